Background: an optimization exercise with open tools, aiming at small area. Do not read the settings as production practice. RTL that was checked went through simulation tests only; none was proved equivalent to the original. The runs stand in the order in which they began. Some may have run side by side, so a run need not build on the results above it, and the first need not be the original design. Not every run is shown, and edits may drop behaviour that the tests do not exercise. The RTL of runs 7, 10, 12, 13, 15, 19 and 20 was laid out without a check of its function. Power figures rest on the tool's default switching activity, not on a simulated workload.

==> design.v <==
`timescale 1ns/1ps
`default_nettype none
package seqPkg;
	localparam int ADDR_W     = 16;
	localparam int DATA_W     = 32;
	localparam int DELAY_TRIM = 4;	 
	typedef enum logic [7:0] {
		PP_NOP     = 8'h00,
		PP_LDWR    = 8'h01,	 
		PP_LDWI    = 8'h03,	 
		PP_STWR    = 8'h04,	 
		PP_STWI    = 8'h05,	 
		PP_LDINDF  = 8'h06,	 
		PP_STINDF  = 8'h07,	 
		PP_CLRW    = 8'h08,
		PP_CMP     = 8'h09,
		PP_CMPI    = 8'h0a,
		PP_JMP     = 8'h10,
		PP_JMPZ    = 8'h11,
		PP_JMPNZ   = 8'h12,
		PP_JMPG    = 8'h13,
		PP_JMPL    = 8'h14,
		PP_JMPGE   = 8'h15,
		PP_JMPLE   = 8'h16,
		PP_ANDW    = 8'h17,
		PP_ADDW    = 8'h19,
		PP_ADDI    = 8'h21,
		PP_INC     = 8'h23,
		PP_INCI    = 8'h24,
		PP_DEC     = 8'h25,
		PP_DECI    = 8'h26,
		PP_SUB     = 8'h29,
		PP_SUBI    = 8'h31,
		PP_SHL     = 8'h33,
		PP_SHR     = 8'h35,
		PP_DELAY   = 8'h42,
		PP_WAITL   = 8'h44,
		PP_COUNT   = 8'h45,
		PP_SHUTTER = 8'h52,
		PP_STOP    = 8'hFF
	} opcode_e;
	typedef enum logic [1:0] {CF_EQ = 2'h0, CF_G = 2'h1, CF_L = 2'h2, CF_UNK = 2'h3} cmpFlag_e;
	typedef enum logic {RUN_IDLE, RUN_ACTIVE} runState_e;
	typedef enum logic [1:0] {EX_IDLE, EX_EXEC, EX_WAIT} execState_e;
	typedef enum logic [1:0] {WAIT_DELAY, WAIT_LINE, WAIT_COUNT} waitKind_e;
	typedef struct packed {
		opcode_e           op;
		logic [7:0]        reserved;
		logic [ADDR_W-1:0] addr;
	} instrAddr_t;
	typedef struct packed {
		opcode_e     op;
		logic        direct;	 
		logic [22:0] value;
	} instrDirect_t;
	typedef union packed {
		instrAddr_t   a;
		instrDirect_t d;
	} instrWord_t;
	typedef struct packed {
		logic              re;
		logic              we;
		logic [ADDR_W-1:0] addr;
		logic [DATA_W-1:0] wrData;
	} memReq_t;
endpackage
`default_nettype wire
`timescale 1ns/1ps
`default_nettype none
module memArbiter (
	input  logic              wClk_i,
	input  logic              rst_i,
	input  seqPkg::memReq_t           fetchReq_i,
	input  seqPkg::memReq_t           execReq_i,
	input  logic [seqPkg::DATA_W-1:0] memRdData_i,
	output logic              fetchGrant_o,
	output logic              fetchDataValid_o,
	output logic              execDataValid_o,
	output logic [seqPkg::DATA_W-1:0] rdData_o,
	output logic [seqPkg::ADDR_W-1:0] memAddr_o,
	output logic [seqPkg::DATA_W-1:0] memWrData_o,
	output logic              memWe_o
);
	logic    execOwns;
	seqPkg::memReq_t portReq;
	assign execOwns     = execReq_i.re | execReq_i.we;	 
	assign portReq      = execOwns ? execReq_i : fetchReq_i;
	assign fetchGrant_o = fetchReq_i.re & ~execOwns;
	assign memAddr_o   = portReq.addr;
	assign memWrData_o = portReq.wrData;
	assign memWe_o     = portReq.we;
	assign rdData_o    = memRdData_i;
	always_ff @(posedge wClk_i)
	begin
		if (rst_i)
		begin
			fetchDataValid_o <= 1'b0;
			execDataValid_o  <= 1'b0;
		end
		else
		begin
			fetchDataValid_o <= fetchGrant_o;
			execDataValid_o  <= execOwns & execReq_i.re;
		end
	end
endmodule
`default_nettype wire
`timescale 1ns/1ps
`default_nettype none
module fetchUnit #(
	parameter logic [seqPkg::ADDR_W-1:0] START_ADDR_RESET = 16'hFFFF
) (
	input  logic              wClk_i,
	input  logic              rst_i,
	input  logic [seqPkg::ADDR_W-1:0] startAddr_i,
	input  logic              startTrig_i,
	input  logic              stopTrig_i,
	input  logic              stopExec_i,
	input  logic              fetchGrant_i,
	input  logic              fetchDataValid_i,
	input  logic [seqPkg::DATA_W-1:0] rdData_i,
	input  logic              instrTake_i,
	input  logic              redirect_i,
	input  logic [seqPkg::ADDR_W-1:0] redirectAddr_i,
	output seqPkg::memReq_t           fetchReq_o,
	output seqPkg::instrWord_t        instr_o,
	output logic              instrValid_o,
	output logic              busy_o
);
	seqPkg::runState_e         runState;
	logic [seqPkg::ADDR_W-1:0] pc;
	logic              dropRd;	 
	logic              loadWord;
	seqPkg::instrWord_t        instrBuf;
	assign busy_o   = (runState == seqPkg::RUN_ACTIVE);
	assign loadWord = fetchDataValid_i & ~dropRd & busy_o;
	assign instr_o  = instrBuf;
	assign fetchReq_o.re     = busy_o & (~instrValid_o | instrTake_i) & ~fetchDataValid_i;
	assign fetchReq_o.we     = 1'b0;
	assign fetchReq_o.addr   = pc;
	assign fetchReq_o.wrData = '0;
	always_ff @(posedge wClk_i)
	begin
		if (rst_i)
		begin
			runState     <= seqPkg::RUN_IDLE;
			pc           <= START_ADDR_RESET;
			instrValid_o <= 1'b0;
			dropRd       <= 1'b0;
		end
		else
		begin
			dropRd <= redirect_i & fetchGrant_i;
			if (instrTake_i)
				instrValid_o <= 1'b0;
			if (loadWord)
				instrValid_o <= 1'b1;
			if (redirect_i)
				pc <= redirectAddr_i;	 
			else if (fetchGrant_i)
				pc <= pc + seqPkg::ADDR_W'(1);
			case (runState)
				seqPkg::RUN_IDLE:
					if (startTrig_i)
					begin
						runState <= seqPkg::RUN_ACTIVE;
						pc       <= startAddr_i;
					end
				default:
					if (stopTrig_i | stopExec_i)
					begin
						runState     <= seqPkg::RUN_IDLE;
						instrValid_o <= 1'b0;
					end
			endcase
		end
	end
	always_ff @(posedge wClk_i)
	begin
		if (loadWord)
			instrBuf <= rdData_i;
	end
endmodule
`default_nettype wire
`timescale 1ns/1ps
`default_nettype none
module execUnit (
	input  logic              wClk_i,
	input  logic              rst_i,
	input  seqPkg::instrWord_t        instr_i,
	input  logic              instrValid_i,
	input  logic              execDataValid_i,
	input  logic [seqPkg::DATA_W-1:0] rdData_i,
	input  logic              waitBusy_i,
	input  logic              countDone_i,
	input  logic [seqPkg::DATA_W-1:0] photonCount_i,
	output seqPkg::memReq_t           execReq_o,
	output logic              instrTake_o,
	output logic              redirect_o,
	output logic [seqPkg::ADDR_W-1:0] redirectAddr_o,
	output logic              stopExec_o,
	output logic              waitStart_o,
	output seqPkg::waitKind_e         waitKind_o,
	output logic [seqPkg::DATA_W-1:0] waitCount_o,
	output logic [7:0]        shutter_o
);
	function automatic logic readsOperand(input seqPkg::opcode_e op);
		readsOperand = (op == seqPkg::PP_LDWR || op == seqPkg::PP_LDWI || op == seqPkg::PP_LDINDF || op == seqPkg::PP_CMP || op == seqPkg::PP_CMPI || op == seqPkg::PP_ANDW || op == seqPkg::PP_ADDW || op == seqPkg::PP_ADDI || op == seqPkg::PP_SUB || op == seqPkg::PP_SUBI || op == seqPkg::PP_SHL || op == seqPkg::PP_SHR || op == seqPkg::PP_DELAY || op == seqPkg::PP_COUNT || op == seqPkg::PP_SHUTTER);
	endfunction
	function automatic logic runsAlu(input seqPkg::opcode_e op);
		runsAlu = readsOperand(op) ||
			((op == seqPkg::PP_CLRW || op == seqPkg::PP_INC || op == seqPkg::PP_DEC || op == seqPkg::PP_INCI || op == seqPkg::PP_DECI || op == seqPkg::PP_WAITL));
	endfunction
	function automatic logic jumpTaken(input seqPkg::opcode_e op, input seqPkg::cmpFlag_e flag);
		case (op)
			seqPkg::PP_JMP:   jumpTaken = 1'b1;
			seqPkg::PP_JMPZ:  jumpTaken = flag == seqPkg::CF_EQ;
			seqPkg::PP_JMPNZ: jumpTaken = flag == seqPkg::CF_G || flag == seqPkg::CF_L;	 
			seqPkg::PP_JMPG:  jumpTaken = flag == seqPkg::CF_G;
			seqPkg::PP_JMPL:  jumpTaken = flag == seqPkg::CF_L;
			seqPkg::PP_JMPGE: jumpTaken = flag == seqPkg::CF_EQ || flag == seqPkg::CF_G;
			seqPkg::PP_JMPLE: jumpTaken = flag == seqPkg::CF_EQ || flag == seqPkg::CF_L;
			default:  jumpTaken = 1'b0;
		endcase
	endfunction
	function automatic seqPkg::cmpFlag_e compare(input logic [seqPkg::DATA_W-1:0] a, input logic [seqPkg::DATA_W-1:0] b);
		compare = (a > b) ? seqPkg::CF_G : ((a < b) ? seqPkg::CF_L : seqPkg::CF_EQ);
	endfunction
	seqPkg::execState_e        state;
	seqPkg::instrWord_t        cmdReg;
	seqPkg::opcode_e           takeOp;
	seqPkg::opcode_e           curOp;
	logic [seqPkg::DATA_W-1:0] wReg;
	logic [seqPkg::ADDR_W-1:0] iReg;
	seqPkg::cmpFlag_e          cmpFlag;
	logic [seqPkg::DATA_W-1:0] operand;
	logic              isWait;
	assign takeOp = instr_i.a.op;
	assign curOp  = cmdReg.a.op;
	assign instrTake_o    = (state == seqPkg::EX_IDLE) & instrValid_i;
	assign redirect_o     = instrTake_o & jumpTaken(takeOp, cmpFlag);
	assign redirectAddr_o = instr_i.a.addr;
	assign stopExec_o     = instrTake_o & (takeOp == seqPkg::PP_STOP);
	assign execReq_o.re     = instrTake_o & readsOperand(takeOp) & ~instr_i.d.direct;
	assign execReq_o.we     = instrTake_o & ((takeOp == seqPkg::PP_STWR || takeOp == seqPkg::PP_STWI || takeOp == seqPkg::PP_STINDF));
	assign execReq_o.addr   = (takeOp == seqPkg::PP_LDWI || takeOp == seqPkg::PP_STWI) ? iReg : instr_i.a.addr;
	assign execReq_o.wrData = (takeOp == seqPkg::PP_STINDF) ? seqPkg::DATA_W'(iReg) : wReg;
	assign operand = execDataValid_i ? rdData_i : seqPkg::DATA_W'(cmdReg.d.value);
	assign isWait  = (curOp == seqPkg::PP_DELAY || curOp == seqPkg::PP_WAITL || curOp == seqPkg::PP_COUNT);
	assign waitStart_o = (state == seqPkg::EX_EXEC) & isWait;
	assign waitCount_o = operand;
	always_comb
	begin
		case (curOp)
			seqPkg::PP_WAITL: waitKind_o = seqPkg::WAIT_LINE;
			seqPkg::PP_COUNT: waitKind_o = seqPkg::WAIT_COUNT;
			default:  waitKind_o = seqPkg::WAIT_DELAY;
		endcase
	end
	always_ff @(posedge wClk_i)
	begin
		if (instrTake_o)
			cmdReg <= instr_i;
	end
	always_ff @(posedge wClk_i)
	begin
		if (rst_i)
		begin
			state     <= seqPkg::EX_IDLE;
			wReg      <= '0;
			iReg      <= '0;
			cmpFlag   <= seqPkg::CF_UNK;
			shutter_o <= 8'h00;
		end
		else
		begin
			case (state)
				seqPkg::EX_IDLE:
					if (instrTake_o && runsAlu(takeOp))
						state <= seqPkg::EX_EXEC;
				seqPkg::EX_EXEC:
				begin
					state <= isWait ? seqPkg::EX_WAIT : seqPkg::EX_IDLE;
					case (curOp)
						seqPkg::PP_LDWR, seqPkg::PP_LDWI:  wReg <= operand;
						seqPkg::PP_LDINDF:         iReg <= operand[seqPkg::ADDR_W-1:0];
						seqPkg::PP_CLRW, seqPkg::PP_COUNT: wReg <= '0;	 
						seqPkg::PP_CMP:            cmpFlag <= compare(wReg, operand);
						seqPkg::PP_CMPI:           cmpFlag <= compare(seqPkg::DATA_W'(iReg), seqPkg::DATA_W'(operand[seqPkg::ADDR_W-1:0]));
						seqPkg::PP_ANDW:           wReg <= wReg & operand;
						seqPkg::PP_ADDW:           wReg <= wReg + operand;
						seqPkg::PP_SUB:            wReg <= wReg - operand;
						seqPkg::PP_SHL:            wReg <= wReg << operand;
						seqPkg::PP_SHR:            wReg <= wReg >> operand;
						seqPkg::PP_INC:            wReg <= wReg + seqPkg::DATA_W'(1);
						seqPkg::PP_DEC:            wReg <= wReg - seqPkg::DATA_W'(1);
						seqPkg::PP_ADDI:           iReg <= iReg + operand[seqPkg::ADDR_W-1:0];
						seqPkg::PP_SUBI:           iReg <= iReg - operand[seqPkg::ADDR_W-1:0];
						seqPkg::PP_INCI:           iReg <= iReg + seqPkg::ADDR_W'(1);
						seqPkg::PP_DECI:           iReg <= iReg - seqPkg::ADDR_W'(1);
						seqPkg::PP_SHUTTER:        shutter_o <= operand[7:0];
						default:           ;
					endcase
				end
				seqPkg::EX_WAIT:
				begin
					if (countDone_i)
						wReg <= photonCount_i;
					if (!waitBusy_i)
						state <= seqPkg::EX_IDLE;
				end
				default:
					state <= seqPkg::EX_IDLE;
			endcase
		end
	end
endmodule
`default_nettype wire
`timescale 1ns/1ps
`default_nettype none
module waitUnit (
	input  logic              wClk_i,
	input  logic              rst_i,
	input  logic              waitStart_i,
	input  seqPkg::waitKind_e         waitKind_i,
	input  logic [seqPkg::DATA_W-1:0] waitCount_i,
	input  logic              lineTrig_i,
	input  logic              pmt_i,
	output logic              waitBusy_o,
	output logic              countDone_o,
	output logic [seqPkg::DATA_W-1:0] photonCount_o
);
	seqPkg::waitKind_e         kindReg;
	logic [seqPkg::DATA_W-1:0] cnt;
	logic [seqPkg::DATA_W-1:0] acc;
	logic [seqPkg::DATA_W-1:0] delayLoad;
	logic [seqPkg::DATA_W-1:0] startCnt;
	assign delayLoad = (waitCount_i > seqPkg::DATA_W'(seqPkg::DELAY_TRIM)) ? waitCount_i - seqPkg::DATA_W'(seqPkg::DELAY_TRIM) : '0;
	assign startCnt  = (waitKind_i == seqPkg::WAIT_DELAY) ? delayLoad : waitCount_i;
	assign photonCount_o = acc;
	always_ff @(posedge wClk_i)
	begin
		if (rst_i)
		begin
			waitBusy_o  <= 1'b0;
			countDone_o <= 1'b0;
		end
		else
		begin
			countDone_o <= 1'b0;
			if (waitStart_i)
				waitBusy_o <= (waitKind_i == seqPkg::WAIT_LINE) || (startCnt != '0);
			else if (waitBusy_o)
			begin
				if (kindReg == seqPkg::WAIT_LINE)
					waitBusy_o <= ~lineTrig_i;	 
				else if (cnt == seqPkg::DATA_W'(1))
				begin
					waitBusy_o  <= 1'b0;
					countDone_o <= (kindReg == seqPkg::WAIT_COUNT);
				end
			end
		end
	end
	always_ff @(posedge wClk_i)
	begin
		if (waitStart_i)
		begin
			kindReg <= waitKind_i;
			cnt     <= startCnt;
			acc     <= '0;
		end
		else if (waitBusy_o)
		begin
			cnt <= cnt - seqPkg::DATA_W'(1);
			acc <= acc + seqPkg::DATA_W'(pmt_i);
		end
	end
endmodule
`default_nettype wire
`timescale 1ns/1ps
`default_nettype none
module seqTop #(
	parameter logic [seqPkg::ADDR_W-1:0] START_ADDR_RESET = 16'hFFFF
) (
	input  logic              wClk_i,
	input  logic              rst_i,
	input  logic [seqPkg::ADDR_W-1:0] startAddr_i,
	input  logic              startTrig_i,
	input  logic              stopTrig_i,
	input  logic              lineTrig_i,
	input  logic              pmt_i,
	input  logic [seqPkg::DATA_W-1:0] memRdData_i,
	output logic              busy_o,
	output logic [seqPkg::ADDR_W-1:0] memAddr_o,
	output logic [seqPkg::DATA_W-1:0] memWrData_o,
	output logic              memWe_o,
	output logic [7:0]        shutter_o
);
	seqPkg::memReq_t           fetchReq;
	seqPkg::memReq_t           execReq;
	logic              fetchGrant;
	logic              fetchDataValid;
	logic              execDataValid;
	logic [seqPkg::DATA_W-1:0] rdData;
	seqPkg::instrWord_t        instr;
	logic              instrValid;
	logic              instrTake;
	logic              redirect;
	logic [seqPkg::ADDR_W-1:0] redirectAddr;
	logic              stopExec;
	logic              waitStart;
	seqPkg::waitKind_e         waitKind;
	logic [seqPkg::DATA_W-1:0] waitCount;
	logic              waitBusy;
	logic              countDone;
	logic [seqPkg::DATA_W-1:0] photonCount;
	memArbiter memArbiter_inst (
		.wClk_i(wClk_i), .rst_i(rst_i),
		.fetchReq_i(fetchReq), .execReq_i(execReq), .memRdData_i(memRdData_i),
		.fetchGrant_o(fetchGrant), .fetchDataValid_o(fetchDataValid),
		.execDataValid_o(execDataValid), .rdData_o(rdData),
		.memAddr_o(memAddr_o), .memWrData_o(memWrData_o), .memWe_o(memWe_o)
	);
	fetchUnit #(.START_ADDR_RESET(START_ADDR_RESET)) fetchUnit_inst (
		.wClk_i(wClk_i), .rst_i(rst_i),
		.startAddr_i(startAddr_i), .startTrig_i(startTrig_i), .stopTrig_i(stopTrig_i),
		.stopExec_i(stopExec), .fetchGrant_i(fetchGrant), .fetchDataValid_i(fetchDataValid),
		.rdData_i(rdData), .instrTake_i(instrTake),
		.redirect_i(redirect), .redirectAddr_i(redirectAddr),
		.fetchReq_o(fetchReq), .instr_o(instr), .instrValid_o(instrValid), .busy_o(busy_o)
	);
	execUnit execUnit_inst (
		.wClk_i(wClk_i), .rst_i(rst_i),
		.instr_i(instr), .instrValid_i(instrValid),
		.execDataValid_i(execDataValid), .rdData_i(rdData),
		.waitBusy_i(waitBusy), .countDone_i(countDone), .photonCount_i(photonCount),
		.execReq_o(execReq), .instrTake_o(instrTake),
		.redirect_o(redirect), .redirectAddr_o(redirectAddr), .stopExec_o(stopExec),
		.waitStart_o(waitStart), .waitKind_o(waitKind), .waitCount_o(waitCount),
		.shutter_o(shutter_o)
	);
	waitUnit waitUnit_inst (
		.wClk_i(wClk_i), .rst_i(rst_i),
		.waitStart_i(waitStart), .waitKind_i(waitKind), .waitCount_i(waitCount),
		.lineTrig_i(lineTrig_i), .pmt_i(pmt_i),
		.waitBusy_o(waitBusy), .countDone_o(countDone), .photonCount_o(photonCount)
	);
endmodule
`default_nettype wire
==> run.sh <==
#!/bin/bash
# synth_recipe.tcl (not shown) runs the flow's synth.tcl, then flattens the netlist and writes it again
# the make line also repeats each setting of config.mk as NAME=value (left out here)
make -C /OpenROAD-flow-scripts/flow DESIGN_CONFIG=/design/flow/config.mk WORK_HOME=/design/flow/orfs CLKGATE_MAP_FILE= SYNTH_SCRIPT=/design/flow/synth_recipe.tcl finish
==> config.mk <==
export PLATFORM = sky130hd
export DESIGN_NAME = seqTop
export DESIGN_NICKNAME = seqTop
export VERILOG_FILES = /design/flow/design.v
export SDC_FILE = /design/flow/constraint.sdc
export NUM_CORES = 4
export LEC_CHECK = 0
export CAP_MARGIN = 20
export CORE_MARGIN = 2
export CORE_UTILIZATION = 40
export SLEW_MARGIN = 20
==> constraint.sdc <==
create_clock -name core_clock -period 8.0 [get_ports {wClk_i}]
set_input_delay 1.6000 -clock core_clock [delete_from_list [all_inputs] [get_ports {wClk_i}]]
set_output_delay 1.6000 -clock core_clock [all_outputs]
set_load 0.01 [all_outputs]
==> results.sh, run 1 <==
export IMPL_highest_clock_rate_mhz=155
export IMPL_post_route_drc_count=0
export IMPL_route_final_wire_length_mm=104
export IMPL_chipWidth_um=240
export IMPL_cts_htree_levels=1
export IMPL_synth_async_sr_flop_share=0
export IMPL_antenna_violations_before_repair=2
export IMPL_clk_insertion_delay_late_ps=610
export IMPL_core_rowCount=86
export IMPL_flop_and_latch_count_out_of_synthesis=212
export IMPL_post_cts_hold_buffer_count=0
export IMPL_worst_hold_path_type="reg2reg"
export IMPL_drt_antenna_violating_nets=0
export IMPL_yosysUniqueCellTypes=100
export IMPL_final_hold_violation_count=0
export IMPL_post_synthesis_cell_area_um2=22200
export IMPL_cp_slowest_cell="sky130_fd_sc_hd__nor4_2"
export IMPL_first_iter_violations=3036
export IMPL_dieArea_um2=57500
export IMPL_critical_path_arrival_ps=6960
export IMPL_cts_root_buffer_cell="sky130_fd_sc_hd__clkbuf_16"
export IMPL_fin_crit_ps=6450
export IMPL_grt_setup_unrepaired="no"
export IMPL_drv_slew=0
export IMPL_ordered_list_of_cells_on_the_worst_path="clkdlybuf4s50_1 -> o21ai_0 -> o211ai_1 -> nor4_2 -> nand2_1 -> nor2_1 -> nand2_1 -> xnor2_1 -> o21ai_0 -> ha_1 -> a21o_1 -> a21o_1 -> a2111oi_0 -> o21bai_1 -> o21ai_0 -> mux2i_1 -> a221oi_1 -> a221oi_1"
export IMPL_finalSetupViolations=0
export IMPL_gpl_congestion=1.00
export IMPL_num_ports=112
export IMPL_slew_limit_headroom=0.182
export IMPL_area_delta_synth_final_pct=13.0
export IMPL_grt_pass1_vias=22200
export IMPL_insertedDiodeCount=0
export IMPL_start_util=0.404
export IMPL_design_core_area_um2=55100
export IMPL_post_cts_resized=0
export IMPL_io_buffer_count=111
export IMPL_layout_nets=3074
export IMPL_hpwlAfterDp_mm=77.3
export IMPL_tritoncts="done"
export IMPL_globalRouteOverflowTotal=0
export IMPL_tritoncts_num_sinks=212
export IMPL_worst_pin_slew_ps=1210
export IMPL_critical_path_peak_fanout=7
export IMPL_cp_buffers_inverters=1
export IMPL_cts_setup_buffers=0
export IMPL_drt_pass1_iter_count=5
export IMPL_post_drt_wl_per_cell_um=28.4
export IMPL_worst_setup_hold_path_clk_slew_ps=60
export IMPL_pwr_density_cell_nw_per_um2=108
export IMPL_largest_stage_delay_on_the_critical_path_ps=760
export IMPL_synth_yosys_seq_area_share=0.234
export IMPL_grt_pass1_wl_mm=150
export IMPL_fin_worst_skew_ps=26.5
export IMPL_max_clock_path_buffers=3
export IMPL_synth_fp_nets=3045
export IMPL_period_share=0.806
export IMPL_route_vias_total=23900
export IMPL_route_detailed_vias_per_inst=6.55
export IMPL_post_synth_top_flop="sky130_fd_sc_hd__dfxtp_1"
export IMPL_pre_cts_slack_ps=1200
export IMPL_yosysWarningCount=4
export IMPL_cts_inserted_buffers=29
export IMPL_vdd_drop_max_mv=0.241
export IMPL_static_leakage_power_nw=9.75
export IMPL_endpoint_kind="flop"
export IMPL_synth_edff_count=97
export IMPL_path_common_cell="sky130_fd_sc_hd__o21ai_0"
export IMPL_grt_total_usage=0.351
export IMPL_syn_mean_instance_area_um2=7.81
export IMPL_drv_cap=0
export IMPL_synthesis_instances=2849
export IMPL_grt_max_degree=97
export IMPL_final_critical_path_setup_slack_ps=1550
export IMPL_critical_path_top_delay_family="compound AO/OA/AOI/OAI gates"
export IMPL_dieHeight_um=240
export IMPL_timing_critical_path_required_ps=8510
export IMPL_crit_path_start_kind="input port"
export IMPL_layout_drive_gt1_share=0.0738
export IMPL_post_layout_total_power_w=0.00272
export IMPL_outcome="finished clean"
export IMPL_crit_type="in2reg"
export IMPL_timing_setup_tns_ps=0
-- metal layers --
layer | up-vias | track usage | part of all wire
li1 | 10700 | - | -
met1 | 11500 | 0.491 | 0.43
met2 | 1392 | 0.531 | 0.43
met3 | 266 | 0.0632 | 0.094
met4 | 4 | 0.147 | 0.047
met5 | - | 0 | 0.00025
-- cell type report --
cell class                      instances  area (µm²)
Fill cell                            5620       29900
Multi-Input combinational cell       2367       16000
Sequential cell                       212        5220
Timing Repair Buffer                  189        1690
Tap cell                              748         936
Clock buffer                           36         782
Inverter                               79         297
Clock inverter                         18         196
-- kinds of logic after synthesis --
kind of cell | count (synthesis) | synth area share
and+or+nand+nor | 1006 | 0.221
AOI/OAI and AO/OA | 843 | 0.245
DFF | 212 | 0.234
buffers and inverters | 270 | 0.0489
adders and majority gates | 142 | 0.0812
xor gates and xnor gates | 183 | 0.0720
muxes | 193 | 0.0973
-- cell usage in the layout, fill, tap and decap left out, types with 12 or more instances in the layout --
| cell type | count |
|---|---|
| sky130_fd_sc_hd__a211oi_1 | 49 |
| sky130_fd_sc_hd__a221oi_1 | 23 |
| sky130_fd_sc_hd__o211ai_1 | 22 |
| sky130_fd_sc_hd__and2_1 | 13 |
| sky130_fd_sc_hd__and3_1 | 54 |
| sky130_fd_sc_hd__ha_1 | 138 |
| sky130_fd_sc_hd__o221ai_1 | 19 |
| sky130_fd_sc_hd__inv_1 | 75 |
| sky130_fd_sc_hd__edfxtp_1 | 97 |
| sky130_fd_sc_hd__nand2_1 | 265 |
| sky130_fd_sc_hd__buf_4 | 78 |
| sky130_fd_sc_hd__o21ai_0 | 199 |
| sky130_fd_sc_hd__xor2_1 | 60 |
| sky130_fd_sc_hd__o31ai_1 | 12 |
| sky130_fd_sc_hd__clkdlybuf4s50_1 | 110 |
| sky130_fd_sc_hd__a21oi_1 | 247 |
| sky130_fd_sc_hd__xnor2_1 | 123 |
| sky130_fd_sc_hd__nor2b_1 | 17 |
| sky130_fd_sc_hd__o22ai_1 | 27 |
| sky130_fd_sc_hd__or3_1 | 29 |
| sky130_fd_sc_hd__mux2i_1 | 160 |
| sky130_fd_sc_hd__nor2_1 | 273 |
| sky130_fd_sc_hd__a21o_1 | 39 |
| sky130_fd_sc_hd__or4_1 | 15 |
| sky130_fd_sc_hd__a311oi_1 | 17 |
| sky130_fd_sc_hd__nand3_1 | 89 |
| sky130_fd_sc_hd__mux4_2 | 13 |
| sky130_fd_sc_hd__or2_2 | 12 |
| sky130_fd_sc_hd__nand2b_1 | 29 |
| sky130_fd_sc_hd__nor3_1 | 85 |
| sky130_fd_sc_hd__nand4_1 | 33 |
| sky130_fd_sc_hd__o21a_1 | 19 |
| sky130_fd_sc_hd__nor3b_1 | 14 |
| sky130_fd_sc_hd__a211o_1 | 13 |
| sky130_fd_sc_hd__dfxtp_1 | 114 |
| sky130_fd_sc_hd__o2111ai_1 | 12 |
| sky130_fd_sc_hd__clkbuf_16 | 29 |
| sky130_fd_sc_hd__nor4_1 | 22 |
| sky130_fd_sc_hd__a31oi_1 | 26 |
-- flip-flops by register name, indices dropped and copies added (netlist names), 2 cells and up --
| register | flops |
|---|---|
| fetchUnit_inst.pc | 16 |
| execUnit_inst.cmdReg | 31 |
| execUnit_inst.shutter_o | 8 |
| waitUnit_inst.cnt | 32 |
| waitUnit_inst.kindReg | 2 |
| execUnit_inst.iReg | 16 |
| waitUnit_inst.acc | 32 |
| execUnit_inst.cmpFlag | 2 |
| fetchUnit_inst.instrBuf | 32 |
| execUnit_inst.wReg | 32 |
| execUnit_inst.state | 2 |
-- report_power, final --
group | leakage [nW] | switching, W | internal (W)
clock | 0.476 | 0.000562 | 0.000793
combinational | 7.47 | 0.000114 | 0.0000911
sequential | 1.81 | 0.0000205 | 0.00114
total | 9.75 | 0.000697 | 0.00203
-- metrics by stage --
stage               area (µm²)  utilization  hold slack (ps)  instances
global route             25200        0.457              427       3649
global placement         24200        0.439              401       3595
finish                   25200        0.457              418       3649
detailed placement       24200        0.439              405       3595
CTS                      25200        0.457              416       3649
floorplan                22200            -              400       2849
-- final timing paths --
| path | start | end | slack (ps) | cells past startpoint |
|---|---|---|---|---|
| min | fetchUnit_inst.instrBuf[17] | execUnit_inst.cmdReg[17] | 420 | 0 |
| max reg2reg | memArbiter_inst.execDataValid_o | execUnit_inst.wReg[29] | 1900 | 19 |
| max | memRdData_i[3] | execUnit_inst.wReg[29] | 1550 | 18 |
| min reg2reg | fetchUnit_inst.instrBuf[17] | execUnit_inst.cmdReg[17] | 420 | 0 |
-- synth_stat cells (14+ instances only) --
library cell               instances  area share
sky130_fd_sc_hd__o221ai_1         19      0.0075
sky130_fd_sc_hd__a31oi_1          26      0.0073
sky130_fd_sc_hd__a21oi_1         248       0.056
sky130_fd_sc_hd__inv_1            76       0.013
sky130_fd_sc_hd__clkbuf_1        138       0.023
sky130_fd_sc_hd__nand2b_1         29      0.0082
sky130_fd_sc_hd__nand4_1          33      0.0093
sky130_fd_sc_hd__o22ai_1          27      0.0076
sky130_fd_sc_hd__mux2i_1         160       0.072
sky130_fd_sc_hd__a221oi_1         23      0.0091
sky130_fd_sc_hd__xor2_1           60       0.024
sky130_fd_sc_hd__o21ai_0         200       0.045
sky130_fd_sc_hd__nand3_1          90       0.020
sky130_fd_sc_hd__a21o_1           39       0.013
sky130_fd_sc_hd__a211oi_1         49       0.017
sky130_fd_sc_hd__nor2_1          274       0.046
sky130_fd_sc_hd__and3_1           54       0.015
sky130_fd_sc_hd__a311oi_1         17      0.0067
sky130_fd_sc_hd__nor3_1           85       0.019
sky130_fd_sc_hd__or4_1            15      0.0051
sky130_fd_sc_hd__ha_1            138       0.078
sky130_fd_sc_hd__buf_1            17      0.0029
sky130_fd_sc_hd__nor2b_1          18      0.0051
sky130_fd_sc_hd__edfxtp_1         97        0.13
sky130_fd_sc_hd__dfxtp_1         115        0.10
sky130_fd_sc_hd__nand2_1         265       0.045
sky130_fd_sc_hd__o21a_1           19      0.0064
sky130_fd_sc_hd__xnor2_1         123       0.048
sky130_fd_sc_hd__or3_1            29      0.0082
sky130_fd_sc_hd__buf_2            28      0.0063
sky130_fd_sc_hd__nor3b_1          14      0.0047
sky130_fd_sc_hd__o211ai_1         22      0.0074
sky130_fd_sc_hd__nor4_1           23      0.0065
==> inputs of run 2 (changes only) <==
==> design.v (replaced) <==
`timescale 1ns/1ps
`default_nettype none
package seqPkg;
	localparam int ADDR_W     = 16;
	localparam int DATA_W     = 32;
	localparam int DELAY_TRIM = 4;	 
	typedef enum logic [7:0] {
		PP_NOP     = 8'h00,
		PP_LDWR    = 8'h01,	 
		PP_LDWI    = 8'h03,	 
		PP_STWR    = 8'h04,	 
		PP_STWI    = 8'h05,	 
		PP_LDINDF  = 8'h06,	 
		PP_STINDF  = 8'h07,	 
		PP_CLRW    = 8'h08,
		PP_CMP     = 8'h09,
		PP_CMPI    = 8'h0a,
		PP_JMP     = 8'h10,
		PP_JMPZ    = 8'h11,
		PP_JMPNZ   = 8'h12,
		PP_JMPG    = 8'h13,
		PP_JMPL    = 8'h14,
		PP_JMPGE   = 8'h15,
		PP_JMPLE   = 8'h16,
		PP_ANDW    = 8'h17,
		PP_ADDW    = 8'h19,
		PP_ADDI    = 8'h21,
		PP_INC     = 8'h23,
		PP_INCI    = 8'h24,
		PP_DEC     = 8'h25,
		PP_DECI    = 8'h26,
		PP_SUB     = 8'h29,
		PP_SUBI    = 8'h31,
		PP_SHL     = 8'h33,
		PP_SHR     = 8'h35,
		PP_DELAY   = 8'h42,
		PP_WAITL   = 8'h44,
		PP_COUNT   = 8'h45,
		PP_SHUTTER = 8'h52,
		PP_STOP    = 8'hFF
	} opcode_e;
	typedef enum logic [1:0] {CF_EQ = 2'h0, CF_G = 2'h1, CF_L = 2'h2, CF_UNK = 2'h3} cmpFlag_e;
	typedef enum logic {RUN_IDLE, RUN_ACTIVE} runState_e;
	typedef enum logic [1:0] {EX_IDLE, EX_EXEC, EX_WAIT} execState_e;
	typedef enum logic [1:0] {WAIT_DELAY, WAIT_LINE, WAIT_COUNT} waitKind_e;
	typedef struct packed {
		opcode_e           op;
		logic [7:0]        reserved;
		logic [ADDR_W-1:0] addr;
	} instrAddr_t;
	typedef struct packed {
		opcode_e     op;
		logic        direct;	 
		logic [22:0] value;
	} instrDirect_t;
	typedef union packed {
		instrAddr_t   a;
		instrDirect_t d;
	} instrWord_t;
	typedef struct packed {
		logic              re;
		logic              we;
		logic [ADDR_W-1:0] addr;
		logic [DATA_W-1:0] wrData;
	} memReq_t;
endpackage
`default_nettype wire
`timescale 1ns/1ps
`default_nettype none
module seqTop #(
	parameter logic [seqPkg::ADDR_W-1:0] START_ADDR_RESET = 16'hFFFF
) (
	input  logic              wClk_i,
	input  logic              rst_i,
	input  logic [seqPkg::ADDR_W-1:0] startAddr_i,
	input  logic              startTrig_i,
	input  logic              stopTrig_i,
	input  logic              lineTrig_i,
	input  logic              pmt_i,
	input  logic [seqPkg::DATA_W-1:0] memRdData_i,
	output logic              busy_o,
	output logic [seqPkg::ADDR_W-1:0] memAddr_o,
	output logic [seqPkg::DATA_W-1:0] memWrData_o,
	output logic              memWe_o,
	output logic [7:0]        shutter_o
);
	logic        run;		 
	logic [15:0] pc;
	logic        iv;		 
	logic        dropRd;	 
	logic        fdv;		 
	logic        edv;		 
	logic [31:0] ib;		 
	logic        exS;		 
	logic        wtS;		 
	logic [31:0] wReg;		 
	logic [15:0] iReg;
	logic [1:0]  cmpFlag;	 
	logic        wb;		 
	logic        kLine;		 
	logic        kCnt;		 
	logic [31:0] cnt;
	logic [7:0]  op;
	assign op = ib[31:24];
	function automatic logic is(input logic [7:0] o, input logic [7:0] v);
		is = (o == v);
	endfunction
	logic dLd, dLdInd, dClr, dCmp, dCmpI, dAnd, dAdd, dSub, dAddI, dSubI, dInc, dDec, dIncI, dDecI;
	logic dShl, dShr, dDelay, dWaitL, dCount, dShut, dStore, dUseI, dStInd, dStop;
	logic rdOp, runsAlu, isWait, jt;
	assign dLd    = is(op, 8'h01) | is(op, 8'h03);
	assign dLdInd = is(op, 8'h06);
	assign dClr   = is(op, 8'h08);
	assign dCmp   = is(op, 8'h09);
	assign dCmpI  = is(op, 8'h0a);
	assign dAnd   = is(op, 8'h17);
	assign dAdd   = is(op, 8'h19);
	assign dAddI  = is(op, 8'h21);
	assign dInc   = is(op, 8'h23);
	assign dIncI  = is(op, 8'h24);
	assign dDec   = is(op, 8'h25);
	assign dDecI  = is(op, 8'h26);
	assign dSub   = is(op, 8'h29);
	assign dSubI  = is(op, 8'h31);
	assign dShl   = is(op, 8'h33);
	assign dShr   = is(op, 8'h35);
	assign dDelay = is(op, 8'h42);
	assign dWaitL = is(op, 8'h44);
	assign dCount = is(op, 8'h45);
	assign dShut  = is(op, 8'h52);
	assign dStop  = is(op, 8'hFF);
	assign dStore = is(op, 8'h04) | is(op, 8'h05) | is(op, 8'h07);
	assign dStInd = is(op, 8'h07);
	assign dUseI  = is(op, 8'h03) | is(op, 8'h05);
	assign rdOp   = dLd | dLdInd | dCmp | dCmpI | dAnd | dAdd | dAddI | dSub | dSubI |
	                dShl | dShr | dDelay | dCount | dShut;
	assign runsAlu = rdOp | dClr | dInc | dDec | dIncI | dDecI | dWaitL;
	assign isWait = dDelay | dWaitL | dCount;
	always_comb
	begin
		case (op)
			8'h10:   jt = 1'b1;
			8'h11:   jt = cmpFlag == 2'd0;
			8'h12:   jt = cmpFlag == 2'd1 || cmpFlag == 2'd2;
			8'h13:   jt = cmpFlag == 2'd1;
			8'h14:   jt = cmpFlag == 2'd2;
			8'h15:   jt = cmpFlag == 2'd0 || cmpFlag == 2'd1;
			8'h16:   jt = cmpFlag == 2'd0 || cmpFlag == 2'd2;
			default: jt = 1'b0;
		endcase
	end
	logic take, redirect, stopNow, eRe, eWe, eOwn, fRe, fGrant, loadWord;
	assign take     = ~exS & ~wtS & iv;
	assign redirect = take & jt;
	assign stopNow  = stopTrig_i | (take & dStop);
	assign eRe      = take & rdOp & ~ib[23];
	assign eWe      = take & dStore;
	assign eOwn     = eRe | eWe;
	assign fRe      = run & (~iv | take) & ~fdv;
	assign fGrant   = fRe & ~eOwn;
	assign loadWord = fdv & ~dropRd & run;
	assign busy_o      = run;
	assign memWe_o     = eWe;
	assign memAddr_o   = eOwn ? (dUseI ? iReg : ib[15:0]) : pc;
	assign memWrData_o = dStInd ? {16'h0, iReg} : wReg;
	always_ff @(posedge wClk_i)
	begin
		if (rst_i)
		begin
			run    <= 1'b0;
			iv     <= 1'b0;
			dropRd <= 1'b0;
			fdv    <= 1'b0;
			edv    <= 1'b0;
		end
		else
		begin
			dropRd <= redirect & fGrant;
			fdv    <= fGrant;
			edv    <= eRe;
			if (!run)
				run <= startTrig_i;
			else if (stopNow)
				run <= 1'b0;
			if (run & stopNow)
				iv <= 1'b0;
			else if (loadWord)
				iv <= 1'b1;
			else if (take)
				iv <= 1'b0;
		end
	end
	always_ff @(posedge wClk_i)
	begin
		if (!run)
			pc <= startAddr_i;
		else if (redirect)
			pc <= ib[15:0];
		else if (fGrant)
			pc <= pc + 16'd1;
	end
	always_ff @(posedge wClk_i)
	begin
		if (loadWord)
			ib <= memRdData_i;
	end
	logic [31:0] operand;
	assign operand = edv ? memRdData_i : {9'h0, ib[22:0]};
	logic        useI, useB, inv, cin;
	logic [31:0] aIn, bIn;
	logic [32:0] sum;
	logic        c16, zLo, zHi;
	logic        cntRun;
	assign cntRun = wb & kCnt;
	assign useI = dAddI | dSubI | dIncI | dDecI | dCmpI;
	assign useB = dAdd | dSub | dCmp | dAddI | dSubI | dCmpI;
	assign inv  = exS & (dSub | dCmp | dSubI | dCmpI | dDec | dDecI);
	assign cin  = exS ? (dSub | dCmp | dSubI | dCmpI | dInc | dIncI) : pmt_i;
	assign aIn  = {wReg[31:16], (exS & useI) ? iReg : wReg[15:0]};
	assign bIn  = ((exS & useB) ? operand : 32'h0) ^ {32{inv}};
	assign sum  = {1'b0, aIn} + {1'b0, bIn} + {32'h0, cin};
	assign c16  = sum[16] ^ aIn[16] ^ bIn[16];
	assign zLo  = sum[15:0] == 16'h0;
	assign zHi  = sum[31:16] == 16'h0;
	logic [31:0] shIn, shOut, shRes;
	logic        shBig;
	always_comb
	begin
		for (int k = 0; k < 32; k++)
			shIn[k] = dShr ? wReg[31-k] : wReg[k];
		shOut = shIn << operand[4:0];
		for (int k = 0; k < 32; k++)
			shRes[k] = dShr ? shOut[31-k] : shOut[k];
	end
	assign shBig = |operand[31:5];
	logic [1:0] newFlag;
	always_comb
	begin
		if (dCmpI)
			newFlag = zLo ? 2'd0 : (c16 ? 2'd1 : 2'd2);
		else
			newFlag = (zLo & zHi) ? 2'd0 : (sum[32] ? 2'd1 : 2'd2);
	end
	always_ff @(posedge wClk_i)
	begin
		if (rst_i)
		begin
			exS       <= 1'b0;
			wtS       <= 1'b0;
			wReg      <= 32'h0;
			iReg      <= 16'h0;
			cmpFlag   <= 2'd3;
			shutter_o <= 8'h00;
		end
		else
		begin
			exS <= take & runsAlu;
			if (exS)
				wtS <= isWait;
			else if (!wb)
				wtS <= 1'b0;
			if (exS)
			begin
				if (dLd)
					wReg <= operand;
				else if (dClr | dCount)
					wReg <= 32'h0;
				else if (dAnd)
					wReg <= wReg & operand;
				else if (dAdd | dSub | dInc | dDec)
					wReg <= sum[31:0];
				else if (dShl | dShr)
					wReg <= shBig ? 32'h0 : shRes;
				if (dLdInd)
					iReg <= operand[15:0];
				else if (dAddI | dSubI | dIncI | dDecI)
					iReg <= sum[15:0];
				if (dCmp | dCmpI)
					cmpFlag <= newFlag;
				if (dShut)
					shutter_o <= operand[7:0];
			end
			else if (cntRun)
				wReg <= sum[31:0];
		end
	end
	logic cntEnd, waitStart, nz, gt4;
	assign waitStart = exS & isWait;
	assign nz     = |operand;
	assign gt4    = (|operand[31:3]) | (operand[2] & (operand[1] | operand[0]));
	assign cntEnd = (cnt[31:3] == 29'h0) & (cnt[2] == ~kCnt) & ~cnt[1] & cnt[0];
	always_ff @(posedge wClk_i)
	begin
		if (rst_i)
			wb <= 1'b0;
		else if (waitStart)
			wb <= dWaitL | (dCount ? nz : gt4);
		else if (wb)
		begin
			if (kLine)
				wb <= ~lineTrig_i;
			else if (cntEnd)
				wb <= 1'b0;
		end
	end
	always_ff @(posedge wClk_i)
	begin
		if (waitStart)
		begin
			kLine <= dWaitL;
			kCnt  <= dCount;
			cnt   <= operand;
		end
		else if (wb)
			cnt <= cnt - 32'd1;
	end
endmodule
`default_nettype wire
==> run 2 against run 1 <==
Against the previous run:
- still clean on timing, DRC and antenna
- non-clock buffer count decreased by 23
- core utilization grew 1.7 points
- clock power decreased by 42%
- fmax decreased by 5.4%
- critical path depth up 1
- first-iteration DRC count shrank 37%
- sequential power fell by 28%
- highest routed layer is now met4
==> results.sh, run 2 <==
export IMPL_timing_setup_tns_ps=0
export IMPL_synth_edff_count=82
export IMPL_yosysUniqueCellTypes=92
export IMPL_worst_pin_slew_ps=1140
export IMPL_outcome="finished clean"
export IMPL_antenna_violations_before_repair=2
export IMPL_cts_setup_buffers=0
export IMPL_pwr_density_cell_nw_per_um2=109
export IMPL_yosysWarningCount=1
export IMPL_period_share=0.853
export IMPL_num_ports=112
export IMPL_layout_nets=1930
export IMPL_clk_insertion_delay_late_ps=460
export IMPL_post_synth_most_frequent_cells="sky130_fd_sc_hd__nand2_1 (203), sky130_fd_sc_hd__nor2_1 (197), sky130_fd_sc_hd__a21oi_1 (135)"
export IMPL_tritoncts_num_sinks=148
export IMPL_synth_area_leaders="sky130_fd_sc_hd__edfxtp_1 (17%), sky130_fd_sc_hd__dfxtp_1 (9.3%), sky130_fd_sc_hd__nand2_1 (5.4%)"
export IMPL_drt_pass1_iter_count=5
export IMPL_route_detailed_vias_per_inst=6.54
export IMPL_fin_crit_ps=6820
export IMPL_route_final_wire_length_mm=64.9
export IMPL_worst_setup_hold_path_clk_slew_ps=70
export IMPL_route_vias_total=15100
export IMPL_critical_path_peak_fanout=19
export IMPL_dieHeight_um=192
export IMPL_highest_clock_rate_mhz=147
export IMPL_chipWidth_um=192
export IMPL_slew_limit_headroom=0.231
export IMPL_layout_drive_gt1_share=0.112
export IMPL_synth_top_cell_area_share=0.174
export IMPL_cts_inserted_buffers=17
export IMPL_post_synthesis_cell_area_um2=14200
export IMPL_drt_antenna_violating_nets=0
export IMPL_first_iter_violations=1900
export IMPL_post_cts_resized=0
export IMPL_endpoint_kind="flop"
export IMPL_largest_registers="cnt (32), ib (32), wReg (32)"
export IMPL_flop_and_latch_count_out_of_synthesis=148
export IMPL_dieArea_um2=37000
export IMPL_grt_total_usage=0.348
export IMPL_post_route_drc_count=0
export IMPL_fin_area_um2=16400
export IMPL_finalSetupViolations=0
export IMPL_post_dp_cell_area_um2=15800
export IMPL_vdd_drop_max_mv=0.146
export IMPL_timing_critical_path_required_ps=8330
export IMPL_start_util=0.409
export IMPL_area_delta_synth_final_pct=15.8
export IMPL_core_rowCount=68
export IMPL_crit_type="reg2reg"
export IMPL_max_clock_path_buffers=2
export IMPL_drv_cap=0
export IMPL_io_buffer_count=111
export IMPL_synthDominantAreaCellType="sky130_fd_sc_hd__edfxtp_1"
export IMPL_static_leakage_power_nw=5.93
export IMPL_drv_slew=0
export IMPL_tritoncts="done"
export IMPL_design_core_area_um2=34700
export IMPL_post_drt_wl_per_cell_um=28.1
export IMPL_synthesis_instances=1777
export IMPL_grt_pass1_vias=14400
export IMPL_synth_most_common_cell="sky130_fd_sc_hd__nand2_1"
export IMPL_cts_root_buffer_cell="sky130_fd_sc_hd__clkbuf_16"
export IMPL_post_cts_hold_buffer_count=0
export IMPL_synth_async_sr_flop_share=0
export IMPL_grt_setup_unrepaired="no"
export IMPL_critical_path_arrival_ps=7150
export IMPL_cts_htree_levels=4
export IMPL_post_synth_top_flop="sky130_fd_sc_hd__edfxtp_1"
export IMPL_hpwlAfterDp_mm=49.0
export IMPL_synth_yosys_seq_area_share=0.267
export IMPL_gpl_congestion=1.03
export IMPL_grt_max_degree=63
export IMPL_layout_commonest_cell="sky130_fd_sc_hd__nand2_1"
export IMPL_crit_path_start_kind="flop"
export IMPL_fin_worst_skew_ps=14.5
export IMPL_final_cell_mix="sky130_fd_sc_hd__nand2_1 (203), sky130_fd_sc_hd__nor2_1 (196), sky130_fd_sc_hd__a21oi_1 (134), sky130_fd_sc_hd__o21ai_0 (121), sky130_fd_sc_hd__clkdlybuf4s50_1 (110)"
export IMPL_synth_fp_nets=1869
export IMPL_globalRouteOverflowTotal=0
export IMPL_final_hold_violation_count=0
export IMPL_worst_hold_path_type="reg2reg"
export IMPL_syn_mean_instance_area_um2=7.98
export IMPL_grt_pass1_wl_mm=94.4
[run 2: layout make-up]
class	count	area, µm²
clock buffers	17	425
fillers	3450	18300
multi-input cells	1485	9910
flip-flops and latches	148	3780
diodes	3	7.51
well taps	455	569
inverters	20	75.1
clock inverters	15	120
repair buffers	166	1530
[run 2: final timing paths]
kind / startpoint / end / slack [ps] / depth (start not counted)
max: ib[28] / cmpFlag[0] / 1180 / 19
min reg2reg: wtS / wtS / 480 / 2
min: wtS / wtS / 480 / 2
max reg2reg: ib[28] / cmpFlag[0] / 1180 / 19
[run 2: cells by family after synthesis]
kind of cell / count (synthesis) / synth area share
xor gates and xnor gates: 98 / 0.0605
and+or+nand+nor: 683 / 0.229
buffers and inverters: 144 / 0.0405
AOI/OAI and AO/OA: 508 / 0.231
DFF: 148 / 0.267
muxes: 158 / 0.138
adders and majority gates: 38 / 0.0346
[run 2: metal layers]
layer  vias to the layer above  GRT usage  wire [µm]
met5                         -          0          0
met4                         0      0.144       2590
met3                       139     0.0833       6330
met1                      7329      0.472      27700
li1                       6790          -          -
met2                       839      0.529      28200
[run 2: stage by stage]
stage / cells / hold WS, ps / worst slack [ps] / total power (W) / util
after floorplan: 1777 / 421 / 1720 / 0.000920 / -
after global placement: 2273 / 458 / 1090 / 0.00101 / 0.456
after detailed placement: 2273 / 453 / 1000 / 0.00101 / 0.456
after CTS: 2305 / 480 / 1330 / 0.00180 / 0.472
after global routing: 2306 / 496 / 966 / 0.00184 / 0.473
final: 2309 / 483 / 1180 / 0.00180 / 0.473
[run 2: critical path: stages, from the launching register on]
cell	delay (ps)
sky130_fd_sc_hd__edfxtp_1	580
sky130_fd_sc_hd__nor4_4	570
sky130_fd_sc_hd__nor3b_1	460
sky130_fd_sc_hd__a22o_1	220
sky130_fd_sc_hd__buf_4	300
sky130_fd_sc_hd__nand2_1	110
sky130_fd_sc_hd__xnor2_1	160
sky130_fd_sc_hd__nor2_1	80
sky130_fd_sc_hd__fa_1	460
sky130_fd_sc_hd__fa_1	430
sky130_fd_sc_hd__a211oi_2	370
sky130_fd_sc_hd__o21ai_2	180
sky130_fd_sc_hd__xor2_1	200
sky130_fd_sc_hd__or4_1	470
sky130_fd_sc_hd__or3b_1	380
sky130_fd_sc_hd__or4b_1	500
sky130_fd_sc_hd__nor4_2	560
sky130_fd_sc_hd__nand3_1	170
sky130_fd_sc_hd__nor4_2	340
sky130_fd_sc_hd__o311ai_1	140
[run 2: power breakdown]
part | switching, W | internal, W | total [W]
Clock | 0.000391 | 0.000405 | 0.000795
Sequential | 0.0000181 | 0.000815 | 0.000834
Combinational | 0.0000866 | 0.0000800 | 0.000167
Total | 0.000496 | 0.00130 | 0.00180
==> inputs of run 3 (changes only) <==
==> flow/run.sh (new file) <==
#!/bin/bash
# Own layout flow: the standard ORFS flow (standard.sh) with
#  - Yosys's ABC mapping run with flow/area.abc instead of ORFS's speed script
#    (registers are mapped before ABC runs, so they are the standard synthesis's),
#  - sky130_fd_sc_hd__buf_1 as the port buffer,
#  - CTS without dummy loads,
#  - area and power recovery (repair_timing -recover_power) after global routing.
# Each step's full output is in orfs/logs/; make's output is in flow.log.
set -euo pipefail
HERE=$PWD
ABC_SCRIPT=$HERE/flow/area.abc
{
	echo "proc abc {args} { set i \[lsearch \$args -script\]; if {\$i >= 0} { lset args \[expr {\$i + 1}\] $ABC_SCRIPT }; yosys abc {*}\$args }"
	cat synth_recipe.tcl
} > my_synth.tcl
sed "s#SYNTH_SCRIPT=[^ ]*#SYNTH_SCRIPT=$HERE/my_synth.tcl#" standard.sh > my_standard.sh
export BUFFER_PORTS_ARGS="-buffer_cell sky130_fd_sc_hd__buf_1"
export CTS_ARGS="-sink_clustering_enable -repair_clock_nets -dont_use_dummy_load"
export RECOVER_POWER=100
bash my_standard.sh > flow.log 2>&1
==> flow/area.abc (new file) <==
strash
&get -n
&fraig -x
&put
scorr
dc2
balance
rewrite
refactor
balance
rewrite
rewrite -z
balance
refactor -z
rewrite -z
balance
strash
&get -n
&dch -f
&nf -p -R 1000
&put
buffer -c
topo
stime -c
upsize -c
dnsize -c
==> standard.sh (new file) <==
#!/bin/bash
# synth_recipe.tcl (not shown) runs the flow's synth.tcl, then flattens the netlist and writes it again
# the make line also repeats each setting of config.mk as NAME=value (left out here)
make -C /OpenROAD-flow-scripts/flow DESIGN_CONFIG=/design/flow/config.mk WORK_HOME=/design/flow/orfs CLKGATE_MAP_FILE= SYNTH_SCRIPT=/design/flow/synth_recipe.tcl "${@:-finish}"
removed: run.sh
==> run 3 against run 2 <==
Against the previous run:
- the run now fails in synthesis
==> results.sh, run 3 <==
export IMPL_failing_step="synthesis"
export IMPL_outcome="stopped before the end"
export IMPL_stop_error="ERROR: TCL interpreter returned an error: wrong # args: should be \"set varName ?newValue?\""
export IMPL_yosysWarningCount=1
==> inputs of run 4 (changes only) <==
--- a/flow/run.sh
+++ b/flow/run.sh
@@ -8,9 +8,15 @@
 # Each step's full output is in orfs/logs/; make's output is in flow.log.
 set -euo pipefail
 HERE=$PWD
-ABC_SCRIPT=$HERE/flow/area.abc
+export MY_ABC_SCRIPT=$HERE/flow/area.abc
 {
-	echo "proc abc {args} { set i \[lsearch \$args -script\]; if {\$i >= 0} { lset args \[expr {\$i + 1}\] $ABC_SCRIPT }; yosys abc {*}\$args }"
+	cat <<'EOT'
+proc abc {args} {
+	set i [lsearch $args -script]
+	if {$i >= 0} { lset args [expr {$i + 1}] $::env(MY_ABC_SCRIPT) }
+	yosys abc {*}$args
+}
+EOT
 	cat synth_recipe.tcl
 } > my_synth.tcl
 sed "s#SYNTH_SCRIPT=[^ ]*#SYNTH_SCRIPT=$HERE/my_synth.tcl#" standard.sh > my_standard.sh
==> run 4 against run 3 <==
Against the previous run:
- the layout now fails its checks (capacitance limit, slew limit)
==> results.sh, run 4 <==
export IMPL_outcome="finished with violations"
export IMPL_layout_failed_checks="capacitance limit, slew limit"
export IMPL_final_cell_mix="sky130_fd_sc_hd__nor2_1 (229), sky130_fd_sc_hd__a21oi_1 (190), sky130_fd_sc_hd__mux2i_1 (124), sky130_fd_sc_hd__o21ai_0 (121), sky130_fd_sc_hd__nand2_1 (111)"
export IMPL_route_vias_total=13100
export IMPL_design_core_area_um2=31600
export IMPL_grt_max_degree=67
export IMPL_synthDominantAreaCellType="sky130_fd_sc_hd__edfxtp_1"
export IMPL_hp_start="wtS"
export IMPL_chipWidth_um=184
export IMPL_layout_nets=1781
export IMPL_vdd_drop_max_mv=0.148
export IMPL_final_util=0.444
export IMPL_flop_and_latch_count_out_of_synthesis=148
export IMPL_synth_fp_nets=1734
export IMPL_num_ports=112
export IMPL_antenna_violations_before_repair=0
export IMPL_post_cts_hold_buffer_count=0
export IMPL_pwr_density_cell_nw_per_um2=115
export IMPL_r2r_end="cmpFlag[0]"
export IMPL_crit_type="reg2reg"
export IMPL_post_dp_cell_area_um2=13700
export IMPL_grt_setup_unrepaired="no"
export IMPL_timing_setup_tns_ps=0
export IMPL_hpwlAfterDp_mm=36.8
export IMPL_slew_limit_headroom=-0.893
export IMPL_post_route_drc_count=0
export IMPL_cts_root_buffer_cell="sky130_fd_sc_hd__clkbuf_16"
export IMPL_reg2reg_from="ib[25]"
export IMPL_tritoncts="done"
export IMPL_fin_worst_skew_ps=20.4
export IMPL_cts_htree_levels=4
export IMPL_clk_insertion_delay_late_ps=440
export IMPL_largest_stage_delay_on_the_critical_path_ps=530
export IMPL_first_iter_violations=1394
export IMPL_layout_commonest_cell="sky130_fd_sc_hd__nor2_1"
export IMPL_worst_hold_path_type="reg2reg"
export IMPL_yosysUniqueCellTypes=65
export IMPL_synthesis_instances=1642
export IMPL_syn_mean_instance_area_um2=7.85
export IMPL_pre_cts_slack_ps=435
export IMPL_worst_setup_hold_path_clk_slew_ps=60
export IMPL_final_hold_violation_count=0
export IMPL_static_leakage_power_nw=5.39
export IMPL_largest_registers="cnt (32), ib (32), wReg (32)"
export IMPL_post_synth_most_frequent_cells="sky130_fd_sc_hd__nor2_1 (229), sky130_fd_sc_hd__a21oi_1 (188), sky130_fd_sc_hd__mux2i_1 (126)"
export IMPL_route_detailed_vias_per_inst=6.29
export IMPL_grt_total_usage=0.292
export IMPL_drt_pass1_iter_count=6
export IMPL_worstHoldPathCells=2
export IMPL_dieHeight_um=184
export IMPL_worst_pin_slew_ps=2830
export IMPL_start_util=0.407
export IMPL_ff2ff_path_depth=36
export IMPL_dieArea_um2=33700
export IMPL_critical_path_arrival_ps=7810
export IMPL_route_final_wire_length_mm=49.2
export IMPL_highest_clock_rate_mhz=133
export IMPL_period_share=0.937
export IMPL_min_to="wtS"
export IMPL_post_synthesis_cell_area_um2=12900
export IMPL_area_delta_synth_final_pct=9.04
export IMPL_critical_path_peak_fanout=10
export IMPL_gpl_congestion=0.984
export IMPL_insertedDiodeCount=0
export IMPL_path_common_cell="sky130_fd_sc_hd__a21oi_1"
export IMPL_timing_critical_path_required_ps=8310
export IMPL_synth_most_common_cell="sky130_fd_sc_hd__nor2_1"
export IMPL_post_drt_wl_per_cell_um=23.6
export IMPL_drv_slew=122
export IMPL_drv_cap=5
export IMPL_final_critical_path_setup_slack_ps=501
export IMPL_post_synth_top_flop="sky130_fd_sc_hd__edfxtp_1"
export IMPL_synth_top_cell_area_share=0.191
export IMPL_crit_path_start_kind="flop"
export IMPL_drt_antenna_violating_nets=0
export IMPL_fin_area_um2=14100
export IMPL_fin_crit_ps=7500
export IMPL_tritoncts_num_sinks=148
export IMPL_grt_pass1_vias=12000
export IMPL_core_rowCount=65
export IMPL_endpoint_kind="flop"
export IMPL_synth_yosys_seq_area_share=0.294
export IMPL_yosysWarningCount=1
export IMPL_synth_area_leaders="sky130_fd_sc_hd__edfxtp_1 (19%), sky130_fd_sc_hd__dfxtp_1 (10%), sky130_fd_sc_hd__mux2i_1 (9.8%)"
export IMPL_regToRegSetupSlack_ps=500
export IMPL_fill_cell_total_of_the_finished_layout=3259
export IMPL_max_clock_path_buffers=2
export IMPL_finalSetupViolations=0
export IMPL_io_buffer_count=111
export IMPL_layout_drive_gt1_share=0.0717
export IMPL_synth_async_sr_flop_share=0
export IMPL_globalRouteOverflowTotal=0
export IMPL_cts_inserted_buffers=17
export IMPL_grt_pass1_wl_mm=74.4
export IMPL_synth_edff_count=82
export IMPL_cp_slowest_cell="sky130_fd_sc_hd__or4_1"
[run 4: what timing repair did]
item,CTS,global route
resized for setup,0,1
setup buffers,0,0
endpoints found under the setup margin,0,1
[run 4: how the worst max path moves through the flow]
stage,startpoint,endpoint,slack [ps],cells after the start
final,ib[25],cmpFlag[0],500,36
after global routing,ib[25],cmpFlag[0],9,41
after CTS,ib[25],cmpFlag[0],510,36
after detailed placement,memRdData_i[0],cmpFlag[0],440,30
after global placement,memRdData_i[0],cmpFlag[0],520,30
after floorplan,memRdData_i[0],cmpFlag[0],670,35
[run 4: routing by layer]
metal | GRT usage | routed length [µm]
met5 | 0 | 0
met4 | 0.120 | 1880
met3 | 0.0491 | 4460
met2 | 0.434 | 20900
met1 | 0.417 | 21900
[run 4: cell families after synthesis]
kind of cell,after synthesis,synth area share
AND/OR/NAND/NOR,551,0.197
flip-flops,148,0.294
XOR/XNOR,48,0.0326
buffers and inverters,157,0.0458
multiplexers,180,0.145
AO/OA/AOI/OAI,520,0.248
adder cells (fa/ha/maj),38,0.0381
[run 4: final cells by class]
type                       count  area (µm²)  share of cell area
tap                          402         503              0.0358
multi-input combinational   1337        8530               0.607
timing repair buffer         149         669              0.0476
inverter                      36         135             0.00962
clock buffer                  17         425              0.0303
sequential                   148        3790               0.269
[run 4: report_power, final]
| part | switching [W] | internal, W |
|---|---|---|
| clock | 0.000300 | 0.000368 |
| sequential | 0.0000155 | 0.000819 |
| combinational | 0.0000792 | 0.0000413 |
[run 4: stage by stage]
step | std cells | hold WS [ps] | power (W)
6_report | 2089 | 480 | 0.00162
3_5_place_dp | 2071 | 474 | 0.000969
3_3_place_gp | 2071 | 468 | 0.000967
4_1_cts | 2088 | 482 | 0.00163
5_1_grt | 2089 | 517 | 0.00168
2_1_floorplan | 1642 | 447 | 0.000917
[run 4: critical path, delay by kind of cell, from the launching register on]
| family | cells | cell delay (ps) |
|---|---|---|
| simple gates | 15 | 3220 |
| compound gates | 16 | 2330 |
| fa+ha+maj | 2 | 880 |
| flops | 1 | 480 |
| buf+inv | 2 | 300 |
| xor+xnor | 1 | 160 |
==> inputs of run 5 (changes only) <==
--- a/design.v
+++ b/design.v
@@ -99,9 +99,27 @@
 	logic        wb;		 
 	logic        kLine;		 
 	logic        kCnt;		 
-	logic [31:0] cnt;
+	logic [31:0] cntN;		 
 	logic [7:0]  op;
 	assign op = ib[31:24];
+	function automatic logic [31:0] inc32(input logic [31:0] x);
+		logic c;
+		c = 1'b1;
+		for (int k = 0; k < 32; k++)
+		begin
+			inc32[k] = x[k] ^ c;
+			c = c & x[k];
+		end
+	endfunction
+	function automatic logic [15:0] inc16(input logic [15:0] x);
+		logic c;
+		c = 1'b1;
+		for (int k = 0; k < 16; k++)
+		begin
+			inc16[k] = x[k] ^ c;
+			c = c & x[k];
+		end
+	endfunction
 	function automatic logic is(input logic [7:0] o, input logic [7:0] v);
 		is = (o == v);
 	endfunction
@@ -288,7 +306,7 @@
 	assign waitStart = exS & isWait;
 	assign nz     = |operand;
 	assign gt4    = (|operand[31:3]) | (operand[2] & (operand[1] | operand[0]));
-	assign cntEnd = (cnt[31:3] == 29'h0) & (cnt[2] == ~kCnt) & ~cnt[1] & cnt[0];
+	assign cntEnd = (&cntN[31:3]) & (cntN[2] == kCnt) & cntN[1] & ~cntN[0];
 	always_ff @(posedge wClk_i)
 	begin
 		if (rst_i)
@@ -309,10 +327,14 @@
 		begin
 			kLine <= dWaitL;
 			kCnt  <= dCount;
-			cnt   <= operand;
 		end
-		else if (wb)
-			cnt <= cnt - 32'd1;
+	end
+	always_ff @(posedge wClk_i)
+	begin
+		if (waitStart)
+			cntN <= ~operand;
+		else
+			cntN <= inc32(cntN);
 	end
 endmodule
 `default_nettype wire
--- a/flow/run.sh
+++ b/flow/run.sh
@@ -4,7 +4,8 @@
 #    (registers are mapped before ABC runs, so they are the standard synthesis's),
 #  - sky130_fd_sc_hd__buf_1 as the port buffer,
 #  - CTS without dummy loads,
-#  - area and power recovery (repair_timing -recover_power) after global routing.
+#  - area recovery (repair_timing -recover_power) after global routing, then
+#    repair_design again (flow/post_grt.tcl) for the slews it may have broken.
 # Each step's full output is in orfs/logs/; make's output is in flow.log.
 set -euo pipefail
 HERE=$PWD
@@ -23,4 +24,5 @@
 export BUFFER_PORTS_ARGS="-buffer_cell sky130_fd_sc_hd__buf_1"
 export CTS_ARGS="-sink_clustering_enable -repair_clock_nets -dont_use_dummy_load"
 export RECOVER_POWER=100
+export POST_GLOBAL_ROUTE_TCL=$HERE/flow/post_grt.tcl
 bash my_standard.sh > flow.log 2>&1
==> flow/post_grt.tcl (new file) <==
# After power/area recovery: repair slews and capacitances again, then timing.
global_route -start_incremental
repair_design_helper
detailed_placement
global_route -end_incremental
estimate_parasitics -global_routing
global_route -start_incremental
repair_timing_helper
detailed_placement
global_route -end_incremental
estimate_parasitics -global_routing
==> run 5 against run 4 <==
Against the previous run:
- now clean on timing, DRC and antenna
- cell count shrank 2.2%
- core utilization is 0.90 points higher
- combinational power grew 18%
- critical path type unchanged
- clock skew up 7.2 ps
- critical endpoint unchanged
- highest routed layer unchanged
==> results.sh, run 5 <==
export IMPL_layout_nets=1769
export IMPL_worstHoldPathCells=1
export IMPL_largest_registers="cntN (32), ib (32), wReg (32)"
export IMPL_globalRouteOverflowTotal=0
export IMPL_worst_hold_path_type="reg2reg"
export IMPL_post_synthesis_cell_area_um2=12500
export IMPL_synth_edff_count=50
export IMPL_fin_area_um2=13900
export IMPL_tritoncts="done"
export IMPL_final_hold_violation_count=0
export IMPL_layout_commonest_cell="sky130_fd_sc_hd__nor2_1"
export IMPL_regToRegSetupSlack_ps=420
export IMPL_cp_slowest_cell="sky130_fd_sc_hd__or4_1"
export IMPL_final_critical_path_setup_slack_ps=425
export IMPL_cts_root_buffer_cell="sky130_fd_sc_hd__clkbuf_16"
export IMPL_post_cts_hold_buffer_count=0
export IMPL_design_core_area_um2=30700
export IMPL_hpwlAfterDp_mm=35.2
export IMPL_final_cell_mix="sky130_fd_sc_hd__nor2_1 (174), sky130_fd_sc_hd__a21oi_1 (151), sky130_fd_sc_hd__nand2_1 (133), sky130_fd_sc_hd__o21ai_0 (133), sky130_fd_sc_hd__mux2i_1 (116)"
export IMPL_grt_pass1_vias=11900
export IMPL_num_ports=112
export IMPL_multi_input_comb_area_um2=8510
export IMPL_syn_mean_instance_area_um2=7.88
export IMPL_synth_async_sr_flop_share=0
export IMPL_crit_type="reg2reg"
export IMPL_dieHeight_um=181
export IMPL_clk_insertion_delay_late_ps=450
export IMPL_drv_cap=0
export IMPL_gpl_congestion=0.979
export IMPL_core_rowCount=64
export IMPL_period_share=0.947
export IMPL_register_area_um2=3470
export IMPL_worst_setup_hold_path_clk_slew_ps=70
export IMPL_yosysWarningCount=1
export IMPL_largest_stage_delay_on_the_critical_path_ps=550
export IMPL_synthDominantAreaCellType="sky130_fd_sc_hd__dfxtp_1"
export IMPL_synth_yosys_seq_area_share=0.278
export IMPL_antenna_violations_before_repair=0
export IMPL_post_cts_resized=0
export IMPL_synth_fp_nets=1704
export IMPL_chipWidth_um=181
export IMPL_layout_drive_gt1_share=0.105
export IMPL_reg2reg_from="ib[28]"
export IMPL_post_drt_wl_per_cell_um=23.2
export IMPL_synth_area_leaders="sky130_fd_sc_hd__dfxtp_1 (16%), sky130_fd_sc_hd__edfxtp_1 (12%), sky130_fd_sc_hd__mux2i_1 (9.6%)"
export IMPL_yosysUniqueCellTypes=68
export IMPL_timing_setup_tns_ps=0
export IMPL_worst_pin_slew_ps=1020
export IMPL_io_buffer_count=111
export IMPL_start_util=0.407
export IMPL_route_final_wire_length_mm=47.4
export IMPL_cts_htree_levels=4
export IMPL_finalSetupViolations=0
export IMPL_max_clock_path_buffers=2
export IMPL_drt_pass1_iter_count=6
export IMPL_synth_top_cell_area_share=0.157
export IMPL_cts_inserted_buffers=17
export IMPL_flop_and_latch_count_out_of_synthesis=148
export IMPL_critical_path_arrival_ps=7910
export IMPL_endpoint_kind="flop"
export IMPL_static_leakage_power_nw=5.74
export IMPL_grt_pass1_wl_mm=72.4
export IMPL_grt_total_usage=0.284
export IMPL_post_synth_most_frequent_cells="sky130_fd_sc_hd__nor2_1 (177), sky130_fd_sc_hd__a21oi_1 (156), sky130_fd_sc_hd__nand2_1 (133), sky130_fd_sc_hd__o21ai_0 (133), sky130_fd_sc_hd__mux2i_1 (119)"
export IMPL_drt_antenna_violating_nets=0
export IMPL_first_iter_violations=1441
export IMPL_synth_most_common_cell="sky130_fd_sc_hd__nor2_1"
export IMPL_vdd_drop_max_mv=0.139
export IMPL_route_vias_total=12800
export IMPL_cts_setup_buffers=0
export IMPL_fin_worst_skew_ps=27.6
export IMPL_dieArea_um2=32600
export IMPL_path_common_cell="sky130_fd_sc_hd__a21oi_1"
export IMPL_tritoncts_num_sinks=148
export IMPL_drv_slew=0
export IMPL_ff2ff_path_depth=35
export IMPL_r2r_end="cmpFlag[0]"
export IMPL_route_detailed_vias_per_inst=6.27
export IMPL_slew_limit_headroom=0.315
export IMPL_outcome="finished clean"
export IMPL_critical_path_peak_fanout=6
export IMPL_pwr_density_cell_nw_per_um2=118
export IMPL_endpoint_of_the_worst_setup_timing_path="cmpFlag[0]"
export IMPL_fill_cell_total_of_the_finished_layout=3059
export IMPL_area_delta_synth_final_pct=11.5
export IMPL_post_dp_cell_area_um2=13300
export IMPL_crit_path_start_kind="flop"
export IMPL_pre_cts_slack_ps=136
export IMPL_critical_path_startpoint="ib[28]"
export IMPL_highest_clock_rate_mhz=132
export IMPL_fin_crit_ps=7580
export IMPL_post_synth_top_flop="sky130_fd_sc_hd__dfxtp_1"
export IMPL_grt_max_degree=67
export IMPL_timing_critical_path_required_ps=8330
export IMPL_post_route_drc_count=0
export IMPL_synthesis_instances=1583
-- run 5: cell count changes after synthesis, moves of 7 or more --
cell,previous run,this run
sky130_fd_sc_hd__a21oi_1,188,156
sky130_fd_sc_hd__dfxtp_1,66,98
sky130_fd_sc_hd__edfxtp_1,82,50
sky130_fd_sc_hd__nand3_1,32,13
sky130_fd_sc_hd__nor2_1,229,177
sky130_fd_sc_hd__nand4_1,7,15
sky130_fd_sc_hd__mux2i_1,126,119
sky130_fd_sc_hd__o21ai_0,119,133
sky130_fd_sc_hd__ha_1,36,65
sky130_fd_sc_hd__nand2_1,108,133
-- run 5: area by class of cell --
cell class / count / area share
diodes: 1 / 0.000180
clock buffers: 17 / 0.0306
inverters: 39 / 0.0105
multi-input cells: 1275 / 0.613
flip-flops and latches: 148 / 0.249
well taps: 396 / 0.0356
repair buffers: 167 / 0.0611
-- run 5: cells by family after synthesis --
| kind of cell | after synthesis | share of synthesized area |
|---|---|---|
| flops | 148 | 0.278 |
| buf+inv | 160 | 0.0482 |
| mux | 179 | 0.150 |
| fa+ha+maj | 68 | 0.0692 |
| xor+xnor | 38 | 0.0267 |
| simple gates | 483 | 0.176 |
| compound gates | 507 | 0.252 |
-- run 5: how the worst min path moves through the flow --
stage,startpoint,endpoint,slack [ps]
after global placement,cntN[0],cntN[0],460
after floorplan,cntN[0],cntN[0],440
final,cntN[0],cntN[0],480
after CTS,cntN[0],cntN[0],480
after detailed placement,cntN[0],cntN[0],460
-- run 5: critical path: cells and delay by family (launching register included) --
family,cells,cell delay (ps)
adder cells (fa/ha/maj),1,400
flip-flops,1,470
buffers and inverters,1,90
XOR/XNOR,1,180
AO/OA/AOI/OAI,17,2430
AND/OR/NAND/NOR,15,3880
-- run 5: power breakdown --
part | internal, W | total (W) | switching [W]
combinational | 0.0000525 | 0.000141 | 0.0000882
clock | 0.000368 | 0.000668 | 0.000300
sequential | 0.000811 | 0.000836 | 0.0000248
-- run 5: metal layers --
layer  wire, µm  global-route usage  vias to the layer above
met5          0                   0                        -
met4       1400              0.0948                        0
met3       3780              0.0463                       76
met2      20800               0.445                      651
met1      21400               0.398                     6091
li1           -                   -                     5995
-- run 5: metrics by stage --
stage | utilization | hold slack [ps] | std cells | power, W
4_1_cts | 0.449 | 475 | 2031 | 0.00165
3_5_place_dp | 0.435 | 462 | 2014 | 0.000990
3_3_place_gp | 0.435 | 457 | 2014 | 0.000986
2_1_floorplan | - | 436 | 1583 | 0.000933
6_report | 0.453 | 479 | 2043 | 0.00165
==> inputs of run 6 (changes only) <==
==> flow/run.sh (replaced) <==
#!/bin/bash
# Own layout flow: the standard ORFS flow (standard.sh) with
#  - Yosys's ABC mapping run with flow/area.abc instead of ORFS's speed script
#    (registers are mapped before ABC runs, so they are the standard synthesis's),
#  - sky130_fd_sc_hd__buf_1 as the port buffer,
#  - CTS without dummy loads.
# Each step's full output is in orfs/logs/; make's output is in flow.log.
set -euo pipefail
HERE=$PWD
export MY_ABC_SCRIPT=$HERE/flow/area.abc
{
	cat <<'EOT'
proc abc {args} {
	set i [lsearch $args -script]
	if {$i >= 0} { lset args [expr {$i + 1}] $::env(MY_ABC_SCRIPT) }
	yosys abc {*}$args
}
EOT
	cat synth_recipe.tcl
} > my_synth.tcl
sed "s#SYNTH_SCRIPT=[^ ]*#SYNTH_SCRIPT=$HERE/my_synth.tcl#" standard.sh > my_standard.sh
export BUFFER_PORTS_ARGS="-buffer_cell sky130_fd_sc_hd__buf_1"
export CTS_ARGS="-sink_clustering_enable -repair_clock_nets -dont_use_dummy_load"
bash my_standard.sh > flow.log 2>&1
removed: flow/post_grt.tcl
==> run 6 against run 5 <==
Against the previous run:
- synthesized cell count did not move
- worst hold slack got worse by 0.55 ps
- still clean on timing, DRC and antenna
- via count shrank 0.25%
- critical endpoint unchanged
==> results.sh, run 6 <==
export IMPL_route_detailed_vias_per_inst=6.27
export IMPL_cts_htree_levels=4
export IMPL_synth_compound_area_share=0.252
export IMPL_endpoint_kind="flop"
export IMPL_drv_slew=0
export IMPL_post_cts_hold_buffer_count=0
export IMPL_final_hold_violation_count=0
export IMPL_vdd_drop_max_mv=0.138
export IMPL_path_common_cell="sky130_fd_sc_hd__a21oi_1"
export IMPL_pwr_density_cell_nw_per_um2=118
export IMPL_netSwitchingFraction=0.250
export IMPL_post_drt_wl_per_cell_um=23.2
export IMPL_chipWidth_um=181
export IMPL_num_ports=112
export IMPL_max_clock_path_buffers=2
export IMPL_highest_clock_rate_mhz=131
export IMPL_static_leakage_power_nw=5.75
export IMPL_layout_drive_gt1_share=0.107
export IMPL_largest_registers="cntN (32), ib (32), wReg (32)"
export IMPL_tritoncts="done"
export IMPL_drv_cap=0
export IMPL_globalRouteOverflowTotal=0
export IMPL_internal_power_w=0.00123
export IMPL_synthDominantAreaCellType="sky130_fd_sc_hd__dfxtp_1"
export IMPL_syn_mean_instance_area_um2=7.88
export IMPL_core_rowCount=64
export IMPL_final_cell_mix="sky130_fd_sc_hd__nor2_1 (174), sky130_fd_sc_hd__a21oi_1 (151), sky130_fd_sc_hd__nand2_1 (133), sky130_fd_sc_hd__o21ai_0 (133), sky130_fd_sc_hd__mux2i_1 (116)"
export IMPL_synthesis_instances=1583
export IMPL_start_util=0.407
export IMPL_critical_path_arrival_ps=7990
export IMPL_grt_max_degree=67
export IMPL_yosys_area_share_simple=0.176
export IMPL_finalNonFillerCells=2040
export IMPL_post_synth_most_frequent_cells="sky130_fd_sc_hd__nor2_1 (177), sky130_fd_sc_hd__a21oi_1 (156), sky130_fd_sc_hd__nand2_1 (133), sky130_fd_sc_hd__o21ai_0 (133), sky130_fd_sc_hd__mux2i_1 (119)"
export IMPL_synth_area_mux_share=0.150
export IMPL_post_route_drc_count=0
export IMPL_dieArea_um2=32600
export IMPL_io_buffer_count=111
export IMPL_synth_area_leaders="sky130_fd_sc_hd__dfxtp_1 (16%), sky130_fd_sc_hd__edfxtp_1 (12%), sky130_fd_sc_hd__mux2i_1 (9.6%)"
export IMPL_crit_type="reg2reg"
export IMPL_slew_limit_headroom=0.323
export IMPL_period_share=0.956
export IMPL_worst_hold_path_type="reg2reg"
export IMPL_synth_top_cell_area_share=0.157
export IMPL_crit_path_start_kind="flop"
export IMPL_route_vias_total=12800
export IMPL_synth_edff_count=50
export IMPL_netSwitchingPower_w=0.000411
export IMPL_layout_nets=1767
export IMPL_worst_hold_slack_ps=479
export IMPL_post_dp_cell_area_um2=13300
export IMPL_route_final_wire_length_mm=47.4
export IMPL_fin_area_um2=13900
export IMPL_area_delta_synth_final_pct=11.6
export IMPL_clk_insertion_delay_late_ps=440
export IMPL_cts_inserted_buffers=17
export IMPL_share_seq_of_total_power=0.508
export IMPL_gpl_congestion=0.979
export IMPL_grt_pass1_wl_mm=72.4
export IMPL_synth_yosys_seq_area_share=0.278
export IMPL_drt_pass1_iter_count=6
export IMPL_synthesized_area_fraction_occupied_by_adder_cells=0.0692
export IMPL_synth_fp_nets=1704
export IMPL_drt_antenna_violating_nets=0
export IMPL_yosysWarningCount=1
export IMPL_fin_worst_skew_ps=28.1
export IMPL_cp_slowest_cell="sky130_fd_sc_hd__or4_1"
export IMPL_finalSetupViolations=0
export IMPL_flop_and_latch_count_out_of_synthesis=148
export IMPL_design_core_area_um2=30700
export IMPL_layout_commonest_cell="sky130_fd_sc_hd__nor2_1"
export IMPL_first_iter_violations=1473
export IMPL_dieHeight_um=181
export IMPL_combinational_family_with_the_most_area_after_synthesis="compound AO/OA/AOI/OAI gates"
export IMPL_worst_pin_slew_ps=1010
export IMPL_critical_path_peak_fanout=6
export IMPL_grt_total_usage=0.284
export IMPL_largest_stage_delay_on_the_critical_path_ps=550
export IMPL_worst_setup_hold_path_clk_slew_ps=70
export IMPL_fin_crit_ps=7650
export IMPL_place_inst=2014
export IMPL_cts_root_buffer_cell="sky130_fd_sc_hd__clkbuf_16"
export IMPL_hpwlAfterDp_mm=35.2
export IMPL_post_synth_top_flop="sky130_fd_sc_hd__dfxtp_1"
export IMPL_combinationalPowerShare=0.086
export IMPL_synth_async_sr_flop_share=0
export IMPL_yosys_area_share_xor_xnor=0.0267
export IMPL_tritoncts_num_sinks=148
export IMPL_antenna_violations_before_repair=0
export IMPL_grt_pass1_vias=11900
export IMPL_p_clk_frac=0.405
export IMPL_insertedDiodeCount=0
export IMPL_post_synthesis_cell_area_um2=12500
export IMPL_timing_critical_path_required_ps=8330
export IMPL_outcome="finished clean"
export IMPL_yosysUniqueCellTypes=68
export IMPL_synth_most_common_cell="sky130_fd_sc_hd__nor2_1"
[run 6: changes by cell type in the layout (fill, tap and decap cells not counted), moves of 2 or more]
cell,delta
sky130_fd_sc_hd__buf_12,-2
sky130_fd_sc_hd__buf_4,+9
sky130_fd_sc_hd__clkbuf_1,-6
sky130_fd_sc_hd__clkbuf_4,-2
sky130_fd_sc_hd__buf_1,+4
sky130_fd_sc_hd__clkbuf_2,-5
[run 6: area by class of cell]
| type | count | area, µm² |
|---|---|---|
| fill | 3059 | 16800 |
| multi-input combinational | 1275 | 8530 |
| sequential | 148 | 3470 |
| timing repair buffer | 165 | 852 |
| tap | 396 | 495 |
| clock buffer | 17 | 425 |
| inverter | 39 | 146 |
[run 6: kinds of logic (layout without fill, tap and decap cells)]
kind of cell,Yosys count,in the layout
fa+ha+maj,68,68
buf+inv,160,221
xor+xnor,38,38
simple gates,483,483
mux,179,179
flops,148,148
compound gates,507,507
[run 6: critical path, delay by kind of cell, from the launching register on]
| family | cells | cell delay, ps |
|---|---|---|
| AOI/OAI and AO/OA | 17 | 2490 |
| xor gates and xnor gates | 1 | 190 |
| adders and majority gates | 1 | 400 |
| buffers and inverters | 1 | 90 |
| DFF | 1 | 470 |
| and+or+nand+nor | 15 | 3900 |
[run 6: power groups by stage]
stage / sequential [W] / clock [W] / combinational (W)
after floorplan: 0.000844 / 0 / 0.0000890
after CTS: 0.000835 / 0.000680 / 0.000139
after global routing: 0.000840 / 0.000701 / 0.000163
after detailed placement: 0.000851 / 0 / 0.000138
final: 0.000836 / 0.000666 / 0.000142
after global placement: 0.000851 / 0 / 0.000136
[run 6: per-layer routing]
metal | up-vias | track usage | share of wire
met5 | - | 0 | 0
met2 | 679 | 0.445 | 0.44
met4 | 0 | 0.0948 | 0.032
met3 | 83 | 0.0463 | 0.085
li1 | 5984 | - | -
met1 | 6035 | 0.398 | 0.45
[run 6: repair_timing]
action | 4_1_cts | 5_1_grt
resized for setup | 0 | 11
setup endpoints to repair | 0 | 4
setup buffers | 0 | 8
[run 6: final timing paths]
kind,slack (ps),to,startpoint,depth (start not counted)
min reg2reg,480,cntN[0],cntN[0],1
min,480,cntN[0],cntN[0],1
max,350,cmpFlag[0],ib[28],35
max reg2reg,350,cmpFlag[0],ib[28],35
[run 6: through the flow]
stage	TNS (ps)	power [W]	setup slack (ps)	util
after floorplan	0	0.000933	364	-
after global placement	0	0.000986	202	0.435
after detailed placement	0	0.000990	136	0.435
after CTS	0	0.00165	237	0.449
after global routing	-117	0.00170	-63.2	0.454
final	0	0.00164	348	0.454
==> inputs of run 7 (changes only) <==
--- a/design.v
+++ b/design.v
@@ -230,12 +230,21 @@
 	logic        c16, zLo, zHi;
 	logic        cntRun;
 	assign cntRun = wb & kCnt;
-	assign useI = dAddI | dSubI | dIncI | dDecI | dCmpI;
-	assign useB = dAdd | dSub | dCmp | dAddI | dSubI | dCmpI;
-	assign inv  = exS & (dSub | dCmp | dSubI | dCmpI | dDec | dDecI);
-	assign cin  = exS ? (dSub | dCmp | dSubI | dCmpI | dInc | dIncI) : pmt_i;
-	assign aIn  = {wReg[31:16], (exS & useI) ? iReg : wReg[15:0]};
-	assign bIn  = ((exS & useB) ? operand : 32'h0) ^ {32{inv}};
+	logic        xUseI, xUseB, xInv, xCin, xShr;
+	always_ff @(posedge wClk_i)
+	begin
+		xUseI <= ~rst_i & take & (dAddI | dSubI | dIncI | dDecI | dCmpI);
+		xUseB <= ~rst_i & take & (dAdd | dSub | dCmp | dAddI | dSubI | dCmpI | dAnd);
+		xInv  <= ~rst_i & take & (dSub | dCmp | dSubI | dCmpI | dDec | dDecI);
+		xCin  <= ~rst_i & take & (dSub | dCmp | dSubI | dCmpI | dInc | dIncI);
+		xShr  <= dShr;
+	end
+	assign useI = xUseI;
+	assign useB = xUseB;
+	assign inv  = xInv;
+	assign cin  = exS ? xCin : pmt_i;
+	assign aIn  = {wReg[31:16], useI ? iReg : wReg[15:0]};
+	assign bIn  = (useB ? operand : 32'h0) ^ {32{inv}};
 	assign sum  = {1'b0, aIn} + {1'b0, bIn} + {32'h0, cin};
 	assign c16  = sum[16] ^ aIn[16] ^ bIn[16];
 	assign zLo  = sum[15:0] == 16'h0;
@@ -245,10 +254,10 @@
 	always_comb
 	begin
 		for (int k = 0; k < 32; k++)
-			shIn[k] = dShr ? wReg[31-k] : wReg[k];
+			shIn[k] = xShr ? wReg[31-k] : wReg[k];
 		shOut = shIn << operand[4:0];
 		for (int k = 0; k < 32; k++)
-			shRes[k] = dShr ? shOut[31-k] : shOut[k];
+			shRes[k] = xShr ? shOut[31-k] : shOut[k];
 	end
 	assign shBig = |operand[31:5];
 	logic [1:0] newFlag;
@@ -284,7 +293,7 @@
 				else if (dClr | dCount)
 					wReg <= 32'h0;
 				else if (dAnd)
-					wReg <= wReg & operand;
+					wReg <= aIn & bIn;
 				else if (dAdd | dSub | dInc | dDec)
 					wReg <= sum[31:0];
 				else if (dShl | dShr)
--- a/flow/run.sh
+++ b/flow/run.sh
@@ -3,7 +3,7 @@
 #  - Yosys's ABC mapping run with flow/area.abc instead of ORFS's speed script
 #    (registers are mapped before ABC runs, so they are the standard synthesis's),
 #  - sky130_fd_sc_hd__buf_1 as the port buffer,
-#  - CTS without dummy loads.
+#  - CTS without dummy loads, with clkbuf_8 below a clkbuf_16 root.
 # Each step's full output is in orfs/logs/; make's output is in flow.log.
 set -euo pipefail
 HERE=$PWD
@@ -20,5 +20,5 @@
 } > my_synth.tcl
 sed "s#SYNTH_SCRIPT=[^ ]*#SYNTH_SCRIPT=$HERE/my_synth.tcl#" standard.sh > my_standard.sh
 export BUFFER_PORTS_ARGS="-buffer_cell sky130_fd_sc_hd__buf_1"
-export CTS_ARGS="-sink_clustering_enable -repair_clock_nets -dont_use_dummy_load"
+export CTS_ARGS="-sink_clustering_enable -repair_clock_nets -dont_use_dummy_load -root_buf sky130_fd_sc_hd__clkbuf_16 -buf_list sky130_fd_sc_hd__clkbuf_8"
 bash my_standard.sh > flow.log 2>&1
==> run 7 against run 6 <==
Against the previous run:
- still clean on timing, DRC and antenna
- synthesized area hardly changed
- critical path depth fell by 5
- clock skew hardly changed
- first-iteration DRC count is 19% lower
- sequential power up 11%
- worst setup slack improved by 110 ps
- critical path type is now in2reg
- largest cell class unchanged
- highest routed layer unchanged
==> results.sh, run 7 <==
export IMPL_yosysUniqueCellTypes=60
export IMPL_critical_path_top_delay_family="simple AND/OR/NAND/NOR gates"
export IMPL_drv_slew=0
export IMPL_combinational_family_with_the_most_area_after_synthesis="compound AO/OA/AOI/OAI gates"
export IMPL_worst_hold_path_type="reg2reg"
export IMPL_final_cell_mix="sky130_fd_sc_hd__nor2_1 (180), sky130_fd_sc_hd__o21ai_0 (171), sky130_fd_sc_hd__nand2_1 (166), sky130_fd_sc_hd__a21oi_1 (147), sky130_fd_sc_hd__buf_1 (109)"
export IMPL_area_delta_synth_final_pct=9.75
export IMPL_globalRouteOverflowTotal=0
export IMPL_first_iter_violations=1186
export IMPL_cp_buffers_inverters=1
export IMPL_drv_cap=0
export IMPL_pwr_density_cell_nw_per_um2=120
export IMPL_drt_pass1_iter_count=6
export IMPL_yosys_area_share_simple=0.205
export IMPL_reg2reg_from="edv"
export IMPL_largest_registers="cntN (32), ib (32), wReg (32)"
export IMPL_post_drt_wl_per_cell_um=22.0
export IMPL_layout_nets=1807
export IMPL_worst_hold_slack_ps=498
export IMPL_highest_clock_rate_mhz=133
export IMPL_vdd_drop_max_mv=0.105
export IMPL_dieHeight_um=181
export IMPL_route_vias_total=12500
export IMPL_chipWidth_um=181
export IMPL_endpoint_kind="flop"
export IMPL_synthesis_instances=1626
export IMPL_crit_type="in2reg"
export IMPL_yosys_area_share_xor_xnor=0.0457
export IMPL_route_detailed_vias_per_inst=5.99
export IMPL_synth_top_cell_area_share=0.165
export IMPL_worst_setup_hold_path_clk_slew_ps=80
export IMPL_layout_commonest_cell="sky130_fd_sc_hd__nor2_1"
export IMPL_route_final_wire_length_mm=45.7
export IMPL_hp_start="shutter_o[3]"
export IMPL_tritoncts_num_sinks=153
export IMPL_critical_path_startpoint="memRdData_i[0]"
export IMPL_critical_path_peak_fanout=3
export IMPL_static_leakage_power_nw=5.27
export IMPL_synth_async_sr_flop_share=0
export IMPL_design_core_area_um2=30700
export IMPL_yosysWarningCount=1
export IMPL_antenna_violations_before_repair=0
export IMPL_core_rowCount=64
export IMPL_pre_cts_slack_ps=-62.5
export IMPL_final_hold_violation_count=0
export IMPL_grt_pass1_wl_mm=69.9
export IMPL_post_synthesis_cell_area_um2=12500
export IMPL_slew_limit_headroom=0.299
export IMPL_worstHoldPathCells=2
export IMPL_gpl_congestion=0.997
export IMPL_synth_edff_count=50
export IMPL_cp_slowest_cell="sky130_fd_sc_hd__or4_1"
export IMPL_synth_yosys_seq_area_share=0.286
export IMPL_fin_worst_skew_ps=27.9
export IMPL_fin_crit_ps=7540
export IMPL_dieArea_um2=32600
export IMPL_finalNonFillerCells=2079
export IMPL_synthDominantAreaCellType="sky130_fd_sc_hd__dfxtp_1"
export IMPL_syn_mean_instance_area_um2=7.67
export IMPL_tritoncts="done"
export IMPL_hpwlAfterDp_mm=34.4
export IMPL_fill_cell_total_of_the_finished_layout=3150
export IMPL_drt_antenna_violating_nets=0
export IMPL_clk_insertion_delay_late_ps=390
export IMPL_num_ports=112
export IMPL_register_area_um2=3570
export IMPL_timing_critical_path_required_ps=8280
export IMPL_start_util=0.406
export IMPL_synth_most_common_cell="sky130_fd_sc_hd__nor2_1"
export IMPL_post_layout_total_power_w=0.00164
export IMPL_cts_htree_levels=4
export IMPL_place_inst=2059
export IMPL_finalSetupViolations=0
export IMPL_grt_setup_unrepaired="no"
export IMPL_insertedDiodeCount=0
export IMPL_multi_input_comb_area_um2=8450
export IMPL_post_dp_cell_area_um2=13400
export IMPL_crit_path_start_kind="input port"
export IMPL_ff2ff_path_depth=27
export IMPL_grt_max_degree=68
export IMPL_path_depth=30
export IMPL_grt_pass1_vias=11600
export IMPL_synthesized_area_fraction_occupied_by_adder_cells=0.0695
export IMPL_io_buffer_count=111
export IMPL_grt_total_usage=0.276
export IMPL_post_route_drc_count=0
export IMPL_outcome="finished clean"
export IMPL_max_clock_path_buffers=2
export IMPL_largest_stage_delay_on_the_critical_path_ps=590
export IMPL_period_share=0.942
export IMPL_final_critical_path_setup_slack_ps=461
export IMPL_flop_and_latch_count_out_of_synthesis=153
export IMPL_synth_area_leaders="sky130_fd_sc_hd__dfxtp_1 (17%), sky130_fd_sc_hd__edfxtp_1 (12%), sky130_fd_sc_hd__o21ai_0 (6.9%)"
export IMPL_layout_drive_gt1_share=0.106
export IMPL_synth_area_mux_share=0.112
export IMPL_cts_root_buffer_cell="sky130_fd_sc_hd__clkbuf_16"
export IMPL_cts_inserted_buffers=17
export IMPL_synth_compound_area_share=0.236
export IMPL_worst_pin_slew_ps=1050
export IMPL_post_synth_top_flop="sky130_fd_sc_hd__dfxtp_1"
export IMPL_synth_fp_nets=1748
export IMPL_fin_area_um2=13700
export IMPL_post_synth_most_frequent_cells="sky130_fd_sc_hd__nor2_1 (182), sky130_fd_sc_hd__o21ai_0 (171), sky130_fd_sc_hd__nand2_1 (167)"
export IMPL_critical_path_arrival_ps=7820
[run 7: stage by stage]
step	setup TNS [ps]	util
global route	0	0.446
CTS	0	0.444
floorplan	0	-
finish	0	0.446
detailed placement	-75.3	0.436
global placement	0	0.436
[run 7: kinds of logic (layout without fill, tap and decap cells)]
group | Yosys count | count (layout)
AOI/OAI and AO/OA | 499 | 499
xor gates and xnor gates | 65 | 65
adders and majority gates | 68 | 68
buffers and inverters | 152 | 209
DFF | 153 | 153
muxes | 131 | 131
and+or+nand+nor | 558 | 558
[run 7: area by class of cell]
class	count	area share
Sequential cell	153	0.261
Clock buffer	17	0.0179
Inverter	33	0.00905
Timing Repair Buffer	159	0.0587
Multi-Input combinational cell	1321	0.617
Tap cell	396	0.0362
[run 7: final timing paths]
check / endpoint / slack [ps]
max: cmpFlag[0] / 460
min reg2reg: shutter_o[3] / 500
max reg2reg: cmpFlag[0] / 1020
min: shutter_o[3] / 500
[run 7: worst register-to-register path: stages, from the launching register on]
cell and delay, ps:
sky130_fd_sc_hd__dfxtp_2 550, sky130_fd_sc_hd__buf_4 320, sky130_fd_sc_hd__mux2_2 390, sky130_fd_sc_hd__nand2_1 80, sky130_fd_sc_hd__xnor2_1 180, sky130_fd_sc_hd__ha_1 300
sky130_fd_sc_hd__a21o_1 190, sky130_fd_sc_hd__a21oi_2 170, sky130_fd_sc_hd__o21bai_1 100, sky130_fd_sc_hd__a21oi_2 180, sky130_fd_sc_hd__o21bai_1 100, sky130_fd_sc_hd__a21oi_2 180
sky130_fd_sc_hd__o21bai_1 100, sky130_fd_sc_hd__a21oi_2 170, sky130_fd_sc_hd__nand3b_1 150, sky130_fd_sc_hd__a31oi_1 130, sky130_fd_sc_hd__xor2_1 190, sky130_fd_sc_hd__or4_1 550
sky130_fd_sc_hd__or4_1 480, sky130_fd_sc_hd__or4_1 580, sky130_fd_sc_hd__or4_1 430, sky130_fd_sc_hd__or4_1 520, sky130_fd_sc_hd__nor4_2 170, sky130_fd_sc_hd__nand3b_1 130
sky130_fd_sc_hd__o31ai_2 260, sky130_fd_sc_hd__nor2_1 70, sky130_fd_sc_hd__a31oi_1 140, sky130_fd_sc_hd__o21ai_1 70
[run 7: routing by layer]
metal	GRT usage	vias up	wire length, µm
li1	-	6007	-
met1	0.393	5936	21200
met2	0.420	472	20000
met3	0.0550	48	3370
met4	0.0832	0	1090
met5	0	-	0
[run 7: what timing repair did]
| item | 4_1_cts | 5_1_grt |
|---|---|---|
| hold buffers | 0 | 0 |
| resized for setup | 0 | 4 |
| setup buffers | 0 | 1 |
| setup endpoints to repair | 0 | 3 |
[run 7: report_power, final]
part	leakage [nW]	total (W)	internal [W]	switching, W
Combinational	3.83	0.000235	0.000101	0.000134
Sequential	1.32	0.000931	0.000880	0.0000507
Clock	0.127	0.000477	0.000201	0.000276
Total	5.27	0.00164	0.00118	0.000460
==> inputs of run 8 (changes only) <==
--- a/design.v
+++ b/design.v
@@ -230,21 +230,12 @@
 	logic        c16, zLo, zHi;
 	logic        cntRun;
 	assign cntRun = wb & kCnt;
-	logic        xUseI, xUseB, xInv, xCin, xShr;
-	always_ff @(posedge wClk_i)
-	begin
-		xUseI <= ~rst_i & take & (dAddI | dSubI | dIncI | dDecI | dCmpI);
-		xUseB <= ~rst_i & take & (dAdd | dSub | dCmp | dAddI | dSubI | dCmpI | dAnd);
-		xInv  <= ~rst_i & take & (dSub | dCmp | dSubI | dCmpI | dDec | dDecI);
-		xCin  <= ~rst_i & take & (dSub | dCmp | dSubI | dCmpI | dInc | dIncI);
-		xShr  <= dShr;
-	end
-	assign useI = xUseI;
-	assign useB = xUseB;
-	assign inv  = xInv;
-	assign cin  = exS ? xCin : pmt_i;
-	assign aIn  = {wReg[31:16], useI ? iReg : wReg[15:0]};
-	assign bIn  = (useB ? operand : 32'h0) ^ {32{inv}};
+	assign useI = dAddI | dSubI | dIncI | dDecI | dCmpI;
+	assign useB = dAdd | dSub | dCmp | dAddI | dSubI | dCmpI | dAnd;
+	assign inv  = exS & (dSub | dCmp | dSubI | dCmpI | dDec | dDecI);
+	assign cin  = exS ? (dSub | dCmp | dSubI | dCmpI | dInc | dIncI) : pmt_i;
+	assign aIn  = {wReg[31:16], (exS & useI) ? iReg : wReg[15:0]};
+	assign bIn  = ((exS & useB) ? operand : 32'h0) ^ {32{inv}};
 	assign sum  = {1'b0, aIn} + {1'b0, bIn} + {32'h0, cin};
 	assign c16  = sum[16] ^ aIn[16] ^ bIn[16];
 	assign zLo  = sum[15:0] == 16'h0;
@@ -254,10 +245,10 @@
 	always_comb
 	begin
 		for (int k = 0; k < 32; k++)
-			shIn[k] = xShr ? wReg[31-k] : wReg[k];
+			shIn[k] = dShr ? wReg[31-k] : wReg[k];
 		shOut = shIn << operand[4:0];
 		for (int k = 0; k < 32; k++)
-			shRes[k] = xShr ? shOut[31-k] : shOut[k];
+			shRes[k] = dShr ? shOut[31-k] : shOut[k];
 	end
 	assign shBig = |operand[31:5];
 	logic [1:0] newFlag;
--- a/config.mk
+++ b/config.mk
@@ -7,5 +7,5 @@
 export LEC_CHECK = 0
 export CAP_MARGIN = 20
 export CORE_MARGIN = 2
-export CORE_UTILIZATION = 40
+export CORE_UTILIZATION = 65
 export SLEW_MARGIN = 20
==> run 8 against run 7 <==
Against the previous run:
- sequential cell count down 5
- synthesized area decreased by 1.7%
- cell count is 7.7% lower
- critical path type unchanged
- combinational power fell by about 40%
- fmax shrank 2.2%
- worst setup slack worse by 170 ps
- worst hold slack improved by 1.4 ps
- total power decreased by 12%
- largest cell class unchanged
- final area down 2.1%
- sequential share of layout area is 0.19 points lower
==> results.sh, run 8 <==
export IMPL_highest_clock_rate_mhz=130
export IMPL_crit_type="in2reg"
export IMPL_layout_commonest_cell="sky130_fd_sc_hd__nor2_1"
export IMPL_dieHeight_um=141
export IMPL_ff2ff_path_depth=30
export IMPL_post_synth_top_flop="sky130_fd_sc_hd__dfxtp_1"
export IMPL_grt_pass1_wl_mm=66.6
export IMPL_min_to="wtS"
export IMPL_drt_pass1_iter_count=9
export IMPL_io_buffer_count=111
export IMPL_path_common_cell="sky130_fd_sc_hd__a21o_1"
export IMPL_endpoint_kind="flop"
export IMPL_largest_stage_delay_on_the_critical_path_ps=540
export IMPL_post_route_drc_count=0
export IMPL_start_util=0.660
export IMPL_reg2reg_from="ib[30]"
export IMPL_pwr_density_cell_nw_per_um2=107
export IMPL_drv_cap=0
export IMPL_route_detailed_vias_per_inst=6.83
export IMPL_vdd_drop_max_mv=0.117
export IMPL_worstHoldPathCells=2
export IMPL_synth_fp_nets=1736
export IMPL_worst_pin_slew_ps=1100
export IMPL_yosysWarningCount=1
export IMPL_drt_antenna_violating_nets=0
export IMPL_synth_most_common_cell="sky130_fd_sc_hd__nor2_1"
export IMPL_gpl_congestion=1.01
export IMPL_cp_slowest_cell="sky130_fd_sc_hd__or4_4"
export IMPL_worst_hold_slack_ps=499
export IMPL_critical_path_arrival_ps=7950
export IMPL_hp_start="wtS"
export IMPL_finalSetupViolations=0
export IMPL_slew_limit_headroom=0.262
export IMPL_post_synthesis_cell_area_um2=12300
export IMPL_chipWidth_um=141
export IMPL_synth_yosys_seq_area_share=0.283
export IMPL_synth_edff_count=50
export IMPL_first_iter_violations=1783
export IMPL_final_hold_violation_count=0
export IMPL_post_cts_hold_buffer_count=0
export IMPL_tritoncts="done"
export IMPL_core_rowCount=50
export IMPL_max_clock_path_buffers=2
export IMPL_outcome="finished clean"
export IMPL_cts_htree_levels=4
export IMPL_num_ports=112
export IMPL_worst_hold_path_type="reg2reg"
export IMPL_post_drt_wl_per_cell_um=23.0
export IMPL_timing_critical_path_required_ps=8250
export IMPL_dieArea_um2=20000
export IMPL_worst_setup_hold_path_clk_slew_ps=80
export IMPL_route_final_wire_length_mm=44.0
export IMPL_cts_root_buffer_cell="sky130_fd_sc_hd__clkbuf_16"
export IMPL_globalRouteOverflowTotal=0
export IMPL_grt_total_usage=0.429
export IMPL_grt_max_degree=67
export IMPL_area_delta_synth_final_pct=9.27
export IMPL_synth_area_leaders="sky130_fd_sc_hd__dfxtp_1 (16%), sky130_fd_sc_hd__edfxtp_1 (12%), sky130_fd_sc_hd__mux2i_1 (9.6%)"
export IMPL_static_leakage_power_nw=5.60
export IMPL_hpwlAfterDp_mm=32.2
export IMPL_route_vias_total=13100
export IMPL_r2r_end="cmpFlag[0]"
export IMPL_cts_inserted_buffers=17
export IMPL_tritoncts_num_sinks=148
export IMPL_crit_path_start_kind="input port"
export IMPL_yosysUniqueCellTypes=54
export IMPL_timing_setup_tns_ps=0
export IMPL_regToRegSetupSlack_ps=350
export IMPL_fin_worst_skew_ps=35.1
export IMPL_flop_and_latch_count_out_of_synthesis=148
export IMPL_synth_async_sr_flop_share=0
export IMPL_post_synth_most_frequent_cells="sky130_fd_sc_hd__nor2_1 (263), sky130_fd_sc_hd__a21oi_1 (188), sky130_fd_sc_hd__o21ai_0 (155)"
export IMPL_largest_registers="cntN (32), ib (32), wReg (32)"
export IMPL_fin_crit_ps=7700
export IMPL_syn_mean_instance_area_um2=7.59
export IMPL_insertedDiodeCount=0
export IMPL_synthDominantAreaCellType="sky130_fd_sc_hd__dfxtp_1"
export IMPL_clk_insertion_delay_late_ps=390
export IMPL_final_cell_mix="sky130_fd_sc_hd__nor2_1 (254), sky130_fd_sc_hd__a21oi_1 (185), sky130_fd_sc_hd__o21ai_0 (153), sky130_fd_sc_hd__mux2i_1 (115), sky130_fd_sc_hd__buf_1 (110)"
export IMPL_layout_drive_gt1_share=0.0938
export IMPL_grt_pass1_vias=11800
export IMPL_design_core_area_um2=18600
export IMPL_period_share=0.963
export IMPL_drv_slew=0
export IMPL_layout_nets=1808
export IMPL_critical_path_peak_fanout=3
export IMPL_antenna_violations_before_repair=0
export IMPL_post_layout_total_power_w=0.00144
export IMPL_synth_top_cell_area_share=0.160
export IMPL_synthesis_instances=1614
-- run 8: timing repair --
action | CTS | global route
gates resized for setup | 1 | 22
endpoints found under the hold margin | 0 | 0
pin swaps | 0 | 2
endpoints found under the setup margin | 2 | 3
gates cloned | 0 | 0
setup buffers | 0 | 9
-- run 8: power breakdown --
part / switching, W / internal (W) / total, W / leakage, nW
clock network: 0.000264 / 0.000201 / 0.000465 / 0.127
registers: 0.0000247 / 0.000809 / 0.000834 / 1.26
logic: 0.0000857 / 0.0000543 / 0.000140 / 4.21
-- run 8: layout make-up --
cell class | instances | area, µm²
multi-input cells | 1325 | 8440
fillers | 1560 | 5190
flip-flops and latches | 148 | 3470
repair buffers | 170 | 861
well taps | 234 | 293
clock buffers | 17 | 245
inverters | 24 | 90.1
-- run 8: worst max path at each step --
stage	from	endpoint	slack [ps]	cells after the start
4_1_cts	ib[28]	cmpFlag[0]	50	34
6_report	memRdData_i[0]	cmpFlag[0]	300	32
5_1_grt	ib[30]	cmpFlag[0]	-9	37
3_3_place_gp	memRdData_i[0]	cmpFlag[1]	100	32
2_1_floorplan	memRdData_i[0]	cmpFlag[1]	20	33
3_5_place_dp	memRdData_i[0]	cmpFlag[0]	-60	32
-- run 8: per-layer routing --
layer	wire, µm	part of all wire	global-route usage	vias to the layer above
met2	18800	0.43	0.649	943
met1	17300	0.39	0.594	5959
li1	-	-	-	6043
met3	5460	0.12	0.0719	155
met5	0	0	0	-
met4	2460	0.056	0.221	0
-- run 8: through the flow --
step	cell area, µm²	instances	worst slack (ps)	utilization
floorplan	12300	1614	18.4	-
global placement	13000	1892	98.9	0.699
detailed placement	13000	1892	-62.4	0.699
CTS	13200	1909	45.9	0.712
global route	13400	1918	-8.57	0.721
finish	13400	1918	295	0.721
-- run 8: logic make-up (layout without fill, tap and decap cells) --
family | after synthesis | count (layout) | synth area share
XOR/XNOR | 36 | 36 | 0.0257
buffers and inverters | 141 | 211 | 0.0432
AO/OA/AOI/OAI | 523 | 523 | 0.251
flip-flops | 148 | 148 | 0.283
adder cells (fa/ha/maj) | 68 | 68 | 0.0707
AND/OR/NAND/NOR | 542 | 542 | 0.196
multiplexers | 156 | 156 | 0.131
-- run 8: worst max-delay path: cells and delay by family --
family	cells	cell delay (ps)
and+or+nand+nor	13	3370
AOI/OAI and AO/OA	12	1810
adders and majority gates	2	610
buffers and inverters	3	250
muxes	1	170
xor gates and xnor gates	1	160
==> inputs of run 9 (changes only) <==
--- a/config.mk
+++ b/config.mk
@@ -7,5 +7,5 @@
 export LEC_CHECK = 0
 export CAP_MARGIN = 20
 export CORE_MARGIN = 2
-export CORE_UTILIZATION = 65
+export CORE_UTILIZATION = 40
 export SLEW_MARGIN = 20
==> run 9 against run 8 <==
Against the previous run:
- via count shrank 4.1%
- die area grew 61%
- critical endpoint unchanged
- combinational power is essentially flat
- routed wire length grew 5.2%
- first-iteration DRC count shrank 20%
- final area grew 1.8%
- register-to-register slack gained 80 ps
- worst setup slack gained 75 ps
- cell count grew 8.8%
- fmax grew 0.99%
==> results.sh, run 9 <==
export IMPL_outcome="finished clean"
export IMPL_cts_root_buffer_cell="sky130_fd_sc_hd__clkbuf_16"
export IMPL_antenna_violations_before_repair=0
export IMPL_path_common_cell="sky130_fd_sc_hd__or4_1"
export IMPL_route_vias_total=12600
export IMPL_synth_area_leaders="sky130_fd_sc_hd__dfxtp_1 (16%), sky130_fd_sc_hd__edfxtp_1 (12%), sky130_fd_sc_hd__mux2i_1 (9.6%)"
export IMPL_flop_and_latch_count_out_of_synthesis=148
export IMPL_drt_pass1_iter_count=6
export IMPL_final_hold_violation_count=0
export IMPL_drv_slew=0
export IMPL_post_route_drc_count=0
export IMPL_vdd_drop_max_mv=0.108
export IMPL_largest_stage_delay_on_the_critical_path_ps=530
export IMPL_worst_pin_slew_ps=1100
export IMPL_grt_pass1_vias=11300
export IMPL_largest_registers="cntN (32), ib (32), wReg (32)"
export IMPL_num_ports=112
export IMPL_grt_pass1_wl_mm=69.3
export IMPL_ff2ff_path_depth=33
export IMPL_final_cell_mix="sky130_fd_sc_hd__nor2_1 (258), sky130_fd_sc_hd__a21oi_1 (185), sky130_fd_sc_hd__o21ai_0 (153), sky130_fd_sc_hd__mux2i_1 (115), sky130_fd_sc_hd__buf_1 (110)"
export IMPL_post_synth_most_frequent_cells="sky130_fd_sc_hd__nor2_1 (263), sky130_fd_sc_hd__a21oi_1 (188), sky130_fd_sc_hd__o21ai_0 (155)"
export IMPL_synth_yosys_seq_area_share=0.283
export IMPL_gpl_congestion=0.942
export IMPL_yosysWarningCount=1
export IMPL_max_clock_path_buffers=2
export IMPL_highest_clock_rate_mhz=131
export IMPL_slew_limit_headroom=0.265
export IMPL_cts_htree_levels=4
export IMPL_syn_mean_instance_area_um2=7.59
export IMPL_cp_slowest_cell="sky130_fd_sc_hd__or4_1"
export IMPL_synth_most_common_cell="sky130_fd_sc_hd__nor2_1"
export IMPL_pwr_density_cell_nw_per_um2=106
export IMPL_worst_hold_slack_ps=479
export IMPL_timing_critical_path_required_ps=8280
export IMPL_drt_antenna_violating_nets=0
export IMPL_critical_path_arrival_ps=7910
export IMPL_post_layout_total_power_w=0.00145
export IMPL_post_synth_top_flop="sky130_fd_sc_hd__dfxtp_1"
export IMPL_fin_crit_ps=7630
export IMPL_fin_worst_skew_ps=28.9
export IMPL_grt_total_usage=0.286
export IMPL_synthDominantAreaCellType="sky130_fd_sc_hd__dfxtp_1"
export IMPL_period_share=0.954
export IMPL_route_final_wire_length_mm=46.3
export IMPL_cts_inserted_buffers=17
export IMPL_endpoint_kind="flop"
export IMPL_regToRegSetupSlack_ps=430
export IMPL_tritoncts_num_sinks=148
export IMPL_design_core_area_um2=30300
export IMPL_min_to="wtS"
export IMPL_layout_nets=1814
export IMPL_start_util=0.404
export IMPL_hp_start="wtS"
export IMPL_critical_path_peak_fanout=3
export IMPL_synth_async_sr_flop_share=0
export IMPL_post_drt_wl_per_cell_um=22.2
export IMPL_layout_drive_gt1_share=0.0929
export IMPL_dieArea_um2=32100
export IMPL_worst_hold_path_type="reg2reg"
export IMPL_worstHoldPathCells=2
export IMPL_route_detailed_vias_per_inst=6.02
export IMPL_hpwlAfterDp_mm=34.6
export IMPL_area_delta_synth_final_pct=11.2
export IMPL_layout_commonest_cell="sky130_fd_sc_hd__nor2_1"
export IMPL_tritoncts="done"
export IMPL_grt_max_degree=67
export IMPL_r2r_end="cmpFlag[0]"
export IMPL_synth_fp_nets=1736
export IMPL_chipWidth_um=179
export IMPL_globalRouteOverflowTotal=0
export IMPL_first_iter_violations=1429
export IMPL_core_rowCount=64
export IMPL_drv_cap=0
export IMPL_finalSetupViolations=0
export IMPL_timing_setup_tns_ps=0
export IMPL_io_buffer_count=111
export IMPL_crit_type="in2reg"
export IMPL_post_cts_hold_buffer_count=0
export IMPL_clk_insertion_delay_late_ps=390
export IMPL_pre_cts_slack_ps=-24.6
export IMPL_synth_edff_count=50
export IMPL_worst_setup_hold_path_clk_slew_ps=80
export IMPL_crit_path_start_kind="input port"
export IMPL_final_critical_path_setup_slack_ps=371
export IMPL_final_util=0.449
export IMPL_synthesis_instances=1614
export IMPL_synth_top_cell_area_share=0.160
export IMPL_static_leakage_power_nw=5.63
export IMPL_yosysUniqueCellTypes=54
export IMPL_reg2reg_from="ib[26]"
export IMPL_post_synthesis_cell_area_um2=12300
export IMPL_dieHeight_um=179
-- run 9: cell types whose count changed in the layout (fill, tap and decap cells not counted), moves of 2 or more --
| cell | previous run | this run |
|---|---|---|
| sky130_fd_sc_hd__or4_4 | 3 | 1 |
| sky130_fd_sc_hd__fa_1 | 0 | 2 |
| sky130_fd_sc_hd__nor2_1 | 254 | 258 |
| sky130_fd_sc_hd__or4_1 | 4 | 6 |
| sky130_fd_sc_hd__nor2_2 | 7 | 3 |
| sky130_fd_sc_hd__fa_2 | 2 | 0 |
| sky130_fd_sc_hd__buf_4 | 59 | 64 |
-- run 9: worst max path at each step --
| stage | from | endpoint | slack (ps) | depth (start not counted) |
|---|---|---|---|---|
| floorplan | memRdData_i[0] | cmpFlag[1] | 20 | 33 |
| CTS | ib[24] | cmpFlag[0] | 210 | 34 |
| global route | memRdData_i[0] | cmpFlag[0] | -2 | 32 |
| detailed placement | memRdData_i[0] | cmpFlag[0] | -20 | 32 |
| finish | memRdData_i[0] | cmpFlag[0] | 370 | 32 |
| global placement | memRdData_i[0] | cmpFlag[1] | 60 | 32 |
-- run 9: critical path, delay by kind of cell --
family / cells / cell delay [ps]
and+or+nand+nor: 13 / 3360
xor gates and xnor gates: 1 / 160
adders and majority gates: 2 / 640
muxes: 1 / 160
AOI/OAI and AO/OA: 12 / 1740
buffers and inverters: 3 / 260
-- run 9: through the flow --
step	std cells	instance area, µm²
4_1_cts	2077	13500
3_5_place_dp	2060	13200
3_3_place_gp	2060	13200
2_1_floorplan	1614	12300
6_report	2087	13600
5_1_grt	2086	13600
-- run 9: cell families after synthesis --
kind of cell / synth area share
AO/OA/AOI/OAI: 0.251
XOR/XNOR: 0.0257
adder cells (fa/ha/maj): 0.0707
buffers and inverters: 0.0432
flip-flops: 0.283
multiplexers: 0.131
AND/OR/NAND/NOR: 0.196
-- run 9: timing repair --
action	CTS	global route
resized for setup	0	17
endpoints found under the setup margin	0	2
setup buffers	0	8
hold endpoints to repair	0	0
-- run 9: layout make-up --
class | count | area, µm²
fillers | 3152 | 16700
multi-input cells | 1325 | 8420
flip-flops and latches | 148 | 3470
repair buffers | 176 | 910
well taps | 396 | 495
clock buffers | 17 | 245
inverters | 24 | 90.1
diodes | 1 | 2.50
-- run 9: layer usage --
layer | routed length, µm | vias to the layer above | share of wire | global-route usage
met5 | 0 | - | 0 | 0
met4 | 1470 | 0 | 0.032 | 0.108
met3 | 4360 | 69 | 0.094 | 0.0445
met2 | 19800 | 626 | 0.43 | 0.426
met1 | 20700 | 5815 | 0.45 | 0.413
li1 | - | 6057 | - | -
-- run 9: power by group --
part	leakage (nW)	internal (W)	total, W	switching (W)
Clock	0.127	0.000201	0.000474	0.000273
Combinational	4.23	0.0000539	0.000139	0.0000852
Sequential	1.26	0.000809	0.000833	0.0000238
==> inputs of run 10 (changes only) <==
--- a/design.v
+++ b/design.v
@@ -238,8 +238,8 @@
 	assign bIn  = ((exS & useB) ? operand : 32'h0) ^ {32{inv}};
 	assign sum  = {1'b0, aIn} + {1'b0, bIn} + {32'h0, cin};
 	assign c16  = sum[16] ^ aIn[16] ^ bIn[16];
-	assign zLo  = sum[15:0] == 16'h0;
-	assign zHi  = sum[31:16] == 16'h0;
+	assign zLo  = &(aIn[15:0] ^ bIn[15:0]);
+	assign zHi  = &(aIn[31:16] ^ bIn[31:16]);
 	logic [31:0] shIn, shOut, shRes;
 	logic        shBig;
 	always_comb
==> run 10 against run 9 <==
Against the previous run:
- still clean
- routed wire length rose by 1.1%
- synthesized area rose by 1.2%
- sequential power barely moved
==> results.sh, run 10 <==
export IMPL_outcome="finished clean"
export IMPL_max_clock_path_buffers=2
export IMPL_cp_slowest_cell="sky130_fd_sc_hd__edfxtp_1"
export IMPL_grt_setup_unrepaired="yes"
export IMPL_largest_registers="cntN (32), ib (32), wReg (32)"
export IMPL_globalRouteOverflowTotal=0
export IMPL_post_synth_top_flop="sky130_fd_sc_hd__dfxtp_1"
export IMPL_gpl_congestion=0.974
export IMPL_fin_crit_ps=7630
export IMPL_endpoint_kind="flop"
export IMPL_finalNonFillerCells=2095
export IMPL_route_final_wire_length_mm=46.8
export IMPL_clk_insertion_delay_late_ps=400
export IMPL_worst_setup_hold_path_clk_slew_ps=100
export IMPL_synth_yosys_seq_area_share=0.279
export IMPL_chipWidth_um=180
export IMPL_area_delta_synth_final_pct=11.1
export IMPL_worst_pin_slew_ps=1060
export IMPL_cts_htree_levels=4
export IMPL_first_iter_violations=1178
export IMPL_global_route_usage_met2=0.434
export IMPL_timing_critical_path_required_ps=8260
export IMPL_post_drt_wl_per_cell_um=22.3
export IMPL_grtUsageMet1=0.397
export IMPL_fin_worst_skew_ps=31.2
export IMPL_synth_async_sr_flop_share=0
export IMPL_global_routing_s_busiest_layer="met2"
export IMPL_place_inst=2072
export IMPL_tritoncts_num_sinks=148
export IMPL_design_core_area_um2=30600
export IMPL_syn_mean_instance_area_um2=7.64
export IMPL_final_cell_mix="sky130_fd_sc_hd__nor2_1 (296), sky130_fd_sc_hd__mux2i_1 (148), sky130_fd_sc_hd__a21oi_1 (138), sky130_fd_sc_hd__o21ai_0 (138), sky130_fd_sc_hd__nand2_1 (115)"
export IMPL_globalRouteMet3Util=0.0586
export IMPL_synthesis_instances=1623
export IMPL_route_detailed_vias_per_inst=6.04
export IMPL_pwr_density_cell_nw_per_um2=104
export IMPL_path_common_cell="sky130_fd_sc_hd__a21o_1"
export IMPL_critical_path_peak_fanout=13
export IMPL_pre_cts_slack_ps=43.9
export IMPL_worst_hold_path_type="reg2reg"
export IMPL_synth_most_common_cell="sky130_fd_sc_hd__nor2_1"
export IMPL_start_util=0.405
export IMPL_grt_pass1_vias=11900
export IMPL_cts_root_buffer_cell="sky130_fd_sc_hd__clkbuf_16"
export IMPL_final_critical_path_setup_slack_ps=370
export IMPL_hpwlAfterDp_mm=35.0
export IMPL_slew_limit_headroom=0.294
export IMPL_yosysWarningCount=1
export IMPL_timing_setup_tns_ps=0
export IMPL_drt_antenna_violating_nets=0
export IMPL_drv_slew=0
export IMPL_highest_clock_rate_mhz=131
export IMPL_route_vias_total=12600
export IMPL_static_leakage_power_nw=5.59
export IMPL_period_share=0.954
export IMPL_post_synth_most_frequent_cells="sky130_fd_sc_hd__nor2_1 (302), sky130_fd_sc_hd__mux2i_1 (151), sky130_fd_sc_hd__a21oi_1 (140)"
export IMPL_layout_nets=1822
export IMPL_grt_pass1_wl_mm=71.9
export IMPL_worst_hold_slack_ps=492
export IMPL_final_hold_violation_count=0
export IMPL_crit_path_start_kind="flop"
export IMPL_largest_stage_delay_on_the_critical_path_ps=440
export IMPL_grt_max_degree=67
export IMPL_post_synthesis_cell_area_um2=12400
export IMPL_post_route_drc_count=0
export IMPL_flop_and_latch_count_out_of_synthesis=148
export IMPL_synthDominantAreaCellType="sky130_fd_sc_hd__dfxtp_1"
export IMPL_yosysUniqueCellTypes=59
export IMPL_synth_area_leaders="sky130_fd_sc_hd__dfxtp_1 (16%), sky130_fd_sc_hd__mux2i_1 (12%), sky130_fd_sc_hd__edfxtp_1 (12%)"
export IMPL_num_ports=112
export IMPL_tritoncts="done"
export IMPL_finalSetupViolations=0
export IMPL_synth_edff_count=50
export IMPL_drv_cap=0
export IMPL_critical_path_arrival_ps=7890
export IMPL_cts_inserted_buffers=17
export IMPL_synth_fp_nets=1745
export IMPL_drt_pass1_iter_count=6
export IMPL_io_buffer_count=111
export IMPL_core_rowCount=64
export IMPL_dieArea_um2=32400
export IMPL_layout_commonest_cell="sky130_fd_sc_hd__nor2_1"
export IMPL_antenna_violations_before_repair=0
export IMPL_layout_drive_gt1_share=0.0966
export IMPL_crit_type="reg2reg"
export IMPL_grt_total_usage=0.284
export IMPL_synth_top_cell_area_share=0.158
export IMPL_vdd_drop_max_mv=0.109
export IMPL_dieHeight_um=180
## run 10: changes by cell type after synthesis, sizes merged, moves of 12 or more
cell | previous run | this run
a21oi | 191 | 145
nor2 | 263 | 302
nor3 | 56 | 68
o21ai | 163 | 142
o211ai | 30 | 13
mux2i | 118 | 151
## run 10: final cells by class
cell class | instances | area (µm²)
Antenna cell | 1 | 2.50
Tap cell | 396 | 495
Fill cell | 3176 | 16800
Timing Repair Buffer | 173 | 916
Sequential cell | 148 | 3460
Clock buffer | 17 | 245
Multi-Input combinational cell | 1335 | 8560
Inverter | 25 | 93.8
## run 10: cell families after synthesis
logic type / synth area share
AOI/OAI and AO/OA: 0.220
xor gates and xnor gates: 0.0240
adders and majority gates: 0.0698
buffers and inverters: 0.0425
DFF: 0.279
muxes: 0.155
and+or+nand+nor: 0.209
## run 10: metrics by stage
step | instance area, µm² | power (W) | utilization
floorplan | 12400 | 0.000929 | -
global placement | 13400 | 0.000981 | 0.437
detailed placement | 13400 | 0.000984 | 0.437
CTS | 13600 | 0.00145 | 0.445
global route | 13800 | 0.00150 | 0.450
finish | 13800 | 0.00144 | 0.451
## run 10: what timing repair did
item / in CTS / in global routing
hold buffers: 0 / 0
setup buffers: 0 / 4
resized for setup: 0 / 20
setup endpoints to repair: 0 / 5
## run 10: final timing paths
kind / end / startpoint / slack, ps / depth (start not counted)
max: wReg[31] / ib[24] / 370 / 42
min: wtS / wtS / 490 / 2
max reg2reg: wReg[31] / ib[24] / 370 / 42
min reg2reg: wtS / wtS / 490 / 2
## run 10: critical path: cells and delay by family, from the launching register on
kind	cells	cell delay, ps
AO/OA/AOI/OAI	29	4810
XOR/XNOR	1	170
adder cells (fa/ha/maj)	1	320
buffers and inverters	2	490
flip-flops	1	440
multiplexers	1	380
AND/OR/NAND/NOR	8	890
## run 10: where the power goes
| group | internal, W | leakage, nW | switching (W) |
|---|---|---|---|
| clock network | 0.000201 | 0.127 | 0.000267 |
| registers | 0.000809 | 1.26 | 0.0000242 |
| logic | 0.0000533 | 4.20 | 0.0000837 |
| total | 0.00106 | 5.59 | 0.000375 |
## run 10: per-layer routing
layer  vias to the layer above  part of all wire
met1                      6016              0.46
met2                       501              0.43
met3                        82             0.072
li1                       6045                 -
met5                         -                 0
met4                         0             0.029
==> inputs of run 11 (changes only) <==
--- a/design.v
+++ b/design.v
@@ -238,8 +238,8 @@
 	assign bIn  = ((exS & useB) ? operand : 32'h0) ^ {32{inv}};
 	assign sum  = {1'b0, aIn} + {1'b0, bIn} + {32'h0, cin};
 	assign c16  = sum[16] ^ aIn[16] ^ bIn[16];
-	assign zLo  = &(aIn[15:0] ^ bIn[15:0]);
-	assign zHi  = &(aIn[31:16] ^ bIn[31:16]);
+	assign zLo  = sum[15:0] == 16'h0;
+	assign zHi  = sum[31:16] == 16'h0;
 	logic [31:0] shIn, shOut, shRes;
 	logic        shBig;
 	always_comb
--- a/flow/run.sh
+++ b/flow/run.sh
@@ -3,7 +3,8 @@
 #  - Yosys's ABC mapping run with flow/area.abc instead of ORFS's speed script
 #    (registers are mapped before ABC runs, so they are the standard synthesis's),
 #  - sky130_fd_sc_hd__buf_1 as the port buffer,
-#  - CTS without dummy loads, with clkbuf_8 below a clkbuf_16 root.
+#  - CTS without dummy loads, with clkbuf_8 below a clkbuf_16 root,
+#  - timing-driven global placement that does not keep its resizer changes.
 # Each step's full output is in orfs/logs/; make's output is in flow.log.
 set -euo pipefail
 HERE=$PWD
@@ -21,4 +22,5 @@
 sed "s#SYNTH_SCRIPT=[^ ]*#SYNTH_SCRIPT=$HERE/my_synth.tcl#" standard.sh > my_standard.sh
 export BUFFER_PORTS_ARGS="-buffer_cell sky130_fd_sc_hd__buf_1"
 export CTS_ARGS="-sink_clustering_enable -repair_clock_nets -dont_use_dummy_load -root_buf sky130_fd_sc_hd__clkbuf_16 -buf_list sky130_fd_sc_hd__clkbuf_8"
+export GPL_KEEP_OVERFLOW=0
 bash my_standard.sh > flow.log 2>&1
==> run 11 against run 10 <==
Against the previous run:
- still clean on timing, DRC and antenna
- die area fell by 1.2%
- routed wire length increased by 1.3%
- first-iteration DRC count rose by 21%
- non-clock buffer count down 3
- clock skew increased by 9.6 ps
- critical path depth fell by 9
- total power rose by 0.93%
- final area grew 1.9%
- worst setup slack got worse by 130 ps
- synthesized cell count is 0.55% lower
- global-route usage increased by 0.54 points
- cell count fell by 0.53%
- largest cell class unchanged
==> results.sh, run 11 <==
export IMPL_static_leakage_power_nw=5.72
export IMPL_cts_htree_levels=4
export IMPL_crit_path_start_kind="flop"
export IMPL_timing_critical_path_required_ps=8290
export IMPL_pre_cts_slack_ps=-980
export IMPL_start_util=0.404
export IMPL_chipWidth_um=179
export IMPL_synth_most_common_cell="sky130_fd_sc_hd__nor2_1"
export IMPL_synth_top_cell_area_share=0.160
export IMPL_max_clock_path_buffers=2
export IMPL_finalSetupViolations=0
export IMPL_cts_root_buffer_cell="sky130_fd_sc_hd__clkbuf_16"
export IMPL_core_rowCount=64
export IMPL_fin_worst_skew_ps=40.8
export IMPL_fin_area_um2=14000
export IMPL_post_synth_top_flop="sky130_fd_sc_hd__dfxtp_1"
export IMPL_io_buffer_count=111
export IMPL_post_layout_total_power_w=0.00145
export IMPL_slew_limit_headroom=0.146
export IMPL_netSwitchingFraction=0.266
export IMPL_critical_path_arrival_ps=8050
export IMPL_final_hold_violation_count=0
export IMPL_num_ports=112
export IMPL_dieHeight_um=179
export IMPL_yosysUniqueCellTypes=54
export IMPL_cts_inserted_buffers=17
export IMPL_layout_commonest_cell="sky130_fd_sc_hd__nor2_1"
export IMPL_route_detailed_vias_per_inst=6.16
export IMPL_highest_clock_rate_mhz=129
export IMPL_yosysWarningCount=1
export IMPL_worst_pin_slew_ps=1250
export IMPL_path_common_cell="sky130_fd_sc_hd__or4_1"
export IMPL_fin_crit_ps=7760
export IMPL_synthesized_area_fraction_occupied_by_adder_cells=0.0707
export IMPL_synth_yosys_seq_area_share=0.283
export IMPL_synth_fp_nets=1736
export IMPL_drv_cap=0
export IMPL_combinationalPowerShare=0.094
export IMPL_p_clk_frac=0.330
export IMPL_vdd_drop_max_mv=0.113
export IMPL_pwr_density_cell_nw_per_um2=103
export IMPL_layout_drive_gt1_share=0.103
export IMPL_grt_max_degree=73
export IMPL_synth_edff_count=50
export IMPL_drv_slew=0
export IMPL_largest_registers="cntN (32), ib (32), wReg (32)"
export IMPL_antenna_violations_before_repair=0
export IMPL_share_seq_of_total_power=0.576
export IMPL_yosys_area_share_simple=0.196
export IMPL_clk_insertion_delay_late_ps=410
export IMPL_cp_slowest_cell="sky130_fd_sc_hd__or4_1"
export IMPL_post_route_drc_count=0
export IMPL_area_delta_synth_final_pct=14.6
export IMPL_synth_area_leaders="sky130_fd_sc_hd__dfxtp_1 (16%), sky130_fd_sc_hd__edfxtp_1 (12%), sky130_fd_sc_hd__mux2i_1 (9.6%)"
export IMPL_synth_compound_area_share=0.251
export IMPL_period_share=0.970
export IMPL_register_area_um2=3470
export IMPL_post_dp_cell_area_um2=13400
export IMPL_final_cell_mix="sky130_fd_sc_hd__nor2_1 (255), sky130_fd_sc_hd__a21oi_1 (185), sky130_fd_sc_hd__o21ai_0 (153), sky130_fd_sc_hd__mux2i_1 (113), sky130_fd_sc_hd__buf_1 (110)"
export IMPL_internal_power_w=0.00107
export IMPL_dieArea_um2=32100
export IMPL_post_synthesis_cell_area_um2=12300
export IMPL_worst_hold_slack_ps=477
export IMPL_worst_setup_hold_path_clk_slew_ps=80
export IMPL_post_synth_most_frequent_cells="sky130_fd_sc_hd__nor2_1 (263), sky130_fd_sc_hd__a21oi_1 (188), sky130_fd_sc_hd__o21ai_0 (155)"
export IMPL_multi_input_comb_area_um2=8590
export IMPL_tritoncts="done"
export IMPL_globalRouteOverflowTotal=0
export IMPL_synth_async_sr_flop_share=0
export IMPL_grt_total_usage=0.289
export IMPL_critical_path_peak_fanout=6
export IMPL_tritoncts_num_sinks=148
export IMPL_endpoint_kind="flop"
export IMPL_combinational_family_with_the_most_area_after_synthesis="compound AO/OA/AOI/OAI gates"
export IMPL_crit_type="reg2reg"
export IMPL_layout_nets=1811
export IMPL_place_inst=2029
export IMPL_post_drt_wl_per_cell_um=22.7
export IMPL_syn_mean_instance_area_um2=7.59
export IMPL_fill_cell_total_of_the_finished_layout=3116
export IMPL_synthDominantAreaCellType="sky130_fd_sc_hd__dfxtp_1"
export IMPL_first_iter_violations=1427
export IMPL_largest_stage_delay_on_the_critical_path_ps=540
export IMPL_flop_and_latch_count_out_of_synthesis=148
export IMPL_worst_hold_path_type="reg2reg"
export IMPL_synth_area_mux_share=0.131
export IMPL_route_final_wire_length_mm=47.4
export IMPL_netSwitchingPower_w=0.000386
export IMPL_finalNonFillerCells=2084
export IMPL_gpl_congestion=0.993
export IMPL_final_critical_path_setup_slack_ps=240
export IMPL_drt_antenna_violating_nets=0
export IMPL_design_core_area_um2=30300
export IMPL_grt_pass1_wl_mm=70.0
export IMPL_route_vias_total=12800
export IMPL_synthesis_instances=1614
export IMPL_outcome="finished clean"
export IMPL_yosys_area_share_xor_xnor=0.0257
export IMPL_drt_pass1_iter_count=5
export IMPL_grt_pass1_vias=11500
export IMPL_hpwlAfterDp_mm=34.9
==> run 11: cell count changes in the layout (fill, tap and decap cells not counted), sizes merged, moves of 12 or more <==
cell	delta
mux2i	-33
o211ai	+17
a21oi	+46
nor2	-39
nor3	-12
o21ai	+22
==> run 11: layer usage <==
| metal | track usage | wire [µm] | vias up |
|---|---|---|---|
| met2 | 0.447 | 20700 | 616 |
| met1 | 0.400 | 20900 | 6030 |
| met5 | 0.00801 | 33 | - |
| met3 | 0.0454 | 3880 | 115 |
| li1 | - | - | 6069 |
| met4 | 0.118 | 1860 | 2 |
==> run 11: area by class of cell <==
type,count,area share
diodes,1,0.000178
clock buffers,17,0.0175
inverters,24,0.00641
multi-input cells,1328,0.611
flip-flops and latches,148,0.247
well taps,396,0.0353
repair buffers,170,0.0821
==> run 11: power by group through the flow <==
stage          Sequential [W]  Clock [W]  Combinational (W)
2_1_floorplan        0.000843          0          0.0000880
3_3_place_gp         0.000853          0           0.000125
3_5_place_dp         0.000853          0           0.000132
4_1_cts              0.000836   0.000490           0.000134
5_1_grt              0.000840   0.000512           0.000154
6_report             0.000836   0.000479           0.000137
==> run 11: worst max-delay path: cells and delay by family, from the launching register on <==
kind,cells,cell delay [ps]
AND/OR/NAND/NOR,15,4120
AO/OA/AOI/OAI,11,1680
adder cells (fa/ha/maj),2,580
flip-flops,1,470
multiplexers,1,330
buffers and inverters,3,320
XOR/XNOR,1,170
==> run 11: worst paths after layout <==
| path | cells past startpoint | start | slack, ps | endpoint |
|---|---|---|---|---|
| setup / recovery | 33 | ib[31] | 240 | cmpFlag[0] |
| hold / removal | 2 | wtS | 480 | wtS |
| setup reg to reg | 33 | ib[31] | 240 | cmpFlag[0] |
| hold reg to reg | 2 | wtS | 480 | wtS |
==> run 11: per-stage QoR <==
stage,setup TNS [ps],util
floorplan,0,-
detailed placement,-2590,0.440
global route,-44.6,0.463
finish,0,0.463
CTS,0,0.452
global placement,-116030,0.419
==> run 11: cells by family after synthesis <==
group | count (synthesis)
and+or+nand+nor | 542
AOI/OAI and AO/OA | 523
muxes | 156
DFF | 148
buffers and inverters | 141
adders and majority gates | 68
xor gates and xnor gates | 36
==> run 11: repair_timing <==
action                     CTS  global route
gates resized for setup     10            25
pin swaps                    5             5
setup buffers                8            26
setup endpoints to repair    5             3
hold buffers                 0             0
gates cloned                 1             2
==> inputs of run 12 (changes only) <==
--- a/design.v
+++ b/design.v
@@ -251,6 +251,15 @@
 			shRes[k] = dShr ? shOut[31-k] : shOut[k];
 	end
 	assign shBig = |operand[31:5];
+	logic        selLd, selAnd, selSum, selSh, selHold;
+	logic [31:0] wNext;
+	assign selLd   = exS & dLd;
+	assign selAnd  = exS & dAnd;
+	assign selSum  = (exS & (dAdd | dSub | dInc | dDec)) | cntRun;
+	assign selSh   = exS & (dShl | dShr) & ~shBig;
+	assign selHold = exS ? ~(dLd | dClr | dCount | dAnd | dAdd | dSub | dInc | dDec | dShl | dShr) : ~cntRun;
+	assign wNext   = ({32{selLd}} & operand) | ({32{selAnd}} & aIn & bIn) | ({32{selSum}} & sum[31:0]) |
+	                 ({32{selSh}} & shRes) | ({32{selHold}} & wReg);
 	logic [1:0] newFlag;
 	always_comb
 	begin
@@ -277,18 +286,9 @@
 				wtS <= isWait;
 			else if (!wb)
 				wtS <= 1'b0;
+			wReg <= wNext;
 			if (exS)
 			begin
-				if (dLd)
-					wReg <= operand;
-				else if (dClr | dCount)
-					wReg <= 32'h0;
-				else if (dAnd)
-					wReg <= aIn & bIn;
-				else if (dAdd | dSub | dInc | dDec)
-					wReg <= sum[31:0];
-				else if (dShl | dShr)
-					wReg <= shBig ? 32'h0 : shRes;
 				if (dLdInd)
 					iReg <= operand[15:0];
 				else if (dAddI | dSubI | dIncI | dDecI)
@@ -298,8 +298,6 @@
 				if (dShut)
 					shutter_o <= operand[7:0];
 			end
-			else if (cntRun)
-				wReg <= sum[31:0];
 		end
 	end
 	logic cntEnd, waitStart, nz, gt4;
--- a/flow/run.sh
+++ b/flow/run.sh
@@ -3,8 +3,7 @@
 #  - Yosys's ABC mapping run with flow/area.abc instead of ORFS's speed script
 #    (registers are mapped before ABC runs, so they are the standard synthesis's),
 #  - sky130_fd_sc_hd__buf_1 as the port buffer,
-#  - CTS without dummy loads, with clkbuf_8 below a clkbuf_16 root,
-#  - timing-driven global placement that does not keep its resizer changes.
+#  - CTS without dummy loads, with clkbuf_8 below a clkbuf_16 root.
 # Each step's full output is in orfs/logs/; make's output is in flow.log.
 set -euo pipefail
 HERE=$PWD
@@ -22,5 +21,4 @@
 sed "s#SYNTH_SCRIPT=[^ ]*#SYNTH_SCRIPT=$HERE/my_synth.tcl#" standard.sh > my_standard.sh
 export BUFFER_PORTS_ARGS="-buffer_cell sky130_fd_sc_hd__buf_1"
 export CTS_ARGS="-sink_clustering_enable -repair_clock_nets -dont_use_dummy_load -root_buf sky130_fd_sc_hd__clkbuf_16 -buf_list sky130_fd_sc_hd__clkbuf_8"
-export GPL_KEEP_OVERFLOW=0
 bash my_standard.sh > flow.log 2>&1
==> run 12 against run 11 <==
Against the previous run:
- critical path depth down 4
- clock power shrank 2%
- total power decreased by 0.65%
- sequential share of layout area up 1.5 points
- final area shrank 5.9%
- still clean on timing, DRC and antenna
- routed wire length decreased by 3.8%
- combinational power increased by 3%
==> results.sh, run 12 <==
export IMPL_synthesized_area_fraction_occupied_by_adder_cells=0.0716
export IMPL_drv_slew=0
export IMPL_timing_critical_path_required_ps=8270
export IMPL_post_cts_hold_buffer_count=0
export IMPL_vdd_drop_max_mv=0.0993
export IMPL_syn_mean_instance_area_um2=7.53
export IMPL_endpoint_kind="flop"
export IMPL_grt_pass1_vias=11400
export IMPL_clk_insertion_delay_late_ps=390
export IMPL_cts_htree_levels=4
export IMPL_synth_async_sr_flop_share=0
export IMPL_synthDominantAreaCellType="sky130_fd_sc_hd__dfxtp_1"
export IMPL_synthesis_instances=1583
export IMPL_post_drt_wl_per_cell_um=22.2
export IMPL_fill_cell_total_of_the_finished_layout=3044
export IMPL_drv_cap=0
export IMPL_layout_nets=1786
export IMPL_static_leakage_power_nw=5.65
export IMPL_synth_yosys_seq_area_share=0.291
export IMPL_first_iter_violations=1225
export IMPL_reg2reg_from="ib[28]"
export IMPL_post_route_drc_count=0
export IMPL_path_common_cell="sky130_fd_sc_hd__or4_1"
export IMPL_max_clock_path_buffers=2
export IMPL_antenna_violations_before_repair=1
export IMPL_route_vias_total=12200
export IMPL_layout_drive_gt1_share=0.0890
export IMPL_critical_path_startpoint="ib[28]"
export IMPL_finalNonFillerCells=2053
export IMPL_drt_antenna_violating_nets=0
export IMPL_yosysUniqueCellTypes=57
export IMPL_cts_inserted_buffers=17
export IMPL_timing_setup_tns_ps=0
export IMPL_insertedDiodeCount=0
export IMPL_combinational_family_with_the_most_area_after_synthesis="compound AO/OA/AOI/OAI gates"
export IMPL_yosysWarningCount=1
export IMPL_place_inst=2026
export IMPL_worst_hold_path_type="reg2reg"
export IMPL_slew_limit_headroom=0.301
export IMPL_worst_setup_hold_path_clk_slew_ps=80
export IMPL_flop_and_latch_count_out_of_synthesis=148
export IMPL_route_detailed_vias_per_inst=5.95
export IMPL_synth_edff_count=50
export IMPL_start_util=0.404
export IMPL_critical_path_arrival_ps=7920
export IMPL_crit_path_start_kind="flop"
export IMPL_fin_crit_ps=7650
export IMPL_gpl_congestion=0.959
export IMPL_tritoncts_num_sinks=148
export IMPL_tritoncts="done"
export IMPL_drt_pass1_iter_count=5
export IMPL_post_synth_top_flop="sky130_fd_sc_hd__dfxtp_1"
export IMPL_grt_total_usage=0.291
export IMPL_final_cell_mix="sky130_fd_sc_hd__nor2_1 (284), sky130_fd_sc_hd__a21oi_1 (200), sky130_fd_sc_hd__o21ai_0 (143), sky130_fd_sc_hd__nand2_1 (124), sky130_fd_sc_hd__buf_1 (110)"
export IMPL_synth_most_common_cell="sky130_fd_sc_hd__nor2_1"
export IMPL_largest_stage_delay_on_the_critical_path_ps=540
export IMPL_final_hold_violation_count=0
export IMPL_highest_clock_rate_mhz=131
export IMPL_pwr_density_cell_nw_per_um2=109
export IMPL_post_synth_most_frequent_cells="sky130_fd_sc_hd__nor2_1 (287), sky130_fd_sc_hd__a21oi_1 (201), sky130_fd_sc_hd__o21ai_0 (144)"
export IMPL_post_synthesis_cell_area_um2=11900
export IMPL_critical_path_peak_fanout=7
export IMPL_fin_worst_skew_ps=36.3
export IMPL_hp_start="cntN[0]"
export IMPL_crit_type="reg2reg"
export IMPL_io_buffer_count=111
export IMPL_synth_area_mux_share=0.120
export IMPL_synth_area_leaders="sky130_fd_sc_hd__dfxtp_1 (16%), sky130_fd_sc_hd__edfxtp_1 (13%), sky130_fd_sc_hd__nor2_1 (9.0%)"
export IMPL_design_core_area_um2=29500
export IMPL_largest_registers="cntN (32), ib (32), wReg (32)"
export IMPL_finalSetupViolations=0
export IMPL_synth_fp_nets=1704
export IMPL_worst_pin_slew_ps=1050
export IMPL_num_ports=112
export IMPL_yosys_area_share_simple=0.196
export IMPL_area_delta_synth_final_pct=10.9
export IMPL_synth_top_cell_area_share=0.165
export IMPL_cp_slowest_cell="sky130_fd_sc_hd__nor4_1"
export IMPL_synth_compound_area_share=0.250
export IMPL_hpwlAfterDp_mm=34.3
export IMPL_globalRouteOverflowTotal=0
export IMPL_outcome="finished clean"
export IMPL_dieArea_um2=31200
export IMPL_grt_pass1_wl_mm=69.1
export IMPL_dieHeight_um=177
export IMPL_cts_root_buffer_cell="sky130_fd_sc_hd__clkbuf_16"
export IMPL_layout_commonest_cell="sky130_fd_sc_hd__nor2_1"
export IMPL_chipWidth_um=177
export IMPL_core_rowCount=63
export IMPL_period_share=0.957
export IMPL_yosys_area_share_xor_xnor=0.0265
export IMPL_route_final_wire_length_mm=45.6
export IMPL_grt_max_degree=74
[run 12: cell count changes after synthesis, moves of 11 or more]
cell	change
sky130_fd_sc_hd__nand2_1	+15
sky130_fd_sc_hd__a221oi_1	-21
sky130_fd_sc_hd__o21ai_0	-11
sky130_fd_sc_hd__inv_1	+16
sky130_fd_sc_hd__a21oi_1	+13
sky130_fd_sc_hd__nor3_1	-42
sky130_fd_sc_hd__mux2i_1	-16
sky130_fd_sc_hd__a21o_1	+15
sky130_fd_sc_hd__o211ai_1	-20
sky130_fd_sc_hd__nor2b_1	-13
sky130_fd_sc_hd__a31oi_1	+19
sky130_fd_sc_hd__nor2_1	+24
[run 12: repair_timing]
action,in CTS,in global routing
endpoints found under the setup margin,0,2
resized for setup,0,6
setup buffers,0,9
[run 12: path summary, 6_finish.rpt]
path / to / slack (ps) / depth (start not counted)
hold / removal: cntN[0] / 500 / 1
setup / recovery: cmpFlag[0] / 350 / 29
hold reg to reg: cntN[0] / 500 / 1
setup reg to reg: cmpFlag[0] / 350 / 29
[run 12: cell type report]
cell class / count / area (µm²) / area share
flip-flops and latches: 148 / 3460 / 0.262
repair buffers: 168 / 870 / 0.0658
well taps: 390 / 488 / 0.0369
multi-input cells: 1289 / 7990 / 0.605
clock buffers: 17 / 245 / 0.0186
inverters: 41 / 154 / 0.0116
[run 12: where the power goes]
part | internal, W | leakage, nW | switching, W
Clock | 0.000201 | 0.127 | 0.000267
Combinational | 0.0000540 | 4.25 | 0.0000870
Sequential | 0.000809 | 1.27 | 0.0000234
Total | 0.00106 | 5.65 | 0.000378
[run 12: worst max-delay path, delay by kind of cell, from the launching register on]
kind            cells  cell delay [ps]
buf+inv             2              130
xor+xnor            1              130
flops               1              490
simple gates       16             4950
fa+ha+maj           2              700
compound gates      8             1150
[run 12: cells by family after synthesis]
logic type      count (synthesis)
simple gates                  536
compound gates                512
flops                         148
buf+inv                       146
mux                           138
fa+ha+maj                      67
xor+xnor                       36
[run 12: stage by stage]
stage	setup slack [ps]	power (W)	util	area (µm²)	hold WS, ps
6_report	346	0.00144	0.448	13200	502
5_1_grt	-45.7	0.00149	0.448	13200	516
4_1_cts	301	0.00145	0.444	13100	506
3_5_place_dp	243	0.000987	0.436	12800	490
3_3_place_gp	322	0.000984	0.435	12800	489
2_1_floorplan	208	0.000931	-	11900	448
[run 12: per-layer routing]
metal	part of all wire	wire length, µm	global-route usage
met1	0.45	20300	0.407
met2	0.45	20500	0.461
met3	0.074	3390	0.0384
met4	0.030	1380	0.101
met5	0.00029	13	0
==> inputs of run 13 (changes only) <==
--- a/design.v
+++ b/design.v
@@ -179,8 +179,8 @@
 	assign loadWord = fdv & ~dropRd & run;
 	assign busy_o      = run;
 	assign memWe_o     = eWe;
-	assign memAddr_o   = eOwn ? (dUseI ? iReg : ib[15:0]) : pc;
-	assign memWrData_o = dStInd ? {16'h0, iReg} : wReg;
+	assign memAddr_o   = ({16{eOwn & dUseI}} & iReg) | ({16{eOwn & ~dUseI}} & ib[15:0]) | ({16{~eOwn}} & pc);
+	assign memWrData_o = ({32{dStInd}} & {16'h0, iReg}) | ({32{~dStInd}} & wReg);
 	always_ff @(posedge wClk_i)
 	begin
 		if (rst_i)
@@ -208,22 +208,20 @@
 				iv <= 1'b0;
 		end
 	end
+	logic selStart, selJump, selInc, selKeep;
+	assign selStart = ~run;
+	assign selJump  = run & redirect;
+	assign selInc   = run & ~redirect & fGrant;
+	assign selKeep  = run & ~redirect & ~fGrant;
 	always_ff @(posedge wClk_i)
-	begin
-		if (!run)
-			pc <= startAddr_i;
-		else if (redirect)
-			pc <= ib[15:0];
-		else if (fGrant)
-			pc <= pc + 16'd1;
-	end
+		pc <= ({16{selStart}} & startAddr_i) | ({16{selJump}} & ib[15:0]) | ({16{selInc}} & (pc + 16'd1)) | ({16{selKeep}} & pc);
 	always_ff @(posedge wClk_i)
 	begin
 		if (loadWord)
 			ib <= memRdData_i;
 	end
 	logic [31:0] operand;
-	assign operand = edv ? memRdData_i : {9'h0, ib[22:0]};
+	assign operand = ({32{edv}} & memRdData_i) | ({32{~edv}} & {9'h0, ib[22:0]});
 	logic        useI, useB, inv, cin;
 	logic [31:0] aIn, bIn;
 	logic [32:0] sum;
@@ -260,6 +258,12 @@
 	assign selHold = exS ? ~(dLd | dClr | dCount | dAnd | dAdd | dSub | dInc | dDec | dShl | dShr) : ~cntRun;
 	assign wNext   = ({32{selLd}} & operand) | ({32{selAnd}} & aIn & bIn) | ({32{selSum}} & sum[31:0]) |
 	                 ({32{selSh}} & shRes) | ({32{selHold}} & wReg);
+	logic        selLdI, selSumI, selHoldI;
+	logic [15:0] iNext;
+	assign selLdI   = exS & dLdInd;
+	assign selSumI  = exS & (dAddI | dSubI | dIncI | dDecI);
+	assign selHoldI = ~(selLdI | selSumI);
+	assign iNext    = ({16{selLdI}} & operand[15:0]) | ({16{selSumI}} & sum[15:0]) | ({16{selHoldI}} & iReg);
 	logic [1:0] newFlag;
 	always_comb
 	begin
@@ -287,12 +291,9 @@
 			else if (!wb)
 				wtS <= 1'b0;
 			wReg <= wNext;
+			iReg <= iNext;
 			if (exS)
 			begin
-				if (dLdInd)
-					iReg <= operand[15:0];
-				else if (dAddI | dSubI | dIncI | dDecI)
-					iReg <= sum[15:0];
 				if (dCmp | dCmpI)
 					cmpFlag <= newFlag;
 				if (dShut)
==> run 13 against run 12 <==
Against the previous run:
- critical path depth up 1
- synthesized area down 2.0%
- critical path type unchanged
- final area down 2.6%
- via count down 0.16%
- core utilization about the same
- highest routed layer is now met4
- total power up 0.91%
- worst setup slack better by 22 ps
- fmax up 0.29%
- worst hold slack worse by 2.0 ps
==> results.sh, run 13 <==
export IMPL_worst_pin_slew_ps=1030
export IMPL_first_iter_violations=1294
export IMPL_grt_pass1_wl_mm=70.0
export IMPL_grt_pass1_vias=11400
export IMPL_crit_path_start_kind="flop"
export IMPL_tritoncts="done"
export IMPL_post_synth_top_flop="sky130_fd_sc_hd__dfxtp_1"
export IMPL_design_core_area_um2=28700
export IMPL_route_final_wire_length_mm=46.6
export IMPL_grt_total_usage=0.302
export IMPL_critical_path_arrival_ps=7890
export IMPL_route_detailed_vias_per_inst=6.22
export IMPL_endpoint_kind="flop"
export IMPL_syn_mean_instance_area_um2=7.77
export IMPL_cp_slowest_cell="sky130_fd_sc_hd__nor4_1"
export IMPL_post_route_drc_count=0
export IMPL_pwr_density_cell_nw_per_um2=113
export IMPL_drv_cap=0
export IMPL_fin_worst_skew_ps=38.6
export IMPL_largest_stage_delay_on_the_critical_path_ps=650
export IMPL_highest_clock_rate_mhz=131
export IMPL_timing_setup_tns_ps=0
export IMPL_final_cell_mix="sky130_fd_sc_hd__nor2_1 (198), sky130_fd_sc_hd__nand2_1 (169), sky130_fd_sc_hd__a21oi_1 (158), sky130_fd_sc_hd__dfxtp_1 (113), sky130_fd_sc_hd__buf_1 (110)"
export IMPL_grt_max_degree=67
export IMPL_drv_slew=0
export IMPL_period_share=0.954
export IMPL_slew_limit_headroom=0.310
export IMPL_route_vias_total=12200
export IMPL_post_synthesis_cell_area_um2=11700
export IMPL_io_buffer_count=111
export IMPL_yosysWarningCount=1
export IMPL_max_clock_path_buffers=2
export IMPL_yosysUniqueCellTypes=64
export IMPL_crit_type="reg2reg"
export IMPL_synth_area_leaders="sky130_fd_sc_hd__dfxtp_1 (20%), sky130_fd_sc_hd__edfxtp_1 (8.7%), sky130_fd_sc_hd__mux2i_1 (7.3%)"
export IMPL_fin_crit_ps=7630
export IMPL_final_hold_violation_count=0
export IMPL_area_delta_synth_final_pct=10.2
export IMPL_chipWidth_um=175
export IMPL_cts_root_buffer_cell="sky130_fd_sc_hd__clkbuf_16"
export IMPL_synth_edff_count=34
export IMPL_outcome="finished clean"
export IMPL_hpwlAfterDp_mm=35.4
export IMPL_path_common_cell="sky130_fd_sc_hd__or4_1"
export IMPL_cts_inserted_buffers=17
export IMPL_vdd_drop_max_mv=0.122
export IMPL_flop_and_latch_count_out_of_synthesis=148
export IMPL_layout_nets=1698
export IMPL_critical_path_peak_fanout=7
export IMPL_post_drt_wl_per_cell_um=23.8
export IMPL_gpl_congestion=0.999
export IMPL_fill_cell_total_of_the_finished_layout=2993
export IMPL_post_layout_total_power_w=0.00145
export IMPL_synth_top_cell_area_share=0.195
export IMPL_dieHeight_um=175
export IMPL_drt_pass1_iter_count=9
export IMPL_drt_antenna_violating_nets=0
export IMPL_synth_yosys_seq_area_share=0.283
export IMPL_core_rowCount=62
export IMPL_worst_hold_path_type="reg2reg"
export IMPL_synth_fp_nets=1624
export IMPL_post_synth_most_frequent_cells="sky130_fd_sc_hd__nor2_1 (204), sky130_fd_sc_hd__nand2_1 (169), sky130_fd_sc_hd__a21oi_1 (161)"
export IMPL_synth_async_sr_flop_share=0
export IMPL_static_leakage_power_nw=5.23
export IMPL_dieArea_um2=30600
export IMPL_tritoncts_num_sinks=148
export IMPL_clk_insertion_delay_late_ps=410
export IMPL_synthesis_instances=1503
export IMPL_synth_most_common_cell="sky130_fd_sc_hd__nor2_1"
export IMPL_worst_setup_hold_path_clk_slew_ps=70
export IMPL_finalSetupViolations=0
export IMPL_layout_commonest_cell="sky130_fd_sc_hd__nor2_1"
export IMPL_antenna_violations_before_repair=0
export IMPL_num_ports=112
export IMPL_start_util=0.407
export IMPL_synthDominantAreaCellType="sky130_fd_sc_hd__dfxtp_1"
export IMPL_timing_critical_path_required_ps=8260
export IMPL_grt_setup_unrepaired="no"
export IMPL_layout_drive_gt1_share=0.0946
export IMPL_largest_registers="cntN (32), ib (32), wReg (32)"
export IMPL_globalRouteOverflowTotal=0
export IMPL_cts_htree_levels=4
## run 13: cell types whose count changed after synthesis, sizes merged, moves of 17 or more
cell	change
a222oi	+30
o21ai	-74
mux2i	-17
a221oi	+22
a21oi	-41
nand2	+42
nor2	-83
mux2	+18
## run 13: layer usage
layer | vias up | GRT usage | share of wire
li1 | 5686 | - | -
met1 | 5780 | 0.421 | 0.44
met2 | 623 | 0.458 | 0.43
met3 | 101 | 0.0553 | 0.087
met4 | 0 | 0.130 | 0.039
met5 | - | 0 | 0
## run 13: timing repair
| action | CTS | global route |
|---|---|---|
| setup endpoints to repair | 0 | 1 |
| setup buffers | 0 | 1 |
| hold buffers | 0 | 0 |
| gates resized for setup | 0 | 1 |
## run 13: path summary, 6_finish.rpt
kind	start	end	slack, ps	cells past startpoint
worst max-delay path	ib[29]	cmpFlag[0]	370	30
worst min-delay path	shutter_o[1]	shutter_o[1]	500	2
worst max register to register	ib[29]	cmpFlag[0]	370	30
worst min register to register	shutter_o[1]	shutter_o[1]	500	2
## run 13: where the power goes
group          switching [W]  internal, W
Sequential         0.0000318     0.000798
Clock               0.000268     0.000200
Combinational      0.0000898    0.0000670
## run 13: critical path: cells and delay by family, from the launching register on
kind	cells	cell delay, ps
simple gates	15	4560
compound gates	10	1500
fa+ha+maj	2	710
flops	1	470
buf+inv	2	140
xor+xnor	1	120
## run 13: per-stage QoR
step | hold WS (ps) | util | cells | setup WS, ps | cell area [µm²]
6_report | 500 | 0.448 | 1960 | 368 | 12900
5_1_grt | 526 | 0.448 | 1959 | 28.0 | 12900
4_1_cts | 501 | 0.447 | 1957 | 460 | 12800
3_5_place_dp | 487 | 0.438 | 1940 | 442 | 12600
3_3_place_gp | 478 | 0.438 | 1940 | 478 | 12600
2_1_floorplan | 420 | - | 1503 | 892 | 11700
## run 13: kinds of logic after synthesis
| group | count (synthesis) | share of synthesized area |
|---|---|---|
| xor gates and xnor gates | 36 | 0.0270 |
| adders and majority gates | 67 | 0.0731 |
| AOI/OAI and AO/OA | 436 | 0.241 |
| DFF | 148 | 0.283 |
| buffers and inverters | 133 | 0.0428 |
| muxes | 139 | 0.125 |
| and+or+nand+nor | 544 | 0.208 |
## run 13: cell type report
cell class | count | area (µm²) | share of cell area
clock buffer | 17 | 245 | 0.0191
sequential | 148 | 3300 | 0.257
inverter | 39 | 146 | 0.0114
multi-input combinational | 1222 | 7970 | 0.619
tap | 384 | 480 | 0.0373
antenna | 1 | 2.50 | 0.000194
timing repair buffer | 149 | 723 | 0.0562
==> inputs of run 14 (changes only) <==
--- a/design.v
+++ b/design.v
@@ -243,10 +243,12 @@
 	always_comb
 	begin
 		for (int k = 0; k < 32; k++)
-			shIn[k] = dShr ? wReg[31-k] : wReg[k];
-		shOut = shIn << operand[4:0];
+			shIn[k] = (dShr & wReg[31-k]) | (~dShr & wReg[k]);
+		shOut = shIn;
+		for (int l = 0; l < 5; l++)
+			shOut = ({32{operand[l]}} & (shOut << (1 << l))) | ({32{~operand[l]}} & shOut);
 		for (int k = 0; k < 32; k++)
-			shRes[k] = dShr ? shOut[31-k] : shOut[k];
+			shRes[k] = (dShr & shOut[31-k]) | (~dShr & shOut[k]);
 	end
 	assign shBig = |operand[31:5];
 	logic        selLd, selAnd, selSum, selSh, selHold;
==> run 14 against run 13 <==
Against the previous run:
- combinational power fell by 6%
- die area is 0.87% lower
- routed wire length decreased by 2.4%
- synthesized cell count fell by 2.9%
- highest routed layer unchanged
- clock skew down 18 ps
- clock power shrank 1%
==> results.sh, run 14 <==
export IMPL_outcome="finished clean"
export IMPL_post_synth_top_flop="sky130_fd_sc_hd__dfxtp_1"
export IMPL_tritoncts="done"
export IMPL_finalSetupViolations=0
export IMPL_yosysUniqueCellTypes=66
export IMPL_grt_pass1_vias=11200
export IMPL_regToRegSetupSlack_ps=550
export IMPL_ff2ff_path_depth=40
export IMPL_post_route_drc_count=0
export IMPL_synthesis_instances=1459
export IMPL_synth_edff_count=34
export IMPL_design_core_area_um2=28600
export IMPL_io_buffer_count=111
export IMPL_worst_setup_hold_path_clk_slew_ps=80
export IMPL_area_delta_synth_final_pct=10.3
export IMPL_fin_crit_ps=7450
export IMPL_worst_pin_slew_ps=1120
export IMPL_dieArea_um2=30300
export IMPL_period_share=0.931
export IMPL_endpoint_kind="flop"
export IMPL_synth_area_leaders="sky130_fd_sc_hd__dfxtp_1 (20%), sky130_fd_sc_hd__edfxtp_1 (8.8%), sky130_fd_sc_hd__mux2i_1 (7.2%)"
export IMPL_slew_limit_headroom=0.254
export IMPL_dieHeight_um=174
export IMPL_grt_setup_unrepaired="no"
export IMPL_synth_fp_nets=1580
export IMPL_first_iter_violations=1419
export IMPL_layout_nets=1648
export IMPL_crit_path_start_kind="flop"
export IMPL_flop_and_latch_count_out_of_synthesis=148
export IMPL_drt_antenna_violating_nets=0
export IMPL_drt_pass1_iter_count=6
export IMPL_pre_cts_slack_ps=271
export IMPL_drv_slew=0
export IMPL_reg2reg_from="ib[28]"
export IMPL_globalRouteOverflowTotal=0
export IMPL_final_util=0.446
export IMPL_hpwlAfterDp_mm=34.0
export IMPL_syn_mean_instance_area_um2=7.93
export IMPL_post_drt_wl_per_cell_um=23.8
export IMPL_gpl_congestion=0.995
export IMPL_critical_path_peak_fanout=18
export IMPL_crit_type="reg2reg"
export IMPL_vdd_drop_max_mv=0.126
export IMPL_fin_worst_skew_ps=20.3
export IMPL_timing_critical_path_required_ps=8270
export IMPL_final_hold_violation_count=0
export IMPL_static_leakage_power_nw=5.16
export IMPL_pwr_density_cell_nw_per_um2=112
export IMPL_cp_slowest_cell="sky130_fd_sc_hd__or4_4"
export IMPL_route_vias_total=12000
export IMPL_synth_most_common_cell="sky130_fd_sc_hd__a21oi_1"
export IMPL_route_final_wire_length_mm=45.5
export IMPL_grt_pass1_wl_mm=69.0
export IMPL_num_ports=112
export IMPL_grt_max_degree=67
export IMPL_synth_yosys_seq_area_share=0.285
export IMPL_largest_registers="cntN (32), ib (32), wReg (32)"
export IMPL_max_clock_path_buffers=2
export IMPL_insertedDiodeCount=0
export IMPL_drv_cap=0
export IMPL_post_synth_most_frequent_cells="sky130_fd_sc_hd__a21oi_1 (161), sky130_fd_sc_hd__nand2_1 (151), sky130_fd_sc_hd__nor2_1 (150)"
export IMPL_r2r_end="cmpFlag[0]"
export IMPL_grt_total_usage=0.298
export IMPL_worstHoldPathCells=2
export IMPL_place_inst=1891
export IMPL_highest_clock_rate_mhz=134
export IMPL_final_cell_mix="sky130_fd_sc_hd__a21oi_1 (159), sky130_fd_sc_hd__nand2_1 (151), sky130_fd_sc_hd__nor2_1 (145), sky130_fd_sc_hd__dfxtp_1 (113), sky130_fd_sc_hd__buf_1 (110)"
export IMPL_largest_stage_delay_on_the_critical_path_ps=520
export IMPL_worst_hold_path_type="reg2reg"
export IMPL_post_synthesis_cell_area_um2=11600
export IMPL_layout_drive_gt1_share=0.0977
export IMPL_final_critical_path_setup_slack_ps=552
export IMPL_timing_setup_tns_ps=0
export IMPL_layout_commonest_cell="sky130_fd_sc_hd__a21oi_1"
export IMPL_synth_top_cell_area_share=0.197
export IMPL_path_common_cell="sky130_fd_sc_hd__a21o_1"
export IMPL_start_util=0.404
export IMPL_critical_path_arrival_ps=7710
export IMPL_route_detailed_vias_per_inst=6.29
export IMPL_cts_htree_levels=4
export IMPL_synth_async_sr_flop_share=0
export IMPL_finalNonFillerCells=1909
export IMPL_antenna_violations_before_repair=2
export IMPL_chipWidth_um=174
export IMPL_yosysWarningCount=1
export IMPL_tritoncts_num_sinks=148
export IMPL_min_to="iReg[4]"
export IMPL_core_rowCount=62
export IMPL_clk_insertion_delay_late_ps=390
export IMPL_synthDominantAreaCellType="sky130_fd_sc_hd__dfxtp_1"
export IMPL_cts_inserted_buffers=17
export IMPL_hp_start="iReg[4]"
export IMPL_cts_root_buffer_cell="sky130_fd_sc_hd__clkbuf_16"
## run 14: cell types whose count changed after synthesis, moves of 10 or more
cell                       previous run  this run
sky130_fd_sc_hd__buf_1                7        18
sky130_fd_sc_hd__nor2_1             204       150
sky130_fd_sc_hd__a31oi_1             36        76
sky130_fd_sc_hd__a22oi_1              9        19
sky130_fd_sc_hd__nand2_1            169       151
sky130_fd_sc_hd__nor3_1              29        17
sky130_fd_sc_hd__nand3_1             31        43
sky130_fd_sc_hd__a221oi_1            28        18
## run 14: kinds of logic (layout without fill, tap and decap cells)
family | Yosys count | in the layout | synth area share
DFF | 148 | 148 | 0.285
buffers and inverters | 134 | 200 | 0.0435
muxes | 137 | 137 | 0.124
AOI/OAI and AO/OA | 470 | 470 | 0.261
adders and majority gates | 68 | 68 | 0.0746
xor gates and xnor gates | 35 | 35 | 0.0265
and+or+nand+nor | 467 | 467 | 0.184
## run 14: critical path, delay by kind of cell, from the launching register on
kind	cells	cell delay, ps
AO/OA/AOI/OAI	25	3930
XOR/XNOR	1	100
adder cells (fa/ha/maj)	2	650
buffers and inverters	4	600
flip-flops	1	430
AND/OR/NAND/NOR	8	1570
## run 14: final cells by class
cell class | instances | area, µm²
clock buffer | 17 | 245
fill | 2928 | 15900
inverter | 32 | 120
multi-input combinational | 1177 | 7880
sequential | 148 | 3300
tap | 384 | 480
timing repair buffer | 151 | 738
## run 14: repair_timing
item,CTS,global route
gates resized for setup,0,5
endpoints found under the setup margin,0,2
hold buffers,0,0
setup buffers,0,0
## run 14: power breakdown
part	internal [W]	switching, W	total (W)	leakage (nW)
clock	0.000201	0.000261	0.000462	0.127
combinational	0.0000614	0.0000862	0.000148	3.80
sequential	0.000794	0.0000322	0.000826	1.23
## run 14: per-stage QoR
stage / power [W] / instance area (µm²) / hold WS [ps]
detailed placement: 0.000987 / 12500 / 480
global route: 0.00150 / 12800 / 523
floorplan: 0.000928 / 11600 / 448
finish: 0.00144 / 12800 / 498
CTS: 0.00144 / 12700 / 493
global placement: 0.000985 / 12500 / 473
## run 14: per-layer routing
metal | vias to the layer above | share of wire | global-route usage
li1 | 5587 | - | -
met1 | 5681 | 0.44 | 0.415
met2 | 623 | 0.43 | 0.447
met3 | 111 | 0.083 | 0.0472
met4 | 0 | 0.050 | 0.144
met5 | - | 0 | 0
## run 14: worst max-delay path by stage
stage	end	depth (start not counted)	slack, ps	startpoint
after floorplan	cmpFlag[1]	36	60	memRdData_i[0]
after global placement	cmpFlag[1]	35	310	memRdData_i[0]
after detailed placement	cmpFlag[1]	35	270	memRdData_i[0]
after CTS	cmpFlag[1]	37	300	ib[29]
after global routing	cmpFlag[1]	39	5	ib[29]
final	cmpFlag[0]	40	550	ib[28]
==> inputs of run 15 (changes only) <==
--- a/design.v
+++ b/design.v
@@ -232,10 +232,33 @@
 	assign useB = dAdd | dSub | dCmp | dAddI | dSubI | dCmpI | dAnd;
 	assign inv  = exS & (dSub | dCmp | dSubI | dCmpI | dDec | dDecI);
 	assign cin  = exS ? (dSub | dCmp | dSubI | dCmpI | dInc | dIncI) : pmt_i;
-	assign aIn  = {wReg[31:16], (exS & useI) ? iReg : wReg[15:0]};
+	assign aIn  = {wReg[31:16], ({16{exS & useI}} & iReg) | ({16{~(exS & useI)}} & wReg[15:0])};
 	assign bIn  = ((exS & useB) ? operand : 32'h0) ^ {32{inv}};
-	assign sum  = {1'b0, aIn} + {1'b0, bIn} + {32'h0, cin};
-	assign c16  = sum[16] ^ aIn[16] ^ bIn[16];
+	always_comb
+	begin
+		logic [31:0] g, p, x;
+		x = aIn ^ bIn;
+		g = aIn & bIn;
+		p = x;
+		g[0] = g[0] | (p[0] & cin);
+		for (int d = 1; d < 32; d = d * 2)
+			for (int i = 2 * d - 1; i < 32; i = i + 2 * d)
+			begin
+				g[i] = g[i] | (p[i] & g[i - d]);
+				p[i] = p[i] & p[i - d];
+			end
+		for (int d = 8; d >= 1; d = d / 2)
+			for (int i = 3 * d - 1; i < 32; i = i + 2 * d)
+			begin
+				g[i] = g[i] | (p[i] & g[i - d]);
+				p[i] = p[i] & p[i - d];
+			end
+		sum[0] = x[0] ^ cin;
+		for (int i = 1; i < 32; i++)
+			sum[i] = x[i] ^ g[i - 1];
+		sum[32] = g[31];
+		c16 = g[15];
+	end
 	assign zLo  = sum[15:0] == 16'h0;
 	assign zHi  = sum[31:16] == 16'h0;
 	logic [31:0] shIn, shOut, shRes;
@@ -332,10 +355,7 @@
 	end
 	always_ff @(posedge wClk_i)
 	begin
-		if (waitStart)
-			cntN <= ~operand;
-		else
-			cntN <= inc32(cntN);
+		cntN <= ({32{waitStart}} & ~operand) | ({32{~waitStart}} & inc32(cntN));
 	end
 endmodule
 `default_nettype wire
==> run 15 against run 14 <==
Against the previous run:
- still clean
- synthesized area hardly changed
- non-clock buffer count stayed put
- final area is 0.31% lower
- first-iteration DRC count is 15% higher
- via count is 1.1% lower
- die area hardly changed
- global-route usage is 0.76 points lower
- largest power group unchanged
==> results.sh, run 15 <==
export IMPL_layout_drive_gt1_share=0.0958
export IMPL_final_hold_violation_count=0
export IMPL_design_core_area_um2=28500
export IMPL_highest_clock_rate_mhz=134
export IMPL_gpl_congestion=1.01
export IMPL_synth_fp_nets=1581
export IMPL_post_synthesis_cell_area_um2=11600
export IMPL_post_synth_top_flop="sky130_fd_sc_hd__dfxtp_1"
export IMPL_pwr_density_cell_nw_per_um2=113
export IMPL_cts_inserted_buffers=17
export IMPL_post_synth_most_frequent_cells="sky130_fd_sc_hd__nor2_1 (203), sky130_fd_sc_hd__a21oi_1 (171), sky130_fd_sc_hd__dfxtp_1 (114)"
export IMPL_synth_async_sr_flop_share=0
export IMPL_regToRegSetupSlack_ps=510
export IMPL_final_cell_mix="sky130_fd_sc_hd__nor2_1 (200), sky130_fd_sc_hd__a21oi_1 (171), sky130_fd_sc_hd__dfxtp_1 (113), sky130_fd_sc_hd__buf_1 (110), sky130_fd_sc_hd__nand2_1 (105)"
export IMPL_synth_area_leaders="sky130_fd_sc_hd__dfxtp_1 (20%), sky130_fd_sc_hd__edfxtp_1 (8.8%), sky130_fd_sc_hd__a21oi_1 (7.4%)"
export IMPL_critical_path_arrival_ps=7790
export IMPL_tritoncts_num_sinks=148
export IMPL_antenna_violations_before_repair=0
export IMPL_static_leakage_power_nw=5.00
export IMPL_yosysWarningCount=1
export IMPL_tritoncts="done"
export IMPL_largest_stage_delay_on_the_critical_path_ps=590
export IMPL_post_route_drc_count=0
export IMPL_finalNonFillerCells=1898
export IMPL_worst_setup_hold_path_clk_slew_ps=100
export IMPL_timing_critical_path_required_ps=8310
export IMPL_route_detailed_vias_per_inst=6.25
export IMPL_grt_pass1_wl_mm=67.4
export IMPL_chipWidth_um=174
export IMPL_num_ports=112
export IMPL_grt_max_degree=67
export IMPL_synthesis_instances=1446
export IMPL_vdd_drop_max_mv=0.122
export IMPL_area_delta_synth_final_pct=10.1
export IMPL_first_iter_violations=1636
export IMPL_insertedDiodeCount=0
export IMPL_post_cts_hold_buffer_count=0
export IMPL_synth_most_common_cell="sky130_fd_sc_hd__nor2_1"
export IMPL_dieArea_um2=30300
export IMPL_layout_commonest_cell="sky130_fd_sc_hd__nor2_1"
export IMPL_path_common_cell="sky130_fd_sc_hd__a21o_1"
export IMPL_synthDominantAreaCellType="sky130_fd_sc_hd__dfxtp_1"
export IMPL_worst_pin_slew_ps=1090
export IMPL_final_util=0.446
export IMPL_largest_registers="cntN (32), ib (32), wReg (32)"
export IMPL_max_clock_path_buffers=2
export IMPL_flop_and_latch_count_out_of_synthesis=148
export IMPL_reg2reg_from="ib[24]"
export IMPL_crit_path_start_kind="flop"
export IMPL_clk_insertion_delay_late_ps=410
export IMPL_drt_antenna_violating_nets=0
export IMPL_place_inst=1879
export IMPL_endpoint_kind="flop"
export IMPL_synth_edff_count=34
export IMPL_cp_slowest_cell="sky130_fd_sc_hd__edfxtp_1"
export IMPL_hpwlAfterDp_mm=33.4
export IMPL_hp_start="shutter_o[2]"
export IMPL_route_final_wire_length_mm=44.1
export IMPL_layout_nets=1651
export IMPL_synth_yosys_seq_area_share=0.286
export IMPL_period_share=0.936
export IMPL_worst_hold_path_type="reg2reg"
export IMPL_yosysUniqueCellTypes=73
export IMPL_post_drt_wl_per_cell_um=23.3
export IMPL_min_to="shutter_o[2]"
export IMPL_dieHeight_um=174
export IMPL_crit_type="reg2reg"
export IMPL_cts_htree_levels=4
export IMPL_outcome="finished clean"
export IMPL_grt_pass1_vias=10900
export IMPL_globalRouteOverflowTotal=0
export IMPL_io_buffer_count=111
export IMPL_timing_setup_tns_ps=0
export IMPL_ff2ff_path_depth=36
export IMPL_drv_cap=0
export IMPL_synth_top_cell_area_share=0.197
export IMPL_start_util=0.405
export IMPL_route_vias_total=11900
export IMPL_cts_root_buffer_cell="sky130_fd_sc_hd__clkbuf_16"
export IMPL_slew_limit_headroom=0.273
export IMPL_drv_slew=0
export IMPL_r2r_end="cmpFlag[1]"
export IMPL_finalSetupViolations=0
export IMPL_grt_total_usage=0.290
export IMPL_drt_pass1_iter_count=10
export IMPL_fin_worst_skew_ps=42.1
export IMPL_syn_mean_instance_area_um2=8.00
export IMPL_core_rowCount=62
export IMPL_critical_path_peak_fanout=12
export IMPL_worstHoldPathCells=2
export IMPL_fin_crit_ps=7490
## run 15: cell types whose count changed after synthesis, sizes merged, moves of 11 or more
cell    before  now
a21o        17    5
a221oi      18   35
a31oi       78   59
fa           2   17
inv         31   48
nand2      151  107
nor2       150  204
o22ai        0   11
## run 15: cell type report
class                      count  area (µm²)
clock buffer                  17         245
fill                        2925       15800
inverter                      48         180
multi-input combinational   1150        7760
sequential                   148        3300
tap                          384         480
timing repair buffer         151         751
## run 15: worst max path at each step
stage | start | endpoint | slack, ps | cells after the start
floorplan | memRdData_i[0] | cmpFlag[1] | 370 | 35
global placement | memRdData_i[0] | cmpFlag[1] | 350 | 35
detailed placement | memRdData_i[0] | cmpFlag[1] | 260 | 35
CTS | ib[24] | cmpFlag[1] | 460 | 36
global route | ib[31] | cmpFlag[1] | -30 | 40
finish | ib[24] | cmpFlag[1] | 510 | 36
## run 15: critical path, delay by kind of cell, from the launching register on
kind / cells / cell delay [ps]
adders and majority gates: 3 / 1420
buffers and inverters: 1 / 80
DFF: 1 / 590
AOI/OAI and AO/OA: 15 / 2450
and+or+nand+nor: 16 / 2640
muxes: 1 / 200
## run 15: power by group
part | switching (W) | leakage (nW) | internal [W]
Sequential | 0.0000317 | 1.23 | 0.000794
Combinational | 0.0000861 | 3.64 | 0.0000563
Clock | 0.000270 | 0.127 | 0.000201
Total | 0.000387 | 5.00 | 0.00105
## run 15: logic make-up (layout without fill, tap and decap cells)
family                     count (synthesis)  in the layout  share of synthesized area
AOI/OAI and AO/OA                        444            444                      0.244
xor gates and xnor gates                  19             19                     0.0144
adders and majority gates                 81             81                     0.0987
buffers and inverters                    148            216                     0.0482
DFF                                      148            148                      0.286
muxes                                    135            135                      0.122
and+or+nand+nor                          471            471                      0.186
## run 15: per-layer routing
layer,vias to the layer above,part of all wire,global-route usage
met4,0,0.037,0.113
met5,-,0,0
li1,5507,-,-
met1,5585,0.43,0.404
met3,95,0.10,0.0542
met2,682,0.44,0.444
## run 15: metrics by stage
stage / setup slack (ps) / area (µm²) / total power (W) / hold slack (ps)
6_report: 513 / 12700 / 0.00144 / 499
5_1_grt: -26.2 / 12700 / 0.00150 / 525
4_1_cts: 457 / 12700 / 0.00145 / 497
3_5_place_dp: 255 / 12400 / 0.000982 / 482
3_3_place_gp: 352 / 12400 / 0.000978 / 474
2_1_floorplan: 367 / 11600 / 0.000923 / 448
## run 15: timing repair
item	in CTS	in global routing
setup endpoints to repair	0	2
resized for setup	0	2
setup buffers	0	1
==> inputs of run 16 (changes only) <==
--- a/design.v
+++ b/design.v
@@ -232,7 +232,7 @@
 	assign useB = dAdd | dSub | dCmp | dAddI | dSubI | dCmpI | dAnd;
 	assign inv  = exS & (dSub | dCmp | dSubI | dCmpI | dDec | dDecI);
 	assign cin  = exS ? (dSub | dCmp | dSubI | dCmpI | dInc | dIncI) : pmt_i;
-	assign aIn  = {wReg[31:16], ({16{exS & useI}} & iReg) | ({16{~(exS & useI)}} & wReg[15:0])};
+	assign aIn  = {wReg[31:16], (exS & useI) ? iReg : wReg[15:0]};
 	assign bIn  = ((exS & useB) ? operand : 32'h0) ^ {32{inv}};
 	always_comb
 	begin
@@ -257,8 +257,8 @@
 		for (int i = 1; i < 32; i++)
 			sum[i] = x[i] ^ g[i - 1];
 		sum[32] = g[31];
-		c16 = g[15];
 	end
+	assign c16  = sum[16] ^ aIn[16] ^ bIn[16];
 	assign zLo  = sum[15:0] == 16'h0;
 	assign zHi  = sum[31:16] == 16'h0;
 	logic [31:0] shIn, shOut, shRes;
@@ -355,7 +355,10 @@
 	end
 	always_ff @(posedge wClk_i)
 	begin
-		cntN <= ({32{waitStart}} & ~operand) | ({32{~waitStart}} & inc32(cntN));
+		if (waitStart)
+			cntN <= ~operand;
+		else
+			cntN <= inc32(cntN);
 	end
 endmodule
 `default_nettype wire
--- a/config.mk
+++ b/config.mk
@@ -7,5 +7,5 @@
 export LEC_CHECK = 0
 export CAP_MARGIN = 20
 export CORE_MARGIN = 2
-export CORE_UTILIZATION = 40
+export CORE_UTILIZATION = 55
 export SLEW_MARGIN = 20
==> run 16 against run 15 <==
Against the previous run:
- still clean on timing, DRC and antenna
- sequential power about the same
- synthesized area about the same
- non-clock buffer count down 2
- sequential cell count unchanged
- largest power group unchanged
==> results.sh, run 16 <==
export IMPL_period_share=0.929
export IMPL_globalRouteMet3Util=0.0651
export IMPL_post_synth_top_flop="sky130_fd_sc_hd__dfxtp_1"
export IMPL_crit_path_start_kind="flop"
export IMPL_synth_edff_count=34
export IMPL_drv_cap=0
export IMPL_chipWidth_um=149
export IMPL_dieArea_um2=22200
export IMPL_post_drt_wl_per_cell_um=24.2
export IMPL_flop_and_latch_count_out_of_synthesis=148
export IMPL_final_hold_violation_count=0
export IMPL_synth_top_cell_area_share=0.197
export IMPL_critical_path_peak_fanout=8
export IMPL_layout_commonest_cell="sky130_fd_sc_hd__nor2_1"
export IMPL_route_final_wire_length_mm=43.1
export IMPL_syn_mean_instance_area_um2=8.01
export IMPL_drv_slew=0
export IMPL_synthDominantAreaCellType="sky130_fd_sc_hd__dfxtp_1"
export IMPL_tritoncts="done"
export IMPL_place_inst=1756
export IMPL_worst_hold_slack_ps=504
export IMPL_crit_type="reg2reg"
export IMPL_yosysWarningCount=1
export IMPL_critical_path_arrival_ps=7690
export IMPL_route_vias_total=11900
export IMPL_first_iter_violations=1602
export IMPL_grt_pass1_vias=10800
export IMPL_hpwlAfterDp_mm=31.6
export IMPL_start_util=0.556
export IMPL_vdd_drop_max_mv=0.0973
export IMPL_num_ports=112
export IMPL_layout_nets=1644
export IMPL_post_synthesis_cell_area_um2=11600
export IMPL_timing_setup_tns_ps=0
export IMPL_path_common_cell="sky130_fd_sc_hd__a21o_1"
export IMPL_endpoint_kind="flop"
export IMPL_static_leakage_power_nw=4.95
export IMPL_cts_htree_levels=4
export IMPL_yosysUniqueCellTypes=67
export IMPL_core_rowCount=53
export IMPL_antenna_violations_before_repair=0
export IMPL_synth_fp_nets=1579
export IMPL_finalSetupViolations=0
export IMPL_global_routing_s_busiest_layer="met2"
export IMPL_final_cell_mix="sky130_fd_sc_hd__nor2_1 (170), sky130_fd_sc_hd__a21oi_1 (148), sky130_fd_sc_hd__nand2_1 (138), sky130_fd_sc_hd__dfxtp_1 (113), sky130_fd_sc_hd__buf_1 (110)"
export IMPL_synthesis_instances=1444
export IMPL_finalNonFillerCells=1782
export IMPL_post_cts_hold_buffer_count=0
export IMPL_drt_pass1_iter_count=7
export IMPL_worst_hold_path_type="reg2reg"
export IMPL_tritoncts_num_sinks=148
export IMPL_dieHeight_um=149
export IMPL_largest_registers="cntN (32), ib (32), wReg (32)"
export IMPL_grt_setup_unrepaired="no"
export IMPL_worst_pin_slew_ps=1100
export IMPL_grtUsageMet1=0.506
export IMPL_pwr_density_cell_nw_per_um2=113
export IMPL_slew_limit_headroom=0.263
export IMPL_cp_slowest_cell="sky130_fd_sc_hd__edfxtp_1"
export IMPL_grt_max_degree=68
export IMPL_insertedDiodeCount=0
export IMPL_cts_inserted_buffers=17
export IMPL_post_route_drc_count=0
export IMPL_post_synth_most_frequent_cells="sky130_fd_sc_hd__nor2_1 (176), sky130_fd_sc_hd__a21oi_1 (150), sky130_fd_sc_hd__nand2_1 (139)"
export IMPL_grt_pass1_wl_mm=63.8
export IMPL_global_route_usage_met2=0.604
export IMPL_cts_root_buffer_cell="sky130_fd_sc_hd__clkbuf_16"
export IMPL_outcome="finished clean"
export IMPL_grt_total_usage=0.379
export IMPL_synth_area_leaders="sky130_fd_sc_hd__dfxtp_1 (20%), sky130_fd_sc_hd__edfxtp_1 (8.8%), sky130_fd_sc_hd__mux2i_1 (7.0%)"
export IMPL_gpl_congestion=0.951
export IMPL_layout_drive_gt1_share=0.100
export IMPL_fin_crit_ps=7430
export IMPL_design_core_area_um2=20800
export IMPL_fill_cell_total_of_the_finished_layout=1940
export IMPL_synth_async_sr_flop_share=0
export IMPL_timing_critical_path_required_ps=8260
export IMPL_area_delta_synth_final_pct=8.88
export IMPL_worst_setup_hold_path_clk_slew_ps=70
export IMPL_fin_worst_skew_ps=34.3
export IMPL_globalRouteOverflowTotal=0
export IMPL_io_buffer_count=111
export IMPL_synth_yosys_seq_area_share=0.285
export IMPL_route_detailed_vias_per_inst=6.68
export IMPL_synth_most_common_cell="sky130_fd_sc_hd__nor2_1"
export IMPL_drt_antenna_violating_nets=0
export IMPL_highest_clock_rate_mhz=135
export IMPL_clk_insertion_delay_late_ps=390
export IMPL_max_clock_path_buffers=2
export IMPL_largest_stage_delay_on_the_critical_path_ps=530
run 16: cell types whose count changed after synthesis, sizes merged, moves of 10 or more:
cell,change
a221oi,-16
o211ai,+11
nor3,-10
nand2,+34
a21oi,-21
nor2,-27
run 16: per-layer routing:
metal / vias to the layer above / routed length (µm)
li1: 5493 / -
met1: 5587 / 17400
met2: 715 / 19400
met3: 112 / 4460
met4: 0 / 1840
met5: - / 0
run 16: final cells by class:
| type | count | area [µm²] | share of cell area |
|---|---|---|---|
| well taps | 275 | 344 | 0.0273 |
| multi-input cells | 1145 | 7820 | 0.621 |
| repair buffers | 149 | 703 | 0.0558 |
| inverters | 48 | 180 | 0.0143 |
| clock buffers | 17 | 245 | 0.0195 |
| flip-flops and latches | 148 | 3300 | 0.262 |
run 16: final timing paths:
| check | startpoint | to | slack (ps) | cells after the start |
|---|---|---|---|---|
| worst max-delay path | ib[25] | cmpFlag[1] | 570 | 40 |
| worst min-delay path | shutter_o[1] | shutter_o[1] | 500 | 2 |
| worst max register to register | ib[25] | cmpFlag[1] | 570 | 40 |
| worst min register to register | shutter_o[1] | shutter_o[1] | 500 | 2 |
run 16: logic make-up after synthesis:
logic type | Yosys count | share of synthesized area
xor+xnor | 21 | 0.0159
compound gates | 438 | 0.245
flops | 148 | 0.285
mux | 132 | 0.120
fa+ha+maj | 81 | 0.0986
simple gates | 473 | 0.186
buf+inv | 151 | 0.0490
run 16: power breakdown:
| group | switching (W) | total (W) | internal [W] | leakage, nW |
|---|---|---|---|---|
| sequential | 0.0000294 | 0.000823 | 0.000794 | 1.23 |
| clock | 0.000259 | 0.000460 | 0.000201 | 0.127 |
| combinational | 0.0000863 | 0.000146 | 0.0000602 | 3.59 |
run 16: metrics by stage:
step | power, W | util | worst slack [ps] | instance area (µm²)
after detailed placement | 0.000982 | 0.587 | 154 | 12200
after CTS | 0.00143 | 0.599 | 345 | 12500
after global placement | 0.000980 | 0.587 | 333 | 12200
after global routing | 0.00148 | 0.605 | 22.7 | 12600
after floorplan | 0.000925 | - | 321 | 11600
final | 0.00143 | 0.605 | 572 | 12600
run 16: worst max-delay path: cells and delay by family (launching register included):
family / cells / cell delay, ps
fa+ha+maj: 3 / 1310
flops: 1 / 530
compound gates: 17 / 2480
simple gates: 17 / 2620
xor+xnor: 1 / 150
buf+inv: 2 / 230
run 16: timing repair:
item                                    in CTS  in global routing
gates resized for setup                      0                 15
endpoints found under the setup margin       0                  2
setup buffers                                0                  9
hold endpoints to repair                     0                  0
==> inputs of run 17 (changes only) <==
--- a/flow/area.abc
+++ b/flow/area.abc
@@ -22,5 +22,4 @@
 buffer -c
 topo
 stime -c
-upsize -c
 dnsize -c
--- a/config.mk
+++ b/config.mk
@@ -7,5 +7,5 @@
 export LEC_CHECK = 0
 export CAP_MARGIN = 20
 export CORE_MARGIN = 2
-export CORE_UTILIZATION = 55
+export CORE_UTILIZATION = 40
 export SLEW_MARGIN = 20
==> run 17 against run 16 <==
Against the previous run:
- sequential power barely moved
- critical path depth rose by 2
- sequential share of layout area fell by 0.33 points
- worst setup slack better by 67 ps
- synthesized cell count unchanged
- routed wire length rose by 3.7%
- global-route usage down 8.8 points
- critical endpoint unchanged
==> results.sh, run 17 <==
export IMPL_outcome="finished clean"
export IMPL_fin_worst_skew_ps=45.0
export IMPL_layout_drive_gt1_share=0.0972
export IMPL_tritoncts_num_sinks=148
export IMPL_max_clock_path_buffers=2
export IMPL_synth_top_cell_area_share=0.198
export IMPL_fin_area_um2=12800
export IMPL_syn_mean_instance_area_um2=7.97
export IMPL_route_detailed_vias_per_inst=6.26
export IMPL_post_dp_cell_area_um2=12400
export IMPL_path_common_cell="sky130_fd_sc_hd__nor2_1"
export IMPL_synth_edff_count=34
export IMPL_drv_slew=0
export IMPL_layout_nets=1649
export IMPL_grt_pass1_vias=10900
export IMPL_critical_path_peak_fanout=10
export IMPL_critical_path_arrival_ps=7630
export IMPL_dieHeight_um=174
export IMPL_drv_cap=0
export IMPL_pwr_density_cell_nw_per_um2=113
export IMPL_flop_and_latch_count_out_of_synthesis=148
export IMPL_largest_registers="cntN (32), ib (32), wReg (32)"
export IMPL_synth_area_leaders="sky130_fd_sc_hd__dfxtp_1 (20%), sky130_fd_sc_hd__edfxtp_1 (8.9%), sky130_fd_sc_hd__mux2i_1 (7.0%)"
export IMPL_cts_htree_levels=4
export IMPL_crit_path_start_kind="flop"
export IMPL_core_rowCount=62
export IMPL_synth_most_common_cell="sky130_fd_sc_hd__nor2_1"
export IMPL_cp_buffers_inverters=1
export IMPL_io_buffer_count=111
export IMPL_synth_fp_nets=1579
export IMPL_crit_type="reg2reg"
export IMPL_synth_async_sr_flop_share=0
export IMPL_cp_slowest_cell="sky130_fd_sc_hd__edfxtp_1"
export IMPL_gpl_congestion=0.964
export IMPL_post_synth_top_flop="sky130_fd_sc_hd__dfxtp_1"
export IMPL_static_leakage_power_nw=4.98
export IMPL_route_final_wire_length_mm=44.7
export IMPL_fin_crit_ps=7360
export IMPL_first_iter_violations=1456
export IMPL_globalRouteOverflowTotal=0
export IMPL_layout_commonest_cell="sky130_fd_sc_hd__nor2_1"
export IMPL_slew_limit_headroom=0.215
export IMPL_post_layout_total_power_w=0.00144
export IMPL_drt_pass1_iter_count=13
export IMPL_area_delta_synth_final_pct=10.8
export IMPL_cts_inserted_buffers=17
export IMPL_insertedDiodeCount=0
export IMPL_worst_hold_slack_ps=497
export IMPL_clk_insertion_delay_late_ps=400
export IMPL_post_drt_wl_per_cell_um=23.6
export IMPL_grt_pass1_wl_mm=67.4
export IMPL_finalNonFillerCells=1896
export IMPL_critical_path_top_delay_family="simple AND/OR/NAND/NOR gates"
export IMPL_synth_yosys_seq_area_share=0.287
export IMPL_route_vias_total=11900
export IMPL_highest_clock_rate_mhz=136
export IMPL_synthDominantAreaCellType="sky130_fd_sc_hd__dfxtp_1"
export IMPL_final_hold_violation_count=0
export IMPL_cts_root_buffer_cell="sky130_fd_sc_hd__clkbuf_16"
export IMPL_design_core_area_um2=28500
export IMPL_largest_stage_delay_on_the_critical_path_ps=500
export IMPL_num_ports=112
export IMPL_dieArea_um2=30200
export IMPL_vdd_drop_max_mv=0.109
export IMPL_critical_path_startpoint="ib[30]"
export IMPL_endpoint_kind="flop"
export IMPL_worst_setup_hold_path_clk_slew_ps=110
export IMPL_finalSetupViolations=0
export IMPL_timing_critical_path_required_ps=8270
export IMPL_synthesis_instances=1444
export IMPL_post_route_drc_count=0
export IMPL_chipWidth_um=174
export IMPL_fill_cell_total_of_the_finished_layout=2915
export IMPL_grt_max_degree=67
export IMPL_yosysUniqueCellTypes=58
export IMPL_final_cell_mix="sky130_fd_sc_hd__nor2_1 (172), sky130_fd_sc_hd__a21oi_1 (149), sky130_fd_sc_hd__nand2_1 (141), sky130_fd_sc_hd__dfxtp_1 (113), sky130_fd_sc_hd__buf_1 (110)"
export IMPL_yosysWarningCount=1
export IMPL_tritoncts="done"
export IMPL_drt_antenna_violating_nets=0
export IMPL_worst_pin_slew_ps=1180
export IMPL_hp_start="iReg[10]"
export IMPL_reg2reg_from="ib[30]"
export IMPL_grt_total_usage=0.291
export IMPL_antenna_violations_before_repair=0
export IMPL_start_util=0.403
export IMPL_hpwlAfterDp_mm=33.2
export IMPL_post_synth_most_frequent_cells="sky130_fd_sc_hd__nor2_1 (177), sky130_fd_sc_hd__a21oi_1 (151), sky130_fd_sc_hd__nand2_1 (141)"
export IMPL_post_synthesis_cell_area_um2=11500
export IMPL_period_share=0.920
export IMPL_worst_hold_path_type="reg2reg"
export IMPL_place_inst=1874
run 17: through the flow:
| step | util | worst slack [ps] | TNS [ps] |
|---|---|---|---|
| 2_1_floorplan | - | 309 | 0 |
| 3_3_place_gp | 0.434 | 230 | 0 |
| 3_5_place_dp | 0.434 | 139 | 0 |
| 4_1_cts | 0.442 | 214 | 0 |
| 5_1_grt | 0.447 | -48.9 | -48.9 |
| 6_report | 0.447 | 638 | 0 |
run 17: report_power, final:
part	total (W)	internal, W	switching (W)	leakage (nW)
registers	0.000824	0.000794	0.0000304	1.23
logic	0.000149	0.0000607	0.0000880	3.62
clock network	0.000470	0.000201	0.000270	0.127
run 17: final timing paths:
path              slack, ps         end  depth (start not counted)
setup / recovery        640  cmpFlag[1]                         42
hold / removal          500    iReg[10]                          2
setup reg to reg        640  cmpFlag[1]                         42
hold reg to reg         500    iReg[10]                          2
run 17: area by class of cell:
cell class                 instances  area (µm²)  share of cell area
clock buffer                      17         245              0.0192
inverter                          48         180              0.0141
multi-input combinational       1145        7790               0.610
sequential                       148        3300               0.259
tap                              384         480              0.0377
timing repair buffer             154         761              0.0596
run 17: layer usage:
layer / vias to the layer above / wire length, µm / track usage
li1: 5486 / - / -
met1: 5677 / 19700 / 0.416
met2: 641 / 19400 / 0.444
met3: 71 / 4130 / 0.0502
met4: 0 / 1400 / 0.0973
met5: - / 0 / 0
run 17: what timing repair did:
item                       CTS  global route
setup buffers                0             4
setup endpoints to repair    0             5
gates resized for setup      0            18
hold buffers                 0             0
run 17: logic make-up (layout without fill, tap and decap cells):
group           count (synthesis)  after routing  synth area share
mux                           132            132             0.120
buf+inv                       151            219            0.0492
flops                         148            148             0.287
fa+ha+maj                      81             81            0.0991
xor+xnor                       21             21            0.0160
simple gates                  473            473             0.185
compound gates                438            438             0.244
run 17: tightest hold or removal path, cell delays in order (launching register included):
cell	delay, ps
sky130_fd_sc_hd__dfxtp_1	340
sky130_fd_sc_hd__nand2_1	60
sky130_fd_sc_hd__a21oi_1	50
==> inputs of run 18 (changes only) <==
--- a/flow/area.abc
+++ b/flow/area.abc
@@ -22,4 +22,5 @@
 buffer -c
 topo
 stime -c
+upsize -c
 dnsize -c
==> run 18 against run 17 <==
Against the previous run:
- highest routed layer unchanged
- critical endpoint unchanged
- core utilization decreased by 0.30 points
- routed wire length increased by 0.36%
- clock-buffer cell count stayed put
- sequential share of layout area is 0.10 points higher
- critical path type unchanged
==> results.sh, run 18 <==
export IMPL_layout_nets=1641
export IMPL_crit_path_start_kind="flop"
export IMPL_tritoncts="done"
export IMPL_layout_commonest_cell="sky130_fd_sc_hd__nor2_1"
export IMPL_share_seq_of_total_power=0.568
export IMPL_fill_cell_total_of_the_finished_layout=2903
export IMPL_layout_drive_gt1_share=0.0964
export IMPL_largest_stage_delay_on_the_critical_path_ps=460
export IMPL_grt_pass1_wl_mm=67.6
export IMPL_first_iter_violations=1654
export IMPL_post_drt_wl_per_cell_um=23.7
export IMPL_regToRegSetupSlack_ps=610
export IMPL_start_util=0.404
export IMPL_netSwitchingPower_w=0.000395
export IMPL_place_inst=1869
export IMPL_combinationalPowerShare=0.102
export IMPL_period_share=0.924
export IMPL_drt_antenna_violating_nets=0
export IMPL_vdd_drop_max_mv=0.116
export IMPL_synth_most_common_cell="sky130_fd_sc_hd__nor2_1"
export IMPL_synth_async_sr_flop_share=0
export IMPL_worst_pin_slew_ps=1160
export IMPL_finalNonFillerCells=1889
export IMPL_design_core_area_um2=28600
export IMPL_p_clk_frac=0.330
export IMPL_gpl_congestion=1.00
export IMPL_post_synthesis_cell_area_um2=11600
export IMPL_core_rowCount=62
export IMPL_pwr_density_cell_nw_per_um2=114
export IMPL_grt_setup_unrepaired="no"
export IMPL_ff2ff_path_depth=42
export IMPL_final_hold_violation_count=0
export IMPL_max_clock_path_buffers=2
export IMPL_critical_path_startpoint="ib[31]"
export IMPL_globalRouteOverflowTotal=0
export IMPL_drv_cap=0
export IMPL_num_ports=112
export IMPL_finalSetupViolations=0
export IMPL_grt_total_usage=0.291
export IMPL_endpoint_kind="flop"
export IMPL_route_final_wire_length_mm=44.8
export IMPL_synth_edff_count=34
export IMPL_timing_setup_tns_ps=0
export IMPL_highest_clock_rate_mhz=135
export IMPL_route_vias_total=11800
export IMPL_yosysWarningCount=1
export IMPL_post_synth_top_flop="sky130_fd_sc_hd__dfxtp_1"
export IMPL_outcome="finished clean"
export IMPL_timing_critical_path_required_ps=8290
export IMPL_final_cell_mix="sky130_fd_sc_hd__nor2_1 (170), sky130_fd_sc_hd__a21oi_1 (148), sky130_fd_sc_hd__nand2_1 (139), sky130_fd_sc_hd__dfxtp_1 (113), sky130_fd_sc_hd__buf_1 (110)"
export IMPL_tritoncts_num_sinks=148
export IMPL_synth_fp_nets=1579
export IMPL_r2r_end="cmpFlag[1]"
export IMPL_reg2reg_from="ib[31]"
export IMPL_internal_power_w=0.00105
export IMPL_cts_root_buffer_cell="sky130_fd_sc_hd__clkbuf_16"
export IMPL_clk_insertion_delay_late_ps=400
export IMPL_yosysUniqueCellTypes=67
export IMPL_critical_path_arrival_ps=7680
export IMPL_route_detailed_vias_per_inst=6.26
export IMPL_dieHeight_um=174
export IMPL_slew_limit_headroom=0.224
export IMPL_io_buffer_count=111
export IMPL_fin_crit_ps=7390
export IMPL_grt_pass1_vias=11100
export IMPL_chipWidth_um=174
export IMPL_synthesis_instances=1444
export IMPL_synth_top_cell_area_share=0.197
export IMPL_drt_pass1_iter_count=11
export IMPL_post_cts_hold_buffer_count=0
export IMPL_flop_and_latch_count_out_of_synthesis=148
export IMPL_dieArea_um2=30300
export IMPL_post_route_drc_count=0
export IMPL_grt_max_degree=67
export IMPL_netSwitchingFraction=0.272
export IMPL_synth_yosys_seq_area_share=0.285
export IMPL_cp_slowest_cell="sky130_fd_sc_hd__edfxtp_1"
export IMPL_static_leakage_power_nw=4.94
export IMPL_area_delta_synth_final_pct=9.82
export IMPL_synth_area_leaders="sky130_fd_sc_hd__dfxtp_1 (20%), sky130_fd_sc_hd__edfxtp_1 (8.8%), sky130_fd_sc_hd__mux2i_1 (7.0%)"
export IMPL_post_layout_total_power_w=0.00145
export IMPL_syn_mean_instance_area_um2=8.01
export IMPL_worst_hold_path_type="reg2reg"
export IMPL_cts_htree_levels=4
export IMPL_crit_type="reg2reg"
export IMPL_drv_slew=0
export IMPL_antenna_violations_before_repair=0
export IMPL_worst_setup_hold_path_clk_slew_ps=90
export IMPL_post_synth_most_frequent_cells="sky130_fd_sc_hd__nor2_1 (176), sky130_fd_sc_hd__a21oi_1 (150), sky130_fd_sc_hd__nand2_1 (139)"
export IMPL_critical_path_peak_fanout=5
export IMPL_endpoint_of_the_worst_setup_timing_path="cmpFlag[1]"
export IMPL_fin_worst_skew_ps=29.9
export IMPL_hpwlAfterDp_mm=33.0
export IMPL_synthDominantAreaCellType="sky130_fd_sc_hd__dfxtp_1"
export IMPL_largest_registers="cntN (32), ib (32), wReg (32)"
export IMPL_cts_inserted_buffers=17
-- run 18: cell count changes in the layout (fill, tap and decap cells not counted), moves of 3 or more --
cell / before / now
sky130_fd_sc_hd__buf_4: 42 / 33
sky130_fd_sc_hd__nor2_2: 2 / 5
sky130_fd_sc_hd__nor2b_1: 20 / 17
sky130_fd_sc_hd__o21ai_1: 1 / 4
-- run 18: final cells by class --
cell class | count | area, µm² | area share
inverter | 48 | 180 | 0.0142
timing repair buffer | 146 | 697 | 0.0548
multi-input combinational | 1145 | 7800 | 0.614
antenna | 1 | 2.50 | 0.000197
tap | 384 | 480 | 0.0378
sequential | 148 | 3300 | 0.260
clock buffer | 17 | 245 | 0.0193
-- run 18: power groups by stage --
stage               clock network (W)  registers (W)   logic, W
floorplan                           0       0.000831  0.0000945
global placement                    0       0.000839   0.000143
detailed placement                  0       0.000840   0.000145
CTS                          0.000488       0.000823   0.000146
global route                 0.000513       0.000828   0.000164
finish                       0.000478       0.000824   0.000148
-- run 18: worst min path at each step --
stage | from | end | slack, ps | depth (start not counted)
floorplan | cntN[0] | cntN[0] | 450 | 1
global placement | iReg[12] | iReg[12] | 470 | 2
detailed placement | iReg[12] | iReg[12] | 480 | 2
CTS | iReg[12] | iReg[12] | 500 | 2
global route | iReg[8] | iReg[8] | 510 | 2
finish | iReg[12] | iReg[12] | 500 | 2
-- run 18: repair_timing --
item                                    4_1_cts  5_1_grt
endpoints found under the setup margin        0        2
resized for setup                             0       10
setup buffers                                 0        1
hold endpoints to repair                      0        0
-- run 18: kinds of logic (layout without fill, tap and decap cells) --
group / count (synthesis) / in the layout / share of synthesized area
mux: 132 / 132 / 0.120
fa+ha+maj: 81 / 81 / 0.0986
xor+xnor: 21 / 21 / 0.0159
flops: 148 / 148 / 0.285
other cells: 0 / 1 / 0
compound gates: 438 / 438 / 0.245
simple gates: 473 / 473 / 0.186
buf+inv: 151 / 211 / 0.0490
-- run 18: through the flow --
stage | instance area [µm²] | worst slack, ps | util | hold slack (ps)
6_report | 12700 | 610 | 0.444 | 497
5_1_grt | 12700 | 7.75 | 0.444 | 512
4_1_cts | 12600 | 386 | 0.442 | 497
3_5_place_dp | 12400 | 170 | 0.433 | 483
3_3_place_gp | 12400 | 306 | 0.433 | 474
2_1_floorplan | 11600 | 321 | - | 448
-- run 18: worst max-delay path, delay by kind of cell, from the launching register on --
kind                       cells  cell delay (ps)
xor gates and xnor gates       1              160
AOI/OAI and AO/OA             17             2220
and+or+nand+nor               20             3040
DFF                            1              460
adders and majority gates      3             1300
buffers and inverters          1               90
-- run 18: per-layer routing --
| layer | GRT usage | share of wire |
|---|---|---|
| met4 | 0.127 | 0.038 |
| met2 | 0.453 | 0.44 |
| met3 | 0.0444 | 0.086 |
| met1 | 0.401 | 0.44 |
| met5 | 0 | 0 |
==> inputs of run 19 (changes only) <==
--- a/design.v
+++ b/design.v
@@ -271,18 +271,19 @@
 		for (int l = 0; l < 5; l++)
 			shOut = ({32{operand[l]}} & (shOut << (1 << l))) | ({32{~operand[l]}} & shOut);
 		for (int k = 0; k < 32; k++)
-			shRes[k] = (dShr & shOut[31-k]) | (~dShr & shOut[k]);
+			shRes[k] = shOut[31-k];
 	end
 	assign shBig = |operand[31:5];
-	logic        selLd, selAnd, selSum, selSh, selHold;
+	logic        selLd, selAnd, selSum, selShl, selShr, selHold;
 	logic [31:0] wNext;
 	assign selLd   = exS & dLd;
 	assign selAnd  = exS & dAnd;
 	assign selSum  = (exS & (dAdd | dSub | dInc | dDec)) | cntRun;
-	assign selSh   = exS & (dShl | dShr) & ~shBig;
+	assign selShl  = exS & dShl & ~shBig;
+	assign selShr  = exS & dShr & ~shBig;
 	assign selHold = exS ? ~(dLd | dClr | dCount | dAnd | dAdd | dSub | dInc | dDec | dShl | dShr) : ~cntRun;
 	assign wNext   = ({32{selLd}} & operand) | ({32{selAnd}} & aIn & bIn) | ({32{selSum}} & sum[31:0]) |
-	                 ({32{selSh}} & shRes) | ({32{selHold}} & wReg);
+	                 ({32{selShl}} & shOut) | ({32{selShr}} & shRes) | ({32{selHold}} & wReg);
 	logic        selLdI, selSumI, selHoldI;
 	logic [15:0] iNext;
 	assign selLdI   = exS & dLdInd;
==> run 19 against run 18 <==
Against the previous run:
- total power is 0.37% higher
- first-iteration DRC count is 14% lower
- combinational power hardly changed
- register-to-register slack worse by 40 ps
- sequential cell count stayed put
==> results.sh, run 19 <==
export IMPL_insertedDiodeCount=0
export IMPL_drv_cap=0
export IMPL_synth_area_leaders="sky130_fd_sc_hd__dfxtp_1 (20%), sky130_fd_sc_hd__edfxtp_1 (8.9%), sky130_fd_sc_hd__mux2i_1 (7.5%)"
export IMPL_cp_slowest_cell="sky130_fd_sc_hd__fa_1"
export IMPL_static_leakage_power_nw=5.18
export IMPL_max_clock_path_buffers=2
export IMPL_worst_pin_slew_ps=1160
export IMPL_endpoint_kind="flop"
export IMPL_cts_inserted_buffers=17
export IMPL_min_to="cntN[0]"
export IMPL_post_synth_top_flop="sky130_fd_sc_hd__dfxtp_1"
export IMPL_pre_cts_slack_ps=-22.1
export IMPL_timing_critical_path_required_ps=8260
export IMPL_first_iter_violations=1429
export IMPL_design_core_area_um2=28500
export IMPL_grt_pass1_vias=11100
export IMPL_post_cts_hold_buffer_count=0
export IMPL_cts_root_buffer_cell="sky130_fd_sc_hd__clkbuf_16"
export IMPL_hpwlAfterDp_mm=33.4
export IMPL_synth_most_common_cell="sky130_fd_sc_hd__nor2_1"
export IMPL_post_synthesis_cell_area_um2=11500
export IMPL_fin_crit_ps=7430
export IMPL_critical_path_top_delay_family="simple AND/OR/NAND/NOR gates"
export IMPL_grt_max_degree=67
export IMPL_worst_setup_hold_path_clk_slew_ps=80
export IMPL_flop_and_latch_count_out_of_synthesis=148
export IMPL_slew_limit_headroom=0.224
export IMPL_fin_worst_skew_ps=37.3
export IMPL_route_detailed_vias_per_inst=6.24
export IMPL_synthDominantAreaCellType="sky130_fd_sc_hd__dfxtp_1"
export IMPL_pwr_density_cell_nw_per_um2=114
export IMPL_largest_registers="cntN (32), ib (32), wReg (32)"
export IMPL_yosysWarningCount=1
export IMPL_synth_top_cell_area_share=0.198
export IMPL_antenna_violations_before_repair=0
export IMPL_hp_start="cntN[0]"
export IMPL_num_ports=112
export IMPL_post_drt_wl_per_cell_um=23.6
export IMPL_area_delta_synth_final_pct=10.8
export IMPL_final_hold_violation_count=0
export IMPL_post_synth_most_frequent_cells="sky130_fd_sc_hd__nor2_1 (162), sky130_fd_sc_hd__a21oi_1 (161), sky130_fd_sc_hd__nand2_1 (131)"
export IMPL_layout_nets=1637
export IMPL_crit_type="in2reg"
export IMPL_start_util=0.404
export IMPL_clk_insertion_delay_late_ps=390
export IMPL_tritoncts="done"
export IMPL_globalRouteOverflowTotal=0
export IMPL_synth_fp_nets=1558
export IMPL_dieArea_um2=30200
export IMPL_critical_path_peak_fanout=3
export IMPL_vdd_drop_max_mv=0.105
export IMPL_io_buffer_count=111
export IMPL_syn_mean_instance_area_um2=8.10
export IMPL_route_vias_total=11800
export IMPL_finalSetupViolations=0
export IMPL_drv_slew=0
export IMPL_ff2ff_path_depth=40
export IMPL_gpl_congestion=0.969
export IMPL_post_route_drc_count=0
export IMPL_critical_path_arrival_ps=7690
export IMPL_route_final_wire_length_mm=44.5
export IMPL_core_rowCount=62
export IMPL_yosysUniqueCellTypes=70
export IMPL_drt_pass1_iter_count=6
export IMPL_chipWidth_um=174
export IMPL_synth_edff_count=34
export IMPL_layout_commonest_cell="sky130_fd_sc_hd__a21oi_1"
export IMPL_crit_path_start_kind="input port"
export IMPL_path_common_cell="sky130_fd_sc_hd__a21o_1"
export IMPL_largest_stage_delay_on_the_critical_path_ps=450
export IMPL_regToRegSetupSlack_ps=570
export IMPL_cts_htree_levels=4
export IMPL_drt_antenna_violating_nets=0
export IMPL_r2r_end="cmpFlag[1]"
export IMPL_tritoncts_num_sinks=148
export IMPL_cp_buffers_inverters=2
export IMPL_worst_hold_path_type="reg2reg"
export IMPL_synth_async_sr_flop_share=0
export IMPL_layout_drive_gt1_share=0.103
export IMPL_outcome="finished clean"
export IMPL_dieHeight_um=174
export IMPL_highest_clock_rate_mhz=135
export IMPL_final_cell_mix="sky130_fd_sc_hd__a21oi_1 (160), sky130_fd_sc_hd__nor2_1 (151), sky130_fd_sc_hd__nand2_1 (130), sky130_fd_sc_hd__dfxtp_1 (113), sky130_fd_sc_hd__buf_1 (110)"
export IMPL_reg2reg_from="ib[24]"
export IMPL_worstHoldPathCells=1
export IMPL_grt_pass1_wl_mm=67.5
export IMPL_grt_total_usage=0.289
export IMPL_period_share=0.928
export IMPL_final_critical_path_setup_slack_ps=574
export IMPL_post_layout_total_power_w=0.00145
export IMPL_synthesis_instances=1423
export IMPL_synth_yosys_seq_area_share=0.287
==> run 19: changes by cell type in the layout (fill, tap and decap cells not counted), moves of 8 or more <==
cell,previous run,this run
sky130_fd_sc_hd__xnor2_1,15,7
sky130_fd_sc_hd__nor3_1,12,23
sky130_fd_sc_hd__buf_4,33,45
sky130_fd_sc_hd__o21ai_0,73,55
sky130_fd_sc_hd__nand3_1,32,40
sky130_fd_sc_hd__a21oi_1,148,160
sky130_fd_sc_hd__a32oi_1,11,0
sky130_fd_sc_hd__o22ai_1,4,12
sky130_fd_sc_hd__nor2_1,170,151
sky130_fd_sc_hd__nand2_1,139,130
==> run 19: worst max path at each step <==
stage                   startpoint         end  slack, ps  depth (start not counted)
floorplan           memRdData_i[0]  cmpFlag[1]        300                         37
global placement    memRdData_i[0]  cmpFlag[1]        100                         37
detailed placement  memRdData_i[0]  cmpFlag[1]        -20                         37
CTS                         ib[29]  cmpFlag[1]        200                         41
global route                ib[31]  cmpFlag[1]         -7                         42
finish              memRdData_i[0]  cmpFlag[1]        570                         37
==> run 19: cell type report <==
type                            instances  area, µm²
Clock buffer                           17        245
Fill cell                            2982      15800
Inverter                               48        180
Multi-Input combinational cell       1131       7800
Sequential cell                       148       3300
Tap cell                              384        480
Timing Repair Buffer                  156        756
==> run 19: cells by family after synthesis <==
group           after synthesis  synth area share
simple gates                470             0.188
flops                       148             0.287
buf+inv                     144            0.0470
compound gates              422             0.239
mux                         137             0.125
fa+ha+maj                    81            0.0990
xor+xnor                     21            0.0160
==> run 19: worst reg2reg max path, delay by kind of cell, from the launching register on <==
family | cells | cell delay (ps)
AO/OA/AOI/OAI | 17 | 3160
XOR/XNOR | 1 | 180
buffers and inverters | 2 | 450
flip-flops | 1 | 480
adder cells (fa/ha/maj) | 2 | 520
AND/OR/NAND/NOR | 18 | 2540
==> run 19: per-layer routing <==
layer,GRT usage,up-vias,wire length (µm)
met1,0.395,5613,19500
met3,0.0461,90,3600
li1,-,5439,-
met2,0.453,618,19700
met5,0,-,0
met4,0.122,0,1710
==> run 19: what timing repair did <==
action,CTS,global route
resized for setup,0,15
endpoints found under the setup margin,0,2
setup buffers,0,7
==> run 19: per-stage QoR <==
stage	instance area [µm²]	TNS (ps)	utilization	hold slack (ps)	cells
after global placement	12400	0	0.434	471	1860
final	12800	0	0.447	484	1884
after CTS	12600	0	0.443	487	1877
after floorplan	11500	0	-	448	1423
after global routing	12800	-7.43	0.447	531	1884
after detailed placement	12400	-22.1	0.434	478	1860
==> run 19: report_power, final <==
group	internal, W	switching, W
Combinational	0.0000599	0.0000884
Clock	0.000202	0.000281
Sequential	0.000794	0.0000305
==> inputs of run 20 (changes only) <==
--- a/design.v
+++ b/design.v
@@ -271,24 +271,23 @@
 		for (int l = 0; l < 5; l++)
 			shOut = ({32{operand[l]}} & (shOut << (1 << l))) | ({32{~operand[l]}} & shOut);
 		for (int k = 0; k < 32; k++)
-			shRes[k] = shOut[31-k];
+			shRes[k] = (dShr & shOut[31-k]) | (~dShr & shOut[k]);
 	end
 	assign shBig = |operand[31:5];
-	logic        selLd, selAnd, selSum, selShl, selShr, selHold;
+	logic        selLd, selAnd, selSum, selSh, selHold;
 	logic [31:0] wNext;
-	assign selLd   = exS & dLd;
-	assign selAnd  = exS & dAnd;
-	assign selSum  = (exS & (dAdd | dSub | dInc | dDec)) | cntRun;
-	assign selShl  = exS & dShl & ~shBig;
-	assign selShr  = exS & dShr & ~shBig;
-	assign selHold = exS ? ~(dLd | dClr | dCount | dAnd | dAdd | dSub | dInc | dDec | dShl | dShr) : ~cntRun;
+	assign selLd   = ~rst_i & exS & dLd;
+	assign selAnd  = ~rst_i & exS & dAnd;
+	assign selSum  = ~rst_i & ((exS & (dAdd | dSub | dInc | dDec)) | cntRun);
+	assign selSh   = ~rst_i & exS & (dShl | dShr) & ~shBig;
+	assign selHold = ~rst_i & (exS ? ~(dLd | dClr | dCount | dAnd | dAdd | dSub | dInc | dDec | dShl | dShr) : ~cntRun);
 	assign wNext   = ({32{selLd}} & operand) | ({32{selAnd}} & aIn & bIn) | ({32{selSum}} & sum[31:0]) |
-	                 ({32{selShl}} & shOut) | ({32{selShr}} & shRes) | ({32{selHold}} & wReg);
+	                 ({32{selSh}} & shRes) | ({32{selHold}} & wReg);
 	logic        selLdI, selSumI, selHoldI;
 	logic [15:0] iNext;
-	assign selLdI   = exS & dLdInd;
-	assign selSumI  = exS & (dAddI | dSubI | dIncI | dDecI);
-	assign selHoldI = ~(selLdI | selSumI);
+	assign selLdI   = ~rst_i & exS & dLdInd;
+	assign selSumI  = ~rst_i & exS & (dAddI | dSubI | dIncI | dDecI);
+	assign selHoldI = ~rst_i & ~(exS & (dLdInd | dAddI | dSubI | dIncI | dDecI));
 	assign iNext    = ({16{selLdI}} & operand[15:0]) | ({16{selSumI}} & sum[15:0]) | ({16{selHoldI}} & iReg);
 	logic [1:0] newFlag;
 	always_comb
@@ -304,10 +303,7 @@
 		begin
 			exS       <= 1'b0;
 			wtS       <= 1'b0;
-			wReg      <= 32'h0;
-			iReg      <= 16'h0;
 			cmpFlag   <= 2'd3;
-			shutter_o <= 8'h00;
 		end
 		else
 		begin
@@ -316,17 +312,18 @@
 				wtS <= isWait;
 			else if (!wb)
 				wtS <= 1'b0;
-			wReg <= wNext;
-			iReg <= iNext;
-			if (exS)
-			begin
-				if (dCmp | dCmpI)
-					cmpFlag <= newFlag;
-				if (dShut)
-					shutter_o <= operand[7:0];
-			end
+			if (exS & (dCmp | dCmpI))
+				cmpFlag <= newFlag;
 		end
 	end
+	logic selShut;
+	assign selShut = exS & dShut;
+	always_ff @(posedge wClk_i)
+	begin
+		wReg      <= wNext;
+		iReg      <= iNext;
+		shutter_o <= ({8{~rst_i & selShut}} & operand[7:0]) | ({8{~rst_i & ~selShut}} & shutter_o);
+	end
 	logic cntEnd, waitStart, nz, gt4;
 	assign waitStart = exS & isWait;
 	assign nz     = |operand;
==> run 20 against run 19 <==
Against the previous run:
- clock power shrank 4.1%
- still clean
- critical endpoint unchanged
- sequential cell count did not move
- worst hold slack worse by 28 ps
- sequential share of layout area is essentially flat
- fmax is 1.7% lower
- largest cell class unchanged
- total power fell by 1.0%
- critical path depth unchanged
==> results.sh, run 20 <==
export IMPL_outcome="finished clean"
export IMPL_register_area_um2=3300
export IMPL_critical_path_arrival_ps=7820
export IMPL_flop_and_latch_count_out_of_synthesis=148
export IMPL_pwr_density_cell_nw_per_um2=113
export IMPL_largest_registers="cntN (32), ib (32), wReg (32)"
export IMPL_met3_length_mm=3.82
export IMPL_layout_nets=1651
export IMPL_design_core_area_um2=28500
export IMPL_worst_hold_path_type="reg2reg"
export IMPL_synth_top_cell_area_share=0.199
export IMPL_fill_cell_total_of_the_finished_layout=2928
export IMPL_period_share=0.944
export IMPL_tritoncts_num_sinks=148
export IMPL_critical_path_startpoint="memRdData_i[0]"
export IMPL_grt_pass1_vias=11100
export IMPL_route_final_wire_length_mm=45.7
export IMPL_endpoint_of_the_worst_setup_timing_path="cmpFlag[1]"
export IMPL_yosysWarningCount=1
export IMPL_multi_input_comb_area_um2=7740
export IMPL_finalSetupViolations=0
export IMPL_dieHeight_um=173
export IMPL_drv_cap=0
export IMPL_layout_commonest_cell="sky130_fd_sc_hd__nor2_1"
export IMPL_synth_most_common_cell="sky130_fd_sc_hd__nor2_1"
export IMPL_endpoint_kind="flop"
export IMPL_post_route_drc_count=0
export IMPL_drt_antenna_violating_nets=0
export IMPL_dieArea_um2=30100
export IMPL_critical_path_top_delay_family="simple AND/OR/NAND/NOR gates"
export IMPL_synth_fp_nets=1565
export IMPL_syn_mean_instance_area_um2=8.03
export IMPL_critical_path_peak_fanout=3
export IMPL_hpwlAfterDp_mm=35.1
export IMPL_ff2ff_path_depth=40
export IMPL_post_synth_top_flop="sky130_fd_sc_hd__dfxtp_1"
export IMPL_cts_inserted_buffers=17
export IMPL_chipWidth_um=173
export IMPL_area_delta_synth_final_pct=11.0
export IMPL_final_hold_violation_count=0
export IMPL_num_ports=112
export IMPL_cp_buffers_inverters=2
export IMPL_final_cell_mix="sky130_fd_sc_hd__nor2_1 (199), sky130_fd_sc_hd__a21oi_1 (134), sky130_fd_sc_hd__nand2_1 (126), sky130_fd_sc_hd__dfxtp_1 (113), sky130_fd_sc_hd__buf_1 (111)"
export IMPL_vdd_drop_max_mv=0.116
export IMPL_synth_async_sr_flop_share=0
export IMPL_io_buffer_count=111
export IMPL_crit_path_start_kind="input port"
export IMPL_first_iter_violations=1641
export IMPL_static_leakage_power_nw=5.22
export IMPL_start_util=0.403
export IMPL_route_vias_total=11800
export IMPL_synth_area_leaders="sky130_fd_sc_hd__dfxtp_1 (20%), sky130_fd_sc_hd__edfxtp_1 (8.9%), sky130_fd_sc_hd__mux2i_1 (7.2%)"
export IMPL_crit_type="in2reg"
export IMPL_worst_pin_slew_ps=1040
export IMPL_route_detailed_vias_per_inst=6.22
export IMPL_synth_yosys_seq_area_share=0.288
export IMPL_met1_length_mm=19.7
export IMPL_yosysUniqueCellTypes=69
export IMPL_largest_stage_delay_on_the_critical_path_ps=450
export IMPL_layout_drive_gt1_share=0.101
export IMPL_r2r_end="cmpFlag[1]"
export IMPL_path_depth=37
export IMPL_routed_wl_met2_mm=20.5
export IMPL_post_synth_most_frequent_cells="sky130_fd_sc_hd__nor2_1 (204), sky130_fd_sc_hd__a21oi_1 (135), sky130_fd_sc_hd__nand2_1 (127)"
export IMPL_worst_setup_hold_path_clk_slew_ps=70
export IMPL_fin_worst_skew_ps=27.2
export IMPL_core_rowCount=62
export IMPL_cts_htree_levels=4
export IMPL_max_clock_path_buffers=2
export IMPL_cp_slowest_cell="sky130_fd_sc_hd__fa_1"
export IMPL_globalRouteOverflowTotal=0
export IMPL_cts_root_buffer_cell="sky130_fd_sc_hd__clkbuf_16"
export IMPL_drt_pass1_iter_count=5
export IMPL_grt_pass1_wl_mm=69.0
export IMPL_gpl_congestion=0.957
export IMPL_timing_setup_tns_ps=0
export IMPL_highest_clock_rate_mhz=132
export IMPL_grt_total_usage=0.301
export IMPL_regToRegSetupSlack_ps=500
export IMPL_clk_insertion_delay_late_ps=390
export IMPL_drv_slew=0
export IMPL_synthesis_instances=1430
export IMPL_slew_limit_headroom=0.306
export IMPL_post_drt_wl_per_cell_um=24.1
export IMPL_post_synthesis_cell_area_um2=11500
export IMPL_worst_hold_slack_ps=456
export IMPL_dr_max_layer_used="met5"
export IMPL_grt_setup_unrepaired="no"
export IMPL_insertedDiodeCount=0
export IMPL_antenna_violations_before_repair=3
export IMPL_timing_critical_path_required_ps=8270
export IMPL_synth_edff_count=34
export IMPL_grt_max_degree=66
export IMPL_reg2reg_from="ib[29]"
export IMPL_fin_crit_ps=7550
export IMPL_tritoncts="done"
export IMPL_post_cts_hold_buffer_count=0
export IMPL_synthDominantAreaCellType="sky130_fd_sc_hd__dfxtp_1"
-- run 20: cell type report --
| class | count | area share |
|---|---|---|
| Tap cell | 384 | 0.0377 |
| Sequential cell | 148 | 0.259 |
| Clock buffer | 17 | 0.0192 |
| Inverter | 49 | 0.0144 |
| Multi-Input combinational cell | 1142 | 0.607 |
| Timing Repair Buffer | 158 | 0.0619 |
-- run 20: metal layers --
metal	up-vias	track usage
li1	5471	-
met1	5642	0.410
met2	603	0.473
met3	89	0.0539
met4	4	0.120
met5	-	0
-- run 20: power by group --
part           leakage, nW  switching, W  internal [W]
clock network        0.127      0.000262      0.000201
logic                 3.86     0.0000914     0.0000622
registers             1.23     0.0000307      0.000794
total                 5.22      0.000384       0.00106
-- run 20: worst min-delay path by stage --
| stage | slack (ps) | from | end | depth (start not counted) |
|---|---|---|---|---|
| after CTS | 460 | shutter_o[4] | shutter_o[4] | 2 |
| after global placement | 440 | shutter_o[5] | shutter_o[5] | 2 |
| final | 460 | shutter_o[4] | shutter_o[4] | 2 |
| after floorplan | 420 | ib[23] | edv | 1 |
| after detailed placement | 450 | shutter_o[5] | shutter_o[5] | 2 |
| after global routing | 500 | shutter_o[4] | shutter_o[4] | 2 |
-- run 20: timing repair --
action	in CTS	in global routing
setup endpoints to repair	0	2
setup buffers	0	3
hold endpoints to repair	0	0
gates resized for setup	0	11
-- run 20: logic make-up (layout without fill, tap and decap cells) --
kind of cell | Yosys count | in the layout | share of synthesized area
AO/OA/AOI/OAI | 395 | 395 | 0.226
adder cells (fa/ha/maj) | 81 | 81 | 0.0994
multiplexers | 134 | 134 | 0.122
flip-flops | 148 | 148 | 0.288
AND/OR/NAND/NOR | 511 | 511 | 0.203
XOR/XNOR | 21 | 21 | 0.0160
buffers and inverters | 140 | 224 | 0.0459
-- run 20: worst min-delay path: cells and delay by family (launching register included) --
| family | cells | cell delay (ps) |
|---|---|---|
| AO/OA/AOI/OAI | 1 | 60 |
| flip-flops | 1 | 320 |
| AND/OR/NAND/NOR | 1 | 40 |
-- run 20: stage by stage --
stage | util | area (µm²) | instances | total power, W | setup slack [ps]
2_1_floorplan | - | 11500 | 1430 | 0.000928 | 199
3_3_place_gp | 0.435 | 12400 | 1877 | 0.000987 | 141
3_5_place_dp | 0.435 | 12400 | 1877 | 0.000990 | -65.2
4_1_cts | 0.444 | 12600 | 1894 | 0.00145 | 104
5_1_grt | 0.448 | 12700 | 1898 | 0.00150 | 8.42
6_report | 0.448 | 12700 | 1898 | 0.00144 | 446
==> inputs of run 21 (changes only) <==
--- a/design.v
+++ b/design.v
@@ -276,18 +276,18 @@
 	assign shBig = |operand[31:5];
 	logic        selLd, selAnd, selSum, selSh, selHold;
 	logic [31:0] wNext;
-	assign selLd   = ~rst_i & exS & dLd;
-	assign selAnd  = ~rst_i & exS & dAnd;
-	assign selSum  = ~rst_i & ((exS & (dAdd | dSub | dInc | dDec)) | cntRun);
-	assign selSh   = ~rst_i & exS & (dShl | dShr) & ~shBig;
-	assign selHold = ~rst_i & (exS ? ~(dLd | dClr | dCount | dAnd | dAdd | dSub | dInc | dDec | dShl | dShr) : ~cntRun);
+	assign selLd   = exS & dLd;
+	assign selAnd  = exS & dAnd;
+	assign selSum  = (exS & (dAdd | dSub | dInc | dDec)) | cntRun;
+	assign selSh   = exS & (dShl | dShr) & ~shBig;
+	assign selHold = exS ? ~(dLd | dClr | dCount | dAnd | dAdd | dSub | dInc | dDec | dShl | dShr) : ~cntRun;
 	assign wNext   = ({32{selLd}} & operand) | ({32{selAnd}} & aIn & bIn) | ({32{selSum}} & sum[31:0]) |
 	                 ({32{selSh}} & shRes) | ({32{selHold}} & wReg);
 	logic        selLdI, selSumI, selHoldI;
 	logic [15:0] iNext;
-	assign selLdI   = ~rst_i & exS & dLdInd;
-	assign selSumI  = ~rst_i & exS & (dAddI | dSubI | dIncI | dDecI);
-	assign selHoldI = ~rst_i & ~(exS & (dLdInd | dAddI | dSubI | dIncI | dDecI));
+	assign selLdI   = exS & dLdInd;
+	assign selSumI  = exS & (dAddI | dSubI | dIncI | dDecI);
+	assign selHoldI = ~(selLdI | selSumI);
 	assign iNext    = ({16{selLdI}} & operand[15:0]) | ({16{selSumI}} & sum[15:0]) | ({16{selHoldI}} & iReg);
 	logic [1:0] newFlag;
 	always_comb
@@ -303,7 +303,10 @@
 		begin
 			exS       <= 1'b0;
 			wtS       <= 1'b0;
+			wReg      <= 32'h0;
+			iReg      <= 16'h0;
 			cmpFlag   <= 2'd3;
+			shutter_o <= 8'h00;
 		end
 		else
 		begin
@@ -312,18 +315,17 @@
 				wtS <= isWait;
 			else if (!wb)
 				wtS <= 1'b0;
-			if (exS & (dCmp | dCmpI))
-				cmpFlag <= newFlag;
+			wReg <= wNext;
+			iReg <= iNext;
+			if (exS)
+			begin
+				if (dCmp | dCmpI)
+					cmpFlag <= newFlag;
+				if (dShut)
+					shutter_o <= operand[7:0];
+			end
 		end
 	end
-	logic selShut;
-	assign selShut = exS & dShut;
-	always_ff @(posedge wClk_i)
-	begin
-		wReg      <= wNext;
-		iReg      <= iNext;
-		shutter_o <= ({8{~rst_i & selShut}} & operand[7:0]) | ({8{~rst_i & ~selShut}} & shutter_o);
-	end
 	logic cntEnd, waitStart, nz, gt4;
 	assign waitStart = exS & isWait;
 	assign nz     = |operand;
==> flow/run.sh (replaced) <==
#!/bin/bash
# Own layout flow: the standard ORFS flow (standard.sh) with
#  - Yosys's ABC mapping run with flow/area.abc instead of ORFS's speed script
#    (registers are mapped before ABC runs, so they are the standard synthesis's),
#  - sky130_fd_sc_hd__buf_1 as the port buffer,
#  - CTS without dummy loads, with clkbuf_4 or clkbuf_8 below a clkbuf_16 root.
# Each step's full output is in orfs/logs/; make's output is in flow.log.
set -euo pipefail
HERE=$PWD
export MY_ABC_SCRIPT=$HERE/flow/area.abc
{
	cat <<'EOT'
proc abc {args} {
	set i [lsearch $args -script]
	if {$i >= 0} { lset args [expr {$i + 1}] $::env(MY_ABC_SCRIPT) }
	yosys abc {*}$args
}
EOT
	cat synth_recipe.tcl
} > my_synth.tcl
sed "s#SYNTH_SCRIPT=[^ ]*#SYNTH_SCRIPT=$HERE/my_synth.tcl#" standard.sh > my_standard.sh
export BUFFER_PORTS_ARGS="-buffer_cell sky130_fd_sc_hd__buf_1"
export CTS_ARGS="-sink_clustering_enable -repair_clock_nets -dont_use_dummy_load -root_buf sky130_fd_sc_hd__clkbuf_16 -buf_list \"sky130_fd_sc_hd__clkbuf_4 sky130_fd_sc_hd__clkbuf_8\""
bash my_standard.sh > flow.log 2>&1
==> run 21 against run 20 <==
Against the previous run:
- still clean on timing, DRC and antenna
- sequential power is essentially flat
- worst setup slack better by 160 ps
- clock-buffer cell count unchanged
- first-iteration DRC count rose by 0.79%
- global-route usage down 0.99 points
- clock power grew 3%
- core utilization down 0.39 points
- sequential share of layout area rose by 0.084 points
==> results.sh, run 21 <==
export IMPL_drv_cap=0
export IMPL_num_ports=112
export IMPL_share_seq_of_total_power=0.568
export IMPL_antenna_violations_before_repair=0
export IMPL_synth_fp_nets=1579
export IMPL_crit_type="reg2reg"
export IMPL_route_vias_total=11800
export IMPL_timing_setup_tns_ps=0
export IMPL_synthDominantAreaCellType="sky130_fd_sc_hd__dfxtp_1"
export IMPL_synth_async_sr_flop_share=0
export IMPL_synth_top_cell_area_share=0.197
export IMPL_r2r_end="cmpFlag[1]"
export IMPL_worst_setup_hold_path_clk_slew_ps=90
export IMPL_layout_commonest_cell="sky130_fd_sc_hd__nor2_1"
export IMPL_worst_hold_path_type="reg2reg"
export IMPL_place_inst=1869
export IMPL_fill_cell_total_of_the_finished_layout=2903
export IMPL_final_cell_mix="sky130_fd_sc_hd__nor2_1 (170), sky130_fd_sc_hd__a21oi_1 (148), sky130_fd_sc_hd__nand2_1 (139), sky130_fd_sc_hd__dfxtp_1 (113), sky130_fd_sc_hd__buf_1 (110)"
export IMPL_synth_edff_count=34
export IMPL_route_final_wire_length_mm=44.8
export IMPL_route_detailed_vias_per_inst=6.26
export IMPL_grt_total_usage=0.291
export IMPL_hpwlAfterDp_mm=33.0
export IMPL_cp_buffers_inverters=1
export IMPL_timing_critical_path_required_ps=8290
export IMPL_cp_slowest_cell="sky130_fd_sc_hd__edfxtp_1"
export IMPL_grt_setup_unrepaired="no"
export IMPL_core_rowCount=62
export IMPL_dieArea_um2=30300
export IMPL_tritoncts="done"
export IMPL_synth_yosys_seq_area_share=0.285
export IMPL_area_delta_synth_final_pct=9.82
export IMPL_grt_pass1_vias=11100
export IMPL_ff2ff_path_depth=42
export IMPL_critical_path_arrival_ps=7680
export IMPL_synthesis_instances=1444
export IMPL_chipWidth_um=174
export IMPL_internal_power_w=0.00105
export IMPL_p_clk_frac=0.330
export IMPL_yosysWarningCount=1
export IMPL_finalNonFillerCells=1889
export IMPL_first_iter_violations=1654
export IMPL_reg2reg_from="ib[31]"
export IMPL_globalRouteOverflowTotal=0
export IMPL_cts_inserted_buffers=17
export IMPL_drv_slew=0
export IMPL_post_route_drc_count=0
export IMPL_largest_stage_delay_on_the_critical_path_ps=460
export IMPL_slew_limit_headroom=0.224
export IMPL_netSwitchingFraction=0.272
export IMPL_critical_path_top_delay_family="simple AND/OR/NAND/NOR gates"
export IMPL_combinationalPowerShare=0.102
export IMPL_dieHeight_um=174
export IMPL_critical_path_peak_fanout=5
export IMPL_grt_pass1_wl_mm=67.6
export IMPL_start_util=0.404
export IMPL_tritoncts_num_sinks=148
export IMPL_max_clock_path_buffers=2
export IMPL_post_synthesis_cell_area_um2=11600
export IMPL_period_share=0.924
export IMPL_yosysUniqueCellTypes=67
export IMPL_hp_start="iReg[12]"
export IMPL_crit_path_start_kind="flop"
export IMPL_regToRegSetupSlack_ps=610
export IMPL_worst_pin_slew_ps=1160
export IMPL_largest_registers="cntN (32), ib (32), wReg (32)"
export IMPL_drt_pass1_iter_count=11
export IMPL_static_leakage_power_nw=4.94
export IMPL_cts_htree_levels=4
export IMPL_worstHoldPathCells=2
export IMPL_vdd_drop_max_mv=0.116
export IMPL_finalSetupViolations=0
export IMPL_final_hold_violation_count=0
export IMPL_netSwitchingPower_w=0.000395
export IMPL_synth_most_common_cell="sky130_fd_sc_hd__nor2_1"
export IMPL_layout_drive_gt1_share=0.0964
export IMPL_post_synth_top_flop="sky130_fd_sc_hd__dfxtp_1"
export IMPL_path_depth=42
export IMPL_grt_max_degree=67
export IMPL_flop_and_latch_count_out_of_synthesis=148
export IMPL_gpl_congestion=1.00
export IMPL_io_buffer_count=111
export IMPL_highest_clock_rate_mhz=135
export IMPL_drt_antenna_violating_nets=0
export IMPL_post_drt_wl_per_cell_um=23.7
export IMPL_syn_mean_instance_area_um2=8.01
export IMPL_endpoint_kind="flop"
export IMPL_post_synth_most_frequent_cells="sky130_fd_sc_hd__nor2_1 (176), sky130_fd_sc_hd__a21oi_1 (150), sky130_fd_sc_hd__nand2_1 (139)"
export IMPL_clk_insertion_delay_late_ps=400
export IMPL_layout_nets=1641
export IMPL_fin_worst_skew_ps=29.9
export IMPL_fin_crit_ps=7390
export IMPL_synth_area_leaders="sky130_fd_sc_hd__dfxtp_1 (20%), sky130_fd_sc_hd__edfxtp_1 (8.8%), sky130_fd_sc_hd__mux2i_1 (7.0%)"
export IMPL_design_core_area_um2=28600
export IMPL_min_to="iReg[12]"
export IMPL_cts_root_buffer_cell="sky130_fd_sc_hd__clkbuf_16"
export IMPL_outcome="finished clean"
export IMPL_pwr_density_cell_nw_per_um2=114
## run 21: changes by cell type after synthesis, sizes merged, moves of 7 or more
cell | before | now
nor2 | 205 | 177
a31oi | 38 | 64
clkbuf | 73 | 91
nand3 | 51 | 34
a21oi | 136 | 151
o31ai | 17 | 2
nand2 | 129 | 141
a32oi | 0 | 11
o211ai | 2 | 12
nor3 | 26 | 17
a211oi | 7 | 15
o311ai | 8 | 0
a222oi | 40 | 33
## run 21: layout make-up
type	count	area, µm²	share of cell area
antenna	1	2.50	0.000197
timing repair buffer	146	697	0.0548
sequential	148	3300	0.260
multi-input combinational	1145	7800	0.614
inverter	48	180	0.0142
clock buffer	17	245	0.0193
tap	384	480	0.0378
## run 21: metal layers
layer / global-route usage / wire, µm
met1: 0.401 / 19600
met2: 0.453 / 19700
met3: 0.0444 / 3870
met4: 0.127 / 1680
met5: 0 / 0
## run 21: cells by family (layout without fill, tap and decap cells)
kind of cell | Yosys count | count (layout) | synth area share
and+or+nand+nor | 473 | 473 | 0.186
AOI/OAI and AO/OA | 438 | 438 | 0.245
buffers and inverters | 151 | 211 | 0.0490
DFF | 148 | 148 | 0.285
muxes | 132 | 132 | 0.120
adders and majority gates | 81 | 81 | 0.0986
xor gates and xnor gates | 21 | 21 | 0.0159
other | 0 | 1 | 0
## run 21: tightest hold or removal path, stage by stage (launching register included)
cell and delay (ps):
sky130_fd_sc_hd__dfxtp_1 340, sky130_fd_sc_hd__nand2_1 60, sky130_fd_sc_hd__a21oi_1 50
## run 21: repair_timing
item | CTS | global route
setup buffers | 0 | 1
endpoints found under the hold margin | 0 | 0
resized for setup | 0 | 10
hold buffers | 0 | 0
setup endpoints to repair | 0 | 2
## run 21: stage by stage
stage	area [µm²]	power (W)	hold slack [ps]	worst slack [ps]	util
3_3_place_gp	12400	0.000982	474	306	0.433
6_report	12700	0.00145	497	610	0.444
3_5_place_dp	12400	0.000985	483	170	0.433
5_1_grt	12700	0.00150	512	7.75	0.444
2_1_floorplan	11600	0.000925	448	321	-
4_1_cts	12600	0.00146	497	386	0.442
## run 21: power groups by stage
stage                     logic [W]  registers, W  clock network (W)
after CTS                  0.000146      0.000823           0.000488
after floorplan           0.0000945      0.000831                  0
after global routing       0.000164      0.000828           0.000513
after detailed placement   0.000145      0.000840                  0
after global placement     0.000143      0.000839                  0
final                      0.000148      0.000824           0.000478
## run 21: worst max path at each step
stage | startpoint | endpoint | slack (ps)
2_1_floorplan | memRdData_i[0] | cmpFlag[1] | 320
3_3_place_gp | memRdData_i[0] | cmpFlag[1] | 310
3_5_place_dp | memRdData_i[0] | cmpFlag[1] | 170
4_1_cts | ib[31] | cmpFlag[1] | 390
5_1_grt | ib[31] | cmpFlag[1] | 8
6_report | ib[31] | cmpFlag[1] | 610

what the ideal ports hide:
In the flow no input, the clock included, has a driving cell. The finished layouts below were timed again as built, in two steps.
Step 1 (the two cells are an assumption about what drives the block):
set clk [get_ports {wClk_i}]
set_driving_cell -lib_cell sky130_fd_sc_hd__clkbuf_16 $clk
set_driving_cell -lib_cell sky130_fd_sc_hd__buf_2 [delete_from_list [all_inputs] $clk]
Step 2, shift: input delay + t, output delay - t, t = (earliest + latest rising clock arrival at the registers) / 2. This alone moves slack from input paths to output paths.
Slacks: ideal / step 1 / step 2; pairs: ideal / step 1.
run	t, ns	slack for setup (ns)	worst setup path at the end	slew at the worst register clock pin (ns)	cell pins on the clock port's net
run 1	0.663	1.548 / 1.585 / 0.922	input to register	0.07 / 0.07	1
run 2	0.508	1.179 / 1.179 / 0.877	input to register	0.08 / 0.08	1
run 4	0.484	0.501 / 0.501 / 0.422	input to register	0.07 / 0.07	1
run 5	0.492	0.425 / 0.425 / 0.134	input to register	0.07 / 0.07	1
run 6	0.490	0.348 / 0.348 / 0.150	input to register	0.07 / 0.07	1
run 7	0.432	0.461 / 0.490 / 0.058	input to register	0.09 / 0.09	1
run 8	0.419	0.295 / 0.321 / -0.098	input to register	0.10 / 0.10	1
run 9	0.434	0.371 / 0.406 / -0.028	input to register	0.09 / 0.09	1
run 10	0.440	0.370 / 0.370 / 0.086	input to register	0.10 / 0.10	1
run 11	0.446	0.240 / 0.240 / -0.104	input to register	0.10 / 0.10	1
run 12	0.424	0.346 / 0.346 / 0.207	input to register	0.09 / 0.09	1
run 13	0.443	0.368 / 0.368 / 0.332	input to register	0.10 / 0.10	1
run 14	0.436	0.552 / 0.552 / 0.197	input to register	0.08 / 0.08	1
run 15	0.432	0.513 / 0.513 / 0.142	input to register	0.10 / 0.10	1
run 16	0.425	0.572 / 0.572 / 0.171	input to register	0.09 / 0.09	1
run 17	0.433	0.638 / 0.638 / 0.309	input to register	0.11 / 0.11	1
run 18	0.436	0.610 / 0.610 / 0.213	input to register	0.09 / 0.09	1
run 19	0.423	0.574 / 0.574 / 0.181	input to register	0.10 / 0.10	1
run 20	0.431	0.446 / 0.478 / 0.047	input to register	0.09 / 0.09	1
run 21	0.436	0.610 / 0.610 / 0.213	input to register	0.09 / 0.09	1
With both steps, setup timing fails in run 8, run 9 and run 11, where it was met with ideal ports. For run 1, which loses most, drivers alone change the setup slack by +0.037 ns; drivers and shift together by -0.626 ns.
